Background: an optimization exercise with open tools, aiming at small area, a short achievable clock period and few clock cycles per item. Do not read the settings as production practice.
Function was checked by simulation only, so behaviour that the tests miss may differ from the original.
The runs stand in the order in which they began. Some may have run side by side, so a run need not build on the results above it, and the first need not be the original design.
The series may have gaps, and a smaller design here may also do less where the tests do not look.
Power figures rest on the tool's default switching activity, not on a simulated workload.

<file path="flow/constraint.sdc">
create_clock -name core_clock -period 7.0 [get_ports {clock}]
set_input_delay 1.4000 -clock core_clock [delete_from_list [all_inputs] [get_ports {clock}]]
set_output_delay 1.4000 -clock core_clock [all_outputs]
set_load 0.01 [all_outputs]
</file>
<file path="flow/run.sh">
#!/bin/bash
# synth_recipe.tcl (not shown) runs the flow's synth.tcl, then flattens the netlist and writes it again
# the make line also repeats each setting of config.mk as NAME=value (left out here)
make -C /OpenROAD-flow-scripts/flow DESIGN_CONFIG=/design/flow/config.mk WORK_HOME=/design/flow/orfs CLKGATE_MAP_FILE= SYNTH_SCRIPT=/design/flow/synth_recipe.tcl finish
</file>
<file path="flow/design.v">
package fbpa_pkg;
   localparam int MAX_BLOCKS_DEFAULT = 256;
   localparam int ADDR_W  = 32;
   localparam int SIZE_W  = 16;
   localparam int COUNT_W = 9;
   localparam int OP_W    = 2;
   localparam int STAT_W  = 3;
   localparam int CSR_W   = 2;
   localparam int DATA_W  = 32;
   localparam logic [OP_W-1:0] OP_CREATE  = 2'd0;
   localparam logic [OP_W-1:0] OP_DELETE  = 2'd1;
   localparam logic [OP_W-1:0] OP_ALLOC   = 2'd2;
   localparam logic [OP_W-1:0] OP_RELEASE = 2'd3;
   localparam logic [STAT_W-1:0] ST_OK      = 3'd0;
   localparam logic [STAT_W-1:0] ST_FAULT   = 3'd1;
   localparam logic [STAT_W-1:0] ST_UNREADY = 3'd2;
   localparam logic [STAT_W-1:0] ST_EMPTY   = 3'd3;
   localparam logic [STAT_W-1:0] ST_FULL    = 3'd4;
   localparam logic [STAT_W-1:0] ST_BADADDR = 3'd5;
   localparam logic [CSR_W-1:0] CSR_POOL_BASE   = 2'd0;
   localparam logic [CSR_W-1:0] CSR_BLOCK_SIZE  = 2'd1;
   localparam logic [CSR_W-1:0] CSR_BLOCK_COUNT = 2'd2;
   localparam logic [ADDR_W-1:0]  POOL_BASE_RESET   = 32'd0;
   localparam logic [SIZE_W-1:0]  BLOCK_SIZE_RESET  = 16'd4;
   localparam logic [COUNT_W-1:0] BLOCK_COUNT_RESET = 9'd1;
   typedef enum logic [2:0] {
      S_IDLE,
      S_EXEC,
      S_FILL,
      S_RDWAIT,
      S_MUL,
      S_DIV,
      S_DONE
   } state_type;
   typedef struct packed {
      logic              done;
      logic [ADDR_W-1:0] quotient;
      logic [SIZE_W-1:0] remainder;
   } div_result_type;
endpackage
module fbpa_ram #(
   parameter int WIDTH = 8,
   parameter int DEPTH = 256
) (
   input  logic                     clock,
   input  logic                     wr_en,
   input  logic [$clog2(DEPTH)-1:0] wr_addr,
   input  logic [WIDTH-1:0]         wr_data,
   input  logic                     rd_en,
   input  logic [$clog2(DEPTH)-1:0] rd_addr,
   output logic [WIDTH-1:0]         rd_data
);
   logic [WIDTH-1:0] mem [DEPTH];
   logic [WIDTH-1:0] rd_data_ff;
   always_ff @(posedge clock) begin
      if (wr_en) begin
         mem[wr_addr] <= wr_data;
      end
      if (rd_en) begin
         rd_data_ff <= mem[rd_addr];
      end
   end
   assign rd_data = rd_data_ff;
endmodule
module fbpa_div (
   input  logic                          clock,
   input  logic                          reset,
   input  logic                          start,
   input  logic [fbpa_pkg::ADDR_W-1:0]   dividend,
   input  logic [fbpa_pkg::SIZE_W-1:0]   divisor,
   output fbpa_pkg::div_result_type      result
);
   localparam int STEPS = fbpa_pkg::ADDR_W;
   localparam int CNT_W = $clog2(STEPS);
   logic                        busy_ff, busy_in;
   logic                        done_ff, done_in;
   logic [CNT_W-1:0]            count_ff, count_in;
   logic [fbpa_pkg::ADDR_W-1:0] quot_ff, quot_in;
   logic [fbpa_pkg::SIZE_W-1:0] rem_ff, rem_in;
   logic [fbpa_pkg::SIZE_W-1:0] divisor_ff, divisor_in;
   logic [fbpa_pkg::SIZE_W:0]   trial;
   logic                        take;
   assign trial = {rem_ff, quot_ff[fbpa_pkg::ADDR_W-1]};
   assign take  = trial >= {1'b0, divisor_ff};
   always_comb begin
      busy_in    = busy_ff;
      done_in    = 1'b0;
      count_in   = count_ff;
      quot_in    = quot_ff;
      rem_in     = rem_ff;
      divisor_in = divisor_ff;
      if (start) begin
         busy_in    = 1'b1;
         count_in   = '0;
         quot_in    = dividend;
         rem_in     = '0;
         divisor_in = divisor;
      end else if (busy_ff) begin
         quot_in = {quot_ff[fbpa_pkg::ADDR_W-2:0], take};
         if (take) begin
            rem_in = fbpa_pkg::SIZE_W'(trial - {1'b0, divisor_ff});
         end else begin
            rem_in = trial[fbpa_pkg::SIZE_W-1:0];
         end
         count_in = count_ff + CNT_W'(1);
         if (count_ff == CNT_W'(STEPS - 1)) begin
            busy_in = 1'b0;
            done_in = 1'b1;
         end
      end
   end
   always_ff @(posedge clock) begin
      if (reset) begin
         busy_ff  <= 1'b0;
         done_ff  <= 1'b0;
         count_ff <= '0;
      end else begin
         busy_ff  <= busy_in;
         done_ff  <= done_in;
         count_ff <= count_in;
      end
      quot_ff    <= quot_in;
      rem_ff     <= rem_in;
      divisor_ff <= divisor_in;
   end
   assign result.done      = done_ff;
   assign result.quotient  = quot_ff;
   assign result.remainder = rem_ff;
endmodule
module fixed_block_pool_allocator #(
   parameter int MAX_BLOCKS = fbpa_pkg::MAX_BLOCKS_DEFAULT
) (
   input  logic                           clock,
   input  logic                           reset,
   input  logic                           req_valid,
   output logic                           req_stall,
   input  logic [fbpa_pkg::OP_W-1:0]      req_op,
   input  logic [fbpa_pkg::ADDR_W-1:0]    req_release_address,
   output logic                           rsp_valid,
   input  logic                           rsp_stall,
   output logic [fbpa_pkg::STAT_W-1:0]    rsp_status,
   output logic [fbpa_pkg::ADDR_W-1:0]    rsp_block_address,
   output logic [fbpa_pkg::COUNT_W-1:0]   rsp_blocks_free,
   input  logic                           csr_write_enable,
   input  logic [fbpa_pkg::CSR_W-1:0]     csr_index,
   input  logic [fbpa_pkg::DATA_W-1:0]    csr_write_data
);
   localparam int IW = $clog2(MAX_BLOCKS);
   localparam int PW = IW + fbpa_pkg::SIZE_W;
   localparam int CW = fbpa_pkg::COUNT_W;
   logic [fbpa_pkg::ADDR_W-1:0] pool_base_ff;
   logic [fbpa_pkg::SIZE_W-1:0] block_size_ff;
   logic [CW-1:0]               block_count_ff;
   fbpa_pkg::state_type         state_ff, state_in;
   logic                        ready_ff, ready_in;
   logic [IW-1:0]               head_ff, head_in;
   logic [IW-1:0]               tail_ff, tail_in;
   logic [CW-1:0]               free_count_ff, free_count_in;
   logic [fbpa_pkg::ADDR_W-1:0] lat_base_ff, lat_base_in;
   logic [fbpa_pkg::SIZE_W-1:0] lat_size_ff, lat_size_in;
   logic [CW-1:0]               lat_count_ff, lat_count_in;
   logic [fbpa_pkg::OP_W-1:0]   op_ff, op_in;
   logic [fbpa_pkg::ADDR_W-1:0] addr_ff, addr_in;
   logic [IW-1:0]               fill_ff, fill_in;
   logic [PW-1:0]               prod_ff, prod_in;
   logic [fbpa_pkg::STAT_W-1:0] status_ff, status_in;
   logic [fbpa_pkg::ADDR_W-1:0] baddr_ff, baddr_in;
   logic                        rsp_valid_ff, rsp_valid_in;
   logic [fbpa_pkg::STAT_W-1:0] rsp_status_ff, rsp_status_in;
   logic [fbpa_pkg::ADDR_W-1:0] rsp_addr_ff, rsp_addr_in;
   logic [CW-1:0]               rsp_free_ff, rsp_free_in;
   logic                        ram_wr_en;
   logic [IW-1:0]               ram_wr_addr;
   logic [IW-1:0]               ram_wr_data;
   logic                        ram_rd_en;
   logic [IW-1:0]               ram_rd_data;
   logic                        div_start;
   logic [fbpa_pkg::ADDR_W-1:0] div_dividend;
   fbpa_pkg::div_result_type    div_res;
   logic [CW-1:0]               create_count;
   logic                        req_accept;
   logic                        rsp_free_slot;
   assign create_count = (32'(block_count_ff) > 32'(MAX_BLOCKS)) ?
                         CW'(MAX_BLOCKS) : block_count_ff;
   assign req_accept    = req_valid && !req_stall;
   assign rsp_free_slot = !rsp_valid_ff || !rsp_stall;
   function automatic logic [IW-1:0] next_slot(input logic [IW-1:0] p);
      if (32'(p) == 32'(MAX_BLOCKS - 1)) begin
         next_slot = '0;
      end else begin
         next_slot = p + IW'(1);
      end
   endfunction
   fbpa_ram #(
      .WIDTH (IW),
      .DEPTH (MAX_BLOCKS)
   ) u_queue (
      .clock   (clock),
      .wr_en   (ram_wr_en),
      .wr_addr (ram_wr_addr),
      .wr_data (ram_wr_data),
      .rd_en   (ram_rd_en),
      .rd_addr (head_ff),
      .rd_data (ram_rd_data)
   );
   fbpa_div u_div (
      .clock    (clock),
      .reset    (reset),
      .start    (div_start),
      .dividend (div_dividend),
      .divisor  (lat_size_ff),
      .result   (div_res)
   );
   always_ff @(posedge clock) begin
      if (reset) begin
         pool_base_ff   <= fbpa_pkg::POOL_BASE_RESET;
         block_size_ff  <= fbpa_pkg::BLOCK_SIZE_RESET;
         block_count_ff <= fbpa_pkg::BLOCK_COUNT_RESET;
      end else if (csr_write_enable) begin
         case (csr_index)
            fbpa_pkg::CSR_POOL_BASE: begin
               pool_base_ff <= csr_write_data;
            end
            fbpa_pkg::CSR_BLOCK_SIZE: begin
               block_size_ff <= csr_write_data[fbpa_pkg::SIZE_W-1:0];
            end
            fbpa_pkg::CSR_BLOCK_COUNT: begin
               block_count_ff <= csr_write_data[CW-1:0];
            end
            default: begin
            end
         endcase
      end
   end
   always_comb begin
      state_in      = state_ff;
      ready_in      = ready_ff;
      head_in       = head_ff;
      tail_in       = tail_ff;
      free_count_in = free_count_ff;
      lat_base_in   = lat_base_ff;
      lat_size_in   = lat_size_ff;
      lat_count_in  = lat_count_ff;
      op_in         = op_ff;
      addr_in       = addr_ff;
      fill_in       = fill_ff;
      prod_in       = prod_ff;
      status_in     = status_ff;
      baddr_in      = baddr_ff;
      rsp_valid_in  = rsp_valid_ff && rsp_stall;
      rsp_status_in = rsp_status_ff;
      rsp_addr_in   = rsp_addr_ff;
      rsp_free_in   = rsp_free_ff;
      ram_wr_en     = 1'b0;
      ram_wr_addr   = fill_ff;
      ram_wr_data   = IW'(lat_count_ff - CW'(1) - CW'(fill_ff));
      ram_rd_en     = 1'b0;
      div_start     = 1'b0;
      div_dividend  = addr_ff - lat_base_ff;
      req_stall     = 1'b1;
      case (state_ff)
         fbpa_pkg::S_IDLE: begin
            req_stall = 1'b0;
            if (req_accept) begin
               op_in    = req_op;
               addr_in  = req_release_address;
               state_in = fbpa_pkg::S_EXEC;
            end
         end
         fbpa_pkg::S_EXEC: begin
            status_in = fbpa_pkg::ST_OK;
            baddr_in  = '0;
            state_in  = fbpa_pkg::S_DONE;
            if (op_ff == fbpa_pkg::OP_CREATE) begin
               if (ready_ff || create_count == '0 || block_size_ff == '0) begin
                  status_in = fbpa_pkg::ST_FAULT;
               end else begin
                  lat_base_in  = pool_base_ff;
                  lat_size_in  = block_size_ff;
                  lat_count_in = create_count;
                  fill_in      = '0;
                  state_in     = fbpa_pkg::S_FILL;
               end
            end else if (!ready_ff) begin
               status_in = fbpa_pkg::ST_UNREADY;
            end else if (op_ff == fbpa_pkg::OP_DELETE) begin
               if (free_count_ff == lat_count_ff) begin
                  ready_in      = 1'b0;
                  head_in       = '0;
                  tail_in       = '0;
                  free_count_in = '0;
                  lat_base_in   = '0;
                  lat_size_in   = '0;
                  lat_count_in  = '0;
               end else begin
                  status_in = fbpa_pkg::ST_FAULT;
               end
            end else if (op_ff == fbpa_pkg::OP_ALLOC) begin
               if (free_count_ff == '0) begin
                  status_in = fbpa_pkg::ST_EMPTY;
               end else begin
                  ram_rd_en = 1'b1;
                  state_in  = fbpa_pkg::S_RDWAIT;
               end
            end else begin
               if (free_count_ff >= lat_count_ff) begin
                  status_in = fbpa_pkg::ST_FULL;
               end else if (addr_ff < lat_base_ff) begin
                  status_in = fbpa_pkg::ST_BADADDR;
               end else begin
                  div_start = 1'b1;
                  state_in  = fbpa_pkg::S_DIV;
               end
            end
         end
         fbpa_pkg::S_FILL: begin
            ram_wr_en = 1'b1;
            fill_in   = fill_ff + IW'(1);
            if (32'(fill_ff) == 32'(lat_count_ff) - 32'd1) begin
               head_in       = '0;
               tail_in       = (32'(lat_count_ff) == 32'(MAX_BLOCKS)) ?
                               '0 : IW'(lat_count_ff);
               free_count_in = lat_count_ff;
               ready_in      = 1'b1;
               state_in      = fbpa_pkg::S_DONE;
            end
         end
         fbpa_pkg::S_RDWAIT: begin
            prod_in  = PW'(ram_rd_data) * PW'(lat_size_ff);
            state_in = fbpa_pkg::S_MUL;
         end
         fbpa_pkg::S_MUL: begin
            baddr_in      = lat_base_ff + fbpa_pkg::ADDR_W'(prod_ff);
            head_in       = next_slot(head_ff);
            free_count_in = free_count_ff - CW'(1);
            state_in      = fbpa_pkg::S_DONE;
         end
         fbpa_pkg::S_DIV: begin
            if (div_res.done) begin
               state_in = fbpa_pkg::S_DONE;
               if (div_res.quotient >= 32'(lat_count_ff) ||
                   div_res.remainder != '0) begin
                  status_in = fbpa_pkg::ST_BADADDR;
               end else begin
                  ram_wr_en     = 1'b1;
                  ram_wr_addr   = tail_ff;
                  ram_wr_data   = IW'(div_res.quotient);
                  tail_in       = next_slot(tail_ff);
                  free_count_in = free_count_ff + CW'(1);
               end
            end
         end
         fbpa_pkg::S_DONE: begin
            if (rsp_free_slot) begin
               rsp_valid_in  = 1'b1;
               rsp_status_in = status_ff;
               rsp_addr_in   = baddr_ff;
               rsp_free_in   = free_count_ff;
               state_in      = fbpa_pkg::S_IDLE;
            end
         end
         default: begin
            state_in = fbpa_pkg::S_IDLE;
         end
      endcase
   end
   always_ff @(posedge clock) begin
      if (reset) begin
         state_ff      <= fbpa_pkg::S_IDLE;
         ready_ff      <= 1'b0;
         head_ff       <= '0;
         tail_ff       <= '0;
         free_count_ff <= '0;
         lat_base_ff   <= '0;
         lat_size_ff   <= '0;
         lat_count_ff  <= '0;
         rsp_valid_ff  <= 1'b0;
      end else begin
         state_ff      <= state_in;
         ready_ff      <= ready_in;
         head_ff       <= head_in;
         tail_ff       <= tail_in;
         free_count_ff <= free_count_in;
         lat_base_ff   <= lat_base_in;
         lat_size_ff   <= lat_size_in;
         lat_count_ff  <= lat_count_in;
         rsp_valid_ff  <= rsp_valid_in;
      end
      op_ff         <= op_in;
      addr_ff       <= addr_in;
      fill_ff       <= fill_in;
      prod_ff       <= prod_in;
      status_ff     <= status_in;
      baddr_ff      <= baddr_in;
      rsp_status_ff <= rsp_status_in;
      rsp_addr_ff   <= rsp_addr_in;
      rsp_free_ff   <= rsp_free_in;
   end
   assign rsp_valid         = rsp_valid_ff;
   assign rsp_status        = rsp_status_ff;
   assign rsp_block_address = rsp_addr_ff;
   assign rsp_blocks_free   = rsp_free_ff;
endmodule
</file>
<file path="flow/config.mk">
export PLATFORM = sky130hd
export DESIGN_NAME = fixed_block_pool_allocator
export DESIGN_NICKNAME = fixed_block_pool_allocator
export VERILOG_FILES = /design/flow/design.v
export SDC_FILE = /design/flow/constraint.sdc
export NUM_CORES = 4
export LEC_CHECK = 0
export CAP_MARGIN = 20
export CORE_MARGIN = 2
export CORE_UTILIZATION = 40
export SLEW_MARGIN = 20
</file>
==> qor.json, run 1 <==
{
  "run_status": "complete, no violations",
  "cts_setup_buffers": 0,
  "drt-total-wl_mm": 256,
  "grt_max_usage_layer": "met2",
  "yosysUniqueCellTypes": 81,
  "slew_violations": 0,
  "intPower_w": 0.0281,
  "power.density_cell_area_nw_per_um2": 339,
  "syn_nets": 6109,
  "p_leak_nw": 36.4,
  "post_layout_util": 0.456,
  "timing.critical_path.arrival_ns": 6.44,
  "timing.critical_path.buf_inv": 2,
  "report.final.setup_viol": 0,
  "grtUsageMet3": 0.0306,
  "clockBufferDepth": 3,
  "cp-end-kind": "flop",
  "timing.reg2reg.worst_path_depth": 17,
  "worst_vdd_drop_uv": 272,
  "cp_launch_point": "u_queue.rd_data_ff[2]",
  "finalHoldViolations": 0,
  "row_count": 185,
  "cpMostUsedCell": "fa_1",
  "synthMuxAreaShare": 0.147,
  "yosys.area_share.xor_xnor": 0.00867,
  "synth_simple_gate_area_share": 0.0533,
  "slowest_stage": "edfxtp_1",
  "die_x_um": 509,
  "postSynthAreaPerCell_um2": 17.6,
  "max_freq_ghz": 0.172,
  "postLayoutCellArea_um2": 116000,
  "ys_ff_latch": 2416,
  "grt_pass1_wl_mm": 374,
  "grt_max_degree": 215,
  "cts_root_buffer": "clkbuf_16",
  "yosys.area_share.adder": 0.0363,
  "slew_headroom": 0.229,
  "finalCriticalPeriod_ns": 5.81,
  "postCtsResizedCells": 0,
  "grt.total_usage": 0.196,
  "grtUsageMet2": 0.312,
  "gp_congestion": 0.868,
  "number_of_buffers_inserted_during_clock_tree_synthesis": 239,
  "rsz0062_at_grt": "no",
  "tritoncts_num_sinks": 2416,
  "top_flip_flop_cell_by_instance_count_after_synthesis": "edfxtp_1",
  "synthesis.instances": 5793,
  "syn_to_final_growth_pct": 13.4,
  "min_path_type": "flop to flop",
  "antenna_found_initial": 4,
  "total_of_max_cap_violations": 0,
  "synth_compound_area_frac": 0.0396,
  "design.final.nets": 6277,
  "drt_pass1_iterations": 9,
  "comb_power_share": 0.195,
  "floorplan.core_area_um2": 254000,
  "ctsHoldBuffers": 0,
  "seq_area_frac_synth": 0.695,
  "worstReg2RegStart": "u_queue.rd_data_ff[2]",
  "die-area_um2": 259000,
  "register_to_register_setup_slack_ns": 1.19,
  "cts_tree": "done",
  "detail_route.vias_per_cell": 5.66,
  "timing_worst_setup_path_type": "flop to flop",
  "synthArstFlopShare": 0,
  "flop_pwr_share": 0.469,
  "grt_util_met1": 0.280,
  "timing.critical_path.from_type": "flop",
  "timing_worst_slew_pin_value_ns": 1.15,
  "grt-ovfl-total": 0,
  "synthesis.area_um2": 102000,
  "vias": 53960,
  "chipHeight_um": 509,
  "whs_ns": 0.415,
  "drt-initial-drc-count": 5915,
  "post_route_cells_drive_above_1_share": 0.192,
  "hpwl_mm": 159,
  "critical_path_cell_count": 17,
  "yosys.area.top_type_share": 0.662,
  "grt_pass1_vias": 53789,
  "critical_path.reg2reg.endpoint": "prod_ff[22]",
  "crit_family": "adder cells",
  "power.total_w": 0.0392,
  "clockPowerShare": 0.335,
  "floorplan.io_pins": 119,
  "layout_worst_path_cycle_share": 0.830,
  "numPortBuffers": 118,
  "clk_transition_reported_paths_ns": 0.06,
  "synth_area_leader_cell": "edfxtp_1",
  "fin_worst_skew_ns": 0.0682,
  "ys.warnings.count": 3,
  "switching_share_of_power": 0.281,
  "setup.worst_path.end": "prod_ff[22]",
  "ys_top_cells_by_area": "edfxtp_1 (66%), mux4_2 (14%), dfxtp_1 (3.3%)",
  "drtAntennaViolNets": 0,
  "detail_route.drc_violations": 0,
  "number_of_synthesized_flops_with_an_enable_pin": 2249,
  "clk-insertion-delay-late_ns": 0.92,
  "critical_path.max_stage_delay_ns": 0.63,
  "critical_path.max_fanout": 16,
  "cts_max_level": 4,
  "power_switching_w": 0.0110,
  "timing.critical_path.required_ns": 7.63,
  "initial_core_util": 0.402,
  "placed_cell_area_um2": 108000,
  "synth_comb_area_leader": "multiplexers",
  "avgRoutedWirePerCell_um": 26.9,
  "path_cells": "and2_1, fa_1, fa_1, fa_1, inv_1, fa_1, inv_1, ha_1, a2111oi_0, o21ai_0, and3_1, o41ai_1, o2111a_1, nor3_1, a21o_1, a21oi_1, xnor2_1"
}
## stage by stage
step,cells,TNS (ns),setup slack (ns)
after CTS,9530,0,1.22
after global placement,9084,0,1.31
final,9538,0,1.19
after floorplan,5793,-3591.54,-2.81
after detailed placement,9084,0,1.23
after global routing,9534,0,0.903
## metal layers
| metal | wire (um) | share of wire |
|---|---|---|
| met5 | 264 | 0.0010 |
| met4 | 7080 | 0.028 |
| met3 | 16100 | 0.063 |
| met2 | 121000 | 0.47 |
| met1 | 111000 | 0.43 |
## worst min-delay path by stage
stage,to,cells past startpoint,start
final,rsp_addr_ff[6],0,baddr_ff[6]
after global placement,rsp_addr_ff[12],0,baddr_ff[12]
after global routing,rsp_addr_ff[24],0,baddr_ff[24]
after floorplan,rsp_addr_ff[0],0,baddr_ff[0]
after CTS,rsp_addr_ff[6],0,baddr_ff[6]
after detailed placement,rsp_addr_ff[13],0,baddr_ff[13]
## power groups by stage
stage               Sequential (W)  Combinational [W]  Clock, W
floorplan                   0.0190            0.00486         0
global placement            0.0187            0.00752         0
detailed placement          0.0187            0.00770         0
CTS                         0.0184            0.00771    0.0134
global route                0.0184            0.00825    0.0139
finish                      0.0184            0.00765    0.0131
## layout make-up
type	count	area, um2
fillers	21386	138000
flip-flops and latches	2416	70900
multi-input cells	2879	29400
clock buffers	302	6380
well taps	3366	4210
repair buffers	226	2370
clock inverters	144	1700
inverters	199	749
diodes	6	15.0
## cell usage after synthesis, drive strengths merged, types with 6 or more instances
cell,count
nand2b,27
or3,21
mux4,636
clkbuf,177
a2111oi,6
and3,28
mux2,9
xnor2,59
nand2,310
a22oi,7
o21a,19
o31a,6
nor4,28
a311oi,8
nand3,93
o22ai,14
xor2,42
or2,17
a221oi,8
edfxtp,2249
nand4,19
a21oi,249
nor3b,7
buf,122
nor2b,30
a21o,41
o21ai,133
fa,89
a31o,7
mux2i,57
dfxtp,167
a31oi,37
inv,198
o221ai,8
and2,122
o211ai,14
a211oi,37
nor2,408
ha,154
o21bai,16
nor3,47
## kinds of logic after synthesis
| logic type | count (synthesis) |
|---|---|
| compound gates | 657 |
| xor+xnor | 101 |
| fa+ha+maj | 243 |
| buf+inv | 498 |
| flops | 2416 |
| mux | 702 |
| simple gates | 1176 |
## flip-flops by register name, indices dropped and copies added (netlist names), 16 cells and up
name / flops
u_div.quot_ff: 32
u_queue.mem: 2048
pool_base_ff: 32
u_div.rem_ff: 16
addr_ff: 32
baddr_ff: 32
prod_ff: 24
u_div.divisor_ff: 16
block_size_ff: 16
rsp_addr_ff: 32
lat_size_ff: 16
lat_base_ff: 32
## worst register-to-register path, stage by stage (launching register included)
cell,delay (ns)
edfxtp_1,0.63
and2_1,0.30
fa_1,0.50
fa_1,0.51
fa_1,0.50
inv_1,0.05
fa_1,0.48
inv_1,0.04
ha_1,0.35
a2111oi_0,0.44
o21ai_0,0.13
and3_1,0.25
o41ai_1,0.56
o2111a_1,0.29
nor3_1,0.07
a21o_1,0.18
a21oi_1,0.16
xnor2_1,0.09
## cell usage in the layout, fill, tap and decap left out, types with 121 or more instances in the layout
cell type     n
and2_1      121
dfxtp_1     163
edfxtp_1   2249
nor2_1      407
clkbuf_16   240
nand2_1     310
ha_1        154
inv_1       196
mux4_2      636
a21oi_1     247
Testbench counts, summed over its fixed seeds: cycles 163,713, items 7,759.
==> inputs of run 2 (changes only) <==
==> flow/design.v (replaced) <==
package fbpa_pkg;
   localparam int MAX_BLOCKS_DEFAULT = 256;
   localparam int ADDR_W  = 32;
   localparam int SIZE_W  = 16;
   localparam int COUNT_W = 9;
   localparam int OP_W    = 2;
   localparam int STAT_W  = 3;
   localparam int CSR_W   = 2;
   localparam int DATA_W  = 32;
   localparam int IDX_W   = 8;
   localparam logic [OP_W-1:0] OP_CREATE  = 2'd0;
   localparam logic [OP_W-1:0] OP_DELETE  = 2'd1;
   localparam logic [OP_W-1:0] OP_ALLOC   = 2'd2;
   localparam logic [OP_W-1:0] OP_RELEASE = 2'd3;
   localparam logic [STAT_W-1:0] ST_OK      = 3'd0;
   localparam logic [STAT_W-1:0] ST_FAULT   = 3'd1;
   localparam logic [STAT_W-1:0] ST_UNREADY = 3'd2;
   localparam logic [STAT_W-1:0] ST_EMPTY   = 3'd3;
   localparam logic [STAT_W-1:0] ST_FULL    = 3'd4;
   localparam logic [STAT_W-1:0] ST_BADADDR = 3'd5;
   localparam logic [CSR_W-1:0] CSR_POOL_BASE   = 2'd0;
   localparam logic [CSR_W-1:0] CSR_BLOCK_SIZE  = 2'd1;
   localparam logic [CSR_W-1:0] CSR_BLOCK_COUNT = 2'd2;
   localparam logic [ADDR_W-1:0]  POOL_BASE_RESET   = 32'd0;
   localparam logic [SIZE_W-1:0]  BLOCK_SIZE_RESET  = 16'd4;
   localparam logic [COUNT_W-1:0] BLOCK_COUNT_RESET = 9'd1;
endpackage
module fbpa_ram #(
   parameter int WIDTH = 8,
   parameter int DEPTH = 256
) (
   input  logic                     clock,
   input  logic                     wr_en,
   input  logic [$clog2(DEPTH)-1:0] wr_addr,
   input  logic [WIDTH-1:0]         wr_data,
   input  logic [$clog2(DEPTH)-1:0] rd_addr,
   output logic [WIDTH-1:0]         rd_data
);
   logic [WIDTH-1:0] mem [DEPTH];
   always_ff @(posedge clock) begin
      if (wr_en) begin
         mem[wr_addr] <= wr_data;
      end
   end
   assign rd_data = mem[rd_addr];
endmodule
module fbpa_div #(
   parameter int STEPS = 2
) (
   input  logic [fbpa_pkg::SIZE_W+fbpa_pkg::IDX_W-1:0] w_in,
   input  logic [fbpa_pkg::SIZE_W-1:0]                 divisor,
   output logic [fbpa_pkg::SIZE_W+fbpa_pkg::IDX_W-1:0] w_out
);
   localparam int SW = fbpa_pkg::SIZE_W;
   localparam int QW = fbpa_pkg::IDX_W;
   always_comb begin
      logic [SW+QW-1:0] w;
      logic [SW:0]      trial;
      logic [SW+1:0]    diff;
      w = w_in;
      for (int i = 0; i < STEPS; i++) begin
         trial = w[SW+QW-1:QW-1];
         diff  = {1'b0, trial} - {2'b00, divisor};
         if (!diff[SW+1]) begin
            w = {diff[SW-1:0], w[QW-2:0], 1'b1};
         end else begin
            w = {trial[SW-1:0], w[QW-2:0], 1'b0};
         end
      end
      w_out = w;
   end
endmodule
module fixed_block_pool_allocator #(
   parameter int MAX_BLOCKS = fbpa_pkg::MAX_BLOCKS_DEFAULT
) (
   input  logic                           clock,
   input  logic                           reset,
   input  logic                           req_valid,
   output logic                           req_stall,
   input  logic [fbpa_pkg::OP_W-1:0]      req_op,
   input  logic [fbpa_pkg::ADDR_W-1:0]    req_release_address,
   output logic                           rsp_valid,
   input  logic                           rsp_stall,
   output logic [fbpa_pkg::STAT_W-1:0]    rsp_status,
   output logic [fbpa_pkg::ADDR_W-1:0]    rsp_block_address,
   output logic [fbpa_pkg::COUNT_W-1:0]   rsp_blocks_free,
   input  logic                           csr_write_enable,
   input  logic [fbpa_pkg::CSR_W-1:0]     csr_index,
   input  logic [fbpa_pkg::DATA_W-1:0]    csr_write_data
);
   localparam int IW        = fbpa_pkg::IDX_W;
   localparam int CW        = fbpa_pkg::COUNT_W;
   localparam int WW        = fbpa_pkg::SIZE_W + fbpa_pkg::IDX_W;
   localparam int DIV_STEPS = 2;
   localparam int DSTAGES   = fbpa_pkg::IDX_W / DIV_STEPS;
   logic [fbpa_pkg::ADDR_W-1:0] cfg_base_ff;
   logic [fbpa_pkg::SIZE_W-1:0] cfg_size_ff;
   logic [CW-1:0]     cfg_count_ff;
   always_ff @(posedge clock) begin
      if (reset) begin
         cfg_base_ff  <= fbpa_pkg::POOL_BASE_RESET;
         cfg_size_ff  <= fbpa_pkg::BLOCK_SIZE_RESET;
         cfg_count_ff <= fbpa_pkg::BLOCK_COUNT_RESET;
      end else if (csr_write_enable) begin
         case (csr_index)
            fbpa_pkg::CSR_POOL_BASE:   cfg_base_ff  <= csr_write_data;
            fbpa_pkg::CSR_BLOCK_SIZE:  cfg_size_ff  <= csr_write_data[fbpa_pkg::SIZE_W-1:0];
            fbpa_pkg::CSR_BLOCK_COUNT: cfg_count_ff <= csr_write_data[CW-1:0];
            default: ;
         endcase
      end
   end
   logic              ready_ff;
   logic [fbpa_pkg::ADDR_W-1:0] base_ff;
   logic [fbpa_pkg::SIZE_W-1:0] size_ff;
   logic [CW-1:0]     count_ff;
   logic [CW-1:0]     free_ff;
   logic [CW-1:0]     fresh_ff;    
   logic [IW-1:0]     head_ff;
   logic [IW-1:0]     tail_ff;
   logic adv;           
   logic skid_v_ff;     
   logic cblk_ff;       
   logic acc;
   assign adv       = !skid_v_ff;
   assign req_stall = skid_v_ff || cblk_ff;
   assign acc       = req_valid && !req_stall;
   logic              p0_v_ff;
   logic [fbpa_pkg::OP_W-1:0]   p0_op_ff;
   logic [fbpa_pkg::ADDR_W-1:0] p0_addr_ff;
   always_ff @(posedge clock) begin
      if (reset) begin
         p0_v_ff <= 1'b0;
      end else if (adv) begin
         p0_v_ff <= acc;
      end
      if (adv) begin
         p0_op_ff   <= req_op;
         p0_addr_ff <= req_release_address;
      end
   end
   logic            p1_v_ff;
   logic [fbpa_pkg::OP_W-1:0] p1_op_ff;
   logic            p1_bad_ff;
   logic [WW-1:0]   p1_off_ff;
   logic [fbpa_pkg::ADDR_W:0] p1_diff;
   assign p1_diff = {1'b0, p0_addr_ff} - {1'b0, base_ff};
   always_ff @(posedge clock) begin
      if (reset) begin
         p1_v_ff <= 1'b0;
      end else if (adv) begin
         p1_v_ff <= p0_v_ff;
      end
      if (adv) begin
         p1_op_ff  <= p0_op_ff;
         p1_bad_ff <= p1_diff[fbpa_pkg::ADDR_W] || (|p1_diff[fbpa_pkg::ADDR_W-1:WW]);
         p1_off_ff <= p1_diff[WW-1:0];
      end
   end
   logic            dv_v_ff   [DSTAGES];
   logic [fbpa_pkg::OP_W-1:0] dv_op_ff  [DSTAGES];
   logic            dv_bad_ff [DSTAGES];
   logic [WW-1:0]   dv_w_ff   [DSTAGES];
   logic p1_big;
   assign p1_big = p1_off_ff[WW-1:IW] >= size_ff;
   for (genvar g = 0; g < DSTAGES; g++) begin : g_div
      logic            v_in;
      logic [fbpa_pkg::OP_W-1:0] op_in;
      logic            bad_in;
      logic [WW-1:0]   w_in;
      logic [WW-1:0]   w_out;
      if (g == 0) begin : g_first
         assign v_in   = p1_v_ff;
         assign op_in  = p1_op_ff;
         assign bad_in = p1_bad_ff || p1_big;
         assign w_in   = p1_off_ff;
      end else begin : g_next
         assign v_in   = dv_v_ff[g-1];
         assign op_in  = dv_op_ff[g-1];
         assign bad_in = dv_bad_ff[g-1];
         assign w_in   = dv_w_ff[g-1];
      end
      fbpa_div #(
         .STEPS (DIV_STEPS)
      ) u_div (
         .w_in    (w_in),
         .divisor (size_ff),
         .w_out   (w_out)
      );
      always_ff @(posedge clock) begin
         if (reset) begin
            dv_v_ff[g] <= 1'b0;
         end else if (adv) begin
            dv_v_ff[g] <= v_in;
         end
         if (adv) begin
            dv_op_ff[g]  <= op_in;
            dv_bad_ff[g] <= bad_in;
            dv_w_ff[g]   <= w_out;
         end
      end
   end
   logic            cm_v;
   logic [fbpa_pkg::OP_W-1:0] cm_op;
   logic [IW-1:0]   cm_q;
   logic            cm_addr_bad;
   logic [CW-1:0]   create_count;
   assign cm_v        = dv_v_ff[DSTAGES-1];
   assign cm_op       = dv_op_ff[DSTAGES-1];
   assign cm_q        = dv_w_ff[DSTAGES-1][IW-1:0];
   assign cm_addr_bad = dv_bad_ff[DSTAGES-1] ||
                        (|dv_w_ff[DSTAGES-1][WW-1:IW]) ||
                        ({1'b0, cm_q} >= count_ff);
   assign create_count = cfg_count_ff[CW-1] ? CW'(256) : cfg_count_ff;
   logic              ready_in;
   logic [fbpa_pkg::ADDR_W-1:0] base_in;
   logic [fbpa_pkg::SIZE_W-1:0] size_in;
   logic [CW-1:0]     count_in;
   logic [CW-1:0]     free_in;
   logic [CW-1:0]     fresh_in;
   logic [IW-1:0]     head_in;
   logic [IW-1:0]     tail_in;
   logic [fbpa_pkg::STAT_W-1:0] st_in;
   logic              take_in;      
   logic              fromram_in;   
   logic [IW-1:0]     ix_in;        
   logic              wr_in;
   logic              blk_clr;
   always_comb begin
      ready_in   = ready_ff;
      base_in    = base_ff;
      size_in    = size_ff;
      count_in   = count_ff;
      free_in    = free_ff;
      fresh_in   = fresh_ff;
      head_in    = head_ff;
      tail_in    = tail_ff;
      st_in      = fbpa_pkg::ST_OK;
      take_in    = 1'b0;
      fromram_in = 1'b0;
      ix_in      = head_ff;
      wr_in      = 1'b0;
      blk_clr    = 1'b0;
      if (cm_op == fbpa_pkg::OP_CREATE) begin
         blk_clr = 1'b1;
         if (ready_ff || create_count == '0 || cfg_size_ff == '0) begin
            st_in = fbpa_pkg::ST_FAULT;
         end else begin
            ready_in = 1'b1;
            base_in  = cfg_base_ff;
            size_in  = cfg_size_ff;
            count_in = create_count;
            free_in  = create_count;
            fresh_in = create_count;
            head_in  = '0;
            tail_in  = create_count[IW-1:0];
         end
      end else if (!ready_ff) begin
         st_in = fbpa_pkg::ST_UNREADY;
      end else if (cm_op == fbpa_pkg::OP_DELETE) begin
         if (free_ff == count_ff) begin
            ready_in = 1'b0;
            free_in  = '0;
         end else begin
            st_in = fbpa_pkg::ST_FAULT;
         end
      end else if (cm_op == fbpa_pkg::OP_ALLOC) begin
         if (free_ff == '0) begin
            st_in = fbpa_pkg::ST_EMPTY;
         end else begin
            take_in = 1'b1;
            free_in = free_ff - CW'(1);
            head_in = head_ff + IW'(1);
            if (fresh_ff != '0) begin
               fresh_in = fresh_ff - CW'(1);
               ix_in    = IW'(fresh_ff - CW'(1));
            end else begin
               fromram_in = 1'b1;
            end
         end
      end else begin
         if (free_ff >= count_ff) begin
            st_in = fbpa_pkg::ST_FULL;
         end else if (cm_addr_bad) begin
            st_in = fbpa_pkg::ST_BADADDR;
         end else begin
            wr_in   = 1'b1;
            tail_in = tail_ff + IW'(1);
            free_in = free_ff + CW'(1);
         end
      end
   end
   logic              cm_v_ff;
   logic [fbpa_pkg::STAT_W-1:0] cm_st_ff;
   logic [CW-1:0]     cm_free_ff;
   logic              cm_take_ff;
   logic              cm_fromram_ff;
   logic [IW-1:0]     cm_ix_ff;
   logic              wr_en_ff;
   logic [IW-1:0]     wr_addr_ff;
   logic [IW-1:0]     wr_data_ff;
   always_ff @(posedge clock) begin
      if (reset) begin
         ready_ff <= 1'b0;
         free_ff  <= '0;
         cblk_ff  <= 1'b0;
         cm_v_ff  <= 1'b0;
         wr_en_ff <= 1'b0;
      end else if (adv) begin
         cm_v_ff  <= cm_v;
         wr_en_ff <= cm_v && wr_in;
         if (cm_v) begin
            ready_ff <= ready_in;
            free_ff  <= free_in;
         end
         if (acc && req_op == fbpa_pkg::OP_CREATE) begin
            cblk_ff <= 1'b1;
         end else if (cm_v && blk_clr) begin
            cblk_ff <= 1'b0;
         end
      end
      if (adv && cm_v) begin
         base_ff  <= base_in;
         size_ff  <= size_in;
         count_ff <= count_in;
         fresh_ff <= fresh_in;
         head_ff  <= head_in;
         tail_ff  <= tail_in;
      end
      if (adv) begin
         cm_st_ff      <= st_in;
         cm_free_ff    <= free_in;
         cm_take_ff    <= take_in;
         cm_fromram_ff <= fromram_in;
         cm_ix_ff      <= ix_in;
         wr_addr_ff    <= tail_ff;
         wr_data_ff    <= cm_q;
      end
   end
   logic [IW-1:0] ring_rd_data;
   fbpa_ram #(
      .WIDTH (IW),
      .DEPTH (fbpa_pkg::MAX_BLOCKS_DEFAULT)
   ) u_queue (
      .clock   (clock),
      .wr_en   (wr_en_ff),
      .wr_addr (wr_addr_ff),
      .wr_data (wr_data_ff),
      .rd_addr (cm_ix_ff),
      .rd_data (ring_rd_data)
   );
   logic              rd_v_ff;
   logic [fbpa_pkg::STAT_W-1:0] rd_st_ff;
   logic [CW-1:0]     rd_free_ff;
   logic              rd_take_ff;
   logic [IW-1:0]     rd_ix_ff;
   logic              mu_v_ff;
   logic [fbpa_pkg::STAT_W-1:0] mu_st_ff;
   logic [CW-1:0]     mu_free_ff;
   logic              mu_take_ff;
   logic [WW-1:0]     mu_prod_ff;
   logic              ad_v_ff;
   logic [fbpa_pkg::STAT_W-1:0] ad_st_ff;
   logic [CW-1:0]     ad_free_ff;
   logic [fbpa_pkg::ADDR_W-1:0] ad_addr_ff;
   always_ff @(posedge clock) begin
      if (reset) begin
         rd_v_ff <= 1'b0;
         mu_v_ff <= 1'b0;
         ad_v_ff <= 1'b0;
      end else if (adv) begin
         rd_v_ff <= cm_v_ff;
         mu_v_ff <= rd_v_ff;
         ad_v_ff <= mu_v_ff;
      end
      if (adv) begin
         rd_st_ff   <= cm_st_ff;
         rd_free_ff <= cm_free_ff;
         rd_take_ff <= cm_take_ff;
         rd_ix_ff   <= cm_fromram_ff ? ring_rd_data : cm_ix_ff;
         mu_st_ff   <= rd_st_ff;
         mu_free_ff <= rd_free_ff;
         mu_take_ff <= rd_take_ff;
         mu_prod_ff <= WW'(rd_ix_ff) * WW'(size_ff);
         ad_st_ff   <= mu_st_ff;
         ad_free_ff <= mu_free_ff;
         ad_addr_ff <= mu_take_ff ? base_ff + fbpa_pkg::ADDR_W'(mu_prod_ff) : '0;
      end
   end
   logic              out_v_ff;
   logic [fbpa_pkg::STAT_W-1:0] out_st_ff;
   logic [CW-1:0]     out_free_ff;
   logic [fbpa_pkg::ADDR_W-1:0] out_addr_ff;
   logic [fbpa_pkg::STAT_W-1:0] skid_st_ff;
   logic [CW-1:0]     skid_free_ff;
   logic [fbpa_pkg::ADDR_W-1:0] skid_addr_ff;
   logic              pin;
   logic              dlv;
   assign pin = adv && ad_v_ff;
   assign dlv = out_v_ff && !rsp_stall;
   always_ff @(posedge clock) begin
      if (reset) begin
         out_v_ff  <= 1'b0;
         skid_v_ff <= 1'b0;
      end else begin
         if (!out_v_ff || dlv) begin
            out_v_ff <= skid_v_ff || pin;
            skid_v_ff <= 1'b0;
         end else if (pin) begin
            skid_v_ff <= 1'b1;
         end
      end
      if (!out_v_ff || dlv) begin
         if (skid_v_ff) begin
            out_st_ff   <= skid_st_ff;
            out_free_ff <= skid_free_ff;
            out_addr_ff <= skid_addr_ff;
         end else begin
            out_st_ff   <= ad_st_ff;
            out_free_ff <= ad_free_ff;
            out_addr_ff <= ad_addr_ff;
         end
      end
      if (!skid_v_ff) begin
         skid_st_ff   <= ad_st_ff;
         skid_free_ff <= ad_free_ff;
         skid_addr_ff <= ad_addr_ff;
      end
   end
   assign rsp_valid         = out_v_ff;
   assign rsp_status        = out_st_ff;
   assign rsp_block_address = out_addr_ff;
   assign rsp_blocks_free   = out_free_ff;
endmodule
==> qor.json, run 2 <==
{
  "n_fill_cell": 23902,
  "drt-initial-drc-count": 5853,
  "register_to_register_setup_slack_ns": 0.52,
  "ys_top_cells_by_area": "edfxtp_1 (66%), mux4_2 (13%), ha_1 (3.0%)",
  "cpMostUsedCell": "a21oi_1",
  "yosys.cell_count.top_type": "edfxtp_1",
  "min_path_type": "flop to flop",
  "cts_root_buffer": "clkbuf_16",
  "cts_max_level": 5,
  "hold-path-cell-count": 0,
  "cp-end-kind": "flop",
  "timing.reg2reg.worst_path_depth": 23,
  "fin_cells": 10666,
  "ys_ff_latch": 2616,
  "seq_area_frac_synth": 0.682,
  "clk-insertion-delay-late_ns": 0.86,
  "synthesis.instances": 6467,
  "grt.total_usage": 0.190,
  "floorplan.io_pins": 119,
  "rsz0062_at_grt": "no",
  "reg.largest.list": "u_queue.mem: 2048 flops, dv_w_ff: 96 flops",
  "timing.critical_path.arrival_ns": 7.03,
  "worstHoldStart": "mu_free_ff[0]",
  "design.final.nets": 7145,
  "place_inst": 10164,
  "post_route_cells_drive_above_1_share": 0.188,
  "worstHoldEndpoint": "ad_free_ff[0]",
  "yosys.area.top_type_share": 0.659,
  "critical_path.reg2reg.endpoint": "dv_w_ff[0][10]",
  "drt_pass1_iterations": 6,
  "vias": 59703,
  "number_of_synthesized_flops_with_an_enable_pin": 2483,
  "p_leak_nw": 42.6,
  "clockBufferDepth": 4,
  "slew_headroom": 0.207,
  "top_layer_used": "met4",
  "detail_route.drc_violations": 0,
  "avgRoutedWirePerCell_um": 25.8,
  "drtAntennaViolNets": 0,
  "cts_setup_buffers": 0,
  "critical_path.max_stage_delay_ns": 0.51,
  "synthArstFlopShare": 0,
  "numPortBuffers": 118,
  "drt-total-wl_mm": 275,
  "layout_common_cells": "edfxtp_1 (2,483), mux4_2 (672), nor2_1 (481)",
  "drt-met1-wl_mm": 122,
  "path_cells": "inv_1, buf_4, ha_1, o21a_1, o31a_1, o31ai_1, a221oi_1, a21oi_1, o211ai_1, buf_4, nor2_1, a21oi_1, ha_1, o21a_1, o31a_1, o211ai_1, a21oi_1, o31ai_2, o21ai_1, o31ai_1, and2_1, inv_2, mux2_1",
  "grt_max_degree": 225,
  "slowest_stage": "edfxtp_1",
  "timing_worst_slew_pin_value_ns": 1.19,
  "route.met3.wl_mm": 16.3,
  "fin_worst_skew_ns": 0.0501,
  "postSynthAreaPerCell_um2": 17.5,
  "crit_family": "compound AO/OA/AOI/OAI gates",
  "synth_area_leader_cell": "edfxtp_1",
  "ys.warnings.count": 7,
  "finalHoldViolations": 0,
  "postLayoutCellArea_um2": 128000,
  "timing.critical_path.buf_inv": 4,
  "slew_violations": 0,
  "die_x_um": 536,
  "floorplan.core_area_um2": 282000,
  "report.final.setup_viol": 0,
  "hpwl_mm": 174,
  "timing.critical_path.from_type": "flop",
  "initial_core_util": 0.402,
  "worst_vdd_drop_uv": 326,
  "chipHeight_um": 536,
  "row_count": 195,
  "timing.critical_path.required_ns": 7.55,
  "total_of_max_cap_violations": 0,
  "die-area_um2": 287000,
  "critical_path.max_fanout": 17,
  "layout_commonest_cell": "edfxtp_1",
  "tritoncts_num_sinks": 2616,
  "worstReg2RegStart": "size_ff[2]",
  "syn_to_final_growth_pct": 13.1,
  "gp_congestion": 0.856,
  "power.density_cell_area_nw_per_um2": 311,
  "cts_tree": "done",
  "syn_nets": 6903,
  "totalNegativeSetupSlack_ns": 0,
  "finalCriticalPeriod_ns": 6.48,
  "detail_route.vias_per_cell": 5.60,
  "grt_pass1_wl_mm": 407,
  "number_of_buffers_inserted_during_clock_tree_synthesis": 283,
  "top_register": "u_queue.mem",
  "largest_register_ffs": 2048,
  "post_layout_util": 0.454,
  "yosysUniqueCellTypes": 82,
  "placed_cell_area_um2": 119000,
  "detailroute.wirelength.met2_mm": 130,
  "whs_ns": 0.385,
  "grt-ovfl-total": 0,
  "timing_worst_setup_path_type": "flop to flop",
  "top_flip_flop_cell_by_instance_count_after_synthesis": "edfxtp_1",
  "synth.top_cells.by_count": "edfxtp_1 (2,483), mux4_2 (672), nor2_1 (483)",
  "clk_transition_reported_paths_ns": 0.06,
  "layout_worst_path_cycle_share": 0.926,
  "max_freq_ghz": 0.154,
  "antenna_found_initial": 2,
  "grt_pass1_vias": 60293,
  "run_status": "complete, no violations",
  "synthesis.area_um2": 113000
}
## run 2: cell count changes after synthesis, moves of 21 or more
cell	change
nor2b_1	+23
o21a_1	+21
inv_1	+36
mux2_1	+38
a21oi_1	-40
nor2_1	+75
mux2_2	+78
clkbuf_1	+22
ha_1	+115
edfxtp_1	+234
mux4_2	+36
xnor2_1	+45
dfxtp_1	-34
## run 2: worst max-delay path by stage
stage                    start              to  slack, ns  cells past startpoint
floorplan           size_ff[1]  dv_w_ff[1][21]       0.77                     23
global placement    size_ff[2]  dv_w_ff[1][21]       0.45                     20
detailed placement  size_ff[2]  dv_w_ff[0][11]       0.38                     23
CTS                 size_ff[2]  dv_w_ff[0][10]       0.37                     23
global route        size_ff[2]  dv_w_ff[0][12]      0.005                     23
finish              size_ff[2]  dv_w_ff[0][10]       0.52                     23
## run 2: cell type report
| type | instances | area [um2] | share of cell area |
|---|---|---|---|
| flip-flops and latches | 2616 | 77200 | 0.604 |
| repair buffers | 231 | 2330 | 0.0182 |
| diodes | 5 | 12.5 | 0.0000978 |
| clock inverters | 135 | 1120 | 0.00876 |
| multi-input cells | 3337 | 33900 | 0.265 |
| inverters | 240 | 917 | 0.00717 |
| well taps | 3743 | 4680 | 0.0366 |
| clock buffers | 359 | 7720 | 0.0604 |
## run 2: cell families after synthesis
logic type,Yosys count,synth area share
simple gates,1310,0.0534
compound gates,673,0.0380
flops,2616,0.682
xor+xnor,153,0.0118
mux,838,0.150
buf+inv,514,0.0181
fa+ha+maj,363,0.0464
## run 2: repair_timing
| action | 4_1_cts | 5_1_grt |
|---|---|---|
| hold buffers | 0 | 0 |
| resized for setup | 0 | 2 |
| setup endpoints to repair | 0 | 18 |
## run 2: stage by stage
step | setup slack (ns) | power (W)
after floorplan | 0.770 | 0.0239
after global placement | 0.447 | 0.0255
after detailed placement | 0.384 | 0.0256
after CTS | 0.370 | 0.0401
after global routing | 0.00451 | 0.0413
final | 0.517 | 0.0398
## run 2: report_power, final
part	switching [W]	leakage, nW	total (W)	internal, W
clock network	0.00607	4.33	0.0144	0.00837
logic	0.00391	14.3	0.00597	0.00205
registers	0.000290	23.9	0.0194	0.0191
## run 2: per-layer routing
metal | up-vias | GRT usage
met4 | 0 | 0.0481
met3 | 377 | 0.0255
li1 | 26010 | -
met2 | 1918 | 0.304
met5 | - | 0
met1 | 31398 | 0.274
Testbench counts for the RTL of run 2, summed over its fixed seeds: cycles 8,399, items 7,759.
==> inputs of run 3 (changes only) <==
==> flow/design.v (replaced) <==
package fbpa_pkg;
   localparam int MAX_BLOCKS_DEFAULT = 256;
   localparam int ADDR_W  = 32;
   localparam int SIZE_W  = 16;
   localparam int COUNT_W = 9;
   localparam int OP_W    = 2;
   localparam int STAT_W  = 3;
   localparam int CSR_W   = 2;
   localparam int DATA_W  = 32;
   localparam int IDX_W   = 8;
   localparam logic [OP_W-1:0] OP_CREATE  = 2'd0;
   localparam logic [OP_W-1:0] OP_DELETE  = 2'd1;
   localparam logic [OP_W-1:0] OP_ALLOC   = 2'd2;
   localparam logic [OP_W-1:0] OP_RELEASE = 2'd3;
   localparam logic [STAT_W-1:0] ST_OK      = 3'd0;
   localparam logic [STAT_W-1:0] ST_FAULT   = 3'd1;
   localparam logic [STAT_W-1:0] ST_UNREADY = 3'd2;
   localparam logic [STAT_W-1:0] ST_EMPTY   = 3'd3;
   localparam logic [STAT_W-1:0] ST_FULL    = 3'd4;
   localparam logic [STAT_W-1:0] ST_BADADDR = 3'd5;
   localparam logic [CSR_W-1:0] CSR_POOL_BASE   = 2'd0;
   localparam logic [CSR_W-1:0] CSR_BLOCK_SIZE  = 2'd1;
   localparam logic [CSR_W-1:0] CSR_BLOCK_COUNT = 2'd2;
   localparam logic [ADDR_W-1:0]  POOL_BASE_RESET   = 32'd0;
   localparam logic [SIZE_W-1:0]  BLOCK_SIZE_RESET  = 16'd4;
   localparam logic [COUNT_W-1:0] BLOCK_COUNT_RESET = 9'd1;
endpackage
module fbpa_ram #(
   parameter int WIDTH = 8,
   parameter int DEPTH = 256,
   parameter int GROUP = 16
) (
   input  logic                     clock,
   input  logic                     wr_en,
   input  logic [$clog2(DEPTH)-1:0] wr_addr,
   input  logic [WIDTH-1:0]         wr_data,
   input  logic [DEPTH/GROUP-1:0]   rd_hi,
   input  logic [GROUP-1:0]         rd_lo,
   output logic [WIDTH-1:0]         rd_data
);
   localparam int NG = DEPTH / GROUP;
   logic [WIDTH-1:0] mem [DEPTH];
   logic [WIDTH-1:0] grp [NG];
   always_ff @(posedge clock) begin
      for (int i = 0; i < DEPTH; i++) begin
         if (wr_en && wr_addr == i[$clog2(DEPTH)-1:0]) begin
            mem[i] <= wr_data;
         end
      end
   end
   always_comb begin
      rd_data = '0;
      for (int h = 0; h < NG; h++) begin
         grp[h] = '0;
         for (int l = 0; l < GROUP; l++) begin
            grp[h] = grp[h] | (mem[h*GROUP+l] & {WIDTH{rd_lo[l]}});
         end
         rd_data = rd_data | (grp[h] & {WIDTH{rd_hi[h]}});
      end
   end
endmodule
module fbpa_add #(
   parameter int W = 16
) (
   input  logic [W-1:0] a,
   input  logic [W-1:0] b,
   input  logic         cin,
   output logic [W-1:0] sum,
   output logic         cout
);
   localparam int L = $clog2(W);
   logic [(L+1)*W-1:0] gen;
   logic [(L+1)*W-1:0] prp;
   logic [W-1:0]       p0;
   assign p0          = a ^ b;
   assign gen[W-1:0]  = {(a[W-1:1] & b[W-1:1]), (a[0] & b[0]) | (p0[0] & cin)};
   assign prp[W-1:0]  = p0;
   for (genvar k = 0; k < L; k++) begin : g_lvl
      for (genvar i = 0; i < W; i++) begin : g_bit
         if (((i >> k) & 1) == 1) begin : g_join
            localparam int J = ((i >> k) << k) - 1;
            assign gen[(k+1)*W+i] = gen[k*W+i] | (prp[k*W+i] & gen[k*W+J]);
            assign prp[(k+1)*W+i] = prp[k*W+i] & prp[k*W+J];
         end else begin : g_pass
            assign gen[(k+1)*W+i] = gen[k*W+i];
            assign prp[(k+1)*W+i] = prp[k*W+i];
         end
      end
   end
   assign sum  = p0 ^ {gen[L*W+W-2:L*W], cin};
   assign cout = gen[L*W+W-1];
endmodule
module fbpa_div (
   input  logic [fbpa_pkg::SIZE_W+fbpa_pkg::IDX_W-1:0] w_in,
   input  logic [fbpa_pkg::SIZE_W-1:0]                 divisor,
   input  logic [fbpa_pkg::SIZE_W+1:0]                 divisor3,
   output logic [fbpa_pkg::SIZE_W+fbpa_pkg::IDX_W-1:0] w_out
);
   localparam int SW = fbpa_pkg::SIZE_W;
   localparam int QW = fbpa_pkg::IDX_W;
   logic [SW+1:0] trial;
   logic [SW+1:0] diff1, diff2, diff3;
   logic          ge1, ge2, ge3;
   logic [SW-1:0] rem;
   logic [1:0]    digit;
   assign trial = w_in[SW+QW-1:QW-2];
   fbpa_add #(.W(SW+2)) u_sub1 (
      .a (trial), .b (~{2'b00, divisor}), .cin (1'b1), .sum (diff1), .cout (ge1)
   );
   fbpa_add #(.W(SW+2)) u_sub2 (
      .a (trial), .b (~{1'b0, divisor, 1'b0}), .cin (1'b1), .sum (diff2), .cout (ge2)
   );
   fbpa_add #(.W(SW+2)) u_sub3 (
      .a (trial), .b (~divisor3), .cin (1'b1), .sum (diff3), .cout (ge3)
   );
   always_comb begin
      if (ge3) begin
         rem   = diff3[SW-1:0];
         digit = 2'd3;
      end else if (ge2) begin
         rem   = diff2[SW-1:0];
         digit = 2'd2;
      end else if (ge1) begin
         rem   = diff1[SW-1:0];
         digit = 2'd1;
      end else begin
         rem   = trial[SW-1:0];
         digit = 2'd0;
      end
   end
   assign w_out = {rem, w_in[QW-3:0], digit};
endmodule
module fixed_block_pool_allocator #(
   parameter int MAX_BLOCKS = fbpa_pkg::MAX_BLOCKS_DEFAULT
) (
   input  logic                           clock,
   input  logic                           reset,
   input  logic                           req_valid,
   output logic                           req_stall,
   input  logic [fbpa_pkg::OP_W-1:0]      req_op,
   input  logic [fbpa_pkg::ADDR_W-1:0]    req_release_address,
   output logic                           rsp_valid,
   input  logic                           rsp_stall,
   output logic [fbpa_pkg::STAT_W-1:0]    rsp_status,
   output logic [fbpa_pkg::ADDR_W-1:0]    rsp_block_address,
   output logic [fbpa_pkg::COUNT_W-1:0]   rsp_blocks_free,
   input  logic                           csr_write_enable,
   input  logic [fbpa_pkg::CSR_W-1:0]     csr_index,
   input  logic [fbpa_pkg::DATA_W-1:0]    csr_write_data
);
   localparam int AW      = fbpa_pkg::ADDR_W;
   localparam int SW      = fbpa_pkg::SIZE_W;
   localparam int IW      = fbpa_pkg::IDX_W;
   localparam int CW      = fbpa_pkg::COUNT_W;
   localparam int OW      = fbpa_pkg::OP_W;
   localparam int TW      = fbpa_pkg::STAT_W;
   localparam int WW      = SW + IW;
   localparam int DSTAGES = IW / 2;
   logic [AW-1:0] cfg_base_ff;
   logic [SW-1:0] cfg_size_ff;
   logic [CW-1:0] cfg_count_ff;
   always_ff @(posedge clock) begin
      if (reset) begin
         cfg_base_ff  <= fbpa_pkg::POOL_BASE_RESET;
         cfg_size_ff  <= fbpa_pkg::BLOCK_SIZE_RESET;
         cfg_count_ff <= fbpa_pkg::BLOCK_COUNT_RESET;
      end else if (csr_write_enable) begin
         case (csr_index)
            fbpa_pkg::CSR_POOL_BASE:   cfg_base_ff  <= csr_write_data;
            fbpa_pkg::CSR_BLOCK_SIZE:  cfg_size_ff  <= csr_write_data[SW-1:0];
            fbpa_pkg::CSR_BLOCK_COUNT: cfg_count_ff <= csr_write_data[CW-1:0];
            default: ;
         endcase
      end
   end
   logic          ready_ff;
   logic [AW-1:0] base_ff;
   logic [SW-1:0] size_ff;
   logic [SW+1:0] size3_ff;      
   logic [CW-1:0] count_ff;
   logic [CW-1:0] free_ff;
   logic          fresh_v_ff;    
   logic [IW-1:0] fresh_ix_ff;   
   logic [IW-1:0] head_ff;
   logic [IW-1:0] tail_ff;
   logic adv;           
   logic skid_v_ff;     
   logic cblk_ff;       
   logic stall_ff;      
   logic skid_v_in;
   logic cblk_in;
   logic acc;
   assign adv       = !skid_v_ff;
   assign req_stall = stall_ff;
   assign acc       = req_valid && !stall_ff;
   logic          p0_v_ff;
   logic [OW-1:0] p0_op_ff;
   logic [AW-1:0] p0_addr_ff;
   always_ff @(posedge clock) begin
      if (reset) begin
         p0_v_ff <= 1'b0;
      end else if (adv) begin
         p0_v_ff <= acc;
      end
      if (adv) begin
         p0_op_ff   <= req_op;
         p0_addr_ff <= req_release_address;
      end
   end
   logic          p1_v_ff;
   logic [OW-1:0] p1_op_ff;
   logic          p1_bad_ff;
   logic [WW-1:0] p1_off_ff;
   logic [AW-1:0] p1_diff;
   logic          p1_nb;     
   fbpa_add #(.W(AW)) u_off (
      .a (p0_addr_ff), .b (~base_ff), .cin (1'b1), .sum (p1_diff), .cout (p1_nb)
   );
   always_ff @(posedge clock) begin
      if (reset) begin
         p1_v_ff <= 1'b0;
      end else if (adv) begin
         p1_v_ff <= p0_v_ff;
      end
      if (adv) begin
         p1_op_ff  <= p0_op_ff;
         p1_bad_ff <= !p1_nb || (|p1_diff[AW-1:WW]);
         p1_off_ff <= p1_diff[WW-1:0];
      end
   end
   logic [DSTAGES-1:0]    dv_v_ff;
   logic [DSTAGES*OW-1:0] dv_op_ff;
   logic [DSTAGES-1:0]    dv_bad_ff;
   logic [DSTAGES*WW-1:0] dv_w_ff;
   logic p1_big;
   logic [SW-1:0] p1_big_diff;
   fbpa_add #(.W(SW)) u_big (
      .a (p1_off_ff[WW-1:IW]), .b (~size_ff), .cin (1'b1),
      .sum (p1_big_diff), .cout (p1_big)
   );
   for (genvar g = 0; g < DSTAGES; g++) begin : g_div
      logic          v_in;
      logic [OW-1:0] op_in;
      logic          bad_in;
      logic [WW-1:0] w_in;
      logic [WW-1:0] w_out;
      if (g == 0) begin : g_first
         assign v_in   = p1_v_ff;
         assign op_in  = p1_op_ff;
         assign bad_in = p1_bad_ff || p1_big;
         assign w_in   = p1_off_ff;
      end else begin : g_next
         assign v_in   = dv_v_ff[g-1];
         assign op_in  = dv_op_ff[(g-1)*OW +: OW];
         assign bad_in = dv_bad_ff[g-1];
         assign w_in   = dv_w_ff[(g-1)*WW +: WW];
      end
      fbpa_div u_div (
         .w_in     (w_in),
         .divisor  (size_ff),
         .divisor3 (size3_ff),
         .w_out    (w_out)
      );
      always_ff @(posedge clock) begin
         if (reset) begin
            dv_v_ff[g] <= 1'b0;
         end else if (adv) begin
            dv_v_ff[g] <= v_in;
         end
         if (adv) begin
            dv_op_ff[g*OW +: OW]  <= op_in;
            dv_bad_ff[g]          <= bad_in;
            dv_w_ff[g*WW +: WW]   <= w_out;
         end
      end
   end
   logic          cm_v;
   logic [OW-1:0] cm_op;
   logic [WW-1:0] cm_w;
   logic [IW-1:0] cm_q;
   logic          cm_addr_bad;
   logic [CW-1:0] create_count;
   assign cm_v        = dv_v_ff[DSTAGES-1];
   assign cm_op       = dv_op_ff[(DSTAGES-1)*OW +: OW];
   assign cm_w        = dv_w_ff[(DSTAGES-1)*WW +: WW];
   assign cm_q        = cm_w[IW-1:0];
   assign cm_addr_bad = dv_bad_ff[DSTAGES-1] || (|cm_w[WW-1:IW]) ||
                        ({1'b0, cm_q} >= count_ff);
   assign create_count = cfg_count_ff[CW-1] ? CW'(MAX_BLOCKS) : cfg_count_ff;
   logic          ready_in;
   logic          pool_in;      
   logic [CW-1:0] free_in;
   logic          fresh_v_in;
   logic [IW-1:0] fresh_ix_in;
   logic [IW-1:0] head_in;
   logic [IW-1:0] tail_in;
   logic [TW-1:0] st_in;
   logic          take_in;      
   logic          fromram_in;   
   logic [IW-1:0] ix_in;        
   logic          wr_in;
   logic          blk_clr;
   always_comb begin
      ready_in    = ready_ff;
      pool_in     = 1'b0;
      free_in     = free_ff;
      fresh_v_in  = fresh_v_ff;
      fresh_ix_in = fresh_ix_ff;
      head_in     = head_ff;
      tail_in     = tail_ff;
      st_in       = fbpa_pkg::ST_OK;
      take_in     = 1'b0;
      fromram_in  = 1'b0;
      ix_in       = '0;
      wr_in       = 1'b0;
      blk_clr     = 1'b0;
      if (cm_op == fbpa_pkg::OP_CREATE) begin
         blk_clr = 1'b1;
         if (ready_ff || create_count == '0 || cfg_size_ff == '0) begin
            st_in = fbpa_pkg::ST_FAULT;
         end else begin
            pool_in     = 1'b1;
            ready_in    = 1'b1;
            free_in     = create_count;
            fresh_v_in  = 1'b1;
            fresh_ix_in = IW'(create_count - CW'(1));
            head_in     = '0;
            tail_in     = create_count[IW-1:0];
         end
      end else if (!ready_ff) begin
         st_in = fbpa_pkg::ST_UNREADY;
      end else if (cm_op == fbpa_pkg::OP_DELETE) begin
         if (free_ff == count_ff) begin
            ready_in = 1'b0;
            free_in  = '0;
         end else begin
            st_in = fbpa_pkg::ST_FAULT;
         end
      end else if (cm_op == fbpa_pkg::OP_ALLOC) begin
         if (free_ff == '0) begin
            st_in = fbpa_pkg::ST_EMPTY;
         end else begin
            take_in = 1'b1;
            free_in = free_ff - CW'(1);
            head_in = head_ff + IW'(1);
            if (fresh_v_ff) begin
               ix_in       = fresh_ix_ff;
               fresh_ix_in = fresh_ix_ff - IW'(1);
               fresh_v_in  = fresh_ix_ff != '0;
            end else begin
               fromram_in = 1'b1;
            end
         end
      end else begin
         if (free_ff >= count_ff) begin
            st_in = fbpa_pkg::ST_FULL;
         end else if (cm_addr_bad) begin
            st_in = fbpa_pkg::ST_BADADDR;
         end else begin
            wr_in   = 1'b1;
            tail_in = tail_ff + IW'(1);
            free_in = free_ff + CW'(1);
         end
      end
   end
   logic          cm_v_ff;
   logic [TW-1:0] cm_st_ff;
   logic [CW-1:0] cm_free_ff;
   logic          cm_take_ff;
   logic [IW-1:0] cm_ix_ff;
   logic [15:0]   cm_hi_ff;     
   logic [15:0]   cm_lo_ff;     
   logic          wr_en_ff;
   logic [IW-1:0] wr_addr_ff;
   logic [IW-1:0] wr_data_ff;
   always_ff @(posedge clock) begin
      if (reset) begin
         ready_ff <= 1'b0;
         free_ff  <= '0;
         cblk_ff  <= 1'b0;
         stall_ff <= 1'b0;
         cm_v_ff  <= 1'b0;
         wr_en_ff <= 1'b0;
      end else begin
         stall_ff <= skid_v_in || cblk_in;
         cblk_ff  <= cblk_in;
         if (adv) begin
            cm_v_ff  <= cm_v;
            wr_en_ff <= cm_v && wr_in;
            if (cm_v) begin
               ready_ff <= ready_in;
               free_ff  <= free_in;
            end
         end
      end
      if (adv && cm_v) begin
         if (pool_in) begin
            base_ff  <= cfg_base_ff;
            size_ff  <= cfg_size_ff;
            size3_ff <= {2'b00, cfg_size_ff} + {1'b0, cfg_size_ff, 1'b0};
            count_ff <= create_count;
         end
         fresh_v_ff  <= fresh_v_in;
         fresh_ix_ff <= fresh_ix_in;
         head_ff     <= head_in;
         tail_ff     <= tail_in;
      end
      if (adv) begin
         cm_st_ff   <= st_in;
         cm_free_ff <= free_in;
         cm_take_ff <= cm_v && take_in;
         cm_ix_ff   <= ix_in;
         for (int i = 0; i < 16; i++) begin
            cm_hi_ff[i] <= cm_v && fromram_in && head_ff[7:4] == 4'(i);
            cm_lo_ff[i] <= head_ff[3:0] == 4'(i);
         end
         wr_addr_ff <= tail_ff;
         wr_data_ff <= cm_q;
      end
   end
   always_comb begin
      cblk_in = cblk_ff;
      if (adv) begin
         if (acc && req_op == fbpa_pkg::OP_CREATE) begin
            cblk_in = 1'b1;
         end else if (cm_v && blk_clr) begin
            cblk_in = 1'b0;
         end
      end
   end
   logic [IW-1:0] ring_rd_data;
   fbpa_ram #(
      .WIDTH (IW),
      .DEPTH (fbpa_pkg::MAX_BLOCKS_DEFAULT),
      .GROUP (16)
   ) u_queue (
      .clock   (clock),
      .wr_en   (wr_en_ff),
      .wr_addr (wr_addr_ff),
      .wr_data (wr_data_ff),
      .rd_hi   (cm_hi_ff),
      .rd_lo   (cm_lo_ff),
      .rd_data (ring_rd_data)
   );
   logic          rd_v_ff;
   logic [TW-1:0] rd_st_ff;
   logic [CW-1:0] rd_free_ff;
   logic          rd_take_ff;
   logic [IW-1:0] rd_ix_ff;
   always_ff @(posedge clock) begin
      if (reset) begin
         rd_v_ff <= 1'b0;
      end else if (adv) begin
         rd_v_ff <= cm_v_ff;
      end
      if (adv) begin
         rd_st_ff   <= cm_st_ff;
         rd_free_ff <= cm_free_ff;
         rd_take_ff <= cm_take_ff;
         rd_ix_ff   <= ring_rd_data | cm_ix_ff;
      end
   end
   logic [WW-1:0] pp [IW];
   logic [WW-1:0] s1, c1, s2, c2, s3, c3, s4, c4, s5, c5, s6, c6;
   for (genvar i = 0; i < IW; i++) begin : g_pp
      assign pp[i] = WW'({SW{rd_ix_ff[i]}} & size_ff) << i;
   end
   assign s1 = pp[0] ^ pp[1] ^ pp[2];
   assign c1 = ((pp[0] & pp[1]) | (pp[0] & pp[2]) | (pp[1] & pp[2])) << 1;
   assign s2 = pp[3] ^ pp[4] ^ pp[5];
   assign c2 = ((pp[3] & pp[4]) | (pp[3] & pp[5]) | (pp[4] & pp[5])) << 1;
   assign s3 = s1 ^ c1 ^ s2;
   assign c3 = ((s1 & c1) | (s1 & s2) | (c1 & s2)) << 1;
   assign s4 = c2 ^ pp[6] ^ pp[7];
   assign c4 = ((c2 & pp[6]) | (c2 & pp[7]) | (pp[6] & pp[7])) << 1;
   assign s5 = s3 ^ c3 ^ s4;
   assign c5 = ((s3 & c3) | (s3 & s4) | (c3 & s4)) << 1;
   assign s6 = s5 ^ c5 ^ c4;
   assign c6 = ((s5 & c5) | (s5 & c4) | (c5 & c4)) << 1;
   logic          mu_v_ff;
   logic [TW-1:0] mu_st_ff;
   logic [CW-1:0] mu_free_ff;
   logic          mu_take_ff;
   logic [WW-1:0] mu_s_ff;
   logic [WW-1:0] mu_c_ff;
   always_ff @(posedge clock) begin
      if (reset) begin
         mu_v_ff <= 1'b0;
      end else if (adv) begin
         mu_v_ff <= rd_v_ff;
      end
      if (adv) begin
         mu_st_ff   <= rd_st_ff;
         mu_free_ff <= rd_free_ff;
         mu_take_ff <= rd_take_ff;
         mu_s_ff    <= s6;
         mu_c_ff    <= c6;
      end
   end
   logic [AW-1:0] a_s, a_c, a_sum;
   logic          a_cout;
   assign a_s = base_ff ^ AW'(mu_s_ff) ^ AW'(mu_c_ff);
   assign a_c = ((base_ff & AW'(mu_s_ff)) | (base_ff & AW'(mu_c_ff)) |
                 (AW'(mu_s_ff) & AW'(mu_c_ff))) << 1;
   fbpa_add #(.W(AW)) u_addr (
      .a (a_s), .b (a_c), .cin (1'b0), .sum (a_sum), .cout (a_cout)
   );
   logic          ad_v_ff;
   logic [TW-1:0] ad_st_ff;
   logic [CW-1:0] ad_free_ff;
   logic [AW-1:0] ad_addr_ff;
   always_ff @(posedge clock) begin
      if (reset) begin
         ad_v_ff <= 1'b0;
      end else if (adv) begin
         ad_v_ff <= mu_v_ff;
      end
      if (adv) begin
         ad_st_ff   <= mu_st_ff;
         ad_free_ff <= mu_free_ff;
         ad_addr_ff <= mu_take_ff ? a_sum : '0;
      end
   end
   logic          out_v_ff;
   logic [TW-1:0] out_st_ff;
   logic [CW-1:0] out_free_ff;
   logic [AW-1:0] out_addr_ff;
   logic [TW-1:0] skid_st_ff;
   logic [CW-1:0] skid_free_ff;
   logic [AW-1:0] skid_addr_ff;
   logic          pin;
   logic          dlv;
   logic          out_v_in;
   assign pin = adv && ad_v_ff;
   assign dlv = out_v_ff && !rsp_stall;
   always_comb begin
      out_v_in  = out_v_ff;
      skid_v_in = skid_v_ff;
      if (!out_v_ff || dlv) begin
         out_v_in  = skid_v_ff || pin;
         skid_v_in = 1'b0;
      end else if (pin) begin
         skid_v_in = 1'b1;
      end
   end
   always_ff @(posedge clock) begin
      if (reset) begin
         out_v_ff  <= 1'b0;
         skid_v_ff <= 1'b0;
      end else begin
         out_v_ff  <= out_v_in;
         skid_v_ff <= skid_v_in;
      end
      if (!out_v_ff || dlv) begin
         if (skid_v_ff) begin
            out_st_ff   <= skid_st_ff;
            out_free_ff <= skid_free_ff;
            out_addr_ff <= skid_addr_ff;
         end else begin
            out_st_ff   <= ad_st_ff;
            out_free_ff <= ad_free_ff;
            out_addr_ff <= ad_addr_ff;
         end
      end
      if (!skid_v_ff) begin
         skid_st_ff   <= ad_st_ff;
         skid_free_ff <= ad_free_ff;
         skid_addr_ff <= ad_addr_ff;
      end
   end
   assign rsp_valid         = out_v_ff;
   assign rsp_status        = out_st_ff;
   assign rsp_block_address = out_addr_ff;
   assign rsp_blocks_free   = out_free_ff;
endmodule
--- a/flow/config.mk
+++ b/flow/config.mk
@@ -5,7 +5,9 @@
 export SDC_FILE = /design/flow/constraint.sdc
 export NUM_CORES = 4
 export LEC_CHECK = 0
+export ABC_CLOCK_PERIOD_IN_PS = 2000
 export CAP_MARGIN = 20
 export CORE_MARGIN = 2
 export CORE_UTILIZATION = 40
+export SETUP_SLACK_MARGIN = 4
 export SLEW_MARGIN = 20
==> qor.json, run 3 <==
{
  "p_leak_nw": 46.6,
  "grtUsageMet2": 0.390,
  "finalCriticalPeriod_ns": 3.60,
  "cts_tree": "done",
  "worst_vdd_drop_uv": 393,
  "layout_common_cells": "edfxtp_1 (2,549), a22o_1 (459), a221oi_1 (364)",
  "top_register": "u_queue.mem",
  "rsz0062_at_grt": "yes",
  "ys_ff_latch": 2675,
  "grt_util_met1": 0.328,
  "timing_worst_setup_path_type": "flop to flop",
  "critical_path.max_fanout": 3,
  "row_count": 194,
  "report.final.setup_viol": 0,
  "floorplan.core_area_um2": 279000,
  "cp-end-kind": "flop",
  "totalNegativeSetupSlack_ns": 0,
  "timing.reg2reg.worst_path_depth": 12,
  "drtAntennaViolNets": 0,
  "grtUsageMet3": 0.0448,
  "max_freq_ghz": 0.278,
  "drt_pass1_iterations": 7,
  "reg.largest.list": "u_queue.mem: 2048 flops, dv_w_ff: 96 flops",
  "synthesis.instances": 7198,
  "detail_route.drc_violations": 0,
  "chipHeight_um": 532,
  "slew_headroom": 0.116,
  "total_of_max_cap_violations": 0,
  "grt_max_usage_layer": "met2",
  "power.density_cell_area_nw_per_um2": 301,
  "drt-initial-drc-count": 9455,
  "worstHoldEndpoint": "p1_op_ff[1]",
  "largest_register_ffs": 2048,
  "avgRoutedWirePerCell_um": 31.3,
  "design.final.nets": 8405,
  "numPortBuffers": 118,
  "yosys.cell_count.top_type": "edfxtp_1",
  "syn_to_final_growth_pct": 22.0,
  "grt_pass1_wl_mm": 509,
  "fin_worst_skew_ns": 0.124,
  "yosys.area.top_type_share": 0.685,
  "floorplan.io_pins": 119,
  "postSynthAreaPerCell_um2": 15.5,
  "die-area_um2": 284000,
  "syn_nets": 7761,
  "number_of_buffers_inserted_during_clock_tree_synthesis": 284,
  "grt-ovfl-total": 0,
  "slew_violations": 0,
  "yosysUniqueCellTypes": 79,
  "clockBufferDepth": 4,
  "cts_max_level": 5,
  "ys_top_cells_by_area": "edfxtp_1 (69%), ha_1 (3.7%), a22o_1 (3.6%)",
  "grt.total_usage": 0.246,
  "timing.critical_path.arrival_ns": 4.21,
  "detail_route.vias_per_cell": 6.11,
  "drt-total-wl_mm": 368,
  "clk_transition_reported_paths_ns": 0.06,
  "gp_congestion": 0.870,
  "post_layout_util": 0.489,
  "tritoncts_num_sinks": 2675,
  "vias": 71972,
  "layout_worst_path_cycle_share": 0.514,
  "finalHoldViolations": 0,
  "cts_root_buffer": "clkbuf_16",
  "synth.top_cells.by_count": "edfxtp_1 (2,549), a22o_1 (463), a221oi_1 (460), nor2_1 (460), ha_1 (332)",
  "timing_worst_slew_pin_value_ns": 1.33,
  "number_of_synthesized_flops_with_an_enable_pin": 2549,
  "synthArstFlopShare": 0,
  "grt_max_degree": 209,
  "top_flip_flop_cell_by_instance_count_after_synthesis": "edfxtp_1",
  "critical_path.reg2reg.endpoint": "ad_addr_ff[25]",
  "timing.critical_path.required_ns": 7.61,
  "post_route_cells_drive_above_1_share": 0.223,
  "worstHoldStart": "p0_op_ff[1]",
  "worstReg2RegStart": "mu_s_ff[8]",
  "hold-path-cell-count": 0,
  "synth_area_leader_cell": "edfxtp_1",
  "grt_pass1_vias": 69530,
  "layout_commonest_cell": "edfxtp_1",
  "seq_area_frac_synth": 0.708,
  "initial_core_util": 0.401,
  "clk-insertion-delay-late_ns": 0.96,
  "register_to_register_setup_slack_ns": 3.40,
  "antenna_found_initial": 9,
  "die_x_um": 532,
  "synthesis.area_um2": 112000,
  "ys.warnings.count": 6,
  "run_status": "complete, no violations",
  "min_path_type": "flop to flop",
  "hpwl_mm": 200,
  "timing.critical_path.from_type": "flop"
}
[run 3: cell type report]
| class | count | area (um2) |
|---|---|---|
| flip-flops and latches | 2675 | 79100 |
| clock buffers | 351 | 7500 |
| multi-input cells | 3906 | 34300 |
| repair inverters | 1 | 5.00 |
| repair buffers | 700 | 8230 |
| diodes | 6 | 15.0 |
| well taps | 3724 | 4660 |
| inverters | 274 | 1100 |
| clock inverters | 143 | 1490 |
| fillers | 23308 | 142000 |
[run 3: cells by family (layout without fill, tap and decap cells)]
group,Yosys count,count (layout),share of synthesized area
DFF,2675,2675,0.708
AOI/OAI and AO/OA,1720,1727,0.120
and+or+nand+nor,1401,1401,0.0611
buffers and inverters,624,1469,0.0210
adders and majority gates,490,490,0.0655
xor gates and xnor gates,177,177,0.0139
muxes,111,111,0.0106
other,0,6,0
[run 3: layer usage]
| layer | vias to the layer above | part of all wire |
|---|---|---|
| li1 | 29909 | - |
| met1 | 37188 | 0.38 |
| met2 | 4070 | 0.46 |
| met3 | 801 | 0.098 |
| met4 | 4 | 0.056 |
| met5 | - | 0.00073 |
[run 3: timing repair]
action	4_1_cts	5_1_grt
setup buffers	259	134
hold buffers	0	0
resized for setup	828	438
pin swaps	246	238
cloned	49	18
setup endpoints to repair	1476	1039
[run 3: through the flow]
stage / hold slack, ns / power [W] / cells / worst slack, ns / cell area [um2]
global route: 0.422 / 0.0423 / 11776 / 3.32 / 136000
floorplan: 0.400 / 0.0233 / 7198 / 0.526 / 112000
detailed placement: 0.405 / 0.0247 / 10818 / 2.22 / 118000
global placement: 0.402 / 0.0246 / 10816 / 2.42 / 117000
CTS: 0.413 / 0.0405 / 11620 / 3.47 / 133000
finish: 0.404 / 0.0410 / 11780 / 3.40 / 136000
[run 3: worst max-delay path by stage]
stage / endpoint / cells past startpoint / from
floorplan: ad_addr_ff[0] / 4 / skid_v_ff
global placement: dv_w_ff[68] / 12 / size_ff[0]
detailed placement: dv_w_ff[39] / 14 / size_ff[0]
CTS: p1_bad_ff / 12 / p0_addr_ff[0]
global route: ad_addr_ff[25] / 12 / mu_s_ff[8]
finish: ad_addr_ff[25] / 12 / mu_s_ff[8]
[run 3: where the power goes]
part / switching (W) / internal (W)
Clock: 0.00647 / 0.00826
Sequential: 0.000370 / 0.0192
Combinational: 0.00411 / 0.00266
[run 3: critical path, stage by stage (launching register included)]
cell and delay, ns:
edfxtp_1 0.41, fa_2 0.63, ha_4 0.21, a21o_1 0.17
a2111o_1 0.41, a21oi_4 0.21, o21ai_4 0.11, a2111oi_4 0.38
nor3_4 0.10, a21oi_2 0.18, nor2b_1 0.07, or3_1 0.30
and3b_1 0.17
Testbench counts for the RTL of run 3, summed over its fixed seeds: cycles 8,399, items 7,759.
==> inputs of run 4 (changes only) <==
--- a/flow/design.v
+++ b/flow/design.v
@@ -31,8 +31,8 @@
    parameter int GROUP = 16
 ) (
    input  logic                     clock,
-   input  logic                     wr_en,
-   input  logic [$clog2(DEPTH)-1:0] wr_addr,
+   input  logic [DEPTH/GROUP-1:0]   wr_hi,
+   input  logic [GROUP-1:0]         wr_lo,
    input  logic [WIDTH-1:0]         wr_data,
    input  logic [DEPTH/GROUP-1:0]   rd_hi,
    input  logic [GROUP-1:0]         rd_lo,
@@ -43,7 +43,7 @@
    logic [WIDTH-1:0] grp [NG];
    always_ff @(posedge clock) begin
       for (int i = 0; i < DEPTH; i++) begin
-         if (wr_en && wr_addr == i[$clog2(DEPTH)-1:0]) begin
+         if (wr_hi[i/GROUP] && wr_lo[i%GROUP]) begin
             mem[i] <= wr_data;
          end
       end
@@ -181,7 +181,8 @@
    logic [CW-1:0] free_ff;
    logic          fresh_v_ff;    
    logic [IW-1:0] fresh_ix_ff;   
-   logic [IW-1:0] head_ff;
+   logic [15:0]   head_hi_ff;    
+   logic [15:0]   head_lo_ff;    
    logic [IW-1:0] tail_ff;
    logic adv;           
    logic skid_v_ff;     
@@ -193,46 +194,37 @@
    assign adv       = !skid_v_ff;
    assign req_stall = stall_ff;
    assign acc       = req_valid && !stall_ff;
-   logic          p0_v_ff;
-   logic [OW-1:0] p0_op_ff;
-   logic [AW-1:0] p0_addr_ff;
-   always_ff @(posedge clock) begin
-      if (reset) begin
-         p0_v_ff <= 1'b0;
-      end else if (adv) begin
-         p0_v_ff <= acc;
-      end
-      if (adv) begin
-         p0_op_ff   <= req_op;
-         p0_addr_ff <= req_release_address;
-      end
-   end
-   logic          p1_v_ff;
-   logic [OW-1:0] p1_op_ff;
-   logic          p1_bad_ff;
-   logic [WW-1:0] p1_off_ff;
-   logic [AW-1:0] p1_diff;
-   logic          p1_nb;     
-   fbpa_add #(.W(AW)) u_off (
-      .a (p0_addr_ff), .b (~base_ff), .cin (1'b1), .sum (p1_diff), .cout (p1_nb)
+   logic           p1_v_ff;
+   logic [OW-1:0]  p1_op_ff;
+   logic           p1_bad_ff;
+   logic [WW-1:0]  p1_off_ff;
+   logic [WW-1:0]  p1_diff;
+   logic           p1_nb;     
+   logic [AW-WW:0] base_hi1;
+   fbpa_add #(.W(WW)) u_off (
+      .a (req_release_address[WW-1:0]), .b (~base_ff[WW-1:0]), .cin (1'b1),
+      .sum (p1_diff), .cout (p1_nb)
    );
+   assign base_hi1 = {1'b0, base_ff[AW-1:WW]} + (AW-WW+1)'(1);
    always_ff @(posedge clock) begin
       if (reset) begin
          p1_v_ff <= 1'b0;
       end else if (adv) begin
-         p1_v_ff <= p0_v_ff;
+         p1_v_ff <= acc;
       end
       if (adv) begin
-         p1_op_ff  <= p0_op_ff;
-         p1_bad_ff <= !p1_nb || (|p1_diff[AW-1:WW]);
-         p1_off_ff <= p1_diff[WW-1:0];
+         p1_op_ff  <= req_op;
+         p1_bad_ff <= p1_nb ?
+                      (req_release_address[AW-1:WW] != base_ff[AW-1:WW]) :
+                      ({1'b0, req_release_address[AW-1:WW]} != base_hi1);
+         p1_off_ff <= p1_diff;
       end
    end
    logic [DSTAGES-1:0]    dv_v_ff;
    logic [DSTAGES*OW-1:0] dv_op_ff;
    logic [DSTAGES-1:0]    dv_bad_ff;
    logic [DSTAGES*WW-1:0] dv_w_ff;
-   logic p1_big;
+   logic          p1_big;
    logic [SW-1:0] p1_big_diff;
    fbpa_add #(.W(SW)) u_big (
       .a (p1_off_ff[WW-1:IW]), .b (~size_ff), .cin (1'b1),
@@ -268,36 +260,48 @@
             dv_v_ff[g] <= v_in;
          end
          if (adv) begin
-            dv_op_ff[g*OW +: OW]  <= op_in;
-            dv_bad_ff[g]          <= bad_in;
-            dv_w_ff[g*WW +: WW]   <= w_out;
+            dv_op_ff[g*OW +: OW] <= op_in;
+            dv_bad_ff[g]         <= bad_in;
+            dv_w_ff[g*WW +: WW]  <= w_out;
          end
       end
    end
+   logic          vl_v_ff;
+   logic [OW-1:0] vl_op_ff;
+   logic          vl_bad_ff;
+   logic [IW-1:0] vl_q_ff;
+   logic [WW-1:0] dv_last;
+   assign dv_last = dv_w_ff[(DSTAGES-1)*WW +: WW];
+   always_ff @(posedge clock) begin
+      if (reset) begin
+         vl_v_ff <= 1'b0;
+      end else if (adv) begin
+         vl_v_ff <= dv_v_ff[DSTAGES-1];
+      end
+      if (adv) begin
+         vl_op_ff  <= dv_op_ff[(DSTAGES-1)*OW +: OW];
+         vl_bad_ff <= dv_bad_ff[DSTAGES-1] || (|dv_last[WW-1:IW]) ||
+                      ({1'b0, dv_last[IW-1:0]} >= count_ff);
+         vl_q_ff   <= dv_last[IW-1:0];
+      end
+   end
    logic          cm_v;
    logic [OW-1:0] cm_op;
-   logic [WW-1:0] cm_w;
-   logic [IW-1:0] cm_q;
-   logic          cm_addr_bad;
    logic [CW-1:0] create_count;
-   assign cm_v        = dv_v_ff[DSTAGES-1];
-   assign cm_op       = dv_op_ff[(DSTAGES-1)*OW +: OW];
-   assign cm_w        = dv_w_ff[(DSTAGES-1)*WW +: WW];
-   assign cm_q        = cm_w[IW-1:0];
-   assign cm_addr_bad = dv_bad_ff[DSTAGES-1] || (|cm_w[WW-1:IW]) ||
-                        ({1'b0, cm_q} >= count_ff);
+   assign cm_v         = vl_v_ff;
+   assign cm_op        = vl_op_ff;
    assign create_count = cfg_count_ff[CW-1] ? CW'(MAX_BLOCKS) : cfg_count_ff;
    logic          ready_in;
    logic          pool_in;      
    logic [CW-1:0] free_in;
    logic          fresh_v_in;
    logic [IW-1:0] fresh_ix_in;
-   logic [IW-1:0] head_in;
+   logic [15:0]   head_hi_in;
+   logic [15:0]   head_lo_in;
    logic [IW-1:0] tail_in;
    logic [TW-1:0] st_in;
    logic          take_in;      
    logic          fromram_in;   
-   logic [IW-1:0] ix_in;        
    logic          wr_in;
    logic          blk_clr;
    always_comb begin
@@ -306,12 +310,12 @@
       free_in     = free_ff;
       fresh_v_in  = fresh_v_ff;
       fresh_ix_in = fresh_ix_ff;
-      head_in     = head_ff;
+      head_hi_in  = head_hi_ff;
+      head_lo_in  = head_lo_ff;
       tail_in     = tail_ff;
       st_in       = fbpa_pkg::ST_OK;
       take_in     = 1'b0;
       fromram_in  = 1'b0;
-      ix_in       = '0;
       wr_in       = 1'b0;
       blk_clr     = 1'b0;
       if (cm_op == fbpa_pkg::OP_CREATE) begin
@@ -324,7 +328,8 @@
             free_in     = create_count;
             fresh_v_in  = 1'b1;
             fresh_ix_in = IW'(create_count - CW'(1));
-            head_in     = '0;
+            head_hi_in  = 16'd1;
+            head_lo_in  = 16'd1;
             tail_in     = create_count[IW-1:0];
          end
       end else if (!ready_ff) begin
@@ -342,9 +347,11 @@
          end else begin
             take_in = 1'b1;
             free_in = free_ff - CW'(1);
-            head_in = head_ff + IW'(1);
+            head_lo_in = {head_lo_ff[14:0], head_lo_ff[15]};
+            if (head_lo_ff[15]) begin
+               head_hi_in = {head_hi_ff[14:0], head_hi_ff[15]};
+            end
             if (fresh_v_ff) begin
-               ix_in       = fresh_ix_ff;
                fresh_ix_in = fresh_ix_ff - IW'(1);
                fresh_v_in  = fresh_ix_ff != '0;
             end else begin
@@ -354,7 +361,7 @@
       end else begin
          if (free_ff >= count_ff) begin
             st_in = fbpa_pkg::ST_FULL;
-         end else if (cm_addr_bad) begin
+         end else if (vl_bad_ff) begin
             st_in = fbpa_pkg::ST_BADADDR;
          end else begin
             wr_in   = 1'b1;
@@ -363,16 +370,43 @@
          end
       end
    end
+   always_comb begin
+      cblk_in = cblk_ff;
+      if (adv) begin
+         if (acc && req_op == fbpa_pkg::OP_CREATE) begin
+            cblk_in = 1'b1;
+         end else if (cm_v && blk_clr) begin
+            cblk_in = 1'b0;
+         end
+      end
+   end
+   logic [15:0]   wr_hi;
+   logic [15:0]   wr_lo;
+   logic [IW-1:0] ring_rd_data;
+   always_comb begin
+      for (int i = 0; i < 16; i++) begin
+         wr_hi[i] = cm_v && wr_in && tail_ff[7:4] == 4'(i);
+         wr_lo[i] = tail_ff[3:0] == 4'(i);
+      end
+   end
+   fbpa_ram #(
+      .WIDTH (IW),
+      .DEPTH (fbpa_pkg::MAX_BLOCKS_DEFAULT),
+      .GROUP (16)
+   ) u_queue (
+      .clock   (clock),
+      .wr_hi   (wr_hi),
+      .wr_lo   (wr_lo),
+      .wr_data (vl_q_ff),
+      .rd_hi   (head_hi_ff),
+      .rd_lo   (head_lo_ff),
+      .rd_data (ring_rd_data)
+   );
    logic          cm_v_ff;
    logic [TW-1:0] cm_st_ff;
    logic [CW-1:0] cm_free_ff;
    logic          cm_take_ff;
    logic [IW-1:0] cm_ix_ff;
-   logic [15:0]   cm_hi_ff;     
-   logic [15:0]   cm_lo_ff;     
-   logic          wr_en_ff;
-   logic [IW-1:0] wr_addr_ff;
-   logic [IW-1:0] wr_data_ff;
    always_ff @(posedge clock) begin
       if (reset) begin
          ready_ff <= 1'b0;
@@ -380,13 +414,11 @@
          cblk_ff  <= 1'b0;
          stall_ff <= 1'b0;
          cm_v_ff  <= 1'b0;
-         wr_en_ff <= 1'b0;
       end else begin
          stall_ff <= skid_v_in || cblk_in;
          cblk_ff  <= cblk_in;
          if (adv) begin
-            cm_v_ff  <= cm_v;
-            wr_en_ff <= cm_v && wr_in;
+            cm_v_ff <= cm_v;
             if (cm_v) begin
                ready_ff <= ready_in;
                free_ff  <= free_in;
@@ -402,125 +434,69 @@
          end
          fresh_v_ff  <= fresh_v_in;
          fresh_ix_ff <= fresh_ix_in;
-         head_ff     <= head_in;
+         head_hi_ff  <= head_hi_in;
+         head_lo_ff  <= head_lo_in;
          tail_ff     <= tail_in;
       end
       if (adv) begin
          cm_st_ff   <= st_in;
          cm_free_ff <= free_in;
          cm_take_ff <= cm_v && take_in;
-         cm_ix_ff   <= ix_in;
-         for (int i = 0; i < 16; i++) begin
-            cm_hi_ff[i] <= cm_v && fromram_in && head_ff[7:4] == 4'(i);
-            cm_lo_ff[i] <= head_ff[3:0] == 4'(i);
-         end
-         wr_addr_ff <= tail_ff;
-         wr_data_ff <= cm_q;
-      end
-   end
-   always_comb begin
-      cblk_in = cblk_ff;
-      if (adv) begin
-         if (acc && req_op == fbpa_pkg::OP_CREATE) begin
-            cblk_in = 1'b1;
-         end else if (cm_v && blk_clr) begin
-            cblk_in = 1'b0;
-         end
+         cm_ix_ff   <= fromram_in ? ring_rd_data : fresh_ix_ff;
       end
    end
-   logic [IW-1:0] ring_rd_data;
-   fbpa_ram #(
-      .WIDTH (IW),
-      .DEPTH (fbpa_pkg::MAX_BLOCKS_DEFAULT),
-      .GROUP (16)
-   ) u_queue (
-      .clock   (clock),
-      .wr_en   (wr_en_ff),
-      .wr_addr (wr_addr_ff),
-      .wr_data (wr_data_ff),
-      .rd_hi   (cm_hi_ff),
-      .rd_lo   (cm_lo_ff),
-      .rd_data (ring_rd_data)
-   );
-   logic          rd_v_ff;
-   logic [TW-1:0] rd_st_ff;
-   logic [CW-1:0] rd_free_ff;
-   logic          rd_take_ff;
-   logic [IW-1:0] rd_ix_ff;
-   always_ff @(posedge clock) begin
-      if (reset) begin
-         rd_v_ff <= 1'b0;
-      end else if (adv) begin
-         rd_v_ff <= cm_v_ff;
-      end
-      if (adv) begin
-         rd_st_ff   <= cm_st_ff;
-         rd_free_ff <= cm_free_ff;
-         rd_take_ff <= cm_take_ff;
-         rd_ix_ff   <= ring_rd_data | cm_ix_ff;
-      end
-   end
-   logic [WW-1:0] pp [IW];
-   logic [WW-1:0] s1, c1, s2, c2, s3, c3, s4, c4, s5, c5, s6, c6;
+   localparam int MW = WW + 1;
+   logic [MW-1:0] pp [IW+1];
+   logic [MW-1:0] s1, c1, s2, c2, s3, c3, s4, c4, s5, c5, s6, c6, s7, c7;
    for (genvar i = 0; i < IW; i++) begin : g_pp
-      assign pp[i] = WW'({SW{rd_ix_ff[i]}} & size_ff) << i;
+      assign pp[i] = MW'({SW{cm_ix_ff[i]}} & size_ff) << i;
    end
+   assign pp[IW] = MW'(base_ff[WW-1:0]);
    assign s1 = pp[0] ^ pp[1] ^ pp[2];
    assign c1 = ((pp[0] & pp[1]) | (pp[0] & pp[2]) | (pp[1] & pp[2])) << 1;
    assign s2 = pp[3] ^ pp[4] ^ pp[5];
    assign c2 = ((pp[3] & pp[4]) | (pp[3] & pp[5]) | (pp[4] & pp[5])) << 1;
-   assign s3 = s1 ^ c1 ^ s2;
-   assign c3 = ((s1 & c1) | (s1 & s2) | (c1 & s2)) << 1;
-   assign s4 = c2 ^ pp[6] ^ pp[7];
-   assign c4 = ((c2 & pp[6]) | (c2 & pp[7]) | (pp[6] & pp[7])) << 1;
-   assign s5 = s3 ^ c3 ^ s4;
-   assign c5 = ((s3 & c3) | (s3 & s4) | (c3 & s4)) << 1;
-   assign s6 = s5 ^ c5 ^ c4;
-   assign c6 = ((s5 & c5) | (s5 & c4) | (c5 & c4)) << 1;
+   assign s3 = pp[6] ^ pp[7] ^ pp[8];
+   assign c3 = ((pp[6] & pp[7]) | (pp[6] & pp[8]) | (pp[7] & pp[8])) << 1;
+   assign s4 = s1 ^ c1 ^ s2;
+   assign c4 = ((s1 & c1) | (s1 & s2) | (c1 & s2)) << 1;
+   assign s5 = c2 ^ s3 ^ c3;
+   assign c5 = ((c2 & s3) | (c2 & c3) | (s3 & c3)) << 1;
+   assign s6 = s4 ^ c4 ^ s5;
+   assign c6 = ((s4 & c4) | (s4 & s5) | (c4 & s5)) << 1;
+   assign s7 = s6 ^ c6 ^ c5;
+   assign c7 = ((s6 & c6) | (s6 & c5) | (c6 & c5)) << 1;
    logic          mu_v_ff;
    logic [TW-1:0] mu_st_ff;
    logic [CW-1:0] mu_free_ff;
    logic          mu_take_ff;
-   logic [WW-1:0] mu_s_ff;
-   logic [WW-1:0] mu_c_ff;
+   logic [MW-1:0] mu_s_ff;
+   logic [MW-1:0] mu_c_ff;
    always_ff @(posedge clock) begin
       if (reset) begin
          mu_v_ff <= 1'b0;
       end else if (adv) begin
-         mu_v_ff <= rd_v_ff;
+         mu_v_ff <= cm_v_ff;
       end
       if (adv) begin
-         mu_st_ff   <= rd_st_ff;
-         mu_free_ff <= rd_free_ff;
-         mu_take_ff <= rd_take_ff;
-         mu_s_ff    <= s6;
-         mu_c_ff    <= c6;
+         mu_st_ff   <= cm_st_ff;
+         mu_free_ff <= cm_free_ff;
+         mu_take_ff <= cm_take_ff;
+         mu_s_ff    <= s7;
+         mu_c_ff    <= c7;
       end
    end
-   logic [AW-1:0] a_s, a_c, a_sum;
+   logic [WW-1:0] a_lo;
    logic          a_cout;
-   assign a_s = base_ff ^ AW'(mu_s_ff) ^ AW'(mu_c_ff);
-   assign a_c = ((base_ff & AW'(mu_s_ff)) | (base_ff & AW'(mu_c_ff)) |
-                 (AW'(mu_s_ff) & AW'(mu_c_ff))) << 1;
-   fbpa_add #(.W(AW)) u_addr (
-      .a (a_s), .b (a_c), .cin (1'b0), .sum (a_sum), .cout (a_cout)
+   logic [AW-1:0] a_sum;
+   logic [AW-1:0] a_addr;
+   fbpa_add #(.W(WW)) u_addr (
+      .a (mu_s_ff[WW-1:0]), .b (mu_c_ff[WW-1:0]), .cin (1'b0),
+      .sum (a_lo), .cout (a_cout)
    );
-   logic          ad_v_ff;
-   logic [TW-1:0] ad_st_ff;
-   logic [CW-1:0] ad_free_ff;
-   logic [AW-1:0] ad_addr_ff;
-   always_ff @(posedge clock) begin
-      if (reset) begin
-         ad_v_ff <= 1'b0;
-      end else if (adv) begin
-         ad_v_ff <= mu_v_ff;
-      end
-      if (adv) begin
-         ad_st_ff   <= mu_st_ff;
-         ad_free_ff <= mu_free_ff;
-         ad_addr_ff <= mu_take_ff ? a_sum : '0;
-      end
-   end
+   assign a_sum  = {(a_cout ^ mu_s_ff[WW] ^ mu_c_ff[WW]) ?
+                    base_ff[AW-1:WW] + (AW-WW)'(1) : base_ff[AW-1:WW], a_lo};
+   assign a_addr = mu_take_ff ? a_sum : '0;
    logic          out_v_ff;
    logic [TW-1:0] out_st_ff;
    logic [CW-1:0] out_free_ff;
@@ -531,7 +507,7 @@
    logic          pin;
    logic          dlv;
    logic          out_v_in;
-   assign pin = adv && ad_v_ff;
+   assign pin = adv && mu_v_ff;
    assign dlv = out_v_ff && !rsp_stall;
    always_comb begin
       out_v_in  = out_v_ff;
@@ -557,15 +533,15 @@
             out_free_ff <= skid_free_ff;
             out_addr_ff <= skid_addr_ff;
          end else begin
-            out_st_ff   <= ad_st_ff;
-            out_free_ff <= ad_free_ff;
-            out_addr_ff <= ad_addr_ff;
+            out_st_ff   <= mu_st_ff;
+            out_free_ff <= mu_free_ff;
+            out_addr_ff <= a_addr;
          end
       end
       if (!skid_v_ff) begin
-         skid_st_ff   <= ad_st_ff;
-         skid_free_ff <= ad_free_ff;
-         skid_addr_ff <= ad_addr_ff;
+         skid_st_ff   <= mu_st_ff;
+         skid_free_ff <= mu_free_ff;
+         skid_addr_ff <= a_addr;
       end
    end
    assign rsp_valid         = out_v_ff;
--- a/flow/config.mk
+++ b/flow/config.mk
@@ -9,5 +9,8 @@
 export CAP_MARGIN = 20
 export CORE_MARGIN = 2
 export CORE_UTILIZATION = 40
+export CTS_BUF_LIST = sky130_fd_sc_hd__clkbuf_16
+export CTS_CLUSTER_DIAMETER = 100
+export CTS_CLUSTER_SIZE = 24
 export SETUP_SLACK_MARGIN = 4
 export SLEW_MARGIN = 20
==> qor.json, run 4 <==
{
  "run_status": "complete, no violations",
  "layout_common_cells": "edfxtp_1 (2,443), a22o_1 (412), nand2_1 (317)",
  "hpwl_mm": 203,
  "avgRoutedWirePerCell_um": 33.9,
  "yosys.area.top_type_share": 0.680,
  "fin_cells": 11540,
  "worst_vdd_drop_uv": 286,
  "synthArstFlopShare": 0,
  "number_of_buffers_inserted_during_clock_tree_synthesis": 121,
  "timing_worst_setup_path_type": "flop to flop",
  "synth_comb_area_leader": "compound AO/OA/AOI/OAI gates",
  "synth_simple_gate_area_share": 0.0619,
  "yosysUniqueCellTypes": 78,
  "grt_max_degree": 205,
  "seq_area_frac_synth": 0.703,
  "grt.total_usage": 0.270,
  "clk-insertion-delay-late_ns": 0.90,
  "tritoncts_num_sinks": 2566,
  "top_flip_flop_cell_by_instance_count_after_synthesis": "edfxtp_1",
  "synthesis.instances": 7070,
  "largest_register_ffs": 2048,
  "syn_to_final_growth_pct": 25.5,
  "timing_worst_slew_pin_value_ns": 1.12,
  "p_leak_nw": 45.9,
  "register_to_register_setup_slack_ns": 3.39,
  "clockBufferDepth": 3,
  "numPortBuffers": 118,
  "grt-ovfl-total": 0,
  "cp_launch_point": "size_ff[1]",
  "drt-initial-drc-count": 11228,
  "fin_worst_skew_ns": 0.130,
  "setup.worst_path.end": "dv_w_ff[86]",
  "number_of_synthesized_flops_with_an_enable_pin": 2443,
  "floorplan.io_pins": 119,
  "chipHeight_um": 523,
  "dpl_worst_slack_ns": 2.12,
  "power.density_cell_area_nw_per_um2": 247,
  "ctsHoldBuffers": 0,
  "detail_route.vias_per_cell": 6.32,
  "critical_path.max_fanout": 5,
  "synth_area_leader_cell": "edfxtp_1",
  "critical_path.reg2reg.endpoint": "dv_w_ff[86]",
  "ys.warnings.count": 6,
  "reg.largest.list": "u_queue.mem: 2048 flops, dv_w_ff: 96 flops",
  "drt-total-wl_mm": 391,
  "initial_core_util": 0.402,
  "layout_worst_path_cycle_share": 0.515,
  "cts_tree": "done",
  "total_of_max_cap_violations": 0,
  "gp_congestion": 0.894,
  "grt_pass1_vias": 69073,
  "slew_headroom": 0.248,
  "syn_nets": 7625,
  "cts_root_buffer": "clkbuf_16",
  "cts_max_level": 3,
  "timing.critical_path.arrival_ns": 4.18,
  "worstReg2RegStart": "size_ff[1]",
  "yosys.cell_count.top_type": "edfxtp_1",
  "place_inst": 10504,
  "report.final.setup_viol": 0,
  "finalHoldViolations": 0,
  "die_x_um": 523,
  "n_fill_cell": 21546,
  "min_path_type": "flop to flop",
  "vias": 72984,
  "synthesis.area_um2": 108000,
  "synth.top_cells.by_count": "edfxtp_1 (2,443), nor2_1 (436), a22o_1 (416)",
  "rsz0062_at_grt": "yes",
  "top_register": "u_queue.mem",
  "timing.critical_path.from_type": "flop",
  "layout_commonest_cell": "edfxtp_1",
  "floorplan.core_area_um2": 268000,
  "die-area_um2": 274000,
  "synthMuxAreaShare": 0.00524,
  "max_freq_ghz": 0.277,
  "detail_route.drc_violations": 0,
  "timing.reg2reg.worst_path_depth": 12,
  "ys_top_cells_by_area": "edfxtp_1 (68%), ha_1 (3.8%), a22o_1 (3.4%)",
  "regArea_um2": 75800,
  "yosys.area_share.xor_xnor": 0.0148,
  "timing.critical_path.required_ns": 7.57,
  "grt_pass1_wl_mm": 528,
  "clk_transition_reported_paths_ns": 0.10,
  "post_route_cells_drive_above_1_share": 0.247,
  "row_count": 190,
  "cp-end-kind": "flop",
  "yosys.area_share.adder": 0.0669,
  "slew_violations": 0,
  "area_used_by_multi_input_combinational_logic_um2": 34700,
  "ys_ff_latch": 2566,
  "drtAntennaViolNets": 0,
  "design.final.nets": 8490,
  "postSynthAreaPerCell_um2": 15.3,
  "finalCriticalPeriod_ns": 3.61,
  "drt_pass1_iterations": 7,
  "antenna_found_initial": 16,
  "final.setup.worst_slack_ns": 3.39,
  "totalNegativeSetupSlack_ns": 0,
  "synth_compound_area_frac": 0.126
}
-- run 4: area by class of cell --
| cell class | instances | area share |
|---|---|---|
| flip-flops and latches | 2566 | 0.560 |
| multi-input cells | 3899 | 0.257 |
| repair buffers | 1091 | 0.117 |
| well taps | 3552 | 0.0328 |
| clock buffers | 122 | 0.0226 |
| inverters | 256 | 0.00765 |
| clock inverters | 48 | 0.00334 |
| diodes | 6 | 0.000111 |
-- run 4: repair_timing --
action,in CTS,in global routing
endpoints found under the setup margin,2375,2286
cloned,85,19
hold endpoints to repair,0,0
pin swaps,477,415
resized for setup,1011,361
setup buffers,587,167
-- run 4: cell families (layout without fill, tap and decap cells) --
family,Yosys count,after routing
simple gates,1390,1391
other cells,0,6
compound gates,1780,1791
mux,53,53
fa+ha+maj,482,482
buf+inv,617,1517
xor+xnor,182,182
flops,2566,2566
-- run 4: routing by layer --
layer	track usage	wire length (um)
met3	0.0614	45800
met4	0.134	25700
met2	0.423	177000
met1	0.355	142000
met5	0	110
-- run 4: worst max-delay path: stages (launching register included) --
cell and delay, ns:
edfxtp_1 0.48, buf_12 0.17, fa_2 0.21, nor2b_2 0.05
o31a_1 0.28, o311a_1 0.31, o31a_1 0.28, o211a_1 0.25
o21a_4 0.21, a311o_2 0.49, mux2_4 0.33, a211oi_2 0.21
a21oi_1 0.06
-- run 4: worst min path at each step --
stage / to / startpoint / slack (ns) / depth (start not counted)
6_report: mu_free_ff[1] / cm_free_ff[1] / 0.37 / 0
5_1_grt: mu_free_ff[1] / cm_free_ff[1] / 0.41 / 0
4_1_cts: mu_free_ff[1] / cm_free_ff[1] / 0.39 / 0
3_5_place_dp: mu_free_ff[7] / cm_free_ff[7] / 0.40 / 0
3_3_place_gp: mu_free_ff[7] / cm_free_ff[7] / 0.41 / 0
2_1_floorplan: dv_bad_ff[1] / dv_bad_ff[0] / 0.40 / 0
-- run 4: metrics by stage --
stage	utilization	cell area, um2	total power (W)	hold slack, ns
6_report	0.505	135000	0.0334	0.369
5_1_grt	0.505	135000	0.0344	0.408
4_1_cts	0.491	132000	0.0329	0.391
3_5_place_dp	0.428	115000	0.0243	0.405
3_3_place_gp	0.428	115000	0.0242	0.406
2_1_floorplan	-	110000	0.0230	0.400
-- run 4: where the power goes --
| part | switching, W | internal (W) | total (W) |
|---|---|---|---|
| clock network | 0.00495 | 0.00322 | 0.00816 |
| registers | 0.000403 | 0.0185 | 0.0189 |
| logic | 0.00397 | 0.00240 | 0.00637 |
Testbench counts for the RTL of run 4, summed over its fixed seeds: cycles 8,335, items 7,759.
==> inputs of run 5 (changes only) <==
--- a/flow/design.v
+++ b/flow/design.v
@@ -191,6 +191,8 @@
    logic skid_v_in;
    logic cblk_in;
    logic acc;
+   logic front_busy;    
+   logic early_pool;    
    assign adv       = !skid_v_ff;
    assign req_stall = stall_ff;
    assign acc       = req_valid && !stall_ff;
@@ -370,12 +372,15 @@
          end
       end
    end
+   assign front_busy = p1_v_ff || (|dv_v_ff) || vl_v_ff;
+   assign early_pool = acc && req_op == fbpa_pkg::OP_CREATE && !front_busy &&
+                       !ready_ff && create_count != '0 && cfg_size_ff != '0;
    always_comb begin
       cblk_in = cblk_ff;
       if (adv) begin
-         if (acc && req_op == fbpa_pkg::OP_CREATE) begin
+         if (acc && req_op == fbpa_pkg::OP_CREATE && front_busy) begin
             cblk_in = 1'b1;
-         end else if (cm_v && blk_clr) begin
+         end else if (cm_v && blk_clr && !p1_v_ff && !(|dv_v_ff)) begin
             cblk_in = 1'b0;
          end
       end
@@ -425,13 +430,13 @@
             end
          end
       end
+      if ((adv && cm_v && pool_in) || early_pool) begin
+         base_ff  <= cfg_base_ff;
+         size_ff  <= cfg_size_ff;
+         size3_ff <= {2'b00, cfg_size_ff} + {1'b0, cfg_size_ff, 1'b0};
+         count_ff <= create_count;
+      end
       if (adv && cm_v) begin
-         if (pool_in) begin
-            base_ff  <= cfg_base_ff;
-            size_ff  <= cfg_size_ff;
-            size3_ff <= {2'b00, cfg_size_ff} + {1'b0, cfg_size_ff, 1'b0};
-            count_ff <= create_count;
-         end
          fresh_v_ff  <= fresh_v_in;
          fresh_ix_ff <= fresh_ix_in;
          head_hi_ff  <= head_hi_in;
--- a/flow/config.mk
+++ b/flow/config.mk
@@ -12,5 +12,5 @@
 export CTS_BUF_LIST = sky130_fd_sc_hd__clkbuf_16
 export CTS_CLUSTER_DIAMETER = 100
 export CTS_CLUSTER_SIZE = 24
-export SETUP_SLACK_MARGIN = 4
+export SETUP_SLACK_MARGIN = 3.5
 export SLEW_MARGIN = 20
==> qor.json, run 5 <==
{
  "postSynthAreaPerCell_um2": 15.3,
  "cts_tree": "done",
  "timing.reg2reg.worst_path_depth": 8,
  "max_freq_ghz": 0.281,
  "worstHoldStart": "p1_off_ff[0]",
  "hpwl_mm": 202,
  "slew_headroom": 0.237,
  "slowest_stage": "a22oi_1",
  "worstHoldEndpoint": "dv_w_ff[2]",
  "min_path_type": "flop to flop",
  "post_route_cells_drive_above_1_share": 0.167,
  "postLayoutCellArea_um2": 128000,
  "timing_worst_slew_pin_value_ns": 1.15,
  "synthArstFlopShare": 0,
  "cp-end-kind": "flop",
  "critical_path.max_fanout": 35,
  "floorplan.core_area_um2": 271000,
  "yosysUniqueCellTypes": 94,
  "syn_to_final_growth_pct": 17.7,
  "grt_pass1_vias": 66757,
  "path_cells": "buf_4, buf_4, a221oi_1, nand4_1, a22oi_1, nand4_1, nor3_1, o21ai_0",
  "clockBufferDepth": 4,
  "antenna_found_initial": 5,
  "grt_max_degree": 234,
  "fin_cells": 11245,
  "switching_share_of_power": 0.283,
  "gp_congestion": 0.908,
  "avgRoutedWirePerCell_um": 30.2,
  "worstReg2RegStart": "head_lo_ff[10]",
  "report.final.setup_viol": 0,
  "chipHeight_um": 525,
  "layout_worst_path_cycle_share": 0.509,
  "critical_path.max_stage_delay_ns": 0.64,
  "ys.warnings.count": 6,
  "slew_violations": 0,
  "row_count": 191,
  "final.setup.worst_slack_ns": 3.44,
  "design.final.nets": 8196,
  "synthesis.instances": 7114,
  "clk-insertion-delay-late_ns": 0.85,
  "totalNegativeSetupSlack_ns": 0,
  "vias": 69145,
  "flop_pwr_share": 0.549,
  "ctsHoldBuffers": 0,
  "seq_area_frac_synth": 0.698,
  "top_flip_flop_cell_by_instance_count_after_synthesis": "edfxtp_1",
  "grt.total_usage": 0.236,
  "run_status": "complete, no violations",
  "layout_commonest_cell": "edfxtp_1",
  "fin_worst_skew_ns": 0.0708,
  "synth.top_cells.by_count": "edfxtp_1 (2,443), a22o_1 (416), a221oi_1 (393)",
  "timing_worst_setup_path_type": "flop to flop",
  "die-area_um2": 276000,
  "register_to_register_setup_slack_ns": 3.44,
  "hold-path-cell-count": 0,
  "floorplan.io_pins": 119,
  "tritoncts_num_sinks": 2566,
  "finalCriticalPeriod_ns": 3.56,
  "reg.largest.list": "u_queue.mem: 2048 flops, dv_w_ff: 96 flops",
  "synth_area_leader_cell": "edfxtp_1",
  "numPortBuffers": 118,
  "syn_nets": 7669,
  "crit_family": "compound AO/OA/AOI/OAI gates",
  "drt_pass1_iterations": 7,
  "layout_common_cells": "edfxtp_1 (2,443), a22o_1 (416), a221oi_1 (378)",
  "grt_pass1_wl_mm": 480,
  "intPower_w": 0.0252,
  "comb_power_share": 0.205,
  "detail_route.vias_per_cell": 6.15,
  "dpl_worst_slack_ns": 1.99,
  "timing.critical_path.required_ns": 7.60,
  "power.density_cell_area_nw_per_um2": 275,
  "timing.critical_path.buf_inv": 2,
  "clk_transition_reported_paths_ns": 0.11,
  "number_of_buffers_inserted_during_clock_tree_synthesis": 139,
  "ys_top_cells_by_area": "edfxtp_1 (67%), ha_1 (3.7%), a22o_1 (3.4%)",
  "drt-total-wl_mm": 340,
  "timing.critical_path.arrival_ns": 4.16,
  "cts_max_level": 4,
  "drtAntennaViolNets": 0,
  "critical_path_cell_count": 8,
  "worst_vdd_drop_uv": 247,
  "power_switching_w": 0.00994,
  "finalHoldViolations": 0,
  "yosys.cell_count.top_type": "edfxtp_1",
  "detail_route.drc_violations": 0,
  "place_inst": 10560,
  "number_of_synthesized_flops_with_an_enable_pin": 2443,
  "synthesis.area_um2": 109000,
  "top_register": "u_queue.mem",
  "total_of_max_cap_violations": 0,
  "initial_core_util": 0.402,
  "rsz0062_at_grt": "yes",
  "drt-initial-drc-count": 8673,
  "largest_register_ffs": 2048,
  "cts_root_buffer": "clkbuf_16",
  "yosys.area.top_type_share": 0.675,
  "timing.critical_path.from_type": "flop",
  "critical_path.reg2reg.endpoint": "cm_ix_ff[7]",
  "placed_cell_area_um2": 114000,
  "ys_ff_latch": 2566,
  "grt-ovfl-total": 0,
  "whs_ns": 0.404,
  "p_leak_nw": 42.5,
  "clockPowerShare": 0.246,
  "die_x_um": 525
}
## run 5: cell types whose count changed in the layout (fill, tap and decap cells not counted), moves of 42 or more
cell | before | now
a221oi_2 | 94 | 13
a21oi_1 | 127 | 173
buf_16 | 77 | 10
buf_12 | 308 | 263
o21ai_0 | 96 | 138
clkdlybuf4s50_1 | 59 | 111
dlygate4sd2_1 | 50 | 1
buf_6 | 240 | 29
a221oi_1 | 310 | 378
## run 5: stage by stage
stage | power [W] | utilization
finish | 0.0351 | 0.473
global route | 0.0364 | 0.473
CTS | 0.0346 | 0.465
detailed placement | 0.0257 | 0.422
global placement | 0.0256 | 0.422
floorplan | 0.0239 | -
## run 5: worst reg2reg max path: stages (launching register included)
cell and delay (ns):
edfxtp_1 0.41, buf_4 0.32, buf_4 0.47, a221oi_1 0.49
nand4_1 0.27, a22oi_1 0.64, nand4_1 0.36, nor3_1 0.23
o21ai_0 0.11
## run 5: layout make-up
type                            instances  area (um2)
Inverter                              257        1030
Multi-Input combinational cell       3938       33200
Clock inverter                         31         251
Sequential cell                      2566       75800
Tap cell                             3570        4470
Clock buffer                          142        3550
Antenna cell                            2        5.00
Timing Repair Buffer                  739        9620
Fill cell                           22685      143000
## run 5: power groups by stage
stage | clock network, W | registers (W) | logic (W)
5_1_grt | 0.00923 | 0.0193 | 0.00789
6_report | 0.00865 | 0.0193 | 0.00721
3_5_place_dp | 0 | 0.0196 | 0.00613
2_1_floorplan | 0 | 0.0204 | 0.00352
4_1_cts | 0.00873 | 0.0193 | 0.00658
3_3_place_gp | 0 | 0.0196 | 0.00595
## run 5: per-layer routing
metal | up-vias | routed length (um) | global-route usage
met3 | 707 | 32100 | 0.0442
met4 | 6 | 15800 | 0.0945
met5 | - | 37 | 0
li1 | 28983 | - | -
met2 | 3833 | 158000 | 0.378
met1 | 35616 | 134000 | 0.317
## run 5: worst max-delay path by stage
stage	start	endpoint
4_1_cts	size_ff[4]	dv_w_ff[89]
6_report	head_lo_ff[10]	cm_ix_ff[7]
2_1_floorplan	skid_v_ff	free_ff[3]
3_3_place_gp	req_release_address[0]	p1_bad_ff
5_1_grt	size_ff[1]	dv_w_ff[38]
3_5_place_dp	req_release_address[0]	p1_bad_ff
## run 5: kinds of logic after synthesis
logic type      after synthesis  synth area share
compound gates             1769             0.125
xor+xnor                    177            0.0143
fa+ha+maj                   482            0.0664
buf+inv                     617            0.0226
flops                      2566             0.698
mux                          75           0.00715
simple gates               1428            0.0667
## run 5: timing repair
action | 4_1_cts | 5_1_grt
cloned | 12 | 12
pin swaps | 257 | 100
endpoints found under the setup margin | 2211 | 1962
setup buffers | 378 | 106
gates resized for setup | 559 | 164
Testbench counts for the RTL of run 5, summed over its fixed seeds: cycles 8,143, items 7,759.
==> inputs of run 6 (changes only) <==
==> flow/config.mk (replaced) <==
export PLATFORM = sky130hd
export DESIGN_NAME = fixed_block_pool_allocator
export DESIGN_NICKNAME = fixed_block_pool_allocator
export VERILOG_FILES = /design/flow/design.v
export SDC_FILE = /design/flow/constraint.sdc
export NUM_CORES = 4
export LEC_CHECK = 0
export CAP_MARGIN = 20
export CORE_MARGIN = 2
export CORE_UTILIZATION = 50
export CTS_BUF_LIST = sky130_fd_sc_hd__clkbuf_16
export CTS_CLUSTER_DIAMETER = 100
export CTS_CLUSTER_SIZE = 24
export SETUP_SLACK_MARGIN = 3.7
export SLEW_MARGIN = 20
==> qor.json, run 6 <==
{
  "vias": 70583,
  "ctsHoldBuffers": 0,
  "drt_pass1_iterations": 9,
  "floorplan.io_pins": 119,
  "cts_max_level": 4,
  "synth_area_leader_cell": "edfxtp_1",
  "die-area_um2": 221000,
  "detail_route.drc_violations": 0,
  "post_route_cells_drive_above_1_share": 0.211,
  "cts_tree": "done",
  "numPortBuffers": 118,
  "report.final.setup_viol": 0,
  "top_register": "u_queue.mem",
  "avgRoutedWirePerCell_um": 34.1,
  "antenna_found_initial": 11,
  "post_layout_util": 0.606,
  "fin_worst_skew_ns": 0.0484,
  "min_path_type": "flop to flop",
  "top_flip_flop_cell_by_instance_count_after_synthesis": "edfxtp_1",
  "number_of_synthesized_flops_with_an_enable_pin": 2443,
  "grt_pass1_vias": 66681,
  "grt_max_degree": 182,
  "chipHeight_um": 470,
  "drtAntennaViolNets": 0,
  "power.density_cell_area_nw_per_um2": 275,
  "place_inst": 9841,
  "hpwl_mm": 204,
  "finalHoldViolations": 0,
  "cts_root_buffer": "clkbuf_16",
  "reg.largest.list": "u_queue.mem: 2048 flops, dv_w_ff: 96 flops",
  "area_used_by_multi_input_combinational_logic_um2": 34600,
  "clk-insertion-delay-late_ns": 0.88,
  "tritoncts_num_sinks": 2566,
  "layout_commonest_cell": "edfxtp_1",
  "floorplan.core_area_um2": 217000,
  "synthArstFlopShare": 0,
  "grt_pass1_wl_mm": 486,
  "yosys.cell_count.top_type": "edfxtp_1",
  "dpl_worst_slack_ns": 1.98,
  "ys_ff_latch": 2566,
  "syn_nets": 7669,
  "timing.critical_path.arrival_ns": 4.13,
  "rsz0062_at_grt": "yes",
  "ys.warnings.count": 6,
  "number_of_buffers_inserted_during_clock_tree_synthesis": 130,
  "clockBufferDepth": 3,
  "final.setup.worst_slack_ns": 3.44,
  "total_of_max_cap_violations": 0,
  "register_to_register_setup_slack_ns": 3.44,
  "ys_top_cells_by_area": "edfxtp_1 (67%), ha_1 (3.7%), a22o_1 (3.4%)",
  "timing_worst_setup_path_type": "flop to flop",
  "layout_worst_path_cycle_share": 0.509,
  "grt.total_usage": 0.305,
  "slew_headroom": 0.262,
  "p_leak_nw": 44.2,
  "die_x_um": 470,
  "largest_register_ffs": 2048,
  "grt-ovfl-total": 0,
  "layout_common_cells": "edfxtp_1 (2,443), a22o_1 (412), nand2_1 (330)",
  "yosys.area.top_type_share": 0.675,
  "initial_core_util": 0.502,
  "synth.top_cells.by_count": "edfxtp_1 (2,443), a22o_1 (416), a221oi_1 (393)",
  "run_status": "complete, no violations",
  "slew_violations": 0,
  "worst_vdd_drop_uv": 371,
  "design.final.nets": 8359,
  "syn_to_final_growth_pct": 20.7,
  "drt-total-wl_mm": 365,
  "timing_worst_slew_pin_value_ns": 1.10,
  "timing.critical_path.from_type": "flop",
  "yosysUniqueCellTypes": 94,
  "critical_path.max_fanout": 8,
  "max_freq_ghz": 0.281,
  "finalCriticalPeriod_ns": 3.56,
  "seq_area_frac_synth": 0.698,
  "n_fill_cell": 15939,
  "clk_transition_reported_paths_ns": 0.09,
  "synthesis.instances": 7114,
  "totalNegativeSetupSlack_ns": 0,
  "drt-initial-drc-count": 9821,
  "fin_cells": 10709,
  "postSynthAreaPerCell_um2": 15.3,
  "gp_congestion": 0.934,
  "timing.critical_path.required_ns": 7.57,
  "synthesis.area_um2": 109000,
  "regArea_um2": 75800,
  "row_count": 171,
  "power.total_w": 0.0361,
  "cp-end-kind": "flop",
  "detail_route.vias_per_cell": 6.59
}
==> run 6: critical path, stage by stage (launching register included) <==
cell       delay (ns)
edfxtp_1         0.45
ha_4             0.25
nand2b_4         0.13
a21o_1           0.17
a21o_1           0.17
a21o_1           0.19
a2111oi_4        0.28
buf_4            0.19
and3_4           0.23
buf_12           0.12
nand3_4          0.14
buf_12           0.23
buf_16           0.14
buf_16           0.16
buf_12           0.13
nor2_4           0.12
buf_12           0.16
==> run 6: kinds of logic after synthesis <==
family / synth area share
compound gates: 0.125
xor+xnor: 0.0143
fa+ha+maj: 0.0664
buf+inv: 0.0226
flops: 0.698
mux: 0.00715
simple gates: 0.0667
==> run 6: final timing paths <==
check | start | end | depth (start not counted)
worst min register to register | cm_free_ff[8] | mu_free_ff[8] | 0
worst max register to register | count_ff[0] | u_queue.mem[199][0] | 16
worst min-delay path | cm_free_ff[8] | mu_free_ff[8] | 0
worst max-delay path | count_ff[0] | u_queue.mem[199][0] | 16
==> run 6: final cells by class <==
class,instances,share of cell area
Timing Repair inverter,1,0.0000381
Multi-Input combinational cell,3944,0.264
Tap cell,2854,0.0272
Inverter,257,0.00783
Sequential cell,2566,0.578
Clock buffer,132,0.0252
Timing Repair Buffer,904,0.0946
Antenna cell,8,0.000153
Clock inverter,43,0.00348
==> run 6: per-stage QoR <==
| step | hold WS [ns] | instance area, um2 |
|---|---|---|
| after floorplan | 0.400 | 109000 |
| after global routing | 0.430 | 131000 |
| final | 0.420 | 131000 |
| after global placement | 0.403 | 114000 |
| after CTS | 0.423 | 126000 |
| after detailed placement | 0.405 | 114000 |
==> run 6: timing repair <==
action | 4_1_cts | 5_1_grt
endpoints found under the hold margin | 0 | 0
pin swaps | 307 | 323
setup endpoints to repair | 2264 | 2178
gates cloned | 37 | 45
gates resized for setup | 688 | 397
setup buffers | 388 | 215
==> run 6: power by group <==
group,switching [W],leakage [nW],internal [W]
clock network,0.00495,1.89,0.00354
logic,0.00501,19.0,0.00327
registers,0.000476,23.3,0.0188
==> run 6: metal layers <==
metal | global-route usage | routed length, um
met3 | 0.0527 | 37800
met4 | 0.141 | 22500
met5 | 0 | 30
met1 | 0.405 | 135000
met2 | 0.491 | 170000
==> inputs of run 7 (changes only) <==
--- a/flow/design.v
+++ b/flow/design.v
@@ -268,30 +268,18 @@
          end
       end
    end
-   logic          vl_v_ff;
-   logic [OW-1:0] vl_op_ff;
-   logic          vl_bad_ff;
-   logic [IW-1:0] vl_q_ff;
-   logic [WW-1:0] dv_last;
-   assign dv_last = dv_w_ff[(DSTAGES-1)*WW +: WW];
-   always_ff @(posedge clock) begin
-      if (reset) begin
-         vl_v_ff <= 1'b0;
-      end else if (adv) begin
-         vl_v_ff <= dv_v_ff[DSTAGES-1];
-      end
-      if (adv) begin
-         vl_op_ff  <= dv_op_ff[(DSTAGES-1)*OW +: OW];
-         vl_bad_ff <= dv_bad_ff[DSTAGES-1] || (|dv_last[WW-1:IW]) ||
-                      ({1'b0, dv_last[IW-1:0]} >= count_ff);
-         vl_q_ff   <= dv_last[IW-1:0];
-      end
-   end
    logic          cm_v;
    logic [OW-1:0] cm_op;
+   logic [IW-1:0] cm_q;
+   logic          cm_bad;       
+   logic [WW-1:0] dv_last;
    logic [CW-1:0] create_count;
-   assign cm_v         = vl_v_ff;
-   assign cm_op        = vl_op_ff;
+   assign dv_last      = dv_w_ff[(DSTAGES-1)*WW +: WW];
+   assign cm_v         = dv_v_ff[DSTAGES-1];
+   assign cm_op        = dv_op_ff[(DSTAGES-1)*OW +: OW];
+   assign cm_q         = dv_last[IW-1:0];
+   assign cm_bad       = dv_bad_ff[DSTAGES-1] || (|dv_last[WW-1:IW]) ||
+                         ({1'b0, cm_q} >= count_ff);
    assign create_count = cfg_count_ff[CW-1] ? CW'(MAX_BLOCKS) : cfg_count_ff;
    logic          ready_in;
    logic          pool_in;      
@@ -363,7 +351,7 @@
       end else begin
          if (free_ff >= count_ff) begin
             st_in = fbpa_pkg::ST_FULL;
-         end else if (vl_bad_ff) begin
+         end else if (cm_bad) begin
             st_in = fbpa_pkg::ST_BADADDR;
          end else begin
             wr_in   = 1'b1;
@@ -372,7 +360,7 @@
          end
       end
    end
-   assign front_busy = p1_v_ff || (|dv_v_ff) || vl_v_ff;
+   assign front_busy = p1_v_ff || (|dv_v_ff);
    assign early_pool = acc && req_op == fbpa_pkg::OP_CREATE && !front_busy &&
                        !ready_ff && create_count != '0 && cfg_size_ff != '0;
    always_comb begin
@@ -380,7 +368,7 @@
       if (adv) begin
          if (acc && req_op == fbpa_pkg::OP_CREATE && front_busy) begin
             cblk_in = 1'b1;
-         end else if (cm_v && blk_clr && !p1_v_ff && !(|dv_v_ff)) begin
+         end else if (cm_v && blk_clr && !p1_v_ff && !(|dv_v_ff[DSTAGES-2:0])) begin
             cblk_in = 1'b0;
          end
       end
@@ -402,7 +390,7 @@
       .clock   (clock),
       .wr_hi   (wr_hi),
       .wr_lo   (wr_lo),
-      .wr_data (vl_q_ff),
+      .wr_data (cm_q),
       .rd_hi   (head_hi_ff),
       .rd_lo   (head_lo_ff),
       .rd_data (ring_rd_data)
--- a/flow/config.mk
+++ b/flow/config.mk
@@ -5,11 +5,12 @@
 export SDC_FILE = /design/flow/constraint.sdc
 export NUM_CORES = 4
 export LEC_CHECK = 0
+export ABC_CLOCK_PERIOD_IN_PS = 2000
 export CAP_MARGIN = 20
 export CORE_MARGIN = 2
-export CORE_UTILIZATION = 50
+export CORE_UTILIZATION = 40
 export CTS_BUF_LIST = sky130_fd_sc_hd__clkbuf_16
 export CTS_CLUSTER_DIAMETER = 100
 export CTS_CLUSTER_SIZE = 24
-export SETUP_SLACK_MARGIN = 3.7
+export SETUP_SLACK_MARGIN = 3.5
 export SLEW_MARGIN = 20
==> qor.json, run 7 <==
{
  "drt-initial-drc-count": 9579,
  "grt.total_usage": 0.245,
  "design.final.nets": 8021,
  "number_of_buffers_inserted_during_clock_tree_synthesis": 121,
  "synth.top_cells.by_count": "edfxtp_1 (2,432), nor2_1 (455), a221oi_1 (396)",
  "drt_pass1_iterations": 5,
  "yosys.cell_count.top_type": "edfxtp_1",
  "timing.critical_path.buf_inv": 3,
  "initial_core_util": 0.403,
  "path_cells": "clkinvlp_4, buf_6, buf_4, ha_4, nor2b_4, o31a_1, o221ai_2, a21oi_2, o41a_1, a31oi_4, o21a_4, mux2_4, a21oi_2, mux2i_1",
  "row_count": 190,
  "grt_pass1_vias": 66174,
  "cp_launch_point": "size_ff[2]",
  "synthesis.instances": 7123,
  "timing.critical_path.arrival_ns": 4.24,
  "yosys.area.top_type_share": 0.676,
  "drtAntennaViolNets": 0,
  "synth_area_leader_cell": "edfxtp_1",
  "ys.warnings.count": 6,
  "critical_path_cell_count": 14,
  "die_x_um": 524,
  "total_of_max_cap_violations": 0,
  "cts_root_buffer": "clkbuf_16",
  "critical_path.max_fanout": 7,
  "crit_family": "compound AO/OA/AOI/OAI gates",
  "timing.reg2reg.worst_path_depth": 14,
  "die-area_um2": 274000,
  "detail_route.vias_per_cell": 6.15,
  "top_register": "u_queue.mem",
  "syn_nets": 7678,
  "timing.critical_path.required_ns": 7.48,
  "run_status": "complete, no violations",
  "clockBufferDepth": 3,
  "synthArstFlopShare": 0,
  "largest_register_ffs": 2048,
  "critical_path.reg2reg.endpoint": "dv_w_ff[44]",
  "max_freq_ghz": 0.266,
  "clk_transition_reported_paths_ns": 0.11,
  "floorplan.io_pins": 119,
  "vias": 68001,
  "power.density_cell_area_nw_per_um2": 277,
  "gp_congestion": 0.926,
  "ctsHoldBuffers": 0,
  "slew_headroom": 0.157,
  "detail_route.drc_violations": 0,
  "cts_max_level": 3,
  "grt_pass1_wl_mm": 489,
  "n_fill_cell": 22932,
  "synthesis.area_um2": 108000,
  "layout_common_cells": "edfxtp_1 (2,432), a22o_1 (394), a221oi_1 (380)",
  "ys_ff_latch": 2554,
  "place_inst": 10574,
  "cts_tree": "done",
  "worst_vdd_drop_uv": 297,
  "hpwl_mm": 215,
  "syn_to_final_growth_pct": 15.6,
  "reg.largest.list": "u_queue.mem: 2048 flops, dv_w_ff: 96 flops",
  "timing_worst_setup_path_type": "flop to flop",
  "layout_worst_path_cycle_share": 0.537,
  "slowest_stage": "edfxtp_1",
  "finalCriticalPeriod_ns": 3.76,
  "fin_cells": 11057,
  "fin_worst_skew_ns": 0.136,
  "min_path_type": "flop to flop",
  "floorplan.core_area_um2": 268000,
  "numPortBuffers": 118,
  "rsz0062_at_grt": "yes",
  "worstReg2RegStart": "size_ff[2]",
  "cpMostUsedCell": "a21oi_2",
  "grt_max_degree": 151,
  "register_to_register_setup_slack_ns": 3.24,
  "slew_violations": 0,
  "ys_top_cells_by_area": "edfxtp_1 (68%), ha_1 (3.8%), a221oi_1 (3.2%)",
  "critical_path.max_stage_delay_ns": 0.55,
  "postSynthAreaPerCell_um2": 15.2,
  "clk-insertion-delay-late_ns": 0.89,
  "top_flip_flop_cell_by_instance_count_after_synthesis": "edfxtp_1",
  "post_route_cells_drive_above_1_share": 0.155,
  "tritoncts_num_sinks": 2554,
  "cp-end-kind": "flop",
  "totalNegativeSetupSlack_ns": 0,
  "chipHeight_um": 524,
  "p_leak_nw": 41.1,
  "timing_worst_slew_pin_value_ns": 1.26,
  "seq_area_frac_synth": 0.699,
  "yosysUniqueCellTypes": 92,
  "drt-total-wl_mm": 344,
  "setup.worst_path.end": "dv_w_ff[44]",
  "whs_ns": 0.403,
  "timing.critical_path.from_type": "flop",
  "finalHoldViolations": 0,
  "layout_commonest_cell": "edfxtp_1",
  "number_of_synthesized_flops_with_an_enable_pin": 2432,
  "avgRoutedWirePerCell_um": 31.1,
  "grt-ovfl-total": 0,
  "antenna_found_initial": 2,
  "report.final.setup_viol": 0
}
[run 7: what timing repair did]
action                     4_1_cts  5_1_grt
setup endpoints to repair     2138     2034
pin swaps                      179      103
setup buffers                  253       47
resized for setup              310      113
gates cloned                    16        5
[run 7: layer usage]
metal	track usage	wire [um]
met3	0.0437	31300
met4	0.0993	16400
met1	0.336	137000
met2	0.388	159000
met5	0	0
[run 7: logic make-up after synthesis]
| logic type | count (synthesis) | share of synthesized area |
|---|---|---|
| DFF | 2554 | 0.699 |
| xor gates and xnor gates | 177 | 0.0144 |
| AOI/OAI and AO/OA | 1770 | 0.125 |
| muxes | 92 | 0.00888 |
| buffers and inverters | 605 | 0.0217 |
| adders and majority gates | 482 | 0.0668 |
| and+or+nand+nor | 1443 | 0.0639 |
[run 7: final cells by class]
type | instances | area (um2) | area share
Sequential cell | 2554 | 75500 | 0.605
Clock buffer | 121 | 3030 | 0.0243
Multi-Input combinational cell | 3977 | 33700 | 0.270
Tap cell | 3552 | 4440 | 0.0356
Inverter | 249 | 992 | 0.00795
Timing Repair Buffer | 563 | 6720 | 0.0538
Clock inverter | 38 | 447 | 0.00358
Antenna cell | 3 | 7.51 | 0.0000601
[run 7: where the power goes]
part / internal [W] / leakage, nW / switching (W)
combinational: 0.00289 / 16.2 / 0.00471
clock: 0.00323 / 1.75 / 0.00488
sequential: 0.0184 / 23.1 / 0.000434
total: 0.0245 / 41.1 / 0.0100
[run 7: how the worst min path moves through the flow]
stage	startpoint	endpoint	slack, ns	cells after the start
finish	dv_w_ff[53]	dv_w_ff[79]	0.40	0
global route	dv_w_ff[53]	dv_w_ff[79]	0.39	0
CTS	dv_w_ff[53]	dv_w_ff[79]	0.40	0
detailed placement	cm_free_ff[2]	mu_free_ff[2]	0.40	0
global placement	dv_bad_ff[2]	dv_bad_ff[3]	0.40	0
floorplan	dv_bad_ff[0]	dv_bad_ff[1]	0.40	0
[run 7: through the flow]
| stage | cell area (um2) | util | worst slack [ns] | power, W |
|---|---|---|---|---|
| 5_1_grt | 125000 | 0.466 | 3.14 | 0.0358 |
| 4_1_cts | 124000 | 0.461 | 3.32 | 0.0342 |
| 2_1_floorplan | 110000 | - | 0.953 | 0.0234 |
| 3_5_place_dp | 115000 | 0.431 | 2.05 | 0.0253 |
| 3_3_place_gp | 115000 | 0.431 | 1.89 | 0.0252 |
| 6_report | 125000 | 0.466 | 3.24 | 0.0345 |
Testbench counts for the RTL of run 7, summed over its fixed seeds: cycles 8,111, items 7,759.
==> inputs of run 8 (changes only) <==
--- a/flow/config.mk
+++ b/flow/config.mk
@@ -5,10 +5,9 @@
 export SDC_FILE = /design/flow/constraint.sdc
 export NUM_CORES = 4
 export LEC_CHECK = 0
-export ABC_CLOCK_PERIOD_IN_PS = 2000
 export CAP_MARGIN = 20
 export CORE_MARGIN = 2
-export CORE_UTILIZATION = 40
+export CORE_UTILIZATION = 50
 export CTS_BUF_LIST = sky130_fd_sc_hd__clkbuf_16
 export CTS_CLUSTER_DIAMETER = 100
 export CTS_CLUSTER_SIZE = 24
==> qor.json, run 8 <==
{
  "run_status": "complete, no violations",
  "layout_worst_path_cycle_share": 0.509,
  "worstReg2RegStart": "head_lo_ff[13]",
  "path_cells": "buf_12, a22o_1, a221oi_1, nand4_1, a22oi_2, nand4_1, nor3_4, a21oi_1",
  "place_inst": 9855,
  "floorplan.io_pins": 119,
  "n_fill_cell": 16446,
  "clk-insertion-delay-late_ns": 0.86,
  "slew_violations": 0,
  "power.density_cell_area_nw_per_um2": 279,
  "drt-total-wl_mm": 344,
  "timing_worst_slew_pin_value_ns": 1.29,
  "power.total_w": 0.0347,
  "fin_cells": 10373,
  "timing.reg2reg.worst_path_depth": 8,
  "totalNegativeSetupSlack_ns": 0,
  "p_leak_nw": 41.3,
  "ctsHoldBuffers": 0,
  "finalCriticalPeriod_ns": 3.56,
  "clockBufferDepth": 3,
  "die_x_um": 469,
  "floorplan.core_area_um2": 215000,
  "timing.critical_path.arrival_ns": 4.16,
  "antenna_found_initial": 8,
  "fin_worst_skew_ns": 0.0437,
  "cts_tree": "done",
  "drt-initial-drc-count": 8893,
  "chipHeight_um": 469,
  "grt_max_degree": 185,
  "top_flip_flop_cell_by_instance_count_after_synthesis": "edfxtp_1",
  "die-area_um2": 220000,
  "grt_pass1_wl_mm": 484,
  "whs_ns": 0.418,
  "design.final.nets": 8050,
  "synthesis.area_um2": 108000,
  "drt_pass1_iterations": 6,
  "cp-end-kind": "flop",
  "finalHoldViolations": 0,
  "max_freq_ghz": 0.281,
  "yosysUniqueCellTypes": 92,
  "cts_max_level": 4,
  "timing.critical_path.buf_inv": 1,
  "rsz0062_at_grt": "yes",
  "synth.top_cells.by_count": "edfxtp_1 (2,432), nor2_1 (455), a221oi_1 (396)",
  "largest_register_ffs": 2048,
  "detail_route.vias_per_cell": 6.55,
  "ys.warnings.count": 6,
  "syn_nets": 7678,
  "min_path_type": "flop to flop",
  "timing.critical_path.required_ns": 7.60,
  "critical_path.max_stage_delay_ns": 0.50,
  "syn_to_final_growth_pct": 15.2,
  "critical_path.max_fanout": 75,
  "report.final.setup_viol": 0,
  "timing.critical_path.from_type": "flop",
  "critical_path.reg2reg.endpoint": "cm_ix_ff[6]",
  "hpwl_mm": 215,
  "gp_congestion": 0.946,
  "yosys.area.top_type_share": 0.676,
  "register_to_register_setup_slack_ns": 3.44,
  "reg.largest.list": "u_queue.mem: 2048 flops, dv_w_ff: 96 flops",
  "layout_commonest_cell": "edfxtp_1",
  "yosys.cell_count.top_type": "edfxtp_1",
  "vias": 67912,
  "dpl_worst_slack_ns": 2.01,
  "cts_root_buffer": "clkbuf_16",
  "row_count": 170,
  "postSynthAreaPerCell_um2": 15.2,
  "critical_path_cell_count": 8,
  "drtAntennaViolNets": 0,
  "tritoncts_num_sinks": 2554,
  "grt_pass1_vias": 65686,
  "slew_headroom": 0.143,
  "final.setup.worst_slack_ns": 3.44,
  "seq_area_frac_synth": 0.699,
  "ys_top_cells_by_area": "edfxtp_1 (68%), ha_1 (3.8%), a221oi_1 (3.2%)",
  "synthesis.instances": 7123,
  "setup.worst_path.end": "cm_ix_ff[6]",
  "grt.total_usage": 0.309,
  "grt-ovfl-total": 0,
  "initial_core_util": 0.503,
  "number_of_synthesized_flops_with_an_enable_pin": 2432,
  "synth_area_leader_cell": "edfxtp_1",
  "detail_route.drc_violations": 0,
  "avgRoutedWirePerCell_um": 33.2,
  "timing_worst_setup_path_type": "flop to flop",
  "ys_ff_latch": 2554,
  "crit_family": "compound AO/OA/AOI/OAI gates",
  "layout_common_cells": "edfxtp_1 (2,432), a22o_1 (394), a221oi_1 (381)",
  "numPortBuffers": 118,
  "clk_transition_reported_paths_ns": 0.10,
  "worst_vdd_drop_uv": 298,
  "slowest_stage": "nand4_1",
  "number_of_buffers_inserted_during_clock_tree_synthesis": 131,
  "cpMostUsedCell": "nand4_1",
  "cp_launch_point": "head_lo_ff[13]",
  "synthArstFlopShare": 0,
  "top_register": "u_queue.mem",
  "total_of_max_cap_violations": 0,
  "post_route_cells_drive_above_1_share": 0.156
}
[run 8: cell types whose count changed in the layout (fill, tap and decap cells not counted), moves of 7 or more]
cell / before / now
buf_4: 242 / 257
buf_12: 143 / 157
clkbuf_16: 124 / 138
o21ai_1: 26 / 39
buf_6: 42 / 30
inv_1: 254 / 243
o21ai_2: 29 / 21
a22oi_1: 277 / 270
a22oi_2: 8 / 15
[run 8: repair_timing]
action,4_1_cts,5_1_grt
resized for setup,228,153
setup endpoints to repair,2137,2005
cloned,20,5
pin swaps,159,125
setup buffers,248,70
[run 8: per-stage QoR]
step	cell area, um2	util
2_1_floorplan	110000	-
3_3_place_gp	114000	0.533
3_5_place_dp	114000	0.533
4_1_cts	123000	0.572
5_1_grt	124000	0.579
6_report	124000	0.579
[run 8: logic make-up after synthesis]
| group | Yosys count | share of synthesized area |
|---|---|---|
| buf+inv | 605 | 0.0217 |
| compound gates | 1770 | 0.125 |
| flops | 2554 | 0.699 |
| xor+xnor | 177 | 0.0144 |
| mux | 92 | 0.00888 |
| simple gates | 1443 | 0.0639 |
| fa+ha+maj | 482 | 0.0668 |
[run 8: cell type report]
class | instances | area [um2] | area share
diodes | 2 | 5.00 | 0.0000402
clock buffers | 135 | 3380 | 0.0272
clock inverters | 36 | 399 | 0.00321
inverters | 249 | 1000 | 0.00804
multi-input cells | 3978 | 33500 | 0.269
flip-flops and latches | 2554 | 75500 | 0.607
well taps | 2838 | 3550 | 0.0286
repair buffers | 581 | 7050 | 0.0567
[run 8: how the worst min path moves through the flow]
| stage | start | end | cells past startpoint |
|---|---|---|---|
| after floorplan | dv_bad_ff[0] | dv_bad_ff[1] | 0 |
| after global placement | cm_take_ff | mu_take_ff | 0 |
| after detailed placement | dv_w_ff[4] | dv_w_ff[30] | 0 |
| after CTS | cm_free_ff[2] | mu_free_ff[2] | 0 |
| after global routing | cm_free_ff[2] | mu_free_ff[2] | 0 |
| final | cm_free_ff[2] | mu_free_ff[2] | 0 |
[run 8: routing by layer]
metal / wire length [um] / GRT usage / share of wire / vias to the layer above
met1: 134000 / 0.420 / 0.39 / 34881
met3: 31900 / 0.0541 / 0.093 / 607
met5: 34 / 0 / 0.000099 / -
li1: - / - / - / 28743
met2: 161000 / 0.489 / 0.47 / 3675
met4: 17400 / 0.138 / 0.051 / 6
[run 8: worst reg2reg max path: stages, from the launching register on]
cell and delay, ns:
edfxtp_1 0.42, buf_12 0.22, a22o_1 0.63, a221oi_1 0.35, nand4_1 0.50, a22oi_2 0.44, nand4_1 0.25, nor3_4 0.40
a21oi_1 0.11
[run 8: power breakdown]
part	switching (W)	internal, W
Clock	0.00492	0.00358
Sequential	0.000434	0.0184
Combinational	0.00460	0.00278
Total	0.00996	0.0248
==> inputs of run 9 (changes only) <==
--- a/flow/design.v
+++ b/flow/design.v
@@ -92,8 +92,8 @@
 endmodule
 module fbpa_div (
    input  logic [fbpa_pkg::SIZE_W+fbpa_pkg::IDX_W-1:0] w_in,
-   input  logic [fbpa_pkg::SIZE_W-1:0]                 divisor,
-   input  logic [fbpa_pkg::SIZE_W+1:0]                 divisor3,
+   input  logic [fbpa_pkg::SIZE_W-1:0]                 divisor_n,
+   input  logic [fbpa_pkg::SIZE_W+1:0]                 divisor3_n,
    output logic [fbpa_pkg::SIZE_W+fbpa_pkg::IDX_W-1:0] w_out
 );
    localparam int SW = fbpa_pkg::SIZE_W;
@@ -105,13 +105,13 @@
    logic [1:0]    digit;
    assign trial = w_in[SW+QW-1:QW-2];
    fbpa_add #(.W(SW+2)) u_sub1 (
-      .a (trial), .b (~{2'b00, divisor}), .cin (1'b1), .sum (diff1), .cout (ge1)
+      .a (trial), .b ({2'b11, divisor_n}), .cin (1'b1), .sum (diff1), .cout (ge1)
    );
    fbpa_add #(.W(SW+2)) u_sub2 (
-      .a (trial), .b (~{1'b0, divisor, 1'b0}), .cin (1'b1), .sum (diff2), .cout (ge2)
+      .a (trial), .b ({1'b1, divisor_n, 1'b1}), .cin (1'b1), .sum (diff2), .cout (ge2)
    );
    fbpa_add #(.W(SW+2)) u_sub3 (
-      .a (trial), .b (~divisor3), .cin (1'b1), .sum (diff3), .cout (ge3)
+      .a (trial), .b (divisor3_n), .cin (1'b1), .sum (diff3), .cout (ge3)
    );
    always_comb begin
       if (ge3) begin
@@ -175,8 +175,9 @@
    end
    logic          ready_ff;
    logic [AW-1:0] base_ff;
-   logic [SW-1:0] size_ff;
-   logic [SW+1:0] size3_ff;      
+   logic [SW-1:0] size_ff;       
+   logic [SW-1:0] size_n_ff;     
+   logic [SW+1:0] size3_n_ff;    
    logic [CW-1:0] count_ff;
    logic [CW-1:0] free_ff;
    logic          fresh_v_ff;    
@@ -229,7 +230,7 @@
    logic          p1_big;
    logic [SW-1:0] p1_big_diff;
    fbpa_add #(.W(SW)) u_big (
-      .a (p1_off_ff[WW-1:IW]), .b (~size_ff), .cin (1'b1),
+      .a (p1_off_ff[WW-1:IW]), .b (size_n_ff), .cin (1'b1),
       .sum (p1_big_diff), .cout (p1_big)
    );
    for (genvar g = 0; g < DSTAGES; g++) begin : g_div
@@ -251,8 +252,8 @@
       end
       fbpa_div u_div (
          .w_in     (w_in),
-         .divisor  (size_ff),
-         .divisor3 (size3_ff),
+         .divisor_n  (size_n_ff),
+         .divisor3_n (size3_n_ff),
          .w_out    (w_out)
       );
       always_ff @(posedge clock) begin
@@ -421,7 +422,8 @@
       if ((adv && cm_v && pool_in) || early_pool) begin
          base_ff  <= cfg_base_ff;
          size_ff  <= cfg_size_ff;
-         size3_ff <= {2'b00, cfg_size_ff} + {1'b0, cfg_size_ff, 1'b0};
+         size_n_ff  <= ~cfg_size_ff;
+         size3_n_ff <= ~({2'b00, cfg_size_ff} + {1'b0, cfg_size_ff, 1'b0});
          count_ff <= create_count;
       end
       if (adv && cm_v) begin
==> qor.json, run 9 <==
{
  "run_status": "complete, no violations",
  "finalCriticalPeriod_ns": 3.68,
  "fin_worst_skew_ns": 0.0896,
  "ys.warnings.count": 6,
  "top_flip_flop_cell_by_instance_count_after_synthesis": "edfxtp_1",
  "layout_common_cells": "edfxtp_1 (2,448), a22oi_1 (389), a22o_1 (352)",
  "clockBufferDepth": 3,
  "rsz0062_at_grt": "yes",
  "layout_commonest_cell": "edfxtp_1",
  "min_path_type": "flop to flop",
  "post_route_cells_drive_above_1_share": 0.172,
  "flop_pwr_share": 0.545,
  "cp-end-kind": "flop",
  "slew_headroom": 0.0970,
  "ys_top_cells_by_area": "edfxtp_1 (68%), ha_1 (3.7%), fa_1 (2.9%)",
  "hpwl_mm": 203,
  "timing.critical_path.arrival_ns": 4.21,
  "max_freq_ghz": 0.272,
  "die_x_um": 469,
  "floorplan.core_area_um2": 215000,
  "postLayoutCellArea_um2": 125000,
  "timing.critical_path.required_ns": 7.53,
  "top_register": "u_queue.mem",
  "power_switching_w": 0.0101,
  "tritoncts_num_sinks": 2570,
  "grt_pass1_vias": 65577,
  "total_of_max_cap_violations": 0,
  "initial_core_util": 0.503,
  "report.final.setup_viol": 0,
  "p_leak_nw": 41.4,
  "vias": 67181,
  "layout_worst_path_cycle_share": 0.525,
  "worst_vdd_drop_uv": 260,
  "cts_max_level": 3,
  "switching_share_of_power": 0.288,
  "syn_to_final_growth_pct": 15.9,
  "synthArstFlopShare": 0,
  "critical_path.max_fanout": 62,
  "postSynthAreaPerCell_um2": 15.3,
  "slew_violations": 0,
  "grt_max_degree": 209,
  "power.density_cell_area_nw_per_um2": 280,
  "synth_area_leader_cell": "edfxtp_1",
  "clk_transition_reported_paths_ns": 0.10,
  "comb_power_share": 0.226,
  "synthesis.instances": 7037,
  "intPower_w": 0.0249,
  "clk-insertion-delay-late_ns": 0.88,
  "chipHeight_um": 469,
  "design.final.nets": 8029,
  "number_of_synthesized_flops_with_an_enable_pin": 2448,
  "grt_pass1_wl_mm": 472,
  "drt_pass1_iterations": 6,
  "detail_route.drc_violations": 0,
  "cts_tree": "done",
  "synthesis.area_um2": 108000,
  "drt-initial-drc-count": 9148,
  "post_layout_util": 0.582,
  "timing.critical_path.from_type": "flop",
  "synth.top_cells.by_count": "edfxtp_1 (2,448), nor2_1 (427), a22oi_1 (407)",
  "timing_worst_setup_path_type": "flop to flop",
  "placed_cell_area_um2": 114000,
  "clockPowerShare": 0.229,
  "ys_ff_latch": 2570,
  "detail_route.vias_per_cell": 6.49,
  "number_of_buffers_inserted_during_clock_tree_synthesis": 120,
  "yosys.cell_count.top_type": "edfxtp_1",
  "timing_worst_slew_pin_value_ns": 1.35,
  "grt-ovfl-total": 0,
  "drt-total-wl_mm": 333,
  "reg.largest.list": "u_queue.mem: 2048 flops, dv_w_ff: 96 flops",
  "syn_nets": 7591,
  "yosysUniqueCellTypes": 86,
  "gp_congestion": 0.901,
  "cts_root_buffer": "clkbuf_16",
  "avgRoutedWirePerCell_um": 32.2,
  "largest_register_ffs": 2048,
  "floorplan.io_pins": 119,
  "drtAntennaViolNets": 0,
  "antenna_found_initial": 9,
  "row_count": 170,
  "totalNegativeSetupSlack_ns": 0,
  "numPortBuffers": 118,
  "grt.total_usage": 0.297,
  "die-area_um2": 220000,
  "seq_area_frac_synth": 0.704,
  "finalHoldViolations": 0,
  "yosys.area.top_type_share": 0.681
}
==> run 9: logic make-up after synthesis <==
logic type | Yosys count | share of synthesized area
compound gates | 1801 | 0.126
fa+ha+maj | 481 | 0.0668
mux | 70 | 0.00677
simple gates | 1341 | 0.0605
buf+inv | 580 | 0.0204
flops | 2570 | 0.704
xor+xnor | 194 | 0.0157
==> run 9: layout make-up <==
type	count	area [um2]
clock buffer	122	3050
multi-input combinational	3895	33700
sequential	2570	76000
tap	2838	3550
antenna	6	15.0
clock inverter	38	325
timing repair buffer	655	7480
fill	16408	89600
inverter	233	906
==> run 9: timing repair <==
item                                    in CTS  in global routing
endpoints found under the setup margin    2136               2127
setup buffers                              313                 82
hold buffers                                 0                  0
cloned                                      10                 12
endpoints found under the hold margin        0                  0
pin swaps                                  221                139
resized for setup                          340                271
==> run 9: critical path, stage by stage, from the launching register on <==
cell and delay (ns):
edfxtp_1 0.52, buf_4 0.22, buf_12 0.22, a22o_1 0.30, a221oi_2 0.22, nand4_1 0.43, a22oi_2 0.41, nand4_1 0.42
nor3_2 0.43, a21oi_1 0.12
==> run 9: through the flow <==
step | setup WS (ns) | instances | total power, W | hold slack (ns)
after floorplan | 1.21 | 7037 | 0.0238 | 0.400
final | 3.32 | 10357 | 0.0350 | 0.426
after CTS | 3.39 | 10256 | 0.0342 | 0.427
after global placement | 2.14 | 9771 | 0.0258 | 0.404
after global routing | 3.26 | 10352 | 0.0363 | 0.435
after detailed placement | 2.23 | 9773 | 0.0259 | 0.405
==> run 9: layer usage <==
| layer | track usage | routed length [um] | vias up |
|---|---|---|---|
| met5 | 0 | 34 | - |
| met4 | 0.113 | 14800 | 6 |
| met3 | 0.0445 | 28700 | 561 |
| met2 | 0.478 | 157000 | 3490 |
| met1 | 0.410 | 133000 | 34486 |
| li1 | - | - | 28638 |
==> run 9: power by group through the flow <==
stage                     Clock [W]  Sequential [W]  Combinational, W
after floorplan                   0          0.0202           0.00367
final                       0.00799          0.0191           0.00791
after global routing        0.00858          0.0191           0.00863
after detailed placement          0          0.0194           0.00645
after CTS                   0.00807          0.0191           0.00704
after global placement            0          0.0194           0.00632
==> run 9: final timing paths <==
check | start | end | slack (ns) | cells past startpoint
min | cm_st_ff[2] | mu_st_ff[2] | 0.43 | 0
max reg2reg | head_lo_ff[2] | cm_ix_ff[4] | 3.32 | 9
max | head_lo_ff[2] | cm_ix_ff[4] | 3.32 | 9
min reg2reg | cm_st_ff[2] | mu_st_ff[2] | 0.43 | 0
Testbench counts for the RTL of run 9, summed over its fixed seeds: cycles 8,111, items 7,759.

[static timing again, ports no longer ideal]
In the flow no input, the clock included, has a driving cell. The finished layouts below were timed again as built, in two steps. Step 1, drivers: a clkbuf_16 drives clock and a buf_2 each remaining input, both assumed. Step 2 times the ports against the registers' clock, not the clock port: input delays grow and output delays shrink by t, the midpoint of the rising clock arrivals with the driver on. a / b / c = no drivers / after step 1 / after step 2; a / b = the first two.
run | t, ns | setup WS [ns] | pins driven straight from the clock port
run 1 | 0.973 | 1.187 / 1.187 / 1.187 | 1
run 2 | 0.926 | 0.517 / 0.517 / 0.517 | 1
run 3 | 0.983 | 3.404 / 3.404 / 3.404 | 1
run 4 | 0.923 | 3.392 / 3.392 / 2.934 | 1
run 5 | 0.922 | 3.437 / 3.437 / 2.733 | 1
run 6 | 0.950 | 3.438 / 3.438 / 2.757 | 1
run 7 | 0.919 | 3.244 / 3.244 / 2.720 | 1
run 8 | 0.926 | 3.439 / 3.439 / 2.662 | 1
run 9 | 0.930 | 3.324 / 3.324 / 2.642 | 1
After both steps setup and hold are still met in every run listed. For run 8, which loses most, drivers alone change the setup slack by 0.000 ns; drivers and shift together by -0.777 ns.
